This design comes from an exercise in tuning for small area on the open sky130 flow, not from production work.
At most, simulation tests tie the RTL to the original design; equivalence was not proved.
Order is by start time. A run may have started before the one above it ended, and the first run may already hold edits.
Not every run is shown, and edits may drop behaviour that the tests do not exercise.
Only the layout flow was run in run 6; the RTL was not checked for function there.
Power and IR drop assume default switching activity.

===== flow/constraint.sdc =====
create_clock -name core_clock -period 8.0 [get_ports {clk}]
set_input_delay 1.6000 -clock core_clock [delete_from_list [all_inputs] [get_ports {clk}]]
set_output_delay 1.6000 -clock core_clock [all_outputs]
set_load 0.01 [all_outputs]

===== flow/run.sh =====
#!/bin/bash
# synth_recipe.tcl (not shown) runs the flow's synth.tcl, then flattens the netlist and writes it again
# the make line also repeats each setting of config.mk as NAME=value (left out here)
make -C /OpenROAD-flow-scripts/flow DESIGN_CONFIG=/design/flow/config.mk WORK_HOME=/design/flow/orfs CLKGATE_MAP_FILE= SYNTH_SCRIPT=/design/flow/synth_recipe.tcl finish

===== flow/design.v =====
`default_nettype none
`default_nettype wire
`default_nettype none
module tsi_frame_counter (
	input  logic       clk,
	input  logic       reset,
	input  logic       input_valid,
	output logic [1:0] pos_chan,    
	output logic [2:0] pos_bit,     
	output logic       frame_end,
	output logic       played
);
	logic [4:0] count;
	assign pos_chan = count[4:3];
	assign pos_bit  = count[2:0];
	assign frame_end = input_valid && (count == 5'd31);
	always_ff @(posedge clk)
	begin
		if (reset)
		begin
			count  <= '0;    
			played <= 1'b0;  
		end
		else
		begin
			if (input_valid)
				count <= count + 1'b1;  
			if (frame_end)
				played <= 1'b1;
		end
	end
endmodule
`default_nettype wire
`default_nettype none
module tsi_conn_memory (
	input  logic         clk,
	input  logic         reset,
	input  logic [21:0]  control,
	input  logic [1:0]   pos_chan,
	output logic [127:0] conn_words   
);
	logic [15:0] words [32];  
	logic       wr_en;
	logic [4:0] wr_addr;
	logic [15:0] wr_data;
	assign wr_en   = control[21];
	assign wr_addr = control[20:16];
	assign wr_data = control[15:0];
	always_ff @(posedge clk)
	begin
		for (int i = 0; i < 32; i++)
		begin
			if (reset)
				words[i] <= '0;
			else if (wr_en && (wr_addr == 5'(i)))
				words[i] <= wr_data;  
		end
	end
	always_comb
	begin
		for (int k = 0; k < 8; k++)
			conn_words[16*k +: 16] = words[{3'(k), pos_chan}];
	end
endmodule
`default_nettype wire
`default_nettype none
module tsi_speech_memory (
	input  logic         clk,
	input  logic         reset,
	input  logic         input_valid,
	input  logic         frame_end,
	input  logic [1:0]   pos_chan,
	input  logic [2:0]   pos_bit,
	input  logic [7:0]   stream_in,
	input  logic [127:0] conn_words,
	output logic [7:0]   src_bits
);
	logic [511:0] bank_mem;
	logic capture_bank;  
	always_ff @(posedge clk)
	begin
		if (reset)
			capture_bank <= 1'b0;
		else if (frame_end)
			capture_bank <= ~capture_bank;  
	end
	always_ff @(posedge clk)
	begin
		for (int k = 0; k < 8; k++)
		begin
			if (input_valid)
				bank_mem[{capture_bank, 3'(k), pos_chan, pos_bit}] <= stream_in[k];
		end
	end
	always_comb
	begin
		for (int k = 0; k < 8; k++)
			src_bits[k] = bank_mem[{~capture_bank, conn_words[16*k +: 5], pos_bit}];
	end
endmodule
`default_nettype wire
`default_nettype none
module tsi_output_select (
	input  logic         clk,
	input  logic         reset,
	input  logic         input_valid,
	input  logic         played,
	input  logic [1:0]   pos_chan,
	input  logic [2:0]   pos_bit,
	input  logic [127:0] conn_words,
	input  logic [7:0]   src_bits,
	output logic [7:0]   stream_out,
	output logic         sync
);
	logic [7:0] next_bits;  
	always_comb
	begin
		for (int k = 0; k < 8; k++)
		begin
			if (!played || !conn_words[16*k + 13])
				next_bits[k] = 1'b0;                               
			else if (conn_words[16*k + 15])
				next_bits[k] = conn_words[16*k + 32'(pos_bit)];   
			else
				next_bits[k] = src_bits[k];                        
		end
	end
	always_ff @(posedge clk)
	begin
		if (reset)
		begin
			stream_out <= '0;
			sync       <= 1'b0;
		end
		else
		begin
			if (input_valid)
				stream_out <= next_bits;
			sync <= input_valid && played && (pos_chan == 2'd0) && (pos_bit == 3'd0);
		end
	end
endmodule
`default_nettype wire
`default_nettype none
module tsi_switch (
	input  logic        clk,
	input  logic        reset,
	input  logic        input_valid,
	input  logic [21:0] control,      
	input  logic [7:0]  stream_in,
	output logic [7:0]  stream_out,
	output logic        sync
);
	logic [1:0] pos_chan;   
	logic [2:0] pos_bit;    
	logic frame_end;        
	logic played;           
	logic [127:0] conn_words;
	logic [7:0] src_bits;  
	tsi_frame_counter u_tsi_frame_counter (
		.clk         (clk),
		.reset       (reset),
		.input_valid (input_valid),
		.pos_chan    (pos_chan),
		.pos_bit     (pos_bit),
		.frame_end   (frame_end),
		.played      (played)
	);
	tsi_conn_memory u_tsi_conn_memory (
		.clk        (clk),
		.reset      (reset),
		.control    (control),
		.pos_chan   (pos_chan),
		.conn_words (conn_words)
	);
	tsi_speech_memory u_tsi_speech_memory (
		.clk         (clk),
		.reset       (reset),
		.input_valid (input_valid),
		.frame_end   (frame_end),
		.pos_chan    (pos_chan),
		.pos_bit     (pos_bit),
		.stream_in   (stream_in),
		.conn_words  (conn_words),
		.src_bits    (src_bits)
	);
	tsi_output_select u_tsi_output_select (
		.clk         (clk),
		.reset       (reset),
		.input_valid (input_valid),
		.played      (played),
		.pos_chan    (pos_chan),
		.pos_bit     (pos_bit),
		.conn_words  (conn_words),
		.src_bits    (src_bits),
		.stream_out  (stream_out),
		.sync        (sync)
	);
endmodule
`default_nettype wire

===== flow/config.mk =====
export PLATFORM = sky130hd
export DESIGN_NAME = tsi_switch
export DESIGN_NICKNAME = tsi_switch
export VERILOG_FILES = /design/flow/design.v
export SDC_FILE = /design/flow/constraint.sdc
export NUM_CORES = 4
export LEC_CHECK = 0
export CAP_MARGIN = 20
export CORE_MARGIN = 2
export CORE_UTILIZATION = 40
export SLEW_MARGIN = 20

==> run summary, run 1 <==
- Final Cell Area: about 0.052 mm^2
- Initial Util: between 40% and 50%
- Synth-to-Final Area Change: 10.9%
- Die area: roughly 0.12 mm^2
- Pwr/cell area: between 200 and 300 mW/mm^2
- Antenna violations before repair: 16
- Hold crit path type: reg -> reg
- Fmax: 186 MHz
- FF+latch count, synth: 848
- Clk sinks: approximately 850
- Leak: 18.4 nW
- Seq/Total Area, Yosys: between 30% and 40%
- Final GP Congestion: approximately 1.1
- Fin crit share: between 60% and 70%
- Critical Path Slowest Stage Cell: o22ai_1
- CTS root buffer: clkbuf_16
- Vias in the first global route: about 44k
- I/O pin count: 42
- Most frequent cell after synthesis: dfxtp_1
- GRT overflow: 0
- Yosys cell types: roughly 110
- Setup tns final: 0 ns
- CTS max path bufs: 3
- Clock Latency Late Sink: roughly 0.73 ns
- First-pass GRT wire length: roughly 330000 um
- Pin count of the biggest net entering global routing: 171
- Most common library cells after synthesis: 847 x dfxtp_1, 733 x nor2_1, 668 x nand2_1, 564 x mux2i_1, 443 x o21ai_0
- Final ANT Viol Nets: 0
- Total Wirelength: around 240000 um
- Total power: about 13 mW
- Setup bufs post-CTS: 0
- Avg Cell Area, Syn: ~8.7 um^2
- Status: finished clean
- DRT Pass-1 Iters: 6
- Num rows: 125
- Slew at the pin closest to its max-slew limit: 1.32 ns
- Post-synth EDFFs: 1
- Cell taking the most area after synthesis: dfxtp_1
- Main flop type after synthesis: dfxtp_1
- Crit Path Category: reg -> reg
- Clock Skews: about 0.034 ns
- Post-DP Area: slightly below 0.05 mm^2
- Cells along the critical path: inv_2 -> ha_1 -> nor3b_1 -> ha_1 -> a21oi_4 -> buf_4 -> nand2_1 -> o22ai_1 -> a32o_1
- Fraction of registers with async set or reset after synthesis: 0%
- Worst-path clk slew: 0.07 ns
- Avg WL per Cell: roughly 35 um
- DP Wirelength: between 150000 and 200000 um
- Core ar.: between 0.1 and 0.15 mm^2
- Largest cells by area after synthesis: dfxtp_1 36%, mux2i_1 12%, mux4_2 7.0%
- CP Launch Type: register
- Die Y: around 350 um
- Cts hold-fix bufs: 0
- Vias per cell: between 6 and 7
- Synthesized area: ~0.047 mm^2
- Finish-stage setup viols: 0
- Worst-path maximum fanout: 35
- RSZ-0062 raised after global routing: false
- Worst EP required: between 8 and 9 ns
- Non-Filler Instances: between 6k and 7k
- Initial drt markers: between 7k and 8k
- Final hold viol count: 0
- Cells after Synth: 5393
- Cell mode on critical path: ha_1
- Via count: approximately 48k
- Crit path DAT: 6.02 ns
- Nets: between 5k and 6k
- CTS tree: built
- Worst path bufs/invs: 2
- Layout cell share with drive strength beyond 1: between 10 and 15%
- Post-CTS Resized: 0
- Die width: approximately 350 um
- Port bufs: 35
- Tot GR Track Use: 38.4%
- Worst path top cell family by delay: compound AO/OA/AOI/OAI gates
- Synth warn: 5
- Crit-path max cell delay: 1.21 ns
- Cells after DPL: between 6k and 7k
- Syn nets: between 5k and 6k
- Min Tclk post-route: about 5.4 ns
- Max Cap Viol: 0
- Num CTS Buffers: 95
- Relative slew slack: between 10% and 20%
- Final Max Tran Viols: 0
- Top-area cell type share of the netlist area: a little over a third
- # DRC: 0
- Critical path capture point type: register
- H-tree lvl count: 3
- Max IR drop VDD: about 0.00020 V
## stage by stage
stage | utilization, % | setup WS (ns) | hold slack [ns]
CTS | 44.5 | 2.96 | 0.451
global route | 44.6 | 2.72 | 0.472
floorplan | - | 3.98 | 0.415
finish | 44.6 | 2.64 | 0.451
detailed placement | 41.7 | 3.02 | 0.437
global placement | 41.7 | 2.99 | 0.427
## worst paths after layout
kind                                  endpoint  slack, ns                              from  cells past startpoint
max          u_tsi_speech_memory.bank_mem[224]       2.64      u_tsi_frame_counter.count[0]                      9
min           u_tsi_speech_memory.bank_mem[45]       0.45  u_tsi_speech_memory.bank_mem[45]                      2
max reg2reg  u_tsi_speech_memory.bank_mem[224]       2.64      u_tsi_frame_counter.count[0]                      9
min reg2reg   u_tsi_speech_memory.bank_mem[45]       0.45  u_tsi_speech_memory.bank_mem[45]                      2
## per-layer routing
metal / track usage (%) / wire length [um]
met5: 0 / 79
met4: 29.8 / 22500
met3: 12.9 / 32000
met2: 54.6 / 96200
met1: 47.5 / 87400
## placed cells by master (no fill, tap or decap), drive strengths merged, types with 87 or more instances in the layout
master    n
clkbuf  131
mux2i   564
a21oi   231
buf     185
dfxtp   847
nand2   671
nand3   157
o21ai   458
nor2    741
nor3    114
a31oi    87
o22ai   105
mux4    158
## state kept, by name, summed over array words and instances, names as in the netlist, named ones only
register                          cells
u_tsi_frame_counter.count             5
u_tsi_speech_memory.capture_bank      1
u_tsi_speech_memory.bank_mem        511
u_tsi_output_select.stream_out        8
u_tsi_output_select.sync              1
u_tsi_frame_counter.played            1
u_tsi_conn_memory.words             320
## logic make-up (layout without fill, tap and decap cells)
family | count (synthesis) | in the layout | synth area share [%]
AND/OR/NAND/NOR | 1837 | 1837 | 16.7
XOR/XNOR | 8 | 8 | 0.166
other | 0 | 10 | 0
AO/OA/AOI/OAI | 1423 | 1423 | 19.9
multiplexers | 799 | 799 | 21.7
flip-flops | 848 | 848 | 36.4
buffers and inverters | 469 | 421 | 4.80
adder cells (fa/ha/maj) | 9 | 9 | 0.241
## where the power goes
part           internal (mW)  leakage, nW  switching [mW]
combinational          0.971         9.86            2.27
sequential              4.72         6.90           0.413
clock                   2.71         1.60            1.98
total                   8.40         18.4            4.66
## tightest hold or removal path, delay by kind of cell (launching register included)
| family | cells | cell delay (ns) |
|---|---|---|
| AND/OR/NAND/NOR | 1 | 0.04 |
| AO/OA/AOI/OAI | 1 | 0.05 |
| flip-flops | 1 | 0.32 |
## area by class of cell
type	instances	area, um^2
diodes	10	25.0
clock buffers	131	2720
clock inverters	44	554
fillers	11500	64200
inverters	29	109
multi-input cells	4076	27600
flip-flops and latches	848	17000
well taps	1524	1910
repair buffers	217	1800
==> run 2, diff against run 1 <==
==> flow/design.v (replaced) <==
`default_nettype none
`default_nettype wire
`default_nettype none
module tsi_frame_counter (
	input  logic       clk,
	input  logic       reset,
	input  logic       input_valid,
	output logic [1:0] pos_chan,    
	output logic [2:0] pos_bit,     
	output logic       frame_end,
	output logic       played
);
	logic [4:0] count;
	assign pos_chan = count[4:3];
	assign pos_bit  = count[2:0];
	assign frame_end = input_valid && (count == 5'd31);
	always_ff @(posedge clk)
	begin
		if (reset)
		begin
			count  <= '0;    
			played <= 1'b0;  
		end
		else
		begin
			if (input_valid)
				count <= count + 1'b1;  
			if (frame_end)
				played <= 1'b1;
		end
	end
endmodule
`default_nettype wire
`default_nettype none
module tsi_conn_memory (
	input  logic        clk,
	input  logic        reset,
	input  logic [21:0] control,
	input  logic [1:0]  pos_chan,
	output logic [71:0] conn_words   
);
	logic [8:0] words [32];  
	logic       wr_en;
	logic [4:0] wr_addr;
	logic [15:0] wr_data;
	logic       wr_pat;
	logic [8:0] wr_code;
	assign wr_en   = control[21];
	assign wr_addr = control[20:16];
	assign wr_data = control[15:0];
	assign wr_pat = wr_data[13] && wr_data[15];
	always_comb
	begin
		wr_code = {!wr_pat, wr_data[7:0]};
		if (reset)
			wr_code[5] = 1'b0;
		else if (!wr_pat)
			wr_code[5] = wr_data[13];
		if (reset)
			wr_code[8] = 1'b1;
	end
	always_ff @(posedge clk)
	begin
		for (int i = 0; i < 32; i++)
		begin
			if (reset || (wr_en && (wr_addr == 5'(i))))
				words[i] <= wr_code;  
		end
	end
	always_comb
	begin
		for (int k = 0; k < 8; k++)
			conn_words[9*k +: 9] = words[{3'(k), pos_chan}];
	end
endmodule
`default_nettype wire
`default_nettype none
module tsi_speech_memory (
	input  logic        clk,
	input  logic        input_valid,
	input  logic [1:0]  pos_chan,
	input  logic [7:0]  stream_in,
	input  logic [39:0] src_slots,   
	output logic [7:0]  src_bits
);
	logic [55:0] line [8];
	logic [31:0] slot_bits;
	always_ff @(posedge clk)
	begin
		for (int k = 0; k < 8; k++)
		begin
			if (input_valid)
				line[k] <= {line[k][54:0], stream_in[k]};
		end
	end
	always_comb
	begin
		for (int k = 0; k < 8; k++)
		begin
			for (int cs = 0; cs < 4; cs++)
			begin
				case (pos_chan)
					2'd0: slot_bits[4*k + cs] = line[k][8*(4 - cs) - 1];
					2'd1: slot_bits[4*k + cs] = line[k][8*(5 - cs) - 1];
					2'd2: slot_bits[4*k + cs] = line[k][8*(6 - cs) - 1];
					default: slot_bits[4*k + cs] = line[k][8*(7 - cs) - 1];
				endcase
			end
		end
	end
	always_comb
	begin
		for (int k = 0; k < 8; k++)
			src_bits[k] = slot_bits[src_slots[5*k +: 5]];
	end
endmodule
`default_nettype wire
`default_nettype none
module tsi_output_select (
	input  logic        clk,
	input  logic        reset,
	input  logic        input_valid,
	input  logic        played,
	input  logic [1:0]  pos_chan,
	input  logic [2:0]  pos_bit,
	input  logic [71:0] conn_words,
	input  logic [7:0]  src_bits,
	output logic [7:0]  stream_out,
	output logic        sync
);
	logic [7:0] next_bits;  
	always_comb
	begin
		for (int k = 0; k < 8; k++)
		begin
			if (!played)
				next_bits[k] = 1'b0;                           
			else if (conn_words[9*k + 8])
				next_bits[k] = conn_words[9*k + 5] && src_bits[k];  
			else
				next_bits[k] = conn_words[9*k + 32'(pos_bit)];  
		end
	end
	always_ff @(posedge clk)
	begin
		if (reset)
		begin
			stream_out <= '0;
			sync       <= 1'b0;
		end
		else
		begin
			if (input_valid)
				stream_out <= next_bits;
			sync <= input_valid && played && (pos_chan == 2'd0) && (pos_bit == 3'd0);
		end
	end
endmodule
`default_nettype wire
`default_nettype none
module tsi_switch (
	input  logic        clk,
	input  logic        reset,
	input  logic        input_valid,
	input  logic [21:0] control,      
	input  logic [7:0]  stream_in,
	output logic [7:0]  stream_out,
	output logic        sync
);
	logic [1:0] pos_chan;   
	logic [2:0] pos_bit;    
	logic frame_end;        
	logic played;           
	logic [71:0] conn_words;
	logic [39:0] src_slots;
	logic [7:0] src_bits;  
	always_comb
	begin
		for (int k = 0; k < 8; k++)
			src_slots[5*k +: 5] = conn_words[9*k +: 5];
	end
	tsi_frame_counter u_tsi_frame_counter (
		.clk         (clk),
		.reset       (reset),
		.input_valid (input_valid),
		.pos_chan    (pos_chan),
		.pos_bit     (pos_bit),
		.frame_end   (frame_end),
		.played      (played)
	);
	tsi_conn_memory u_tsi_conn_memory (
		.clk        (clk),
		.reset      (reset),
		.control    (control),
		.pos_chan   (pos_chan),
		.conn_words (conn_words)
	);
	tsi_speech_memory u_tsi_speech_memory (
		.clk         (clk),
		.input_valid (input_valid),
		.pos_chan    (pos_chan),
		.stream_in   (stream_in),
		.src_slots   (src_slots),
		.src_bits    (src_bits)
	);
	tsi_output_select u_tsi_output_select (
		.clk         (clk),
		.reset       (reset),
		.input_valid (input_valid),
		.played      (played),
		.pos_chan    (pos_chan),
		.pos_bit     (pos_bit),
		.conn_words  (conn_words),
		.src_bits    (src_bits),
		.stream_out  (stream_out),
		.sync        (sync)
	);
endmodule
`default_nettype wire
==> run summary, run 2 <==
- Hold crit path type: reg -> reg
- Cells after DPL: between 2k and 2.5k
- Avg Cell Area, Syn: ~21 um^2
- H-tree lvl count: 3
- Final ANT Viol Nets: 0
- Clk sinks: 751
- Biggest register: u_tsi_speech_memory.line
- Gate power share: 5.6%
- Number of flip-flops in the largest register: around 450
- Synth-to-Final Area Change: 13.2%
- Setup slack after layout: about 4.4 ns
- Clock Skews: about 0.034 ns
- Port bufs: 35
- Cts hold-fix bufs: 0
- Die area: between 0.07 and 0.08 mm^2
- Crit-path max cell delay: between 0.8 and 0.9 ns
- Fin crit share: between 40% and 50%
- Nets: 1530
- GRT overflow: 0
- Worst EP required: 8.48 ns
- Max IR drop VDD: ~0.00019 V
- Vias per cell: approximately 5.5
- Synthesized area: between 0.02 and 0.03 mm^2
- Sw Pwr: approximately 1.9 mW
- R2R setup slack: 4.45 ns
- Fmax: between 200 and 300 MHz
- Fillers: ~6.0k
- Leak: ~11 nW
- FF+latch count, synth: approximately 750
- Pin count of the biggest net entering global routing: about 190
- Max Cap Viol: 0
- Met1 Usage GRT: approximately 22%
- Yosys cell types: between 40 and 50
- Final hold viol count: 0
- I/O pin count: 42
- # DRC: 0
- Worst hold stages: 0
- Status: finished clean
- Main flop type after synthesis: edfxtp_1
- Most frequent cells in the layout: 736 x edfxtp_1, 128 x mux2_2, 94 x mux4_2, 81 x clkbuf_16, 60 x o22ai_1
- Non-Filler Instances: 2508
- Switching Share: 21.5%
- Crit path DAT: just over 4 ns
- Die width: between 200 and 300 um
- Worst-path clk slew: 0.06 ns
- Post-synth EDFFs: 736
- Int Pwr: just under 7 mW
- Core ar.: 0.0717 mm^2
- Min Tclk post-route: about 3.6 ns
- Sequential power share: between 50% and 60%
- Cell taking the most area after synthesis: edfxtp_1
- Antenna violations before repair: 0
- Clock network fraction of total power: just over 40%
- Finish-stage setup viols: 0
- Ant. Diodes: 0
- Met2 Usage GRT: between 20% and 30%
- RSZ-0062 raised after global routing: false
- Reg2reg start: u_tsi_frame_counter.count[4]
- Num rows: a little under 100
- Fraction of registers with async set or reset after synthesis: 0%
- Hold_sp: u_tsi_speech_memory.line[3][20]
- Min-Delay Endpoint: u_tsi_speech_memory.line[3][21]
- Initial Util: around two fifths
- Setup Slack @ Placement: about 3.8 ns
- Total Wirelength: 58600 um
- Via count: about 14k
- CP Launch Type: register
- Setup bufs post-CTS: 0
- Critical Path Slowest Stage Cell: mux4_2
- Tot GR Track Use: between 10% and 20%
- DRT Pass-1 Iters: 5
- Worst-path maximum fanout: 48
- Total power: 8.83 mW
- GR Layer Usage met3: 2.93%
- Gr busiest metal: met2
- Clock Latency Late Sink: slightly above 0.6 ns
- Cells after Synth: 1419
- Largest regs: u_tsi_speech_memory.line: 448 flops, u_tsi_conn_memory.words: 288 flops, u_tsi_output_select.stream_out: 8 flops
- Seq/Total Area, Yosys: 77.0%
- Worst R2R End: u_tsi_output_select.stream_out[6]
- Vias in the first global route: between 10k and 15k
- Num CTS Buffers: just under 80
- Post-CTS Resized: 0
- DP Wirelength: between 30000 and 40000 um
- Synth warn: 7
- Largest cells by area after synthesis: edfxtp_1 76%, mux4_2 7.3%, mux2_2 5.0%
- Final GP Congestion: 0.854
- Setup tns final: 0 ns
- Syn nets: 1455
- Die Y: around 270 um
- Top-area cell type share of the netlist area: around three quarters
- Slew at the pin closest to its max-slew limit: around 1.1 ns
- Critical path capture point type: register
- Most common cell after layout, fill and taps aside: edfxtp_1
- Relative slew slack: 26.6%
- Initial drt markers: roughly 1.3k
- Final Max Tran Viols: 0
- Most common library cells after synthesis: 736 x edfxtp_1, 128 x mux2_2, 94 x mux4_2, 60 x o22ai_1, 41 x o21ai_0
- Layout cell share with drive strength beyond 1: 25.6%
- CTS max path bufs: 3
- First-pass GRT wire length: approximately 90000 um
- CTS tree: built
- CTS root buffer: clkbuf_16
- Avg WL per Cell: 23.4 um
- Cells along the critical path: buf_4 -> mux4_2 -> mux2i_1 -> a22o_1 -> o211ai_1 -> a31oi_1 -> a2111oi_1
- Reg2Reg Depth: 7
- Most frequent cell after synthesis: edfxtp_1
- Crit Path Category: reg -> reg
- Pwr/cell area: ~270 mW/mm^2
## run 2: cell count changes after synthesis, sizes merged, moves of 273 or more
cell    delta
o21ai    -417
nor2     -708
mux2i    -546
dfxtp    -832
edfxtp   +735
clkbuf   -273
nand2    -657
## run 2: metrics by stage
stage / util, % / cell area [um^2] / hold slack (ns)
4_1_cts: 45.9 / 32900 / 0.400
2_1_floorplan: - / 29100 / 0.400
3_5_place_dp: 42.2 / 30300 / 0.405
3_3_place_gp: 42.2 / 30300 / 0.400
5_1_grt: 45.9 / 32900 / 0.412
6_report: 45.9 / 32900 / 0.399
## run 2: power by group through the flow
stage | clock network [mW] | registers (mW) | logic (mW)
2_1_floorplan | 0 | 4.73 | 0.316
3_3_place_gp | 0 | 4.75 | 0.478
3_5_place_dp | 0 | 4.77 | 0.489
4_1_cts | 3.75 | 4.69 | 0.491
5_1_grt | 3.91 | 4.71 | 0.529
6_report | 3.65 | 4.69 | 0.494
## run 2: layout make-up
cell class / count / area, um^2 / share of cell area (%)
Sequential cell: 751 / 22400 / 68.0
Multi-Input combinational cell: 605 / 6190 / 18.8
Clock buffer: 101 / 2160 / 6.56
Tap cell: 950 / 1190 / 3.61
Timing Repair Buffer: 55 / 517 / 1.57
Clock inverter: 44 / 467 / 1.42
Inverter: 2 / 7.51 / 0.0228
## run 2: critical path, delay by kind of cell, from the launching register on
kind                   cells  cell delay, ns
muxes                      2            1.03
AOI/OAI and AO/OA          4            0.89
DFF                        1            0.71
buffers and inverters      1            0.70
## run 2: routing by layer
layer  vias to the layer above  part of all wire [%]
met3                       124                   6.0
met2                       484                    46
met4                         0                   3.0
met1                      7240                    45
met5                         -                     0
li1                       6022                     -
## run 2: worst max path at each step
stage	cells after the start	slack, ns	startpoint	to
2_1_floorplan	2	4.35	reset	u_tsi_conn_memory.words[0][5]
3_3_place_gp	3	3.91	input_valid	u_tsi_speech_memory.line[5][40]
3_5_place_dp	3	3.83	input_valid	u_tsi_speech_memory.line[0][39]
4_1_cts	7	4.42	u_tsi_frame_counter.count[4]	u_tsi_output_select.stream_out[6]
5_1_grt	7	4.20	u_tsi_frame_counter.count[4]	u_tsi_output_select.stream_out[3]
6_report	7	4.45	u_tsi_frame_counter.count[4]	u_tsi_output_select.stream_out[6]
## run 2: cell families after synthesis
logic type	count (synthesis)	synth area share [%]
AO/OA/AOI/OAI	209	5.05
XOR/XNOR	3	0.0903
adder cells (fa/ha/maj)	3	0.129
buffers and inverters	63	1.85
flip-flops	751	77.0
multiplexers	242	13.0
AND/OR/NAND/NOR	148	2.87
==> run 3, diff against run 2 <==
--- a/flow/config.mk
+++ b/flow/config.mk
@@ -8,4 +8,8 @@
 export CAP_MARGIN = 20
 export CORE_MARGIN = 2
-export CORE_UTILIZATION = 40
+export CORE_UTILIZATION = 60
+export CTS_BUF_LIST = sky130_fd_sc_hd__clkbuf_4
+export CTS_CLUSTER_DIAMETER = 40
+export CTS_CLUSTER_SIZE = 10
+export PLACE_DENSITY = 0.75
 export SLEW_MARGIN = 20
==> run summary, run 3 <==
- Status: finished clean
- Pwr/cell area: approximately 230 mW/mm^2
- Avg WL per Cell: around 25 um
- Most frequent cells in the layout: 736 x edfxtp_1, 128 x mux2_2, 120 x clkbuf_4, 94 x mux4_2, 60 x o22ai_1
- CTS tree: built
- Worst-path maximum fanout: 53
- Setup tns final: 0 ns
- RSZ-0062 raised after global routing: false
- Post-synth EDFFs: 736
- Total Wirelength: ~56000 um
- Min Tclk post-route: between 3 and 4 ns
- DRT Pass-1 Iters: 7
- Die width: about 220 um
- Largest cells by area after synthesis: edfxtp_1 76%, mux4_2 7.3%, mux2_2 5.0%
- Vias in the first global route: roughly 14k
- Synth warn: 7
- Initial Util: approximately 61%
- Finish-stage setup viols: 0
- Crit path DAT: between 4 and 5 ns
- CTS root buffer: clkbuf_4
- Cells after DPL: 2027
- Die Y: roughly 220 um
- Biggest register: u_tsi_speech_memory.line
- Number of flip-flops in the largest register: between 400 and 500
- Pin count of the biggest net entering global routing: 170
- Layout cell share with drive strength beyond 1: around a quarter
- Most common cell after layout, fill and taps aside: edfxtp_1
- Top-area cell type share of the netlist area: 76.0%
- CTS max path bufs: 3
- Clk sinks: between 700 and 800
- Setup bufs post-CTS: 0
- Final Cell Area: slightly above 0.03 mm^2
- Clock Latency Late Sink: 0.88 ns
- Seq/Total Area, Yosys: between 70% and 80%
- Non-Filler Instances: approximately 2.2k
- H-tree lvl count: 3
- Main flop type after synthesis: edfxtp_1
- R2R setup slack: roughly 4.4 ns
- Clock Skews: roughly 0.06 ns
- Tot GR Track Use: 22.6%
- Most common library cells after synthesis: 736 x edfxtp_1, 128 x mux2_2, 94 x mux4_2, 60 x o22ai_1, 41 x o21ai_0
- Slew at the pin closest to its max-slew limit: between 1 and 1.5 ns
- Num rows: 80
- Crit Path Category: reg -> reg
- Cells after Synth: 1419
- Cts hold-fix bufs: 0
- Initial drt markers: about 1.6k
- Critical path capture point type: register
- Core ar.: between 0.04 and 0.05 mm^2
- Final Util: about 65%
- DP Wirelength: approximately 31000 um
- Die area: about 0.05 mm^2
- Via count: ~14k
- CP Launch Type: register
- Worst-path clk slew: 0.12 ns
- Post-CTS Resized: 0
- Cell taking the most area after synthesis: edfxtp_1
- Vias per cell: approximately 6.4
- Avg Cell Area, Syn: between 20 and 25 um^2
- Fraction of registers with async set or reset after synthesis: 0%
- Worst EP required: 8.76 ns
- Max IR drop VDD: 0.000175 V
- Final Max Tran Viols: 0
- Antenna violations before repair: 2
- Fin crit share: between 40% and 50%
- Yosys cell types: 47
- Num CTS Buffers: 98
- Total power: between 7 and 8 mW
- Final ANT Viol Nets: 0
- I/O pin count: 42
- Syn nets: about 1.5k
- GRT overflow: 0
- Synthesized area: just under 0.03 mm^2
- Synth-to-Final Area Change: 6.77%
- Most frequent cell after synthesis: edfxtp_1
- Port bufs: 35
- Hold crit path type: reg -> reg
- Final hold viol count: 0
- Largest regs: u_tsi_speech_memory.line: 448 flops, u_tsi_conn_memory.words: 288 flops, u_tsi_output_select.stream_out: 8 flops
- Leak: about 10 nW
- # DRC: 0
- Final GP Congestion: between 0.8 and 0.9
- Post-DP Area: 0.0299 mm^2
- Max Cap Viol: 0
- FF+latch count, synth: around 750
- Relative slew slack: between 30% and 40%
- First-pass GRT wire length: between 80000 and 90000 um
- Fmax: ~280 MHz
- Nets: 1548
## run 3: final cells by class
type / count / area, um^2
well taps: 615 / 769
clock inverters: 39 / 310
inverters: 2 / 7.51
repair buffers: 54 / 500
diodes: 2 / 5.00
fillers: 3154 / 16800
flip-flops and latches: 751 / 22400
multi-input cells: 605 / 6160
clock buffers: 120 / 901
## run 3: kinds of logic after synthesis
| family | count (synthesis) | synth area share [%] |
|---|---|---|
| muxes | 242 | 13.0 |
| and+or+nand+nor | 148 | 2.87 |
| DFF | 751 | 77.0 |
| xor gates and xnor gates | 3 | 0.0903 |
| AOI/OAI and AO/OA | 209 | 5.05 |
| buffers and inverters | 63 | 1.85 |
| adders and majority gates | 3 | 0.129 |
## run 3: final timing paths
path	depth (start not counted)	to	startpoint
max	7	u_tsi_output_select.stream_out[6]	u_tsi_frame_counter.count[3]
max reg2reg	7	u_tsi_output_select.stream_out[6]	u_tsi_frame_counter.count[3]
min reg2reg	0	u_tsi_speech_memory.line[7][4]	u_tsi_speech_memory.line[7][3]
min	0	u_tsi_speech_memory.line[7][4]	u_tsi_speech_memory.line[7][3]
## run 3: stage by stage
step                      setup slack, ns  hold slack (ns)
after floorplan                      4.35            0.400
after global placement               3.99            0.401
after detailed placement             3.93            0.405
after CTS                            4.34            0.398
after global routing                 4.16            0.401
final                                4.41            0.389
## run 3: power breakdown
group | internal (mW) | leakage [nW] | switching [mW]
logic | 0.192 | 2.20 | 0.298
clock network | 0.851 | 0.686 | 1.22
registers | 4.60 | 7.33 | 0.0776
## run 3: routing by layer
metal / part of all wire (%) / vias up / GRT usage [%]
met4: 4.0 / 0 / 9.70
met2: 46 / 674 / 34.0
met1: 42 / 7122 / 32.6
met3: 8.1 / 171 / 4.70
met5: 0 / - / 0
li1: - / 6093 / -
## run 3: critical path: stages (launching register included)
cell and delay, ns:
dfxtp_4 0.89, buf_4 0.63, mux4_2 0.65, mux4_2 0.34, nor2_1 0.05, o41ai_2 0.40, a31oi_1 0.09, a2111oi_1 0.40
==> run 4, diff against run 3 <==
--- a/flow/design.v
+++ b/flow/design.v
@@ -68,8 +68,14 @@
 		end
 	end
-	always_comb
-	begin
-		for (int k = 0; k < 8; k++)
-			conn_words[9*k +: 9] = words[{3'(k), pos_chan}];
+	for (genvar k = 0; k < 8; k++)
+	begin : g_stream
+		for (genvar j = 0; j < 9; j++)
+		begin : g_bit
+			tsi_mux4 u_sel (
+				.d ({words[4*k + 3][j], words[4*k + 2][j], words[4*k + 1][j], words[4*k][j]}),
+				.s (pos_chan),
+				.y (conn_words[9*k + j])
+			);
+		end
 	end
 endmodule
@@ -94,23 +100,23 @@
 		end
 	end
-	always_comb
-	begin
-		for (int k = 0; k < 8; k++)
-		begin
-			for (int cs = 0; cs < 4; cs++)
-			begin
-				case (pos_chan)
-					2'd0: slot_bits[4*k + cs] = line[k][8*(4 - cs) - 1];
-					2'd1: slot_bits[4*k + cs] = line[k][8*(5 - cs) - 1];
-					2'd2: slot_bits[4*k + cs] = line[k][8*(6 - cs) - 1];
-					default: slot_bits[4*k + cs] = line[k][8*(7 - cs) - 1];
-				endcase
-			end
-		end
-	end
-	always_comb
-	begin
-		for (int k = 0; k < 8; k++)
-			src_bits[k] = slot_bits[src_slots[5*k +: 5]];
+	for (genvar k = 0; k < 8; k++)
+	begin : g_slot_stream
+		for (genvar cs = 0; cs < 4; cs++)
+		begin : g_slot_chan
+			tsi_mux4 u_tap (
+				.d ({line[k][8*(7 - cs) - 1], line[k][8*(6 - cs) - 1],
+				     line[k][8*(5 - cs) - 1], line[k][8*(4 - cs) - 1]}),
+				.s (pos_chan),
+				.y (slot_bits[4*k + cs])
+			);
+		end
+	end
+	for (genvar k = 0; k < 8; k++)
+	begin : g_read
+		tsi_mux32 u_read (
+			.d (slot_bits),
+			.s (src_slots[5*k +: 5]),
+			.y (src_bits[k])
+		);
 	end
 endmodule
@@ -129,5 +135,20 @@
 	output logic        sync
 );
+	logic [7:0] pat_lo;     
+	logic [7:0] pat_hi;     
 	logic [7:0] next_bits;  
+	for (genvar k = 0; k < 8; k++)
+	begin : g_pat
+		tsi_mux4 u_lo (
+			.d (conn_words[9*k +: 4]),
+			.s (pos_bit[1:0]),
+			.y (pat_lo[k])
+		);
+		tsi_mux4 u_hi (
+			.d (conn_words[9*k + 4 +: 4]),
+			.s (pos_bit[1:0]),
+			.y (pat_hi[k])
+		);
+	end
 	always_comb
 	begin
@@ -135,9 +156,9 @@
 		begin
 			if (!played)
-				next_bits[k] = 1'b0;                           
+				next_bits[k] = 1'b0;                                
 			else if (conn_words[9*k + 8])
 				next_bits[k] = conn_words[9*k + 5] && src_bits[k];  
 			else
-				next_bits[k] = conn_words[9*k + 32'(pos_bit)];  
+				next_bits[k] = pos_bit[2] ? pat_hi[k] : pat_lo[k];  
 		end
 	end
@@ -217,3 +238,27 @@
 	);
 endmodule
-`default_nettype wire
+module tsi_mux4 (
+	input  logic [3:0] d,
+	input  logic [1:0] s,
+	output logic       y
+);
+	assign y = d[s];
+endmodule
+module tsi_mux32 (
+	input  logic [31:0] d,
+	input  logic [4:0]  s,
+	output logic        y
+);
+	logic [7:0] l1;
+	logic [1:0] l2;
+	for (genvar g = 0; g < 8; g++)
+	begin : g_l1
+		tsi_mux4 u_l1 (.d (d[4*g +: 4]), .s (s[1:0]), .y (l1[g]));
+	end
+	for (genvar g = 0; g < 2; g++)
+	begin : g_l2
+		tsi_mux4 u_l2 (.d (l1[4*g +: 4]), .s (s[3:2]), .y (l2[g]));
+	end
+	assign y = s[4] ? l2[1] : l2[0];
+endmodule
+`default_nettype wire
==> flow/flow/run.sh (new file) <==
#!/bin/bash
# standard layout, with clock tree synthesis told not to add dummy loads
export CTS_ARGS="-sink_clustering_enable -repair_clock_nets -dont_use_dummy_load -buf_list sky130_fd_sc_hd__clkbuf_8 -sink_clustering_size 16 -sink_clustering_max_diameter 60"
bash standard.sh finish > standard.log 2>&1
==> flow/standard.sh (new file) <==
#!/bin/bash
# synth_recipe.tcl (not shown) runs the flow's synth.tcl, then flattens the netlist and writes it again
# the make line also repeats each setting of config.mk as NAME=value (left out here)
make -C /OpenROAD-flow-scripts/flow DESIGN_CONFIG=/design/flow/config.mk WORK_HOME=/design/flow/orfs CLKGATE_MAP_FILE= SYNTH_SCRIPT=/design/flow/synth_recipe.tcl "${@:-finish}"
--- a/flow/config.mk
+++ b/flow/config.mk
@@ -9,7 +9,9 @@
 export CORE_MARGIN = 2
 export CORE_UTILIZATION = 60
-export CTS_BUF_LIST = sky130_fd_sc_hd__clkbuf_4
-export CTS_CLUSTER_DIAMETER = 40
-export CTS_CLUSTER_SIZE = 10
+export CTS_BUF_LIST = sky130_fd_sc_hd__clkbuf_8
+export CTS_CLUSTER_DIAMETER = 60
+export CTS_CLUSTER_SIZE = 16
 export PLACE_DENSITY = 0.75
 export SLEW_MARGIN = 20
+export SYNTH_HIERARCHICAL = 1
+export SYNTH_MINIMUM_KEEP_SIZE = 0
removed: flow/run.sh
==> run summary, run 4 <==
- Synth-to-Final Area Change: 7.08%
- I/O pin count: 42
- Num rows: between 70 and 80
- Vias per cell: around 6.5
- Met1 Usage GRT: a little under a third
- Core ar.: between 0.04 and 0.05 mm^2
- First-pass GRT wire length: roughly 71000 um
- CP Launch Type: register
- CTS root buffer: clkbuf_8
- GRT overflow: 0
- Hold_sp: u_tsi_speech_memory.line[0][24]
- Final ANT Viol Nets: 0
- Layout cell share with drive strength beyond 1: 25.1%
- H-tree lvl count: 2
- Fmax: 263 MHz
- Most common cell after layout, fill and taps aside: edfxtp_1
- Crit path DAT: roughly 4.4 ns
- Initial Util: slightly above 60%
- Num CTS Buffers: 54
- Worst R2R End: u_tsi_output_select.stream_out[2]
- Worst hold slack: roughly 0.4 ns
- Relative slew slack: around 22%
- Clk sinks: approximately 750
- Worst hold stages: 0
- Post-CTS Resized: 0
- Syn nets: roughly 1.1k
- Fin crit share: about 47%
- Tot GR Track Use: roughly 20%
- Die area: about 0.048 mm^2
- Synth warn: 13
- Port bufs: 35
- Cts hold-fix bufs: 0
- Min Tclk post-route: 3.80 ns
- Clock Latency Late Sink: between 0.6 and 0.7 ns
- Setup tns final: 0 ns
- R2R setup slack: 4.20 ns
- Antenna violations before repair: 0
- # DRC: 0
- Number of flip-flops in the largest register: between 400 and 500
- Max Cap Viol: 0
- Min-Delay Endpoint: u_tsi_speech_memory.line[0][25]
- Gr busiest metal: met2
- DP Wirelength: 28200 um
- Die width: 220 um
- Worst-path maximum fanout: 43
- CTS max path bufs: 3
- Hold crit path type: reg -> reg
- Clock Skews: 0.0389 ns
- Setup bufs post-CTS: 0
- CTS tree: built
- Reg2Reg Depth: 8
- Via count: ~12k
- Critical path capture point type: register
- Max IR drop VDD: around 0.00017 V
- GR Layer Usage met3: under 10%
- Final GP Congestion: 0.804
- Finish-stage setup viols: 0
- Leak: about 9.5 nW
- Biggest register: u_tsi_speech_memory.line
- Met2 Usage GRT: just over 30%
- Reg2reg start: u_tsi_frame_counter.count[4]
- Synthesized area: about 0.028 mm^2
- Avg WL per Cell: between 20 and 30 um
- Vias in the first global route: approximately 11k
- Largest regs: u_tsi_speech_memory.line: 448 flops, u_tsi_conn_memory.words: 288 flops, u_tsi_output_select.stream_out: 8 flops
- Final Max Tran Viols: 0
- Total Wirelength: roughly 48000 um
- Most frequent cells in the layout: 736 x edfxtp_1, 200 x mux4_2, 54 x clkbuf_8, 31 x clkdlybuf4s50_1, 18 x nand2_1
- RSZ-0062 raised after global routing: false
- Slew at the pin closest to its max-slew limit: ~1.2 ns
- DRT Pass-1 Iters: 5
- Worst EP required: roughly 8.6 ns
- Status: finished clean
- Total power: between 6 and 7 mW
- Cells after Synth: 1079
- Final hold viol count: 0
- Crit Path Category: reg -> reg
- Worst-path clk slew: around 0.10 ns
- Nets: around 1.2k
- Die Y: about 220 um
- Pin count of the biggest net entering global routing: 205
- Initial drt markers: roughly 1.3k
- Pwr/cell area: approximately 230 mW/mm^2
- Avg Cell Area, Syn: 25.9 um^2
- Ant. Diodes: 0
-- run 4: cell types whose count changed in the layout (fill, tap and decap cells not counted), sizes merged, moves of 32 or more --
cell and change:
mux2 -119, nand2b -32, clkbuf -66, o21ai -41
mux4 +104, o22ai -60
-- run 4: worst max path at each step --
| stage | startpoint | to | slack (ns) | depth (start not counted) |
|---|---|---|---|---|
| after global routing | u_tsi_frame_counter.count[3] | u_tsi_output_select.stream_out[1] | 4.07 | 8 |
| after global placement | control[17] | u_tsi_conn_memory.words[24][3] | 4.01 | 3 |
| after detailed placement | control[18] | u_tsi_conn_memory.words[26][1] | 4.03 | 3 |
| after CTS | u_tsi_frame_counter.count[3] | u_tsi_output_select.stream_out[5] | 4.25 | 8 |
| after floorplan | u_tsi_frame_counter.count[3] | u_tsi_output_select.stream_out[0] | 1.04 | 7 |
| final | u_tsi_frame_counter.count[4] | u_tsi_output_select.stream_out[2] | 4.20 | 8 |
-- run 4: final cells by class --
cell class | count | area, um^2
Sequential cell | 751 | 22400
Fill cell | 2930 | 16400
Multi-Input combinational cell | 321 | 5490
Tap cell | 607 | 759
Clock buffer | 54 | 743
Timing Repair Buffer | 51 | 493
-- run 4: where the power goes --
| part | internal, mW | switching (mW) | total [mW] |
|---|---|---|---|
| clock | 0.604 | 1.06 | 1.67 |
| combinational | 0.212 | 0.254 | 0.466 |
| sequential | 4.60 | 0.0789 | 4.68 |
| total | 5.42 | 1.40 | 6.82 |
-- run 4: per-layer routing --
metal,up-vias,share of wire [%]
met1,6248,44
li1,4898,-
met4,0,2.7
met2,434,47
met5,-,0
met3,80,6.2
-- run 4: metrics by stage --
step / utilization (%) / area (um^2) / setup WS [ns] / cells
after detailed placement: 63.0 / 29200 / 4.03 / 1730
after global routing: 64.6 / 29900 / 4.07 / 1784
after global placement: 63.0 / 29100 / 4.01 / 1729
final: 64.6 / 29900 / 4.20 / 1784
after floorplan: - / 27900 / 1.04 / 1079
after CTS: 64.6 / 29900 / 4.25 / 1784
-- run 4: worst max-delay path, cell delays in order (launching register included) --
cell,delay (ns)
dfxtp_4,0.67
buf_4,0.60
mux4_2,0.57
mux4_2,0.54
mux4_2,0.52
mux2_4,0.29
nand2_1,0.07
nand2_1,0.07
a32o_1,0.26
==> run 5, diff against run 4 <==
==> flow/run.sh (new file) <==
#!/bin/bash
# synth_recipe.tcl (not shown) runs the flow's synth.tcl, then flattens the netlist and writes it again
# the make line also repeats each setting of config.mk as NAME=value (left out here)
make -C /OpenROAD-flow-scripts/flow DESIGN_CONFIG=/design/flow/config.mk WORK_HOME=/design/flow/orfs CLKGATE_MAP_FILE= SYNTH_SCRIPT=/design/flow/synth_recipe.tcl finish
removed: flow/flow/run.sh
removed: flow/standard.sh
==> run summary, run 5 <==
- Nets: roughly 1.2k
- Ant. Diodes: 0
- Int Pwr: between 5 and 6 mW
- CTS root buffer: clkbuf_8
- Syn nets: between 1k and 1.5k
- Cells after DPL: ~1.7k
- Max IR drop VDD: 0.000174 V
- Layout cell share with drive strength beyond 1: around a quarter
- Die area: 0.0483 mm^2
- Worst R2R End: u_tsi_output_select.stream_out[1]
- Relative slew slack: between 20 and 25%
- Clk sinks: ~750
- Max Cap Viol: 0
- Via count: between 10k and 15k
- # DRC: 0
- Core ar.: about 0.046 mm^2
- Setup tns final: 0 ns
- Worst-path clk slew: 0.10 ns
- Clock network fraction of total power: 26.0%
- Fin crit share: between 40% and 50%
- Reg2Reg Depth: 8
- Setup bufs post-CTS: 0
- Num rows: 79
- Switching Share: a little over a fifth
- Worst EP required: between 8 and 9 ns
- Min Tclk post-route: 3.74 ns
- Fmax: 267 MHz
- Pwr/cell area: 231 mW/mm^2
- Largest regs: u_tsi_speech_memory.line: 448 flops, u_tsi_conn_memory.words: 288 flops, u_tsi_output_select.stream_out: 8 flops
- Avg Cell Area, Syn: 25.9 um^2
- Num CTS Buffers: 54
- Worst-path maximum fanout: approximately 110
- Crit Path Category: reg -> reg
- Setup slack after layout: approximately 4.3 ns
- Avg WL per Cell: approximately 26 um
- Crit path DAT: approximately 4.3 ns
- Cell mode on critical path: mux4_2
- Crit-path max cell delay: ~0.80 ns
- DP Wirelength: roughly 28000 um
- Total Wirelength: between 40000 and 50000 um
- Hold crit path type: reg -> reg
- RSZ-0062 raised after global routing: false
- Most common cell after layout, fill and taps aside: edfxtp_1
- Critical Path Slowest Stage Cell: mux4_2
- Critical path capture point type: register
- Worst path bufs/invs: 1
- Die width: 220 um
- Cells after Synth: 1079
- Port bufs: 35
- Finish-stage setup viols: 0
- Sequential power share: between 60% and 70%
- Synth-to-Final Area Change: 7.77%
- Die Y: 220 um
- Initial Util: roughly three fifths
- CTS max path bufs: 3
- Cells along the critical path: buf_12 -> mux4_2 -> mux4_2 -> mux4_2 -> mux2_4 -> nand2_1 -> nand2_1 -> a32o_1
- Hold_sp: u_tsi_speech_memory.line[0][3]
- Post-CTS Resized: 0
- First-pass GRT wire length: about 71000 um
- DRT Pass-1 Iters: 5
- Worst path top cell family by delay: multiplexers
- Leak: approximately 9.7 nW
- Non-Filler Instances: between 1.5k and 2k
- Final ANT Viol Nets: 0
- Status: finished clean
- Pin count of the biggest net entering global routing: 205
- Vias per cell: about 6.4
- Antenna violations before repair: 0
- Gate power share: between 6 and 7%
- Slew at the pin closest to its max-slew limit: 1.17 ns
- Reg2reg start: u_tsi_frame_counter.count[3]
- Most frequent cells in the layout: 736 x edfxtp_1, 200 x mux4_2, 57 x clkbuf_8, 31 x clkdlybuf4s50_1, 21 x inv_1
- Final hold viol count: 0
- Synth warn: 13
- R2R setup slack: 4.26 ns
- Clock Latency Late Sink: about 0.67 ns
- Min-Delay Endpoint: u_tsi_speech_memory.line[0][4]
- Biggest register: u_tsi_speech_memory.line
- Sw Pwr: between 1 and 1.5 mW
- Synthesized area: 0.0279 mm^2
- Vias in the first global route: approximately 11k
- I/O pin count: 42
- CP Launch Type: register
- Final Max Tran Viols: 0
- CTS tree: built
- Setup Slack @ Placement: 4.03 ns
- GRT overflow: 0
- Worst hold stages: 0
- Final GP Congestion: between 0.8 and 0.9
- Total power: between 6 and 7 mW
- Number of flip-flops in the largest register: 448
- Cts hold-fix bufs: 0
- Initial drt markers: between 1k and 1.5k
- H-tree lvl count: 2
- Clock Skews: ~0.034 ns
- Tot GR Track Use: approximately a fifth
==> run 5: area by class of cell <==
cell class / instances / area, um^2
Fill cell: 2930 / 16200
Multi-Input combinational cell: 321 / 5490
Sequential cell: 751 / 22400
Clock buffer: 57 / 785
Clock inverter: 28 / 150
Timing Repair Buffer: 51 / 493
Tap cell: 607 / 759
==> run 5: power by group through the flow <==
stage / clock, mW / combinational (mW) / sequential (mW)
floorplan: 0 / 0.284 / 4.74
CTS: 1.87 / 0.469 / 4.69
finish: 1.81 / 0.466 / 4.68
detailed placement: 0 / 0.469 / 4.77
global route: 2.00 / 0.495 / 4.71
global placement: 0 / 0.460 / 4.75
==> run 5: worst max-delay path by stage <==
stage,startpoint,endpoint,cells past startpoint
after floorplan,u_tsi_frame_counter.count[3],u_tsi_output_select.stream_out[0],7
after global placement,control[17],u_tsi_conn_memory.words[24][3],3
final,u_tsi_frame_counter.count[3],u_tsi_output_select.stream_out[1],8
after global routing,u_tsi_frame_counter.count[3],u_tsi_output_select.stream_out[1],8
after CTS,u_tsi_frame_counter.count[3],u_tsi_output_select.stream_out[5],8
after detailed placement,control[18],u_tsi_conn_memory.words[26][1],3
==> run 5: per-stage QoR <==
step / hold WS (ns) / utilization, % / area, um^2
after floorplan: 0.400 / - / 27900
after global placement: 0.401 / 63.0 / 29100
after detailed placement: 0.405 / 63.0 / 29200
after CTS: 0.418 / 65.1 / 30100
after global routing: 0.425 / 65.0 / 30100
final: 0.410 / 65.0 / 30100
==> run 5: routing by layer <==
| layer | part of all wire (%) | GRT usage [%] | wire length, um |
|---|---|---|---|
| met1 | 43 | 30.6 | 20700 |
| met4 | 2.7 | 6.69 | 1290 |
| met5 | 0 | 0 | 0 |
| met3 | 6.9 | 3.16 | 3300 |
| met2 | 47 | 31.0 | 22700 |
==> run 6, diff against run 5 <==
--- a/flow/design.v
+++ b/flow/design.v
@@ -44,20 +44,11 @@
 	logic [4:0] wr_addr;
 	logic [15:0] wr_data;
-	logic       wr_pat;
+	logic       wr_on;
 	logic [8:0] wr_code;
 	assign wr_en   = control[21];
 	assign wr_addr = control[20:16];
 	assign wr_data = control[15:0];
-	assign wr_pat = wr_data[13] && wr_data[15];
-	always_comb
-	begin
-		wr_code = {!wr_pat, wr_data[7:0]};
-		if (reset)
-			wr_code[5] = 1'b0;
-		else if (!wr_pat)
-			wr_code[5] = wr_data[13];
-		if (reset)
-			wr_code[8] = 1'b1;
-	end
+	assign wr_on = !reset && wr_data[13];
+	assign wr_code = {wr_on && !wr_data[15], wr_on ? wr_data[7:0] : 8'd0};
 	always_ff @(posedge clk)
 	begin
@@ -88,5 +79,5 @@
 	input  logic [7:0]  stream_in,
 	input  logic [39:0] src_slots,   
-	output logic [7:0]  src_bits
+	output logic [15:0] src_bits     
 );
 	logic [55:0] line [8];
@@ -116,6 +107,6 @@
 		tsi_mux32 u_read (
 			.d (slot_bits),
-			.s (src_slots[5*k +: 5]),
-			.y (src_bits[k])
+			.s (src_slots[5*k +: 4]),
+			.y (src_bits[2*k +: 2])
 		);
 	end
@@ -131,5 +122,5 @@
 	input  logic [2:0]  pos_bit,
 	input  logic [71:0] conn_words,
-	input  logic [7:0]  src_bits,
+	input  logic [15:0] src_bits,
 	output logic [7:0]  stream_out,
 	output logic        sync
@@ -156,9 +147,9 @@
 		begin
 			if (!played)
-				next_bits[k] = 1'b0;                                
+				next_bits[k] = 1'b0;                                     
 			else if (conn_words[9*k + 8])
-				next_bits[k] = conn_words[9*k + 5] && src_bits[k];  
+				next_bits[k] = src_bits[2*k + 32'(conn_words[9*k + 4])];  
 			else
-				next_bits[k] = pos_bit[2] ? pat_hi[k] : pat_lo[k];  
+				next_bits[k] = pos_bit[2] ? pat_hi[k] : pat_lo[k];       
 		end
 	end
@@ -195,5 +186,5 @@
 	logic [71:0] conn_words;
 	logic [39:0] src_slots;
-	logic [7:0] src_bits;  
+	logic [15:0] src_bits;  
 	always_comb
 	begin
@@ -247,9 +238,8 @@
 module tsi_mux32 (
 	input  logic [31:0] d,
-	input  logic [4:0]  s,
-	output logic        y
+	input  logic [3:0]  s,
+	output logic [1:0]  y
 );
 	logic [7:0] l1;
-	logic [1:0] l2;
 	for (genvar g = 0; g < 8; g++)
 	begin : g_l1
@@ -258,7 +248,6 @@
 	for (genvar g = 0; g < 2; g++)
 	begin : g_l2
-		tsi_mux4 u_l2 (.d (l1[4*g +: 4]), .s (s[3:2]), .y (l2[g]));
-	end
-	assign y = s[4] ? l2[1] : l2[0];
-endmodule
-`default_nettype wire
+		tsi_mux4 u_l2 (.d (l1[4*g +: 4]), .s (s[3:2]), .y (y[g]));
+	end
+endmodule
+`default_nettype wire
==> flow/flow/run.sh (new file) <==
#!/bin/bash
# standard layout, with clock tree synthesis told not to add dummy loads
export CTS_ARGS="-sink_clustering_enable -repair_clock_nets -dont_use_dummy_load -buf_list sky130_fd_sc_hd__clkbuf_8 -sink_clustering_size 22 -sink_clustering_max_diameter 60"
bash standard.sh finish > standard.log 2>&1
==> flow/standard.sh (new file) <==
#!/bin/bash
# synth_recipe.tcl (not shown) runs the flow's synth.tcl, then flattens the netlist and writes it again
# the make line also repeats each setting of config.mk as NAME=value (left out here)
make -C /OpenROAD-flow-scripts/flow DESIGN_CONFIG=/design/flow/config.mk WORK_HOME=/design/flow/orfs CLKGATE_MAP_FILE= SYNTH_SCRIPT=/design/flow/synth_recipe.tcl "${@:-finish}"
--- a/flow/config.mk
+++ b/flow/config.mk
@@ -9,7 +9,4 @@
 export CORE_MARGIN = 2
 export CORE_UTILIZATION = 60
-export CTS_BUF_LIST = sky130_fd_sc_hd__clkbuf_8
-export CTS_CLUSTER_DIAMETER = 60
-export CTS_CLUSTER_SIZE = 16
 export PLACE_DENSITY = 0.75
 export SLEW_MARGIN = 20
removed: flow/run.sh
==> run summary, run 6 <==
- DRT Pass-1 Iters: 7
- Ant. Diodes: 0
- Met1 Usage GRT: about 31%
- Tot GR Track Use: 20.5%
- Clk sinks: 751
- Via count: between 10k and 15k
- Vias per cell: approximately 6.6
- Leak: between 9 and 10 nW
- Final GP Congestion: between 0.7 and 0.8
- Fillers: roughly 2.8k
- Worst path top cell family by delay: multiplexers
- Num CTS Buffers: 45
- Worst-path maximum fanout: 56
- Die area: between 0.04 and 0.05 mm^2
- GRT overflow: 0
- Crit path DAT: ~4.6 ns
- Pwr/cell area: between 200 and 250 mW/mm^2
- Multi-input gate area: 0.00544 mm^2
- Critical Path Slowest Stage Cell: dfxtp_4
- Die Y: roughly 220 um
- Initial drt markers: around 1.3k
- Crit-path max cell delay: roughly 0.89 ns
- Synthesized area: around 0.028 mm^2
- Syn nets: 1106
- Die width: 220 um
- Largest regs: u_tsi_speech_memory.line: 448 flops, u_tsi_conn_memory.words: 288 flops, u_tsi_output_select.stream_out: 8 flops
- CTS max path bufs: 3
- Biggest register: u_tsi_speech_memory.line
- # DRC: 0
- Antenna violations before repair: 0
- Relative slew slack: between 20% and 30%
- Hold crit path type: reg -> reg
- Total Wirelength: around 48000 um
- Vias in the first global route: approximately 12k
- Setup bufs post-CTS: 0
- DP Wirelength: 27800 um
- RSZ-0062 raised after global routing: false
- Post-DP Area: slightly below 0.03 mm^2
- Final Max Tran Viols: 0
- Avg WL per Cell: 27.1 um
- Cells after Synth: about 1.1k
- Final hold viol count: 0
- Most frequent cells in the layout: 736 x edfxtp_1, 200 x mux4_2, 45 x clkbuf_8, 34 x clkdlybuf4s50_1, 26 x mux2i_1
- CP Launch Type: register
- CTS root buffer: clkbuf_8
- Crit Path Category: reg -> reg
- Setup slack after layout: between 3 and 4 ns
- Initial Util: around three fifths
- I/O pin count: 42
- Synth warn: 13
- Clock Latency Late Sink: about 0.66 ns
- Total power: ~6.6 mW
- Number of flip-flops in the largest register: about 450
- GR Layer Usage met3: under 10%
- Worst path bufs/invs: 1
- Fmax: between 200 and 250 MHz
- Final ANT Viol Nets: 0
- Port bufs: 35
- Finish-stage setup viols: 0
- Cells along the critical path: buf_4 -> mux4_2 -> mux4_2 -> mux4_2 -> mux2i_1 -> mux2i_1 -> a22o_1
- Avg Cell Area, Syn: approximately 26 um^2
- Synth-to-Final Area Change: 6.57%
- Flip-flop and latch area: 0.0224 mm^2
- Worst EP required: about 8.5 ns
- Most common cell after layout, fill and taps aside: edfxtp_1
- Layout cell share with drive strength beyond 1: 23.3%
- First-pass GRT wire length: a little over 70000 um
- Max Cap Viol: 0
- Critical path capture point type: register
- Setup Slack @ Placement: 3.85 ns
- Min Tclk post-route: around 4.1 ns
- Cts hold-fix bufs: 0
- Fin crit share: 51.4%
- Max IR drop VDD: 0.000191 V
- Core ar.: around 0.046 mm^2
- Worst-path clk slew: 0.11 ns
- Status: finished clean
- Num rows: roughly 80
- CTS tree: built
- Gr busiest metal: met2
- Setup tns final: 0 ns
- Slew at the pin closest to its max-slew limit: about 1.1 ns
- Met2 Usage GRT: a little under a third
- Post-CTS Resized: 0
- Cell mode on critical path: mux4_2
- H-tree lvl count: 2
- Final Cell Area: between 0.02 and 0.03 mm^2
- Pin count of the biggest net entering global routing: approximately 200
- Nets: around 1.2k
- Clock Skews: approximately 0.076 ns
-- run 6: final timing paths --
kind                                                     start                           endpoint  slack, ns  depth (start not counted)
worst max-delay path              u_tsi_frame_counter.count[4]  u_tsi_output_select.stream_out[5]       3.89                          7
worst min-delay path            u_tsi_speech_memory.line[5][0]     u_tsi_speech_memory.line[5][1]       0.38                          0
worst max register to register    u_tsi_frame_counter.count[4]  u_tsi_output_select.stream_out[5]       3.89                          7
worst min register to register  u_tsi_speech_memory.line[5][0]     u_tsi_speech_memory.line[5][1]       0.38                          0
-- run 6: per-layer routing --
metal | share of wire, % | routed length, um
met5 | 0 | 0
met2 | 48 | 22700
met4 | 2.3 | 1100
met1 | 43 | 20400
met3 | 7.4 | 3550
-- run 6: worst register-to-register path, delay by kind of cell, from the launching register on --
kind                   cells  cell delay, ns
DFF                        1            0.89
AOI/OAI and AO/OA          1            0.24
muxes                      5            2.08
buffers and inverters      1            0.78
-- run 6: area by class of cell --
type,instances,area share (%)
clock buffers,45,2.09
well taps,600,2.53
multi-input cells,312,18.3
flip-flops and latches,751,75.4
repair buffers,49,1.63
-- run 6: through the flow --
stage,cells,hold WS (ns),util (%)
5_1_grt,1757,0.387,65.2
3_5_place_dp,1712,0.405,63.8
3_3_place_gp,1712,0.401,63.8
2_1_floorplan,1071,0.400,-
6_report,1757,0.380,65.2
4_1_cts,1757,0.383,65.2
-- run 6: report_power, final --
| part | switching [mW] | leakage [nW] | total [mW] | internal, mW |
|---|---|---|---|---|
| clock | 1.03 | 0.324 | 1.54 | 0.509 |
| sequential | 0.0770 | 7.27 | 4.67 | 4.59 |
| combinational | 0.239 | 1.75 | 0.431 | 0.192 |
| total | 1.35 | 9.34 | 6.64 | 5.29 |
==> run 7, diff against run 6 <==
--- a/flow/design.v
+++ b/flow/design.v
@@ -8,4 +8,6 @@
 	output logic [1:0] pos_chan,    
 	output logic [2:0] pos_bit,     
+	output logic [3:0] chan_hot,    
+	output logic [7:0] bit_hot,     
 	output logic       frame_end,
 	output logic       played
@@ -14,4 +16,11 @@
 	assign pos_chan = count[4:3];
 	assign pos_bit  = count[2:0];
+	always_comb
+	begin
+		for (int i = 0; i < 4; i++)
+			chan_hot[i] = (pos_chan == 2'(i));
+		for (int i = 0; i < 8; i++)
+			bit_hot[i] = (pos_bit == 3'(i));
+	end
 	assign frame_end = input_valid && (count == 5'd31);
 	always_ff @(posedge clk)
@@ -37,5 +46,5 @@
 	input  logic        reset,
 	input  logic [21:0] control,
-	input  logic [1:0]  pos_chan,
+	input  logic [3:0]  chan_hot,    
 	output logic [71:0] conn_words   
 );
@@ -63,7 +72,7 @@
 		for (genvar j = 0; j < 9; j++)
 		begin : g_bit
-			tsi_mux4 u_sel (
+			tsi_sel4 u_sel (
 				.d ({words[4*k + 3][j], words[4*k + 2][j], words[4*k + 1][j], words[4*k][j]}),
-				.s (pos_chan),
+				.s (chan_hot),
 				.y (conn_words[9*k + j])
 			);
@@ -76,5 +85,5 @@
 	input  logic        clk,
 	input  logic        input_valid,
-	input  logic [1:0]  pos_chan,
+	input  logic [3:0]  chan_hot,    
 	input  logic [7:0]  stream_in,
 	input  logic [39:0] src_slots,   
@@ -95,8 +104,8 @@
 		for (genvar cs = 0; cs < 4; cs++)
 		begin : g_slot_chan
-			tsi_mux4 u_tap (
+			tsi_sel4 u_tap (
 				.d ({line[k][8*(7 - cs) - 1], line[k][8*(6 - cs) - 1],
 				     line[k][8*(5 - cs) - 1], line[k][8*(4 - cs) - 1]}),
-				.s (pos_chan),
+				.s (chan_hot),
 				.y (slot_bits[4*k + cs])
 			);
@@ -121,4 +130,5 @@
 	input  logic [1:0]  pos_chan,
 	input  logic [2:0]  pos_bit,
+	input  logic [7:0]  bit_hot,
 	input  logic [71:0] conn_words,
 	input  logic [15:0] src_bits,
@@ -126,18 +136,12 @@
 	output logic        sync
 );
-	logic [7:0] pat_lo;     
-	logic [7:0] pat_hi;     
+	logic [7:0] pat;        
 	logic [7:0] next_bits;  
 	for (genvar k = 0; k < 8; k++)
 	begin : g_pat
-		tsi_mux4 u_lo (
-			.d (conn_words[9*k +: 4]),
-			.s (pos_bit[1:0]),
-			.y (pat_lo[k])
-		);
-		tsi_mux4 u_hi (
-			.d (conn_words[9*k + 4 +: 4]),
-			.s (pos_bit[1:0]),
-			.y (pat_hi[k])
+		tsi_sel8 u_pat (
+			.d (conn_words[9*k +: 8]),
+			.s (bit_hot),
+			.y (pat[k])
 		);
 	end
@@ -151,5 +155,5 @@
 				next_bits[k] = src_bits[2*k + 32'(conn_words[9*k + 4])];  
 			else
-				next_bits[k] = pos_bit[2] ? pat_hi[k] : pat_lo[k];       
+				next_bits[k] = pat[k];  
 		end
 	end
@@ -182,4 +186,6 @@
 	logic [1:0] pos_chan;   
 	logic [2:0] pos_bit;    
+	logic [3:0] chan_hot;   
+	logic [7:0] bit_hot;    
 	logic frame_end;        
 	logic played;           
@@ -198,4 +204,6 @@
 		.pos_chan    (pos_chan),
 		.pos_bit     (pos_bit),
+		.chan_hot    (chan_hot),
+		.bit_hot     (bit_hot),
 		.frame_end   (frame_end),
 		.played      (played)
@@ -205,5 +213,5 @@
 		.reset      (reset),
 		.control    (control),
-		.pos_chan   (pos_chan),
+		.chan_hot   (chan_hot),
 		.conn_words (conn_words)
 	);
@@ -211,5 +219,5 @@
 		.clk         (clk),
 		.input_valid (input_valid),
-		.pos_chan    (pos_chan),
+		.chan_hot    (chan_hot),
 		.stream_in   (stream_in),
 		.src_slots   (src_slots),
@@ -223,4 +231,5 @@
 		.pos_chan    (pos_chan),
 		.pos_bit     (pos_bit),
+		.bit_hot     (bit_hot),
 		.conn_words  (conn_words),
 		.src_bits    (src_bits),
@@ -236,4 +245,18 @@
 	assign y = d[s];
 endmodule
+module tsi_sel4 (
+	input  logic [3:0] d,
+	input  logic [3:0] s,
+	output logic       y
+);
+	assign y = |(d & s);
+endmodule
+module tsi_sel8 (
+	input  logic [7:0] d,
+	input  logic [7:0] s,
+	output logic       y
+);
+	assign y = |(d & s);
+endmodule
 module tsi_mux32 (
 	input  logic [31:0] d,
==> flow/flow/run.sh (replaced) <==
#!/bin/bash
# standard layout, with clock tree synthesis told not to add dummy loads
export CTS_ARGS="-sink_clustering_enable -repair_clock_nets -dont_use_dummy_load -buf_list sky130_fd_sc_hd__clkbuf_8 -sink_clustering_size 22 -sink_clustering_max_diameter 50"
bash standard.sh finish > standard.log 2>&1
--- a/flow/config.mk
+++ b/flow/config.mk
@@ -8,6 +8,6 @@
 export CAP_MARGIN = 20
 export CORE_MARGIN = 2
-export CORE_UTILIZATION = 60
-export PLACE_DENSITY = 0.75
+export CORE_UTILIZATION = 70
+export PLACE_DENSITY = 0.85
 export SLEW_MARGIN = 20
 export SYNTH_HIERARCHICAL = 1
==> run summary, run 7 <==
- Cts hold-fix bufs: 0
- GRT overflow: 0
- Top routing layer in use: met4
- Nets: ~1.5k
- Crit path DAT: ~4.8 ns
- Post-CTS Resized: 0
- Worst path bufs/invs: 1
- Max IR drop VDD: 0.000219 V
- Metal3 WL: 6140 um
- Worst path top cell family by delay: multiplexers
- First-pass GRT wire length: about 77000 um
- Critical path capture point type: register
- Largest regs: u_tsi_speech_memory.line: 448 flops, u_tsi_conn_memory.words: 288 flops, u_tsi_output_select.stream_out: 8 flops
- Sequential power share: roughly 70%
- Die Y: 202 um
- Worst EP required: 8.50 ns
- Pwr/cell area: between 200 and 250 mW/mm^2
- Worst-path maximum fanout: 57
- DRT Pass-1 Iters: 6
- Via count: between 10k and 15k
- Setup tns final: 0 ns
- Crit-path max cell delay: about 0.70 ns
- Port bufs: 35
- Vias per cell: just under 7
- Total Wirelength: ~52000 um
- Fin crit share: 53.6%
- Synth-to-Final Area Change: 6.78%
- Fmax: between 200 and 250 MHz
- Setup Slack @ Placement: roughly 3.8 ns
- Gate power share: slightly above 6%
- Relative slew slack: 28.0%
- Die area: 0.0409 mm^2
- Max Cap Viol: 0
- Antenna violations before repair: 1
- Most frequent cells in the layout: 736 x edfxtp_1, 240 x a22oi_1, 105 x nand2_1, 80 x mux4_2, 48 x clkbuf_8
- Final GP Congestion: approximately 0.82
- Cells after Synth: 1326
- # DRC: 0
- Hold crit path type: reg -> reg
- Int Pwr: about 5.3 mW
- Core ar.: about 0.039 mm^2
- Avg WL per Cell: around 27 um
- Cells along the critical path: and2_4 -> buf_4 -> a22oi_1 -> nand2_1 -> mux4_2 -> mux4_2 -> mux2i_1 -> a211o_1 -> a21oi_1
- Clock network fraction of total power: a little under a quarter
- Most common cell after layout, fill and taps aside: edfxtp_1
- Switching Share: just over 20%
- Pin count of the biggest net entering global routing: between 200 and 250
- CTS max path bufs: 3
- Tot GR Track Use: about a quarter
- Status: finished clean
- Final Max Tran Viols: 0
- I/O pin count: 42
- Vias in the first global route: around 13k
- Num CTS Buffers: 48
- Final ANT Viol Nets: 0
- DP Wirelength: ~31000 um
- Metal2 WL: about 24000 um
- Clock Skews: around 0.10 ns
- Critical Path Slowest Stage Cell: buf_4
- RSZ-0062 raised after global routing: false
- Die width: roughly 200 um
- Leak: 9.60 nW
- H-tree lvl count: 2
- Crit Path Category: reg -> reg
- Initial Util: about 71%
- Finish-stage setup viols: 0
- Clk sinks: 751
- Setup bufs post-CTS: 0
- R2R setup slack: 3.71 ns
- Synth warn: 13
- CTS root buffer: clkbuf_8
- Setup slack after layout: between 3 and 4 ns
- Worst-path clk slew: between 0.1 and 0.15 ns
- Sw Pwr: between 1 and 1.5 mW
- Clock Latency Late Sink: between 0.6 and 0.7 ns
- Layout cell share with drive strength beyond 1: 12.1%
- Cell mode on critical path: mux4_2
- Avg Cell Area, Syn: 20.7 um^2
- Met1 WL: 20100 um
- CTS tree: built
- Final hold viol count: 0
- Synthesized area: about 0.027 mm^2
- Slew at the pin closest to its max-slew limit: ~1.1 ns
- Number of flip-flops in the largest register: roughly 450
- CP Launch Type: register
- Num rows: 72
- Min Tclk post-route: ~4.3 ns
- Biggest register: u_tsi_speech_memory.line
- Syn nets: about 1.4k
- Initial drt markers: between 2k and 2.5k
-- run 7: worst register-to-register path, delay by kind of cell, from the launching register on --
kind | cells | cell delay, ns
compound gates | 3 | 0.47
simple gates | 2 | 1.10
buf+inv | 1 | 0.70
mux | 3 | 1.29
flops | 1 | 0.56
-- run 7: through the flow --
| stage | hold WS [ns] | total power [mW] | cells | utilization [%] | cell area, um^2 |
|---|---|---|---|---|---|
| after global routing | 0.376 | 6.87 | 1935 | 75.8 | 29400 |
| after floorplan | 0.400 | 4.97 | 1326 | - | 27500 |
| after CTS | 0.385 | 6.70 | 1934 | 75.6 | 29300 |
| final | 0.383 | 6.67 | 1936 | 75.8 | 29400 |
| after global placement | 0.400 | 5.14 | 1884 | 73.8 | 28600 |
| after detailed placement | 0.405 | 5.17 | 1886 | 73.9 | 28600 |
-- run 7: path summary, 6_finish.rpt --
check / start / to / cells past startpoint
worst max register to register: u_tsi_frame_counter.count[3] / u_tsi_output_select.stream_out[7] / 9
worst max-delay path: u_tsi_frame_counter.count[3] / u_tsi_output_select.stream_out[7] / 9
worst min register to register: u_tsi_speech_memory.line[0][28] / u_tsi_speech_memory.line[0][29] / 0
worst min-delay path: u_tsi_speech_memory.line[0][28] / u_tsi_speech_memory.line[0][29] / 0
-- run 7: area by class of cell --
| cell class | count | area (um^2) |
|---|---|---|
| Inverter | 3 | 11.3 |
| Tap cell | 518 | 648 |
| Fill cell | 2050 | 9380 |
| Multi-Input combinational cell | 564 | 5080 |
| Antenna cell | 1 | 2.50 |
| Clock buffer | 48 | 661 |
| Timing Repair Buffer | 51 | 548 |
| Sequential cell | 751 | 22400 |
-- run 7: power by group through the flow --
stage	sequential (mW)	clock [mW]	combinational, mW
floorplan	4.73	0	0.249
global placement	4.75	0	0.392
detailed placement	4.77	0	0.406
CTS	4.68	1.61	0.406
global route	4.70	1.73	0.441
finish	4.68	1.58	0.416
-- run 7: metal layers --
metal	vias to the layer above	track usage, %
met5	-	0
met4	0	10.8
met3	128	5.30
met2	873	38.2
met1	6723	38.7
li1	5744	-
==> run 8, diff against run 7 <==
==> flow/flow/run.sh (replaced) <==
#!/bin/bash
# standard layout, with clock tree synthesis told not to add dummy loads
export CTS_ARGS="-sink_clustering_enable -repair_clock_nets -dont_use_dummy_load -buf_list sky130_fd_sc_hd__clkbuf_8 -sink_clustering_size 20 -sink_clustering_max_diameter 60"
bash standard.sh finish > standard.log 2>&1
--- a/flow/config.mk
+++ b/flow/config.mk
@@ -8,6 +8,6 @@
 export CAP_MARGIN = 20
 export CORE_MARGIN = 2
-export CORE_UTILIZATION = 70
-export PLACE_DENSITY = 0.85
+export CORE_UTILIZATION = 60
+export PLACE_DENSITY = 0.75
 export SLEW_MARGIN = 20
 export SYNTH_HIERARCHICAL = 1
==> run summary, run 8 <==
- Status: finished clean
- Cts hold-fix bufs: 0
- Num CTS Buffers: between 40 and 50
- Largest regs: u_tsi_speech_memory.line: 448 flops, u_tsi_conn_memory.words: 288 flops, u_tsi_output_select.stream_out: 8 flops
- Ant. Diodes: 0
- Post-CTS Resized: 0
- Setup bufs post-CTS: 0
- DRT Pass-1 Iters: 6
- Most frequent cells in the layout: 736 x edfxtp_1, 240 x a22oi_1, 105 x nand2_1, 80 x mux4_2, 46 x clkbuf_8
- Finish-stage setup viols: 0
- Cells after Synth: 1326
- Clock Latency Late Sink: between 0.6 and 0.7 ns
- Via count: 13.3k
- Die width: about 220 um
- Setup slack after layout: 3.75 ns
- CTS tree: built
- Worst EP required: 8.53 ns
- Min Tclk post-route: roughly 4.3 ns
- Critical path capture point type: register
- Synth-to-Final Area Change: 6.94%
- Setup Slack @ Placement: around 3.8 ns
- Antenna violations before repair: 0
- Vias per cell: 6.58
- Leak: between 9 and 10 nW
- Hold crit path type: reg -> reg
- Final GP Congestion: ~0.8
- Crit Path Category: reg -> reg
- Synth warn: 13
- Crit path from: u_tsi_frame_counter.count[3]
- Pin count of the biggest net entering global routing: 214
- DP Wirelength: approximately 31000 um
- Final Max Tran Viols: 0
- Pwr/cell area: 226 mW/mm^2
- Core ar.: between 0.04 and 0.05 mm^2
- Worst-path clk slew: between 0.1 and 0.15 ns
- Synthesized area: around 0.027 mm^2
- Fin crit share: roughly 53%
- Initial drt markers: around 2k
- Final Util: 64.9%
- Biggest register: u_tsi_speech_memory.line
- R2R setup slack: between 3 and 4 ns
- Fmax: around 240 MHz
- Clock Skews: between 0.08 and 0.09 ns
- Syn nets: approximately 1.4k
- CP Launch Type: register
- I/O pin count: 42
- RSZ-0062 raised after global routing: false
- Worst-path maximum fanout: 80
- Vias in the first global route: ~13k
- H-tree lvl count: 2
- Nets: 1458
- Max Cap Viol: 0
- Total Wirelength: around 52000 um
- Reg2reg start: u_tsi_frame_counter.count[3]
- Crit path DAT: 4.78 ns
- GRT overflow: 0
- Clk sinks: ~750
- Port bufs: 35
- Initial Util: 60.7%
- Num rows: 78
- Die area: 0.0475 mm^2
- Number of flip-flops in the largest register: between 400 and 500
- Most common cell after layout, fill and taps aside: edfxtp_1
- Tot GR Track Use: between 20% and 30%
- Final ANT Viol Nets: 0
- Layout cell share with drive strength beyond 1: a little under an eighth
- CTS max path bufs: 3
- CTS root buffer: clkbuf_8
- Avg Cell Area, Syn: 20.7 um^2
- Fillers: a little under 3k
- Relative slew slack: 29.4%
- Die Y: roughly 220 um
- First-pass GRT wire length: around 77000 um
- Final hold viol count: 0
- Max IR drop VDD: 0.000164 V
- Slew at the pin closest to its max-slew limit: 1.06 ns
- Setup tns final: 0 ns
- Hold_sp: u_tsi_speech_memory.line[4][30]
- # DRC: 0
- Avg WL per Cell: 25.6 um
[run 8: critical path, cell delays in order, from the launching register on]
cell and delay [ns]:
dfxtp_1 0.57, nor2b_4 0.69, buf_12 0.39, a22oi_1 0.12
nand2_1 0.52, mux4_2 0.59, mux4_2 0.49, mux2i_1 0.34
a211o_1 0.19, a21oi_1 0.06
[run 8: area by class of cell]
type,instances,area (um^2),share of cell area [%]
inverters,3,11.3,0.0383
clock buffers,46,633,2.15
multi-input cells,564,5070,17.2
repair buffers,52,536,1.82
flip-flops and latches,751,22400,76.2
well taps,600,751,2.55
[run 8: metal layers]
metal / up-vias / global-route usage, % / part of all wire, %
li1: 5737 / - / -
met4: 0 / 6.44 / 2.2
met5: - / 0 / 0
met3: 75 / 4.10 / 9.4
met2: 665 / 32.5 / 46
met1: 6798 / 33.9 / 42
[run 8: worst paths after layout]
| kind | cells past startpoint | endpoint |
|---|---|---|
| hold / removal | 0 | u_tsi_speech_memory.line[4][31] |
| setup / recovery | 9 | u_tsi_output_select.stream_out[1] |
| hold reg to reg | 0 | u_tsi_speech_memory.line[4][31] |
| setup reg to reg | 9 | u_tsi_output_select.stream_out[1] |
[run 8: where the power goes]
part | switching [mW] | internal [mW] | leakage, nW | total [mW]
logic | 0.251 | 0.159 | 1.98 | 0.411
registers | 0.0825 | 4.59 | 7.27 | 4.67
clock network | 1.04 | 0.520 | 0.331 | 1.56
total | 1.38 | 5.27 | 9.58 | 6.65
[run 8: through the flow]
step           power (mW)  instances  hold slack, ns  cell area [um^2]
2_1_floorplan        4.97       1326           0.400             27500
3_3_place_gp         5.14       1969           0.400             28700
3_5_place_dp         5.17       1969           0.405             28700
4_1_cts              6.69       2015           0.369             29400
5_1_grt              6.87       2016           0.367             29400
6_report             6.65       2016           0.366             29400
==> run 9, diff against run 8 <==
--- a/flow/config.mk
+++ b/flow/config.mk
@@ -6,9 +6,9 @@
 export NUM_CORES = 4
 export LEC_CHECK = 0
-export CAP_MARGIN = 20
+export CAP_MARGIN = 0
 export CORE_MARGIN = 2
 export CORE_UTILIZATION = 60
 export PLACE_DENSITY = 0.75
-export SLEW_MARGIN = 20
+export SLEW_MARGIN = 0
 export SYNTH_HIERARCHICAL = 1
 export SYNTH_MINIMUM_KEEP_SIZE = 0
==> run summary, run 9 <==
- Status: finished clean
- Die Y: roughly 220 um
- H-tree lvl count: 2
- Layout cell share with drive strength beyond 1: between 10 and 15%
- Flip-flop and latch area: approximately 0.022 mm^2
- Worst-path maximum fanout: 80
- Non-Filler Instances: ~2k
- Crit path DAT: ~4.8 ns
- CTS max path bufs: 3
- Total Wirelength: a little over 50000 um
- Largest regs: u_tsi_speech_memory.line: 448 flops, u_tsi_conn_memory.words: 288 flops, u_tsi_output_select.stream_out: 8 flops
- DP Wirelength: 30600 um
- # DRC: 0
- CTS tree: built
- Worst hold slack: around 0.36 ns
- Min Tclk post-route: around 4.3 ns
- First-pass GRT wire length: roughly 78000 um
- Most frequent cells in the layout: 736 x edfxtp_1, 240 x a22oi_1, 105 x nand2_1, 80 x mux4_2, 46 x clkbuf_8
- Cells along the critical path: nor2b_4 -> buf_12 -> a22oi_1 -> nand2_1 -> mux4_2 -> mux4_2 -> mux2i_1 -> a211o_1 -> a21oi_1
- Setup tns final: 0 ns
- Clock Latency Late Sink: between 0.6 and 0.7 ns
- Ant. Diodes: 0
- Synth-to-Final Area Change: 6.82%
- CP Launch Type: register
- Cell mode on critical path: mux4_2
- Avg WL per Cell: 25.8 um
- Tot GR Track Use: 22.1%
- Most common cell after layout, fill and taps aside: edfxtp_1
- Vias per cell: about 6.6
- RSZ-0062 raised after global routing: false
- Post-DP Area: approximately 0.029 mm^2
- Hold crit path type: reg -> reg
- Avg Cell Area, Syn: ~21 um^2
- Initial drt markers: 2027
- Initial Util: 60.7%
- Max IR drop VDD: between 0.00015 and 0.0002 V
- Crit Path Category: reg -> reg
- Post-CTS Resized: 0
- Final Max Tran Viols: 0
- Fmax: between 200 and 250 MHz
- Die width: around 220 um
- Worst EP required: around 8.5 ns
- Num rows: 78
- Vias in the first global route: between 10k and 15k
- Nets: 1457
- Relative slew slack: under 10%
- Max Cap Viol: 0
- Clock Skews: 0.0898 ns
- Syn nets: ~1.4k
- Fin crit share: 53.5%
- Final hold viol count: 0
- I/O pin count: 42
- Fillers: between 2k and 3k
- Multi-input gate area: 0.00506 mm^2
- Biggest register: u_tsi_speech_memory.line
- Pwr/cell area: approximately 230 mW/mm^2
- Finish-stage setup viols: 0
- Setup bufs post-CTS: 0
- Final Cell Area: just under 0.03 mm^2
- Worst-path clk slew: ~0.11 ns
- Synthesized area: roughly 0.027 mm^2
- Final GP Congestion: between 0.8 and 0.9
- Core ar.: 0.0453 mm^2
- Die area: about 0.048 mm^2
- Critical path capture point type: register
- Total power: around 6.6 mW
- Pin count of the biggest net entering global routing: ~210
- Final Util: between 60% and 70%
- Crit-path max cell delay: between 0.6 and 0.7 ns
- Cells after Synth: ~1.3k
- Setup Slack @ Placement: about 3.8 ns
- Clk sinks: ~750
- Setup slack after layout: 3.72 ns
- Port bufs: 35
- Leak: 9.56 nW
- CTS root buffer: clkbuf_8
- Critical Path Slowest Stage Cell: nor2b_4
- Cts hold-fix bufs: 0
- Cells after DPL: slightly below 2k
- DRT Pass-1 Iters: 6
- Num CTS Buffers: between 40 and 50
- Via count: between 10k and 15k
- Slew at the pin closest to its max-slew limit: about 1.4 ns
- Antenna violations before repair: 0
- GRT overflow: 0
- Final ANT Viol Nets: 0
- Synth warn: 13
- Number of flip-flops in the largest register: roughly 450
run 9: power by group:
group	internal, mW	total, mW	switching (mW)
clock network	0.520	1.57	1.05
registers	4.59	4.67	0.0828
logic	0.158	0.409	0.251
run 9: area by class of cell:
cell class | count | area share [%]
repair buffers | 51 | 1.73
multi-input cells | 564 | 17.2
well taps | 600 | 2.56
clock buffers | 46 | 2.16
flip-flops and latches | 751 | 76.3
inverters | 3 | 0.0383
run 9: per-layer routing:
layer / share of wire [%] / up-vias / GRT usage (%)
met1: 42 / 6799 / 34.2
met5: 0 / - / 0
met2: 46 / 660 / 33.1
li1: - / 5743 / -
met3: 9.2 / 75 / 3.42
met4: 2.2 / 0 / 6.98
run 9: worst paths after layout:
kind | cells after the start | to | slack [ns] | start
max | 9 | u_tsi_output_select.stream_out[1] | 3.72 | u_tsi_frame_counter.count[3]
min | 0 | u_tsi_speech_memory.line[4][31] | 0.36 | u_tsi_speech_memory.line[4][30]
max reg2reg | 9 | u_tsi_output_select.stream_out[1] | 3.72 | u_tsi_frame_counter.count[3]
min reg2reg | 0 | u_tsi_speech_memory.line[4][31] | 0.36 | u_tsi_speech_memory.line[4][30]
run 9: worst max-delay path: cells and delay by family (launching register included):
family                 cells  cell delay, ns
AO/OA/AOI/OAI              3            0.37
buffers and inverters      1            0.39
flip-flops                 1            0.57
multiplexers               3            1.42
AND/OR/NAND/NOR            2            1.23
==> run 10, diff against run 9 <==
==> flow/flow/run.sh (replaced) <==
#!/bin/bash
# standard layout, with clock tree synthesis told not to add dummy loads
# and the smallest buffer on the ports
export CTS_ARGS="-sink_clustering_enable -repair_clock_nets -dont_use_dummy_load -buf_list sky130_fd_sc_hd__clkbuf_8 -sink_clustering_size 18 -sink_clustering_max_diameter 60"
export BUFFER_PORTS_ARGS="-buffer_cell sky130_fd_sc_hd__buf_1"
bash standard.sh finish > standard.log 2>&1
==> run summary, run 10 <==
- Status: finished clean
- I/O pin count: between 40 and 50
- CP Launch Type: register
- Slew at the pin closest to its max-slew limit: between 1 and 1.5 ns
- Initial Util: 60.7%
- Avg WL per Cell: roughly 26 um
- Vias in the first global route: between 10k and 15k
- Setup Slack @ Placement: 3.80 ns
- Setup slack after layout: 3.74 ns
- Cells after Synth: about 1.3k
- Synth-to-Final Area Change: 6.22%
- Clock Skews: 0.0545 ns
- Worst R2R End: u_tsi_output_select.stream_out[2]
- Synth warn: 13
- Cts hold-fix bufs: 0
- CTS root buffer: clkbuf_8
- Layout cell share with drive strength beyond 1: 11.6%
- Via count: between 10k and 15k
- Crit Path Category: reg -> reg
- DP Wirelength: 30500 um
- Reg2Reg Depth: 9
- Final GP Congestion: ~0.85
- Worst-path maximum fanout: 40
- Vias per cell: ~6.5
- Max Cap Viol: 0
- Die width: between 200 and 250 um
- Initial drt markers: between 2k and 2.5k
- Number of flip-flops in the largest register: between 400 and 500
- Gate power share: around 6.0%
- Biggest register: u_tsi_speech_memory.line
- Fillers: about 3.0k
- Clock Latency Late Sink: about 0.66 ns
- Antenna violations before repair: 0
- Crit path DAT: about 4.8 ns
- Post-DP Area: roughly 0.029 mm^2
- Post-CTS Resized: 0
- H-tree lvl count: 2
- Tot GR Track Use: between 20% and 30%
- CTS tree: built
- Pin count of the biggest net entering global routing: 200
- Setup tns final: 0 ns
- Hold crit path type: reg -> reg
- Worst hold stages: 0
- Sequential power share: roughly 70%
- Final ANT Viol Nets: 0
- Multi-input gate area: 0.00506 mm^2
- Flip-flop and latch area: 0.0224 mm^2
- Critical path capture point type: register
- First-pass GRT wire length: between 70000 and 80000 um
- Reg2reg start: u_tsi_frame_counter.count[3]
- Avg Cell Area, Syn: just over 20 um^2
- CTS max path bufs: 3
- R2R setup slack: between 3 and 4 ns
- Min-Delay Endpoint: u_tsi_speech_memory.line[6][3]
- Sw Pwr: between 1 and 1.5 mW
- Worst hold slack: between 0.3 and 0.4 ns
- Num rows: 78
- Clock network fraction of total power: 24.0%
- Most frequent cells in the layout: 736 x edfxtp_1, 240 x a22oi_1, 105 x nand2_1, 80 x mux4_2, 49 x clkbuf_8
- GRT overflow: 0
- Core ar.: 0.0453 mm^2
- Switching Share: roughly 21%
- RSZ-0062 raised after global routing: false
- Most common cell after layout, fill and taps aside: edfxtp_1
- Port bufs: 35
- Final hold viol count: 0
- Synthesized area: roughly 0.027 mm^2
- Final Cell Area: between 0.02 and 0.03 mm^2
- Die area: 0.0475 mm^2
- Finish-stage setup viols: 0
- Worst-path clk slew: between 0.1 and 0.15 ns
- Hold_sp: u_tsi_speech_memory.line[6][2]
- Syn nets: ~1.4k
- Num CTS Buffers: between 40 and 50
- Fin crit share: 53.3%
- Die Y: approximately 220 um
- Final Max Tran Viols: 0
- Ant. Diodes: 0
- Fmax: between 200 and 250 MHz
- Nets: between 1k and 1.5k
- Int Pwr: 5.29 mW
- Min Tclk post-route: between 4 and 5 ns
- Clk sinks: 751
- Largest regs: u_tsi_speech_memory.line: 448 flops, u_tsi_conn_memory.words: 288 flops, u_tsi_output_select.stream_out: 8 flops
- Total Wirelength: between 50000 and 60000 um
- Relative slew slack: a little over a tenth
- # DRC: 0
- Setup bufs post-CTS: 0
- Worst EP required: 8.53 ns
- DRT Pass-1 Iters: 5
- Leak: around 9.5 nW
- Pwr/cell area: 229 mW/mm^2
- Max IR drop VDD: about 0.00017 V
-- run 10: area by class of cell --
| type | instances | share of cell area (%) |
|---|---|---|
| multi-input cells | 564 | 17.3 |
| well taps | 600 | 2.57 |
| clock buffers | 49 | 2.31 |
| repair buffers | 52 | 1.03 |
| flip-flops and latches | 751 | 76.7 |
| inverters | 3 | 0.0386 |
-- run 10: power groups by stage --
stage	registers [mW]	logic (mW)	clock network [mW]
5_1_grt	4.70	0.428	1.79
4_1_cts	4.68	0.399	1.66
3_3_place_gp	4.75	0.387	0
6_report	4.67	0.401	1.61
3_5_place_dp	4.76	0.399	0
2_1_floorplan	4.73	0.249	0
-- run 10: worst max-delay path: stages (launching register included) --
cell and delay, ns:
dfxtp_1 0.56, nor2b_4 0.71, buf_4 0.55, a22oi_1 0.13
nand2_1 0.48, mux4_2 0.58, mux4_2 0.48, mux2i_1 0.36
a211o_1 0.20, a21oi_1 0.06
-- run 10: worst max-delay path by stage --
stage                                       startpoint                           endpoint  slack [ns]  cells after the start
after floorplan           u_tsi_frame_counter.count[4]  u_tsi_output_select.stream_out[0]        1.93                      8
after global placement    u_tsi_frame_counter.count[3]  u_tsi_output_select.stream_out[2]        3.84                      9
after detailed placement  u_tsi_frame_counter.count[3]  u_tsi_output_select.stream_out[1]        3.80                      9
after CTS                 u_tsi_frame_counter.count[3]  u_tsi_output_select.stream_out[1]        3.77                      9
after global routing      u_tsi_frame_counter.count[3]  u_tsi_output_select.stream_out[2]        3.55                      9
final                     u_tsi_frame_counter.count[3]  u_tsi_output_select.stream_out[2]        3.74                      9
-- run 10: layer usage --
metal / GRT usage, % / share of wire [%] / up-vias
met5: 0 / 0 / -
met4: 8.03 / 3.1 / 0
met3: 4.66 / 10 / 97
met2: 31.9 / 45 / 636
met1: 33.4 / 42 / 6730
li1: - / - / 5741
-- run 10: metrics by stage --
| step | power, mW | util, % | cells |
|---|---|---|---|
| 2_1_floorplan | 4.97 | - | 1326 |
| 3_3_place_gp | 5.13 | 63.0 | 1970 |
| 3_5_place_dp | 5.16 | 63.0 | 1970 |
| 4_1_cts | 6.73 | 64.5 | 2019 |
| 5_1_grt | 6.91 | 64.5 | 2019 |
| 6_report | 6.68 | 64.5 | 2019 |
==> run 11, diff against run 10 <==
--- a/flow/design.v
+++ b/flow/design.v
@@ -6,14 +6,21 @@
 	input  logic       reset,
 	input  logic       input_valid,
-	output logic [1:0] pos_chan,    
-	output logic [2:0] pos_bit,     
 	output logic [3:0] chan_hot,    
 	output logic [7:0] bit_hot,     
-	output logic       frame_end,
 	output logic       played
 );
 	logic [4:0] count;
+	logic [1:0] pos_chan;
+	logic [2:0] pos_bit;
+	logic       frame_end;
+	logic [4:0] carry;  
 	assign pos_chan = count[4:3];
 	assign pos_bit  = count[2:0];
+	always_comb
+	begin
+		carry[0] = input_valid;
+		for (int i = 1; i < 5; i++)
+			carry[i] = carry[i - 1] && count[i - 1];
+	end
 	always_comb
 	begin
@@ -33,6 +40,5 @@
 		else
 		begin
-			if (input_valid)
-				count <= count + 1'b1;  
+			count <= count ^ carry;  
 			if (frame_end)
 				played <= 1'b1;
@@ -60,9 +66,18 @@
 	assign wr_on = !reset && wr_data[13];
 	assign wr_code = {wr_on && !wr_data[15], wr_on ? wr_data[7:0] : 8'd0};
+	logic [3:0] hit_lo;
+	logic [7:0] hit_hi;
+	always_comb
+	begin
+		for (int i = 0; i < 4; i++)
+			hit_lo[i] = reset || (wr_en && (wr_addr[1:0] == 2'(i)));
+		for (int i = 0; i < 8; i++)
+			hit_hi[i] = reset || (wr_addr[4:2] == 3'(i));
+	end
 	always_ff @(posedge clk)
 	begin
 		for (int i = 0; i < 32; i++)
 		begin
-			if (reset || (wr_en && (wr_addr == 5'(i))))
+			if (hit_hi[i / 4] && hit_lo[i % 4])
 				words[i] <= wr_code;  
 		end
@@ -128,6 +143,5 @@
 	input  logic        input_valid,
 	input  logic        played,
-	input  logic [1:0]  pos_chan,
-	input  logic [2:0]  pos_bit,
+	input  logic [3:0]  chan_hot,
 	input  logic [7:0]  bit_hot,
 	input  logic [71:0] conn_words,
@@ -169,5 +183,5 @@
 			if (input_valid)
 				stream_out <= next_bits;
-			sync <= input_valid && played && (pos_chan == 2'd0) && (pos_bit == 3'd0);
+			sync <= input_valid && played && chan_hot[0] && bit_hot[0];
 		end
 	end
@@ -184,9 +198,6 @@
 	output logic        sync
 );
-	logic [1:0] pos_chan;   
-	logic [2:0] pos_bit;    
 	logic [3:0] chan_hot;   
 	logic [7:0] bit_hot;    
-	logic frame_end;        
 	logic played;           
 	logic [71:0] conn_words;
@@ -202,9 +213,6 @@
 		.reset       (reset),
 		.input_valid (input_valid),
-		.pos_chan    (pos_chan),
-		.pos_bit     (pos_bit),
 		.chan_hot    (chan_hot),
 		.bit_hot     (bit_hot),
-		.frame_end   (frame_end),
 		.played      (played)
 	);
@@ -229,6 +237,5 @@
 		.input_valid (input_valid),
 		.played      (played),
-		.pos_chan    (pos_chan),
-		.pos_bit     (pos_bit),
+		.chan_hot    (chan_hot),
 		.bit_hot     (bit_hot),
 		.conn_words  (conn_words),
@@ -245,4 +252,24 @@
 	assign y = d[s];
 endmodule
+module tsi_aoi3 (
+	input  logic [2:0] a,
+	input  logic [2:0] b,
+	output logic       y
+);
+	assign y = !(|(a & b));
+endmodule
+module tsi_nand2 (
+	input  logic a,
+	input  logic b,
+	output logic y
+);
+	assign y = !(a && b);
+endmodule
+module tsi_nand4 (
+	input  logic [3:0] a,
+	output logic       y
+);
+	assign y = !(&a);
+endmodule
 module tsi_sel4 (
 	input  logic [3:0] d,
@@ -250,5 +277,9 @@
 	output logic       y
 );
-	assign y = |(d & s);
+	logic n_lo;  
+	logic n_hi;  
+	tsi_aoi3  u_lo (.a (d[2:0]), .b (s[2:0]), .y (n_lo));
+	tsi_nand2 u_hi (.a (d[3]), .b (s[3]), .y (n_hi));
+	tsi_nand2 u_or (.a (n_lo), .b (n_hi), .y (y));
 endmodule
 module tsi_sel8 (
@@ -257,5 +288,10 @@
 	output logic       y
 );
-	assign y = |(d & s);
+	logic [3:0] n;  
+	tsi_aoi3  u_g0 (.a (d[2:0]), .b (s[2:0]), .y (n[0]));
+	tsi_aoi3  u_g1 (.a (d[5:3]), .b (s[5:3]), .y (n[1]));
+	tsi_nand2 u_g2 (.a (d[6]), .b (s[6]), .y (n[2]));
+	tsi_nand2 u_g3 (.a (d[7]), .b (s[7]), .y (n[3]));
+	tsi_nand4 u_or (.a (n), .y (y));
 endmodule
 module tsi_mux32 (
@@ -265,7 +301,13 @@
 );
 	logic [7:0] l1;
+	logic [3:0] s_hot;  
+	always_comb
+	begin
+		for (int i = 0; i < 4; i++)
+			s_hot[i] = (s[1:0] == 2'(i));
+	end
 	for (genvar g = 0; g < 8; g++)
 	begin : g_l1
-		tsi_mux4 u_l1 (.d (d[4*g +: 4]), .s (s[1:0]), .y (l1[g]));
+		tsi_sel4 u_l1 (.d (d[4*g +: 4]), .s (s_hot), .y (l1[g]));
 	end
 	for (genvar g = 0; g < 2; g++)
==> flow/flow/run.sh (replaced) <==
#!/bin/bash
# standard layout, with clock tree synthesis told not to add dummy loads
export CTS_ARGS="-sink_clustering_enable -repair_clock_nets -dont_use_dummy_load -buf_list sky130_fd_sc_hd__clkbuf_8 -sink_clustering_buffer sky130_fd_sc_hd__clkbuf_4 -sink_clustering_size 10 -sink_clustering_max_diameter 40"
export BUFFER_PORTS_ARGS="-buffer_cell sky130_fd_sc_hd__buf_1"
bash standard.sh finish > standard.log 2>&1
==> run summary, run 11 <==
- Met1 WL: approximately 22000 um
- Crit path from: u_tsi_frame_counter.count[3]
- Min Tclk post-route: approximately 4 ns
- Worst EP required: 8.54 ns
- Worst-path clk slew: 0.10 ns
- Fillers: about 3.0k
- Antenna violations before repair: 1
- Via count: ~15k
- Num CTS Buffers: slightly above 90
- # DRC: 0
- Die Y: between 200 and 250 um
- Pwr/cell area: roughly 240 mW/mm^2
- GRT overflow: 0
- Avg Cell Area, Syn: about 18 um^2
- R2R setup slack: 3.89 ns
- Vias in the first global route: between 10k and 15k
- Status: finished clean
- Initial Util: 60.9%
- Reg2reg start: u_tsi_frame_counter.count[3]
- Metal2 WL: roughly 26000 um
- CTS tree: built
- Pin count of the biggest net entering global routing: ~220
- Nets: 1655
- I/O pin count: 42
- Most common cell after layout, fill and taps aside: edfxtp_1
- Biggest register: u_tsi_speech_memory.line
- Worst path top cell family by delay: simple AND/OR/NAND/NOR gates
- Post-CTS Resized: 0
- Clk sinks: about 750
- Clock Skews: 0.0674 ns
- Fmax: approximately 240 MHz
- Clock Latency Late Sink: 0.68 ns
- Max IR drop VDD: 0.000208 V
- Flip-flop and latch area: around 0.022 mm^2
- CTS root buffer: clkbuf_8
- Critical Path Slowest Stage Cell: and2_4
- Worst-path maximum fanout: slightly below 60
- Worst hold slack: 0.354 ns
- Max Cap Viol: 0
- Hold crit path type: reg -> reg
- Largest cells by area after synthesis: edfxtp_1 82%, a222oi_1 6.8%, nand2_1 4.9%
- Multi-input gate area: 0.00467 mm^2
- Most common library cells after synthesis: 736 x edfxtp_1, 354 x nand2_1, 184 x a222oi_1, 20 x nor2_1, 17 x nor2b_1
- Num rows: 77
- Total power: 6.79 mW
- Die area: between 0.04 and 0.05 mm^2
- Most frequent cell after synthesis: edfxtp_1
- Setup tns final: 0 ns
- Cts hold-fix bufs: 0
- CP Launch Type: register
- Initial drt markers: 2689
- Seq/Total Area, Yosys: 82.8%
- CTS max path bufs: 3
- Cell taking the most area after synthesis: edfxtp_1
- Cell mode on critical path: nand2_1
- Ant. Diodes: 0
- Relative slew slack: roughly 8.7%
- Leak: between 9 and 10 nW
- Total Wirelength: roughly 55000 um
- Cells along the critical path: and2_4 -> buf_4 -> nand2_1 -> nand2_1 -> and2b_2 -> a222oi_1 -> nand2_1 -> mux4_2 -> mux2i_1 -> a211o_1 -> a21oi_1
- Core ar.: 0.0444 mm^2
- Metal3 WL: roughly 5500 um
- Crit path DAT: 4.65 ns
- Yosys cell types: 37
- Final Max Tran Viols: 0
- H-tree lvl count: 3
- Syn nets: 1510
- Slew at the pin closest to its max-slew limit: approximately 1.4 ns
- Final hold viol count: 0
- Synthesized area: 0.0271 mm^2
- Synth-to-Final Area Change: 6.75%
- Worst path bufs/invs: 1
- Top routing layer in use: met4
- Crit Path Category: reg -> reg
- Crit-path max cell delay: about 0.66 ns
- Hold_sp: u_tsi_speech_memory.line[4][40]
- Top-area cell type share of the netlist area: 81.7%
- Largest regs: u_tsi_speech_memory.line: 448 flops, u_tsi_conn_memory.words: 288 flops, u_tsi_output_select.stream_out: 8 flops
- DRT Pass-1 Iters: 15
- Post-synth EDFFs: roughly 740
- Finish-stage setup viols: 0
- Non-Filler Instances: 2208
- Cells after DPL: about 2.1k
- Main flop type after synthesis: edfxtp_1
- Fraction of registers with async set or reset after synthesis: 0%
- Synth warn: 14
- Layout cell share with drive strength beyond 1: 10.6%
- Setup bufs post-CTS: 0
- Port bufs: 35
- Final Cell Area: about 0.029 mm^2
- Tot GR Track Use: between 20% and 30%
- Final GP Congestion: about 0.83
- Critical path capture point type: register
- DP Wirelength: about 32000 um
- Final ANT Viol Nets: 0
- Die width: roughly 220 um
- FF+latch count, synth: between 700 and 800
- Number of flip-flops in the largest register: 448
- Most frequent cells in the layout: 736 x edfxtp_1, 354 x nand2_1, 184 x a222oi_1, 84 x clkbuf_4, 34 x buf_1
- First-pass GRT wire length: between 80000 and 90000 um
- Vias per cell: ~6.6
- Fin crit share: ~51%
- Cells after Synth: between 1k and 1.5k
- Avg WL per Cell: about 25 um
- RSZ-0062 raised after global routing: false
- Post-DP Area: about 0.028 mm^2
==> run 11: cells by family (layout without fill, tap and decap cells) <==
| group | count (synthesis) | after routing | synth area share (%) |
|---|---|---|---|
| AOI/OAI and AO/OA | 234 | 234 | 7.98 |
| xor gates and xnor gates | 1 | 1 | 0.0324 |
| adders and majority gates | 4 | 4 | 0.185 |
| buffers and inverters | 8 | 151 | 0.157 |
| DFF | 751 | 751 | 82.8 |
| muxes | 24 | 24 | 1.63 |
| and+or+nand+nor | 451 | 451 | 7.24 |
==> run 11: report_power, final <==
group / internal, mW / switching, mW / leakage (nW) / total, mW
clock network: 0.583 / 1.10 / 0.447 / 1.69
logic: 0.136 / 0.284 / 1.90 / 0.420
registers: 4.60 / 0.0854 / 7.18 / 4.69
total: 5.32 / 1.47 / 9.53 / 6.79
==> run 11: final timing paths <==
check,end,cells after the start
setup reg to reg,u_tsi_output_select.stream_out[0],11
hold / removal,u_tsi_speech_memory.line[4][41],0
setup / recovery,u_tsi_output_select.stream_out[0],11
hold reg to reg,u_tsi_speech_memory.line[4][41],0
==> run 11: worst reg2reg max path, cell delays in order (launching register included) <==
cell and delay (ns):
dfxtp_1 0.52, and2_4 0.66, buf_4 0.66, nand2_1 0.11, nand2_1 0.19, and2b_2 0.31, a222oi_1 0.34, nand2_1 0.08
mux4_2 0.45, mux2i_1 0.33, a211o_1 0.24, a21oi_1 0.08
==> run 11: metal layers <==
metal	global-route usage, %	up-vias
met2	35.4	853
li1	-	6383
met3	4.94	149
met5	0	-
met1	34.0	7210
met4	9.91	0
==> run 11: final cells by class <==
cell class | count | share of cell area (%)
Timing Repair Buffer | 57 | 1.13
Inverter | 2 | 0.0260
Clock buffer | 92 | 2.59
Tap cell | 592 | 2.56
Sequential cell | 751 | 77.5
Multi-Input combinational cell | 714 | 16.2
==> run 11: metrics by stage <==
stage               utilization, %  setup WS [ns]
floorplan                        -           2.26
global placement              63.4           3.75
detailed placement            63.4           3.70
CTS                           65.0           3.95
global route                  65.0           3.65
finish                        65.0           3.89
==> run 11: modules after synthesis, one instance, submodules excluded, a selection <==
| module | cells | area, um^2 | flip-flops and latches |
|---|---|---|---|
| tsi_mux4 | 1 | 22.5 | 0 |
| tsi_conn_memory | 347 | 9020 | 288 |
| tsi_output_select | 54 | 485 | 9 |
| tsi_frame_counter | 32 | 318 | 6 |
| tsi_nand2 | 1 | 3.75 | 0 |
| tsi_speech_memory | 448 | 13500 | 448 |
| tsi_mux32 | 4 | 26.3 | 0 |
| tsi_aoi3 | 1 | 10.0 | 0 |
==> run 12, diff against run 11 <==
==> flow/flow/run.sh (replaced) <==
#!/bin/bash
# standard layout, with clock tree synthesis told not to add dummy loads
# and the smallest buffer on the ports
export CTS_ARGS="-sink_clustering_enable -repair_clock_nets -dont_use_dummy_load -buf_list sky130_fd_sc_hd__clkbuf_8 -sink_clustering_size 18 -sink_clustering_max_diameter 60"
export BUFFER_PORTS_ARGS="-buffer_cell sky130_fd_sc_hd__buf_1"
bash standard.sh finish > standard.log 2>&1
==> run summary, run 12 <==
- Status: finished clean
- Critical path capture point type: register
- RSZ-0062 raised after global routing: false
- Fin crit share: 51.1%
- Via count: 14.3k
- Clock Skews: approximately 0.058 ns
- Cts hold-fix bufs: 0
- Largest cells by area after synthesis: edfxtp_1 82%, a222oi_1 6.8%, nand2_1 4.9%
- Fraction of registers with async set or reset after synthesis: 0%
- Total Wirelength: roughly 55000 um
- Initial drt markers: 2791
- I/O pin count: between 40 and 50
- CP Depth: 11
- Die area: 0.0468 mm^2
- Reg2Reg Depth: 11
- Die width: about 220 um
- Final Util: about 65%
- Avg Cell Area, Syn: ~18 um^2
- Num rows: 77
- Vias per cell: about 6.6
- Crit-path max cell delay: between 0.6 and 0.7 ns
- DRT Pass-1 Iters: 17
- Initial Util: 60.9%
- Seq/Total Area, Yosys: just over 80%
- Total power: between 6 and 7 mW
- Setup Slack @ Placement: about 3.7 ns
- Final ANT Viol Nets: 0
- H-tree lvl count: 2
- Biggest register: u_tsi_speech_memory.line
- Most frequent cell after synthesis: edfxtp_1
- Cells after DPL: about 2.1k
- Met1 Usage GRT: about a third
- Cell mode on critical path: nand2_1
- Pin count of the biggest net entering global routing: approximately 220
- Most frequent cells in the layout: 736 x edfxtp_1, 354 x nand2_1, 184 x a222oi_1, 50 x clkbuf_8, 34 x buf_1
- CTS max path bufs: 3
- Number of flip-flops in the largest register: between 400 and 500
- CTS root buffer: clkbuf_8
- Hold crit path type: reg -> reg
- Worst path top cell family by delay: simple AND/OR/NAND/NOR gates
- CP Launch Type: register
- Num CTS Buffers: 50
- First-pass GRT wire length: just over 80000 um
- Post-DP Area: 0.0281 mm^2
- Cells along the critical path: and2_4 -> buf_4 -> nand2_1 -> nand2_1 -> and2b_2 -> a222oi_1 -> nand2_1 -> mux4_2 -> mux2i_1 -> a211o_1 -> a21oi_1
- Final GP Congestion: around 0.83
- Post-synth EDFFs: 736
- Synthesized area: 0.0271 mm^2
- Max IR drop VDD: approximately 0.00020 V
- Die Y: ~220 um
- Post-CTS Resized: 0
- Worst hold stages: 0
- Top-area cell type share of the netlist area: roughly four fifths
- Relative slew slack: about a tenth
- Nets: between 1.5k and 2k
- Final Max Tran Viols: 0
- Synth warn: 14
- Max Cap Viol: 0
- Cells after Synth: approximately 1.5k
- Synth-to-Final Area Change: 6.53%
- Most common cell after layout, fill and taps aside: edfxtp_1
- Core ar.: about 0.044 mm^2
- Crit path DAT: 4.65 ns
- Setup bufs post-CTS: 0
- Syn nets: roughly 1.5k
- Largest regs: u_tsi_speech_memory.line: 448 flops, u_tsi_conn_memory.words: 288 flops, u_tsi_output_select.stream_out: 8 flops
- Met2 Usage GRT: between 30% and 40%
- Setup slack after layout: 3.91 ns
- Non-Filler Instances: roughly 2.2k
- Final hold viol count: 0
- Critical Path Slowest Stage Cell: and2_4
- Clock Latency Late Sink: 0.67 ns
- Gr busiest metal: met2
- Vias in the first global route: between 10k and 15k
- Setup tns final: 0 ns
- GRT overflow: 0
- FF+latch count, synth: roughly 750
- Finish-stage setup viols: 0
- Antenna violations before repair: 0
- Fmax: about 240 MHz
- Tot GR Track Use: 23.0%
- Most common library cells after synthesis: 736 x edfxtp_1, 354 x nand2_1, 184 x a222oi_1, 20 x nor2_1, 17 x nor2b_1
- CTS tree: built
- Worst path bufs/invs: 1
- GR Layer Usage met3: a little under 4%
- Worst-path maximum fanout: 59
- Worst EP required: 8.56 ns
- DP Wirelength: 31800 um
- Port bufs: 35
- Slew at the pin closest to its max-slew limit: approximately 1.4 ns
- Min Tclk post-route: about 4.1 ns
- Avg WL per Cell: approximately 25 um
- Pwr/cell area: around 230 mW/mm^2
- Crit Path Category: reg -> reg
- Final Cell Area: between 0.02 and 0.03 mm^2
- # DRC: 0
- Main flop type after synthesis: edfxtp_1
- Layout cell share with drive strength beyond 1: slightly above 8%
- Clk sinks: 751
- Worst hold slack: 0.377 ns
- Yosys cell types: 37
- Cell taking the most area after synthesis: edfxtp_1
- Ant. Diodes: 0
- Leak: between 9 and 10 nW
- Worst-path clk slew: between 0.1 and 0.15 ns
run 12: cell type report:
cell class | count | area [um^2]
sequential | 751 | 22400
fill | 3007 | 15600
multi-input combinational | 714 | 4670
tap | 592 | 741
clock buffer | 50 | 688
timing repair buffer | 57 | 325
inverter | 2 | 7.51
run 12: path summary, 6_finish.rpt:
| path | start | endpoint | slack (ns) |
|---|---|---|---|
| max | u_tsi_frame_counter.count[4] | u_tsi_output_select.stream_out[0] | 3.91 |
| min | u_tsi_speech_memory.line[1][5] | u_tsi_speech_memory.line[1][6] | 0.38 |
| max reg2reg | u_tsi_frame_counter.count[4] | u_tsi_output_select.stream_out[0] | 3.91 |
| min reg2reg | u_tsi_speech_memory.line[1][5] | u_tsi_speech_memory.line[1][6] | 0.38 |
run 12: routing by layer:
metal / routed length, um / part of all wire [%]
met5: 0 / 0
met4: 1790 / 3.3
met3: 5520 / 10
met2: 25300 / 46
met1: 21900 / 40
run 12: cell families (layout without fill, tap and decap cells):
family          count (synthesis)  after routing  synth area share, %
xor+xnor                        1              1               0.0324
fa+ha+maj                       4              4                0.185
mux                            24             24                 1.63
buf+inv                         8            109                0.157
flops                         751            751                 82.8
compound gates                234            234                 7.98
simple gates                  451            451                 7.24
run 12: per-module statistics from Yosys (local to each module, per instance), a selection:
module,times used,area (um^2),flops+latches
tsi_aoi3,184,10.0,0
tsi_speech_memory,1,13500,448
tsi_mux4,16,22.5,0
tsi_nand2,352,3.75,0
tsi_frame_counter,1,318,6
tsi_conn_memory,1,9020,288
tsi_output_select,1,485,9
tsi_nand4,8,6.26,0
tsi_mux32,8,26.3,0
run 12: power by group:
group	total, mW	internal (mW)	switching, mW
Clock	1.62	0.561	1.06
Sequential	4.68	4.60	0.0851
Combinational	0.420	0.136	0.285
Total	6.72	5.30	1.43
==> run 13, diff against run 12 <==
--- a/flow/config.mk
+++ b/flow/config.mk
@@ -8,6 +8,6 @@
 export CAP_MARGIN = 0
 export CORE_MARGIN = 2
-export CORE_UTILIZATION = 60
-export PLACE_DENSITY = 0.75
+export CORE_UTILIZATION = 52
+export PLACE_DENSITY = 0.68
 export SLEW_MARGIN = 0
 export SYNTH_HIERARCHICAL = 1
==> run summary, run 13 <==
- Status: finished clean
- Largest family of logic cells by synthesized area: compound AO/OA/AOI/OAI gates
- Clk sinks: roughly 750
- Gate power share: 6.2%
- Final hold viol count: 0
- Int Pwr: 5.30 mW
- Max Cap Viol: 0
- Most common library cells after synthesis: 736 x edfxtp_1, 354 x nand2_1, 184 x a222oi_1, 20 x nor2_1, 17 x nor2b_1
- Via count: between 10k and 15k
- Post-CTS Resized: 0
- Yosys cell types: 37
- DRT Pass-1 Iters: 13
- Reg2reg start: u_tsi_frame_counter.count[3]
- Switching Share: 21.4%
- Avg Cell Area, Syn: between 15 and 20 um^2
- CTS root buffer: clkbuf_8
- RSZ-0062 raised after global routing: false
- Multi-input gate area: between 0.004 and 0.005 mm^2
- Clock Skews: 0.0405 ns
- Worst-path clk slew: about 0.1 ns
- CTS tree: built
- Critical path capture point type: register
- Vias per cell: approximately 6.4
- Compound-cell area share of the yosys netlist: roughly 8.0%
- Num CTS Buffers: 50
- Sw Pwr: approximately 1.4 mW
- Core ar.: ~0.05 mm^2
- Fraction of registers with async set or reset after synthesis: 0%
- Clock Latency Late Sink: about 0.65 ns
- GRT overflow: 0
- Relative slew slack: between 8 and 9%
- Worst EP required: around 8.5 ns
- Avg WL per Cell: roughly 24 um
- Initial Util: between 50 and 60%
- Initial drt markers: 2543
- I/O pin count: between 40 and 50
- Leak: approximately 9.5 nW
- Crit path DAT: 4.80 ns
- Flip-flop and latch area: 0.0224 mm^2
- R2R setup slack: ~3.7 ns
- FF+latch count, synth: 751
- Seq/Total Area, Yosys: roughly 83%
- Main flop type after synthesis: edfxtp_1
- Hold crit path type: reg -> reg
- Fraction of the mapped netlist area in simple logic gates: about 7.2%
- CTS max path bufs: 3
- Tot GR Track Use: about a fifth
- Port bufs: 35
- Pin count of the biggest net entering global routing: 167
- Finish-stage setup viols: 0
- Vias in the first global route: ~14k
- Top-area cell type share of the netlist area: between 80 and 90%
- Synth warn: 14
- Final Max Tran Viols: 0
- Number of flip-flops in the largest register: 448
- Cells after Synth: between 1k and 1.5k
- Min-Delay Endpoint: u_tsi_speech_memory.line[1][2]
- Final GP Congestion: 0.853
- Max IR drop VDD: 0.000193 V
- Most frequent cells in the layout: 736 x edfxtp_1, 354 x nand2_1, 184 x a222oi_1, 50 x clkbuf_8, 34 x buf_1
- H-tree lvl count: 2
- Syn nets: around 1.5k
- Ant. Diodes: 0
- Cell taking the most area after synthesis: edfxtp_1
- Setup slack after layout: between 3 and 4 ns
- Total Wirelength: roughly 55000 um
- Multiplexer share of the synthesized area: roughly 1.6%
- Num rows: slightly above 80
- Fin crit share: 53.3%
- Most common cell after layout, fill and taps aside: edfxtp_1
- Fmax: 234 MHz
- CP Launch Type: register
- Min Tclk post-route: 4.27 ns
- Sequential power share: 69.5%
- First-pass GRT wire length: about 82000 um
- Fillers: approximately 3.8k
- DP Wirelength: roughly 31000 um
- Final ANT Viol Nets: 0
- Clock network fraction of total power: 24.3%
- Reg2Reg Depth: 12
- Synth-to-Final Area Change: 7.04%
- Largest regs: u_tsi_speech_memory.line: 448 flops, u_tsi_conn_memory.words: 288 flops, u_tsi_output_select.stream_out: 8 flops
- Nets: 1615
- Xor/xnor cell area share of the yosys netlist: less than 1%
- Die area: 0.0539 mm^2
- Worst-path maximum fanout: 62
- Antenna violations before repair: 0
- # DRC: 0
- Largest cells by area after synthesis: edfxtp_1 82%, a222oi_1 6.8%, nand2_1 4.9%
- Layout cell share with drive strength beyond 1: about 8.4%
- Cts hold-fix bufs: 0
- Pwr/cell area: about 230 mW/mm^2
- Biggest register: u_tsi_speech_memory.line
- Die width: between 200 and 250 um
- Worst R2R End: u_tsi_output_select.stream_out[4]
- Post-synthesis adder-cell area fraction: less than 1%
- Setup bufs post-CTS: 0
- Worst hold stages: 0
- Setup Slack @ Placement: 3.80 ns
- Crit Path Category: reg -> reg
- Slew at the pin closest to its max-slew limit: about 1.4 ns
- Final Cell Area: about 0.029 mm^2
- Synthesized area: approximately 0.027 mm^2
- Most frequent cell after synthesis: edfxtp_1
- Hold_sp: u_tsi_speech_memory.line[1][1]
- Die Y: 232 um
- Post-synth EDFFs: between 700 and 800
- Setup tns final: 0 ns
- Post-DP Area: between 0.02 and 0.03 mm^2
## run 13: cell types whose count changed in the layout (fill, tap and decap cells not counted)
cell	change
buf_12	+1
o21ai_0	-1
o21ai_1	+1
buf_4	+1
## run 13: worst max path at each step
stage	start	to	slack, ns	depth (start not counted)
after floorplan	u_tsi_frame_counter.count[4]	u_tsi_output_select.stream_out[6]	2.26	10
after global placement	u_tsi_frame_counter.count[3]	u_tsi_output_select.stream_out[2]	3.88	12
after detailed placement	u_tsi_frame_counter.count[3]	u_tsi_output_select.stream_out[4]	3.80	12
after CTS	u_tsi_frame_counter.count[3]	u_tsi_output_select.stream_out[4]	3.80	12
after global routing	u_tsi_frame_counter.count[3]	u_tsi_output_select.stream_out[1]	3.54	11
final	u_tsi_frame_counter.count[3]	u_tsi_output_select.stream_out[4]	3.73	12
## run 13: critical path: stages (launching register included)
cell and delay [ns]:
dfxtp_1 0.40, nor2_4 0.40, buf_4 0.65, buf_4 0.49
a222oi_1 0.20, nand2_1 0.29, and2b_2 0.32, a222oi_1 0.35
nand2_1 0.08, mux4_2 0.51, mux2i_1 0.20, a211o_1 0.17
a21oi_1 0.06
## run 13: kinds of logic (layout without fill, tap and decap cells)
| logic type | Yosys count | after routing |
|---|---|---|
| flops | 751 | 751 |
| simple gates | 451 | 451 |
| compound gates | 234 | 234 |
| mux | 24 | 24 |
| buf+inv | 8 | 111 |
| fa+ha+maj | 4 | 4 |
| xor+xnor | 1 | 1 |
## run 13: metrics by stage
stage	util [%]	hold WS [ns]	total power, mW	instances
after detailed placement	55.0	0.405	5.18	2206
after floorplan	-	0.400	4.98	1473
after global placement	55.0	0.401	5.16	2206
after global routing	56.3	0.379	6.99	2256
final	56.3	0.381	6.74	2256
after CTS	56.3	0.384	6.79	2256
## run 13: area by class of cell
type                            instances  area share [%]
Multi-Input combinational cell        714            16.1
Clock buffer                           50            2.38
Timing Repair Buffer                   59            1.22
Tap cell                              680            2.94
Sequential cell                       751            77.3
Inverter                                2          0.0259
## run 13: metal layers
metal  track usage (%)  wire [um]
met3              3.92       5540
met1              29.7      22800
met2              30.1      24700
met4              8.05       1840
met5                 0          0
## run 13: Yosys stat by module (local to each module, per instance), a selection
| module | cells | flops+latches | area (um^2) | times used |
|---|---|---|---|---|
| tsi_aoi3 | 1 | 0 | 10.0 | 184 |
| tsi_nand2 | 1 | 0 | 3.75 | 352 |
| tsi_mux32 | 4 | 0 | 26.3 | 8 |
| tsi_conn_memory | 347 | 288 | 9020 | 1 |
| tsi_nand4 | 1 | 0 | 6.26 | 8 |
| tsi_speech_memory | 448 | 448 | 13500 | 1 |
| tsi_output_select | 54 | 9 | 485 | 1 |
| tsi_mux4 | 1 | 0 | 22.5 | 16 |
| tsi_frame_counter | 32 | 6 | 318 | 1 |
## run 13: power groups by stage
stage	Clock, mW	Combinational [mW]	Sequential [mW]
2_1_floorplan	0	0.248	4.73
3_3_place_gp	0	0.401	4.75
3_5_place_dp	0	0.412	4.77
4_1_cts	1.70	0.413	4.68
5_1_grt	1.83	0.451	4.70
6_report	1.64	0.420	4.68
==> run 14, diff against run 13 <==
==> flow/flow/run.sh (replaced) <==
#!/bin/bash
# standard layout, with clock tree synthesis told not to add dummy loads,
# the smallest buffer on the ports, and non-critical gates downsized
export CTS_ARGS="-sink_clustering_enable -repair_clock_nets -dont_use_dummy_load -buf_list sky130_fd_sc_hd__clkbuf_8 -sink_clustering_size 18 -sink_clustering_max_diameter 60"
export BUFFER_PORTS_ARGS="-buffer_cell sky130_fd_sc_hd__buf_1"
export RECOVER_POWER=100
bash standard.sh finish > standard.log 2>&1
==> run summary, run 14 <==
- Max IR drop VDD: 0.000193 V
- CP endpoint: u_tsi_speech_memory.line[1][0]
- FF+latch count, synth: between 700 and 800
- Worst EP required: roughly 8.2 ns
- Worst-path clk slew: ~0.1 ns
- DP Wirelength: just over 30000 um
- Initial Util: 52.6%
- Final ANT Viol Nets: 0
- Syn nets: roughly 1.5k
- Avg Cell Area, Syn: around 18 um^2
- Tot GR Track Use: slightly above 20%
- Crit-path max cell delay: 1.88 ns
- CTS max path bufs: 3
- Final Cell Area: ~0.029 mm^2
- Antenna violations before repair: 0
- RSZ-0062 raised after global routing: false
- Critical path capture point type: register
- Clock Skews: 0.0436 ns
- Flip-flop and latch area: approximately 0.022 mm^2
- Slew at the pin closest to its max-slew limit: 2.69 ns
- Most frequent cell after synthesis: edfxtp_1
- Crit path DAT: 5.64 ns
- Pin count of the biggest net entering global routing: 167
- Hold crit path type: reg -> reg
- Main flop type after synthesis: edfxtp_1
- Cells along the critical path: clkbuf_1 -> clkbuf_1 -> buf_4
- CP Launch Type: primary input
- Port bufs: 35
- Num CTS Buffers: 50
- Fin crit share: around two thirds
- Number of flip-flops in the largest register: between 400 and 500
- Final GP Congestion: 0.853
- Avg WL per Cell: roughly 24 um
- # DRC: 0
- Final hold viol count: 0
- Nets: about 1.6k
- Final Max Tran Viols: ~400
- CTS tree: built
- Via count: approximately 14k
- Largest cells by area after synthesis: edfxtp_1 82%, a222oi_1 6.8%, nand2_1 4.9%
- Most common library cells after synthesis: 736 x edfxtp_1, 354 x nand2_1, 184 x a222oi_1, 20 x nor2_1, 17 x nor2b_1
- DRT Pass-1 Iters: 12
- Clk sinks: 751
- Cell mode on critical path: clkbuf_1
- Total power: 6.74 mW
- Biggest register: u_tsi_speech_memory.line
- Relative slew slack: -79.4%
- Setup bufs post-CTS: 0
- Clock Latency Late Sink: around 0.65 ns
- Final Util: a little under three fifths
- Yosys cell types: 37
- Pwr/cell area: 233 mW/mm^2
- Layout cell share with drive strength beyond 1: 6.92%
- Max Cap Viol: 19
- Most frequent cells in the layout: 736 x edfxtp_1, 355 x nand2_1, 184 x a222oi_1, 50 x clkbuf_8, 34 x buf_1
- Die width: approximately 230 um
- Post-CTS Resized: 0
- Min Tclk post-route: 5.41 ns
- R2R setup slack: 3.71 ns
- GRT overflow: 0
- CP Depth: 3
- Most common cell after layout, fill and taps aside: edfxtp_1
- Num rows: a little over 80
- Reg2reg start: u_tsi_frame_counter.count[3]
- Post-synth EDFFs: about 740
- Leak: approximately 9.4 nW
- H-tree lvl count: 2
- I/O pin count: 42
- Reg2Reg Depth: 12
- Fraction of registers with async set or reset after synthesis: 0%
- CTS root buffer: clkbuf_8
- Status: failed layout checks
- Total Wirelength: 54900 um
- Setup tns final: 0 ns
- Worst path top cell family by delay: buffers and inverters
- Crit path from: input_valid
- Synthesized area: around 0.027 mm^2
- Fillers: a little under 4k
- Vias per cell: ~6.4
- Worst R2R End: u_tsi_output_select.stream_out[2]
- Multi-input gate area: 0.00463 mm^2
- Top-area cell type share of the netlist area: 81.7%
- First-pass GRT wire length: roughly 82000 um
- Cts hold-fix bufs: 0
- Largest regs: u_tsi_speech_memory.line: 448 flops, u_tsi_conn_memory.words: 288 flops, u_tsi_output_select.stream_out: 8 flops
- Post-DP Area: roughly 0.028 mm^2
- Initial drt markers: ~2.4k
- Synth-to-Final Area Change: 6.72%
- Finish-stage setup viols: 0
- Synth warn: 14
- Core ar.: 0.0514 mm^2
- Fmax: 185 MHz
- Layout Check Fails: capacitance limit, slew limit
- Cell taking the most area after synthesis: edfxtp_1
- Vias in the first global route: around 14k
- Critical Path Slowest Stage Cell: clkbuf_1
- Seq/Total Area, Yosys: around 83%
- Worst path bufs/invs: 3
- Worst-path maximum fanout: 79
- Die area: between 0.05 and 0.06 mm^2
- Die Y: roughly 230 um
- Crit Path Category: in -> reg
- Cells after Synth: roughly 1.5k
[run 14: cell counts after synthesis]
No cell type changed its count.
[run 14: modules after synthesis, one instance, submodules excluded, excerpt]
module / copies in the design / area [um^2] / cells inside / flops+latches
tsi_frame_counter: 1 / 318 / 32 / 6
tsi_nand2: 352 / 3.75 / 1 / 0
tsi_mux32: 8 / 26.3 / 4 / 0
tsi_conn_memory: 1 / 9020 / 347 / 288
tsi_output_select: 1 / 485 / 54 / 9
tsi_speech_memory: 1 / 13500 / 448 / 448
[run 14: area by class of cell]
class / count / share of cell area, %
Sequential cell: 751 / 77.6
Multi-Input combinational cell: 714 / 16.0
Tap cell: 680 / 2.95
Clock buffer: 50 / 2.38
Timing Repair Buffer: 59 / 1.03
Inverter: 2 / 0.0260
Antenna cell: 2 / 0.0173
[run 14: routing by layer]
layer / global-route usage (%) / routed length, um / vias to the layer above
met5: 0 / 0 / -
met2: 30.1 / 24400 / 774
li1: - / - / 6267
met4: 8.05 / 1900 / 0
met1: 29.7 / 22800 / 7176
met3: 3.92 / 5770 / 156
[run 14: through the flow]
step	hold WS [ns]	setup slack (ns)	std cells
6_report	0.376	2.59	2258
5_1_grt	0.379	2.13	2256
4_1_cts	0.384	3.80	2256
3_5_place_dp	0.405	3.80	2206
3_3_place_gp	0.401	3.88	2206
2_1_floorplan	0.400	2.26	1473
[run 14: kinds of logic after synthesis]
family	Yosys count	synth area share, %
flops	751	82.8
xor+xnor	1	0.0324
compound gates	234	7.98
mux	24	1.63
buf+inv	8	0.157
simple gates	451	7.24
fa+ha+maj	4	0.185
[run 14: how the worst min path moves through the flow]
| stage | from | endpoint | slack (ns) | depth (start not counted) |
|---|---|---|---|---|
| after floorplan | u_tsi_speech_memory.line[0][9] | u_tsi_speech_memory.line[0][10] | 0.40 | 0 |
| after global placement | u_tsi_speech_memory.line[7][53] | u_tsi_speech_memory.line[7][54] | 0.40 | 0 |
| after detailed placement | u_tsi_speech_memory.line[0][19] | u_tsi_speech_memory.line[0][20] | 0.40 | 0 |
| after CTS | u_tsi_speech_memory.line[1][1] | u_tsi_speech_memory.line[1][2] | 0.38 | 0 |
| after global routing | u_tsi_speech_memory.line[1][1] | u_tsi_speech_memory.line[1][2] | 0.38 | 0 |
| final | u_tsi_speech_memory.line[1][1] | u_tsi_speech_memory.line[1][2] | 0.38 | 0 |
[run 14: where the power goes]
group / internal, mW / switching [mW]
registers: 4.60 / 0.0821
clock network: 0.562 / 1.08
logic: 0.133 / 0.282
==> run 15, diff against run 14 <==
==> flow/flow/run.sh (replaced) <==
#!/bin/bash
# standard layout, with clock tree synthesis told not to add dummy loads
export CTS_ARGS="-sink_clustering_enable -repair_clock_nets -dont_use_dummy_load -buf_list sky130_fd_sc_hd__clkbuf_8 -sink_clustering_size 24 -sink_clustering_max_diameter 35"
export BUFFER_PORTS_ARGS="-buffer_cell sky130_fd_sc_hd__buf_1"
bash standard.sh finish > standard.log 2>&1
==> run summary, run 15 <==
- Largest cells by area after synthesis: edfxtp_1 82%, a222oi_1 6.8%, nand2_1 4.9%
- Top-area cell type share of the netlist area: around 82%
- Pwr/cell area: around 250 mW/mm^2
- Final Max Tran Viols: 0
- Initial drt markers: 2395
- Layout cell share with drive strength beyond 1: a little under an eighth
- Total Wirelength: between 50000 and 60000 um
- Final ANT Viol Nets: 0
- Setup tns final: 0 ns
- Seq/Total Area, Yosys: between 80% and 90%
- Cts hold-fix bufs: 0
- Final hold viol count: 0
- Die Y: 232 um
- Vias in the first global route: approximately 14k
- Crit Path Category: reg -> reg
- Initial Util: 52.6%
- Via count: between 10k and 15k
- Clock Latency Late Sink: 0.70 ns
- Final GP Congestion: roughly 0.85
- Max Cap Viol: 0
- H-tree lvl count: 3
- Relative slew slack: ~8.7%
- Cells after DPL: 2206
- Die width: approximately 230 um
- Fin crit share: 52.8%
- Nets: between 1.5k and 2k
- Most common cell after layout, fill and taps aside: edfxtp_1
- Biggest register: u_tsi_speech_memory.line
- # DRC: 0
- Reg2reg start: u_tsi_frame_counter.count[4]
- Finish-stage setup viols: 0
- Tot GR Track Use: 20.6%
- Largest regs: u_tsi_speech_memory.line: 448 flops, u_tsi_conn_memory.words: 288 flops, u_tsi_output_select.stream_out: 8 flops
- Setup bufs post-CTS: 0
- Yosys cell types: 37
- Synthesized area: 0.0271 mm^2
- FF+latch count, synth: about 750
- Crit path DAT: 4.78 ns
- Post-CTS Resized: 0
- Synth warn: 14
- Non-Filler Instances: 2310
- Hold crit path type: reg -> reg
- Min Tclk post-route: between 4 and 5 ns
- GRT overflow: 0
- Die area: 0.0539 mm^2
- Worst R2R End: u_tsi_output_select.stream_out[2]
- Vias per cell: about 6.3
- Cell taking the most area after synthesis: edfxtp_1
- Most frequent cells in the layout: 736 x edfxtp_1, 354 x nand2_1, 184 x a222oi_1, 103 x clkbuf_8, 34 x buf_1
- Syn nets: ~1.5k
- Worst-path clk slew: approximately 0.07 ns
- Number of flip-flops in the largest register: 448
- Clock Skews: between 0.08 and 0.09 ns
- Synth-to-Final Area Change: 9.74%
- Worst EP required: 8.55 ns
- RSZ-0062 raised after global routing: false
- Most common library cells after synthesis: 736 x edfxtp_1, 354 x nand2_1, 184 x a222oi_1, 20 x nor2_1, 17 x nor2b_1
- I/O pin count: 42
- Avg WL per Cell: ~24 um
- Core ar.: roughly 0.051 mm^2
- Crit path from: u_tsi_frame_counter.count[4]
- Leak: approximately 10 nW
- Post-synth EDFFs: around 740
- Main flop type after synthesis: edfxtp_1
- Pin count of the biggest net entering global routing: 167
- R2R setup slack: approximately 3.8 ns
- CTS max path bufs: 3
- Fraction of registers with async set or reset after synthesis: 0%
- Status: finished clean
- Worst-path maximum fanout: 62
- Avg Cell Area, Syn: ~18 um^2
- CTS root buffer: clkbuf_8
- Max IR drop VDD: around 0.00019 V
- Reg2Reg Depth: 12
- CP endpoint: u_tsi_output_select.stream_out[2]
- Fmax: about 240 MHz
- Num CTS Buffers: just over 100
- Cells after Synth: around 1.5k
- First-pass GRT wire length: 82600 um
- DP Wirelength: 31100 um
- CTS tree: built
- Slew at the pin closest to its max-slew limit: between 1 and 1.5 ns
- DRT Pass-1 Iters: 17
- Num rows: 83
- Critical path capture point type: register
- Most frequent cell after synthesis: edfxtp_1
- Setup slack after layout: around 3.8 ns
- CP Launch Type: register
- Setup Slack @ Placement: 3.80 ns
- Clk sinks: between 700 and 800
- Fillers: about 3.8k
- Port bufs: 35
- Antenna violations before repair: 0
[run 15: critical path, stage by stage, from the launching register on]
cell and delay (ns):
dfxtp_1 0.39, nor2_4 0.36, buf_4 0.63, buf_4 0.49
a222oi_1 0.20, nand2_1 0.25, and2b_2 0.30, a222oi_1 0.35
nand2_1 0.11, mux4_2 0.48, mux2i_1 0.27, a211o_1 0.19
a21oi_1 0.07
[run 15: power by group]
group | switching [mW] | internal, mW | total, mW
Sequential | 0.0824 | 4.61 | 4.69
Clock | 1.20 | 1.13 | 2.33
Combinational | 0.283 | 0.137 | 0.420
Total | 1.57 | 5.87 | 7.44
[run 15: Yosys stat by module, one instance, submodules excluded, a selection]
| module | copies in the design | flops+latches |
|---|---|---|
| tsi_frame_counter | 1 | 6 |
| tsi_conn_memory | 1 | 288 |
| tsi_mux4 | 16 | 0 |
| tsi_mux32 | 8 | 0 |
| tsi_nand4 | 8 | 0 |
| tsi_nand2 | 352 | 0 |
| tsi_aoi3 | 184 | 0 |
| tsi_speech_memory | 1 | 448 |
| tsi_output_select | 1 | 9 |
[run 15: layout make-up]
class,instances,area (um^2),share of cell area (%)
well taps,680,851,2.86
diodes,1,2.50,0.00843
inverters,2,7.51,0.0253
flip-flops and latches,751,22400,75.4
repair buffers,59,353,1.19
clock buffers,103,1420,4.77
multi-input cells,714,4670,15.7
[run 15: metal layers]
| metal | vias up | track usage (%) | share of wire [%] |
|---|---|---|---|
| met1 | 7201 | 29.2 | 41 |
| li1 | 6392 | - | - |
| met2 | 814 | 30.3 | 45 |
| met5 | - | 0 | 0 |
| met3 | 158 | 5.10 | 11 |
| met4 | 0 | 9.13 | 3.3 |
[run 15: cell families (layout without fill, tap and decap cells)]
group	after synthesis	count (layout)	synth area share, %
DFF	751	751	82.8
xor gates and xnor gates	1	1	0.0324
other	0	1	0
and+or+nand+nor	451	451	7.24
muxes	24	24	1.63
buffers and inverters	8	164	0.157
adders and majority gates	4	4	0.185
AOI/OAI and AO/OA	234	234	7.98
[run 15: how the worst min path moves through the flow]
| stage | to | cells past startpoint | startpoint |
|---|---|---|---|
| final | u_tsi_speech_memory.line[6][45] | 0 | u_tsi_speech_memory.line[6][44] |
| after floorplan | u_tsi_speech_memory.line[0][10] | 0 | u_tsi_speech_memory.line[0][9] |
| after CTS | u_tsi_speech_memory.line[1][49] | 0 | u_tsi_speech_memory.line[1][48] |
| after global routing | u_tsi_speech_memory.line[1][49] | 0 | u_tsi_speech_memory.line[1][48] |
| after global placement | u_tsi_speech_memory.line[7][54] | 0 | u_tsi_speech_memory.line[7][53] |
| after detailed placement | u_tsi_speech_memory.line[0][20] | 0 | u_tsi_speech_memory.line[0][19] |
[run 15: through the flow]
step	power, mW	utilization (%)	hold slack, ns	instance area [um^2]
3_5_place_dp	5.18	55.0	0.405	28300
2_1_floorplan	4.98	-	0.400	27100
5_1_grt	7.72	57.8	0.395	29700
3_3_place_gp	5.16	55.0	0.401	28300
4_1_cts	7.51	57.8	0.392	29700
6_report	7.44	57.8	0.396	29700
==> run 16, diff against run 15 <==
==> flow/flow/run.sh (replaced) <==
#!/bin/bash
# standard layout, with clock tree synthesis told not to add dummy loads
export CTS_ARGS="-sink_clustering_enable -repair_clock_nets -dont_use_dummy_load -buf_list sky130_fd_sc_hd__clkbuf_8 -sink_clustering_size 18 -sink_clustering_max_diameter 60"
export BUFFER_PORTS_ARGS="-buffer_cell sky130_fd_sc_hd__buf_1"
bash standard.sh finish > standard.log 2>&1
--- a/flow/config.mk
+++ b/flow/config.mk
@@ -8,6 +8,8 @@
 export CAP_MARGIN = 0
 export CORE_MARGIN = 2
-export CORE_UTILIZATION = 52
-export PLACE_DENSITY = 0.68
+export CORE_UTILIZATION = 60
+export GPL_ROUTABILITY_DRIVEN = 0
+export GPL_TIMING_DRIVEN = 0
+export PLACE_DENSITY = 0.75
 export SLEW_MARGIN = 0
 export SYNTH_HIERARCHICAL = 1
==> run summary, run 16 <==
- Status: finished clean
- DRT Pass-1 Iters: 17
- Initial Util: a little over 60%
- Core ar.: approximately 0.044 mm^2
- Hold crit path type: reg -> reg
- Synthesized area: 0.0271 mm^2
- Top routing layer in use: met4
- Most common cell after layout, fill and taps aside: edfxtp_1
- GRT overflow: 0
- Crit path from: input_valid
- Setup tns final: 0 ns
- Worst hold slack: 0.388 ns
- Fin crit share: between 40% and 50%
- Max IR drop VDD: ~0.00016 V
- Clk sinks: ~750
- Cells after Synth: around 1.5k
- Worst-path clk slew: 0.11 ns
- Multi-input gate area: 0.00467 mm^2
- Metal3 WL: 6470 um
- Worst EP required: 8.34 ns
- CP Launch Type: primary input
- H-tree lvl count: 2
- Flip-flop and latch area: around 0.022 mm^2
- Critical path capture point type: register
- Num rows: between 70 and 80
- Port bufs: 35
- First-pass GRT wire length: slightly above 80000 um
- FF+latch count, synth: approximately 750
- Fmax: between 200 and 300 MHz
- Vias in the first global route: approximately 14k
- CTS root buffer: clkbuf_8
- Yosys cell types: 37
- Biggest register: u_tsi_speech_memory.line
- Leak: between 9 and 10 nW
- Reg2reg start: u_tsi_frame_counter.count[4]
- Pwr/cell area: around 230 mW/mm^2
- Finish-stage setup viols: 0
- Sw Pwr: 1.43 mW
- Gate power share: under 10%
- Post-CTS Resized: 0
- Slew at the pin closest to its max-slew limit: ~1.4 ns
- Fraction of registers with async set or reset after synthesis: 0%
- Relative slew slack: 8.47%
- Fillers: just under 3k
- Min Tclk post-route: ~3.7 ns
- Cells along the critical path: buf_2 -> buf_12 -> buf_12 -> buf_12 -> buf_12 -> buf_12 -> buf_12
- Metal2 WL: roughly 25000 um
- Worst path bufs/invs: 7
- Antenna violations before repair: 0
- Cells after DPL: between 2k and 2.5k
- Die area: about 0.047 mm^2
- Max Cap Viol: 0
- # DRC: 0
- Avg WL per Cell: about 25 um
- Num CTS Buffers: 49
- Crit path DAT: roughly 4.1 ns
- Non-Filler Instances: 2175
- CTS tree: built
- Largest regs: u_tsi_speech_memory.line: 448 flops, u_tsi_conn_memory.words: 288 flops, u_tsi_output_select.stream_out: 8 flops
- I/O pin count: 42
- Syn nets: roughly 1.5k
- Crit Path Category: in -> reg
- Nets: 1622
- R2R setup slack: around 4.4 ns
- Cts hold-fix bufs: 0
- Layout cell share with drive strength beyond 1: ~8.7%
- Int Pwr: 5.29 mW
- Worst-path maximum fanout: between 40 and 50
- Tot GR Track Use: between 20% and 30%
- Initial drt markers: between 2k and 3k
- Total power: about 6.7 mW
- Die width: about 220 um
- Cell taking the most area after synthesis: edfxtp_1
- Top-area cell type share of the netlist area: 81.7%
- Setup slack after layout: about 4.3 ns
- RSZ-0062 raised after global routing: false
- Largest cells by area after synthesis: edfxtp_1 82%, a222oi_1 6.8%, nand2_1 4.9%
- Cell mode on critical path: buf_12
- Via count: 14.6k
- Clock Skews: between 0.03 and 0.04 ns
- Critical Path Slowest Stage Cell: buf_2
- DP Wirelength: roughly 33000 um
- Met1 WL: 21500 um
- Synth warn: 14
- Main flop type after synthesis: edfxtp_1
- Worst path top cell family by delay: buffers and inverters
- Post-synth EDFFs: around 740
- CTS max path bufs: 3
- Final hold viol count: 0
- Synth-to-Final Area Change: 7.69%
- Most common library cells after synthesis: 736 x edfxtp_1, 354 x nand2_1, 184 x a222oi_1, 20 x nor2_1, 17 x nor2b_1
- Sequential power share: between 60% and 70%
- Setup bufs post-CTS: 0
- Ant. Diodes: 0
- Most frequent cells in the layout: 736 x edfxtp_1, 354 x nand2_1, 184 x a222oi_1, 49 x clkbuf_8, 34 x buf_1
- Switching Share: 21.3%
- Crit-path max cell delay: 0.66 ns
- Seq/Total Area, Yosys: between 80% and 90%
- Setup Slack @ Placement: between 3 and 4 ns
- Most frequent cell after synthesis: edfxtp_1
- Pin count of the biggest net entering global routing: 72
- Final ANT Viol Nets: 0
- Clock network fraction of total power: a little under a quarter
- Vias per cell: around 6.7
- Clock Latency Late Sink: 0.67 ns
- Die Y: around 220 um
- Hold_sp: u_tsi_speech_memory.line[5][12]
- Number of flip-flops in the largest register: 448
- Total Wirelength: between 50000 and 60000 um
- Avg Cell Area, Syn: 18.4 um^2
- Final Max Tran Viols: 0
-- run 16: power by group through the flow --
| stage | sequential (mW) | combinational (mW) | clock [mW] |
|---|---|---|---|
| 2_1_floorplan | 4.73 | 0.248 | 0 |
| 3_5_place_dp | 4.77 | 0.423 | 0 |
| 6_report | 4.68 | 0.435 | 1.61 |
| 5_1_grt | 4.70 | 0.464 | 1.78 |
| 3_3_place_gp | 4.83 | 0.393 | 0 |
| 4_1_cts | 4.68 | 0.424 | 1.65 |
-- run 16: cells by family (layout without fill, tap and decap cells) --
family | Yosys count | in the layout | synth area share [%]
multiplexers | 24 | 24 | 1.63
XOR/XNOR | 1 | 1 | 0.0324
adder cells (fa/ha/maj) | 4 | 4 | 0.185
flip-flops | 751 | 751 | 82.8
buffers and inverters | 8 | 118 | 0.157
AND/OR/NAND/NOR | 451 | 451 | 7.24
AO/OA/AOI/OAI | 234 | 234 | 7.98
-- run 16: layer usage --
layer,vias up,track usage [%]
met2,959,35.4
met4,0,9.45
li1,6287,-
met1,7156,33.8
met3,185,5.29
met5,-,0
-- run 16: stage by stage --
| step | utilization, % | cell area [um^2] |
|---|---|---|
| final | 65.6 | 29100 |
| after global routing | 65.6 | 29100 |
| after CTS | 65.6 | 29100 |
| after detailed placement | 64.1 | 28500 |
| after global placement | 62.9 | 27900 |
| after floorplan | - | 27100 |
-- run 16: worst register-to-register path, delay by kind of cell, from the launching register on --
kind | cells | cell delay, ns
buffers and inverters | 2 | 0.54
AND/OR/NAND/NOR | 4 | 1.01
flip-flops | 1 | 0.51
AO/OA/AOI/OAI | 4 | 0.71
multiplexers | 2 | 0.75
-- run 16: area by class of cell --
| cell class | instances | share of cell area, % |
|---|---|---|
| plain buffers | 6 | 0.120 |
| clock buffers | 49 | 2.31 |
| inverters | 2 | 0.0258 |
| multi-input cells | 714 | 16.0 |
| flip-flops and latches | 751 | 76.9 |
| well taps | 592 | 2.54 |
| repair buffers | 61 | 2.11 |
-- run 16: per-module statistics from Yosys (local to each module, per instance), a selection --
module / cells inside / copies in the design / flip-flops and latches
tsi_mux32: 4 / 8 / 0
tsi_mux4: 1 / 16 / 0
tsi_frame_counter: 32 / 1 / 6
tsi_conn_memory: 347 / 1 / 288
tsi_output_select: 54 / 1 / 9
tsi_speech_memory: 448 / 1 / 448
tsi_nand4: 1 / 8 / 0
tsi_nand2: 1 / 352 / 0
tsi_aoi3: 1 / 184 / 0
-- run 16: path summary, 6_finish.rpt --
check                                 endpoint  cells past startpoint
max            u_tsi_speech_memory.line[4][53]                      7
max reg2reg  u_tsi_output_select.stream_out[7]                     12
min reg2reg    u_tsi_speech_memory.line[5][13]                      0
min            u_tsi_speech_memory.line[5][13]                      0
==> run 17, diff against run 16 <==
==> flow/flow/run.sh (replaced) <==
#!/bin/bash
# standard layout, with clock tree synthesis told not to add dummy loads
export CTS_ARGS="-sink_clustering_enable -repair_clock_nets -dont_use_dummy_load -buf_list sky130_fd_sc_hd__clkbuf_4 -root_buf sky130_fd_sc_hd__clkbuf_4 -sink_clustering_buffer sky130_fd_sc_hd__clkbuf_8 -sink_clustering_size 18 -sink_clustering_max_diameter 60"
export BUFFER_PORTS_ARGS="-buffer_cell sky130_fd_sc_hd__buf_1"
bash standard.sh finish > standard.log 2>&1
--- a/flow/config.mk
+++ b/flow/config.mk
@@ -9,6 +9,4 @@
 export CORE_MARGIN = 2
 export CORE_UTILIZATION = 60
-export GPL_ROUTABILITY_DRIVEN = 0
-export GPL_TIMING_DRIVEN = 0
 export PLACE_DENSITY = 0.75
 export SLEW_MARGIN = 0
==> run summary, run 17 <==
- Slew at the pin closest to its max-slew limit: approximately 1.3 ns
- Finish-stage setup viols: 0
- Total Wirelength: ~55000 um
- Final hold viol count: 0
- CTS tree: built
- CTS root buffer: clkbuf_4
- Total power: around 6.7 mW
- Most frequent cells in the layout: 736 x edfxtp_1, 354 x nand2_1, 184 x a222oi_1, 45 x clkbuf_8, 34 x buf_1
- Setup bufs post-CTS: 0
- Seq/Total Area, Yosys: around 83%
- Final ANT Viol Nets: 0
- Cts hold-fix bufs: 0
- CP Launch Type: register
- Synth warn: 14
- Worst-path clk slew: about 0.11 ns
- Biggest register: u_tsi_speech_memory.line
- Num rows: 77
- Final Max Tran Viols: 0
- Avg WL per Cell: between 20 and 30 um
- Non-Filler Instances: about 2.2k
- Leak: 9.43 nW
- Vias in the first global route: about 14k
- Max Cap Viol: 0
- Switching Share: between 20% and 30%
- Gate power share: about 6.3%
- H-tree lvl count: 2
- CTS max path bufs: 3
- Status: finished clean
- Port bufs: 35
- Cells after DPL: approximately 2.1k
- # DRC: 0
- Pin count of the biggest net entering global routing: between 200 and 250
- DP Wirelength: ~32000 um
- Setup tns final: 0 ns
- Number of flip-flops in the largest register: ~450
- Sequential power share: between 70% and 80%
- Metal2 WL: 25400 um
- Clock Skews: 0.0683 ns
- Top-area cell type share of the netlist area: approximately 80%
- Relative slew slack: around 11%
- I/O pin count: 42
- Main flop type after synthesis: edfxtp_1
- Final GP Congestion: around 0.83
- Fin crit share: 51.4%
- Critical path capture point type: register
- Clock network fraction of total power: a little under a quarter
- Syn nets: between 1.5k and 2k
- Tot GR Track Use: a little under a quarter
- Fmax: about 240 MHz
- Fraction of registers with async set or reset after synthesis: 0%
- Nets: approximately 1.6k
- Initial drt markers: about 2.9k
- Vias per cell: between 6 and 7
- Synth-to-Final Area Change: 6.46%
- Final Util: about two thirds
- Largest cells by area after synthesis: edfxtp_1 82%, a222oi_1 6.8%, nand2_1 4.9%
- Int Pwr: 5.26 mW
- RSZ-0062 raised after global routing: false
- Crit Path Category: reg -> reg
- Most frequent cell after synthesis: edfxtp_1
- Die Y: between 200 and 250 um
- Die area: around 0.047 mm^2
- Met1 WL: between 20000 and 25000 um
- Top routing layer in use: met4
- Core ar.: between 0.04 and 0.05 mm^2
- Synthesized area: about 0.027 mm^2
- Most common cell after layout, fill and taps aside: edfxtp_1
- Worst-path maximum fanout: ~60
- Initial Util: between 60% and 70%
- Clk sinks: 751
- Yosys cell types: 37
- Post-synth EDFFs: approximately 740
- Hold crit path type: reg -> reg
- Crit path DAT: between 4 and 5 ns
- Antenna violations before repair: 2
- Min Tclk post-route: between 4 and 5 ns
- Num CTS Buffers: 50
- Sw Pwr: 1.43 mW
- Pwr/cell area: 232 mW/mm^2
- DRT Pass-1 Iters: 14
- Max IR drop VDD: ~0.00020 V
- Via count: about 14k
- Layout cell share with drive strength beyond 1: just over 8%
- Avg Cell Area, Syn: roughly 18 um^2
- Most common library cells after synthesis: 736 x edfxtp_1, 354 x nand2_1, 184 x a222oi_1, 20 x nor2_1, 17 x nor2b_1
- Largest regs: u_tsi_speech_memory.line: 448 flops, u_tsi_conn_memory.words: 288 flops, u_tsi_output_select.stream_out: 8 flops
- Metal3 WL: roughly 5300 um
- Cells after Synth: ~1.5k
- FF+latch count, synth: between 700 and 800
- First-pass GRT wire length: roughly 81000 um
- Die width: approximately 220 um
- GRT overflow: 0
- Post-CTS Resized: 0
- Worst EP required: 8.77 ns
- Cell taking the most area after synthesis: edfxtp_1
- Clock Latency Late Sink: between 0.8 and 0.9 ns
-- run 17: logic make-up (layout without fill, tap and decap cells) --
| family | count (synthesis) | count (layout) | synth area share, % |
|---|---|---|---|
| XOR/XNOR | 1 | 1 | 0.0324 |
| multiplexers | 24 | 24 | 1.63 |
| buffers and inverters | 8 | 109 | 0.157 |
| AND/OR/NAND/NOR | 451 | 451 | 7.24 |
| other | 0 | 5 | 0 |
| adder cells (fa/ha/maj) | 4 | 4 | 0.185 |
| AO/OA/AOI/OAI | 234 | 234 | 7.98 |
| flip-flops | 751 | 751 | 82.8 |
-- run 17: final cells by class --
cell class / count / area [um^2]
Tap cell: 592 / 741
Antenna cell: 5 / 12.5
Clock buffer: 50 / 657
Inverter: 2 / 7.51
Multi-Input combinational cell: 714 / 4670
Fill cell: 3005 / 15600
Timing Repair Buffer: 57 / 325
Sequential cell: 751 / 22400
-- run 17: worst paths after layout --
kind / from / cells past startpoint / end / slack (ns)
worst max register to register: u_tsi_frame_counter.count[4] / 11 / u_tsi_output_select.stream_out[0] / 3.89
worst min-delay path: u_tsi_speech_memory.line[1][5] / 0 / u_tsi_speech_memory.line[1][6] / 0.38
worst max-delay path: u_tsi_frame_counter.count[4] / 11 / u_tsi_output_select.stream_out[0] / 3.89
worst min register to register: u_tsi_speech_memory.line[1][5] / 0 / u_tsi_speech_memory.line[1][6] / 0.38
-- run 17: metal layers --
metal | vias up | global-route usage, %
li1 | 6264 | -
met1 | 7193 | 33.8
met2 | 753 | 35.1
met3 | 109 | 4.49
met4 | 0 | 8.49
met5 | - | 0
-- run 17: through the flow --
stage                     setup WS [ns]  hold WS (ns)  instance area, um^2
final                              3.89         0.377                28800
after global routing               3.70         0.391                28800
after CTS                          3.99         0.381                28800
after detailed placement           3.70         0.405                28100
after global placement             3.75         0.400                28100
after floorplan                    2.26         0.400                27100
-- run 17: worst max-delay path, cell delays in order, from the launching register on --
cell and delay, ns:
dfxtp_1 0.53, and2_4 0.67, buf_4 0.60, nand2_1 0.10
nand2_1 0.19, and2b_2 0.31, a222oi_1 0.32, nand2_1 0.11
mux4_2 0.46, mux2i_1 0.33, a211o_1 0.23, a21oi_1 0.08
-- run 17: power groups by stage --
| stage | Combinational, mW | Clock [mW] | Sequential, mW |
|---|---|---|---|
| global route | 0.449 | 1.77 | 4.71 |
| CTS | 0.412 | 1.63 | 4.69 |
| global placement | 0.400 | 0 | 4.75 |
| detailed placement | 0.412 | 0 | 4.77 |
| finish | 0.420 | 1.58 | 4.68 |
| floorplan | 0.248 | 0 | 4.73 |
-- run 17: Yosys stat by module, one instance, submodules excluded, a selection --
module	area (um^2)	flops+latches	cells
tsi_speech_memory	13500	448	448
tsi_nand4	6.26	0	1
tsi_mux4	22.5	0	1
tsi_output_select	485	9	54
tsi_frame_counter	318	6	32
tsi_mux32	26.3	0	4
tsi_nand2	3.75	0	1
tsi_aoi3	10.0	0	1
tsi_conn_memory	9020	288	347
==> run 18, diff against run 17 <==
==> flow/flow/run.sh (replaced) <==
#!/bin/bash
# standard layout, with clock tree synthesis told not to add dummy loads
export CTS_ARGS="-sink_clustering_enable -repair_clock_nets -dont_use_dummy_load -buf_list sky130_fd_sc_hd__clkbuf_4 -root_buf sky130_fd_sc_hd__clkbuf_4 -sink_clustering_buffer sky130_fd_sc_hd__clkbuf_8 -sink_clustering_size 20 -sink_clustering_max_diameter 60"
export BUFFER_PORTS_ARGS="-buffer_cell sky130_fd_sc_hd__buf_1"
bash standard.sh finish > standard.log 2>&1
==> run summary, run 18 <==
- H-tree lvl count: 2
- Final Max Tran Viols: 0
- Status: finished clean
- CP Launch Type: register
- Slew at the pin closest to its max-slew limit: ~1.3 ns
- Yosys cell types: 37
- Worst-path maximum fanout: around 60
- Seq/Total Area, Yosys: roughly 83%
- Worst-path clk slew: between 0.1 and 0.15 ns
- Final ANT Viol Nets: 0
- Setup bufs post-CTS: 0
- Cts hold-fix bufs: 0
- Sequential power share: between 70 and 80%
- Fraction of registers with async set or reset after synthesis: 0%
- Total Wirelength: ~54000 um
- Final Util: around two thirds
- Total power: 6.62 mW
- Gate power share: between 6 and 7%
- Switching Share: between 20% and 30%
- I/O pin count: 42
- Final Cell Area: 0.0288 mm^2
- Worst EP required: 8.76 ns
- Pin count of the biggest net entering global routing: roughly 220
- Setup tns final: 0 ns
- Clock Skews: 0.0646 ns
- Die area: 0.0468 mm^2
- Pwr/cell area: between 200 and 250 mW/mm^2
- Min Tclk post-route: between 4 and 5 ns
- # DRC: 0
- Number of flip-flops in the largest register: ~450
- CTS max path bufs: 3
- Die Y: ~220 um
- Initial Util: between 60% and 70%
- Initial drt markers: 3011
- Critical Path Slowest Stage Cell: and2_4
- Leak: ~9.4 nW
- Int Pwr: 5.22 mW
- Synthesized area: 0.0271 mm^2
- Vias per cell: 6.58
- Max IR drop VDD: about 0.00018 V
- DRT Pass-1 Iters: 14
- Largest regs: u_tsi_speech_memory.line: 448 flops, u_tsi_conn_memory.words: 288 flops, u_tsi_output_select.stream_out: 8 flops
- Max Cap Viol: 0
- Die width: approximately 220 um
- Setup slack after layout: slightly below 4 ns
- Non-Filler Instances: around 2.2k
- Crit path from: u_tsi_frame_counter.count[4]
- R2R setup slack: 3.89 ns
- Cell mode on critical path: nand2_1
- Most frequent cells in the layout: 736 x edfxtp_1, 354 x nand2_1, 184 x a222oi_1, 41 x clkbuf_8, 34 x buf_1
- Avg WL per Cell: 25.0 um
- CTS root buffer: clkbuf_4
- Worst hold slack: between 0.3 and 0.4 ns
- Main flop type after synthesis: edfxtp_1
- Avg Cell Area, Syn: 18.4 um^2
- Top-area cell type share of the netlist area: approximately four fifths
- Cells after DPL: approximately 2.1k
- RSZ-0062 raised after global routing: false
- Synth warn: 14
- Reg2reg start: u_tsi_frame_counter.count[4]
- Hold crit path type: reg -> reg
- Most common library cells after synthesis: 736 x edfxtp_1, 354 x nand2_1, 184 x a222oi_1, 20 x nor2_1, 17 x nor2b_1
- Setup Slack @ Placement: approximately 3.7 ns
- Post-synth EDFFs: around 740
- Antenna violations before repair: 3
- Crit-path max cell delay: between 0.6 and 0.7 ns
- Cells along the critical path: and2_4 -> buf_4 -> nand2_1 -> nand2_1 -> and2b_2 -> a222oi_1 -> nand2_1 -> mux4_2 -> mux2i_1 -> a211o_1 -> a21oi_1
- Final GP Congestion: roughly 0.83
- Port bufs: 35
- CTS tree: built
- Largest cells by area after synthesis: edfxtp_1 82%, a222oi_1 6.8%, nand2_1 4.9%
- Fin crit share: 51.4%
- Most frequent cell after synthesis: edfxtp_1
- Cells after Synth: around 1.5k
- Final hold viol count: 0
- Syn nets: 1510
- FF+latch count, synth: between 700 and 800
- Clock Latency Late Sink: between 0.8 and 0.9 ns
- Hold_sp: u_tsi_speech_memory.line[6][43]
- Most common cell after layout, fill and taps aside: edfxtp_1
- Clock network fraction of total power: 22.9%
- Vias in the first global route: between 10k and 15k
- Post-DP Area: roughly 0.028 mm^2
- Via count: between 10k and 15k
- Crit Path Category: reg -> reg
- Tot GR Track Use: 23.0%
- Critical path capture point type: register
- Finish-stage setup viols: 0
- Num rows: 77
- Biggest register: u_tsi_speech_memory.line
- Layout cell share with drive strength beyond 1: ~8.0%
- Fmax: about 240 MHz
- GRT overflow: 0
- Crit path DAT: approximately 5 ns
- First-pass GRT wire length: 80300 um
- Clk sinks: 751
- Post-CTS Resized: 0
- Nets: about 1.6k
- DP Wirelength: 31800 um
- Core ar.: around 0.044 mm^2
- Num CTS Buffers: 46
- Relative slew slack: roughly 14%
- Synth-to-Final Area Change: 6.25%
- Sw Pwr: approximately 1.4 mW
- Cell taking the most area after synthesis: edfxtp_1
## run 18: power by group through the flow
stage	registers, mW	clock network, mW	logic (mW)
final	4.68	1.52	0.420
after floorplan	4.73	0	0.248
after detailed placement	4.77	0	0.412
after CTS	4.69	1.57	0.412
after global routing	4.71	1.70	0.449
after global placement	4.75	0	0.400
## run 18: cell families (layout without fill, tap and decap cells)
group                    after synthesis  in the layout  share of synthesized area, %
AND/OR/NAND/NOR                      451            451                          7.24
flip-flops                           751            751                          82.8
XOR/XNOR                               1              1                        0.0324
AO/OA/AOI/OAI                        234            234                          7.98
buffers and inverters                  8            105                         0.157
adder cells (fa/ha/maj)                4              4                         0.185
other                                  0              4                             0
multiplexers                          24             24                          1.63
## run 18: worst paths after layout
path,endpoint,depth (start not counted)
max,u_tsi_output_select.stream_out[0],11
min,u_tsi_speech_memory.line[6][44],0
max reg2reg,u_tsi_output_select.stream_out[0],11
min reg2reg,u_tsi_speech_memory.line[6][44],0
## run 18: per-layer routing
| metal | up-vias | routed length [um] | track usage, % |
|---|---|---|---|
| met5 | - | 0 | 0 |
| met4 | 0 | 1680 | 7.72 |
| met3 | 112 | 5470 | 3.96 |
| met2 | 787 | 25200 | 35.1 |
| met1 | 7105 | 21700 | 34.3 |
| li1 | 6255 | - | - |
## run 18: final cells by class
class,count,area [um^2]
tap,592,741
fill,2976,15700
sequential,751,22400
multi-input combinational,714,4670
clock buffer,46,602
timing repair buffer,57,325
antenna,4,10.0
inverter,2,7.51
## run 18: Yosys stat by module, one instance, submodules excluded, a selection
module	copies in the design	cell area (um^2)
tsi_speech_memory	1	13500
tsi_conn_memory	1	9020
tsi_frame_counter	1	318
tsi_mux32	8	26.3
tsi_mux4	16	22.5
tsi_output_select	1	485
tsi_nand4	8	6.26
## run 18: critical path: cells and delay by family, from the launching register on
family | cells | cell delay [ns]
buffers and inverters | 1 | 0.60
AND/OR/NAND/NOR | 5 | 1.37
multiplexers | 2 | 0.79
flip-flops | 1 | 0.54
AO/OA/AOI/OAI | 3 | 0.63
==> run 19, diff against run 18 <==
==> flow/flow/run.sh (replaced) <==
#!/bin/bash
# standard layout, with clock tree synthesis told not to add dummy loads,
# small clock buffers above the leaf level, and the smallest buffer on the ports
export CTS_ARGS="-sink_clustering_enable -repair_clock_nets -dont_use_dummy_load -buf_list sky130_fd_sc_hd__clkbuf_4 -root_buf sky130_fd_sc_hd__clkbuf_4 -sink_clustering_buffer sky130_fd_sc_hd__clkbuf_8 -sink_clustering_size 20 -sink_clustering_max_diameter 60"
export BUFFER_PORTS_ARGS="-buffer_cell sky130_fd_sc_hd__buf_1"
bash standard.sh finish > standard.log 2>&1
==> run summary, run 19 <==
- Status: finished clean
- Final GP Congestion: ~0.83
- Worst-path maximum fanout: 59
- Leak: 9.40 nW
- DRT Pass-1 Iters: 14
- Final Cell Area: 0.0288 mm^2
- Int Pwr: about 5.2 mW
- Total Wirelength: 54100 um
- Largest family of logic cells by synthesized area: compound AO/OA/AOI/OAI gates
- Multiplexer share of the synthesized area: approximately 1.6%
- CP Launch Type: register
- Post-synth EDFFs: 736
- Cells along the critical path: and2_4 -> buf_4 -> nand2_1 -> nand2_1 -> and2b_2 -> a222oi_1 -> nand2_1 -> mux4_2 -> mux2i_1 -> a211o_1 -> a21oi_1
- Finish-stage setup viols: 0
- Setup slack after layout: slightly below 4 ns
- CTS tree: built
- Final Util: ~65%
- Seq/Total Area, Yosys: between 80 and 90%
- Syn nets: ~1.5k
- Initial drt markers: ~3.0k
- Nets: between 1.5k and 2k
- Final Max Tran Viols: 0
- Most common cell after layout, fill and taps aside: edfxtp_1
- Die width: between 200 and 250 um
- Hold crit path type: reg -> reg
- Non-Filler Instances: 2166
- Synthesized area: ~0.027 mm^2
- Final ANT Viol Nets: 0
- Vias per cell: roughly 6.6
- Main flop type after synthesis: edfxtp_1
- RSZ-0062 raised after global routing: false
- CTS root buffer: clkbuf_4
- Die area: around 0.047 mm^2
- FF+latch count, synth: approximately 750
- Num rows: 77
- Pwr/cell area: 230 mW/mm^2
- Cell mode on critical path: nand2_1
- Max Cap Viol: 0
- Crit path DAT: 4.88 ns
- Fraction of the mapped netlist area in simple logic gates: 7.24%
- Xor/xnor cell area share of the yosys netlist: less than 1%
- Setup bufs post-CTS: 0
- Fin crit share: between 50 and 60%
- CTS max path bufs: 3
- Synth warn: 14
- Post-CTS Resized: 0
- Cell taking the most area after synthesis: edfxtp_1
- Clock Skews: between 0.06 and 0.07 ns
- I/O pin count: 42
- Compound-cell area share of the yosys netlist: under 10%
- Largest cells by area after synthesis: edfxtp_1 82%, a222oi_1 6.8%, nand2_1 4.9%
- Final hold viol count: 0
- Post-DP Area: 0.0281 mm^2
- Core ar.: approximately 0.044 mm^2
- Fillers: 2976
- Post-synthesis adder-cell area fraction: 0.185%
- Most frequent cell after synthesis: edfxtp_1
- Clock Latency Late Sink: 0.87 ns
- Relative slew slack: approximately 14%
- Clk sinks: about 750
- Slew at the pin closest to its max-slew limit: 1.29 ns
- Num CTS Buffers: 46
- Setup Slack @ Placement: 3.70 ns
- Synth-to-Final Area Change: 6.25%
- Top-area cell type share of the netlist area: roughly four fifths
- Most frequent cells in the layout: 736 x edfxtp_1, 354 x nand2_1, 184 x a222oi_1, 41 x clkbuf_8, 34 x buf_1
- Largest regs: u_tsi_speech_memory.line: 448 flops, u_tsi_conn_memory.words: 288 flops, u_tsi_output_select.stream_out: 8 flops
- Cells after Synth: approximately 1.5k
- Via count: roughly 14k
- Biggest register: u_tsi_speech_memory.line
- GRT overflow: 0
- Cells after DPL: approximately 2.1k
- Worst-path clk slew: about 0.12 ns
- H-tree lvl count: 2
- Cts hold-fix bufs: 0
- DP Wirelength: approximately 32000 um
- Avg Cell Area, Syn: 18.4 um^2
- Pin count of the biggest net entering global routing: approximately 220
- Layout cell share with drive strength beyond 1: 8.03%
- Vias in the first global route: 13.6k
- Max IR drop VDD: roughly 0.00018 V
- Crit Path Category: reg -> reg
- Sw Pwr: around 1.4 mW
- Avg WL per Cell: roughly 25 um
- Gate power share: under 10%
- Most common library cells after synthesis: 736 x edfxtp_1, 354 x nand2_1, 184 x a222oi_1, 20 x nor2_1, 17 x nor2b_1
- Initial Util: 60.9%
- Worst EP required: around 8.8 ns
- Die Y: ~220 um
- Critical path capture point type: register
- # DRC: 0
- Min Tclk post-route: roughly 4.1 ns
- Port bufs: 35
- Fraction of registers with async set or reset after synthesis: 0%
- Tot GR Track Use: between 20% and 30%
- Number of flip-flops in the largest register: 448
- Switching Share: roughly a fifth
- Clock network fraction of total power: about 23%
- Fmax: around 240 MHz
- Crit-path max cell delay: 0.66 ns
- Critical Path Slowest Stage Cell: and2_4
- Setup tns final: 0 ns
- First-pass GRT wire length: 80300 um
- Antenna violations before repair: 3
- Sequential power share: 70.7%
- Yosys cell types: 37
run 19: logic make-up (layout without fill, tap and decap cells):
logic type      after synthesis  after routing
buf+inv                       8            105
other cells                   0              4
mux                          24             24
fa+ha+maj                     4              4
flops                       751            751
xor+xnor                      1              1
simple gates                451            451
compound gates              234            234
run 19: metal layers:
| layer | GRT usage [%] | wire length [um] | up-vias |
|---|---|---|---|
| met3 | 3.96 | 5470 | 112 |
| li1 | - | - | 6255 |
| met5 | 0 | 0 | - |
| met4 | 7.72 | 1680 | 0 |
| met2 | 35.1 | 25200 | 787 |
| met1 | 34.3 | 21700 | 7105 |
run 19: worst paths after layout:
path                              startpoint                                 to  slack, ns  cells after the start
max             u_tsi_frame_counter.count[4]  u_tsi_output_select.stream_out[0]       3.89                     11
min          u_tsi_speech_memory.line[6][43]    u_tsi_speech_memory.line[6][44]       0.37                      0
max reg2reg     u_tsi_frame_counter.count[4]  u_tsi_output_select.stream_out[0]       3.89                     11
min reg2reg  u_tsi_speech_memory.line[6][43]    u_tsi_speech_memory.line[6][44]       0.37                      0
run 19: power groups by stage:
stage	Sequential (mW)	Combinational [mW]	Clock, mW
2_1_floorplan	4.73	0.248	0
3_3_place_gp	4.75	0.400	0
3_5_place_dp	4.77	0.412	0
4_1_cts	4.69	0.412	1.57
5_1_grt	4.71	0.449	1.70
6_report	4.68	0.420	1.52
run 19: per-stage QoR:
stage	power (mW)	hold WS, ns
3_3_place_gp	5.15	0.400
2_1_floorplan	4.98	0.400
3_5_place_dp	5.19	0.405
6_report	6.62	0.375
4_1_cts	6.67	0.373
5_1_grt	6.86	0.370
run 19: critical path: cells and delay by family (launching register included):
family                 cells  cell delay, ns
AND/OR/NAND/NOR            5            1.37
buffers and inverters      1            0.60
AO/OA/AOI/OAI              3            0.63
multiplexers               2            0.79
flip-flops                 1            0.54
run 19: area by class of cell:
type | instances | area [um^2] | share of cell area (%)
multi-input cells | 714 | 4670 | 16.2
repair buffers | 57 | 325 | 1.13
well taps | 592 | 741 | 2.58
flip-flops and latches | 751 | 22400 | 77.9
clock buffers | 46 | 602 | 2.09
inverters | 2 | 7.51 | 0.0261
diodes | 4 | 10.0 | 0.0348
run 19: Yosys stat by module (local to each module, per instance), a selection:
module / cell area (um^2) / cells inside / times used / flops+latches
tsi_output_select: 485 / 54 / 1 / 9
tsi_aoi3: 10.0 / 1 / 184 / 0
tsi_mux32: 26.3 / 4 / 8 / 0
tsi_conn_memory: 9020 / 347 / 1 / 288
tsi_speech_memory: 13500 / 448 / 1 / 448
tsi_mux4: 22.5 / 1 / 16 / 0
tsi_nand4: 6.26 / 1 / 8 / 0
tsi_nand2: 3.75 / 1 / 352 / 0

port drivers added, routing unchanged:
The flow's constraints put no driver on any port. The routed layouts listed below were extracted and timed again, unchanged, in two steps.
Step 1 (the two cells are an assumption about what drives the block):
set clk [get_ports {clk}]
set_driving_cell -lib_cell sky130_fd_sc_hd__clkbuf_16 $clk
set_driving_cell -lib_cell sky130_fd_sc_hd__buf_2 [delete_from_list [all_inputs] $clk]
Step 2, shift: input delay + t, output delay - t, t = (earliest + latest rising clock arrival at the registers) / 2. This alone moves slack from input paths to output paths.
Three values: ideal, step 1, step 2; two values: the first two.
run | t (ns) | setup slack, ns | worst hold slack (ns) | worst register clock-pin slew, ns | pins driven straight from the clock port
run 1 | 0.788 | 2.638 / 2.638 / 2.638 | 0.451 / 0.451 / 0.451 | 0.07 / 0.07 | 1
run 2 | 0.670 | 4.448 / 4.448 / 4.016 | 0.399 / 0.399 / 0.399 | 0.07 / 0.07 | 1
run 3 | 0.903 | 4.415 / 4.415 / 3.880 | 0.389 / 0.389 / 0.389 | 0.12 / 0.12 | 1
run 4 | 0.689 | 4.204 / 4.204 / 4.074 | 0.400 / 0.400 / 0.400 | 0.10 / 0.10 | 1
run 5 | 0.701 | 4.260 / 4.260 / 4.046 | 0.410 / 0.410 / 0.410 | 0.10 / 0.10 | 1
run 6 | 0.679 | 3.889 / 3.889 / 3.889 | 0.380 / 0.380 / 0.380 | 0.12 / 0.12 | 1
run 7 | 0.692 | 3.709 / 3.709 / 3.709 | 0.383 / 0.383 / 0.383 | 0.12 / 0.12 | 1
run 8 | 0.679 | 3.750 / 3.750 / 3.750 | 0.366 / 0.366 / 0.366 | 0.12 / 0.12 | 1
run 9 | 0.676 | 3.722 / 3.722 / 3.722 | 0.362 / 0.362 / 0.362 | 0.12 / 0.12 | 1
run 10 | 0.688 | 3.740 / 3.740 / 3.740 | 0.392 / 0.392 / 0.392 | 0.11 / 0.11 | 1
run 11 | 0.691 | 3.889 / 3.889 / 3.617 | 0.354 / 0.354 / 0.354 | 0.11 / 0.11 | 1
run 12 | 0.706 | 3.912 / 3.912 / 3.679 | 0.377 / 0.377 / 0.377 | 0.11 / 0.11 | 1
run 13 | 0.685 | 3.734 / 3.734 / 3.734 | 0.381 / 0.381 / 0.381 | 0.11 / 0.11 | 1
run 14 | 0.688 | 2.591 / 2.601 / 1.914 | 0.376 / 0.376 / 0.376 | 0.11 / 0.11 | 1
run 15 | 0.712 | 3.774 / 3.774 / 3.774 | 0.396 / 0.396 / 0.396 | 0.08 / 0.08 | 1
run 16 | 0.698 | 4.269 / 4.295 / 3.598 | 0.388 / 0.388 / 0.388 | 0.11 / 0.11 | 1
run 17 | 0.908 | 3.892 / 3.892 / 3.635 | 0.377 / 0.377 / 0.377 | 0.11 / 0.11 | 1
run 18 | 0.891 | 3.888 / 3.888 / 3.638 | 0.375 / 0.375 / 0.375 | 0.12 / 0.12 | 1
run 19 | 0.891 | 3.888 / 3.888 / 3.638 | 0.375 / 0.375 / 0.375 | 0.12 / 0.12 | 1
For run 14, which loses most, drivers alone change the setup slack by +0.010 ns; drivers and shift together by -0.677 ns.
